What follows belongs to an exercise in optimizing a design on an open flow for small area, a short achievable clock period and few clock cycles per item; a production flow would make more cautious choices.
Where RTL was checked, it was by simulation tests only, not by an equivalence proof against the original.
Runs are listed by start time; runs that overlapped did not see each other's results, and the first one shown may already differ from the original design.
Not every run is shown, and edits may drop behaviour that the tests do not exercise.
Function not checked in runs 5, 7, 12 and 13: the RTL went through the layout flow alone.
Power and IR drop assume default switching activity. The clock port is modelled as an ideal driver; clocking choices that lean on that would not hold on a real chip.

$ cat flow/constraint.sdc
create_clock -name core_clock -period 8.8 [get_ports {clk}]
set_input_delay 1.7600 -clock core_clock [delete_from_list [all_inputs] [get_ports {clk}]]
set_output_delay 1.7600 -clock core_clock [all_outputs]
set_load 0.01 [all_outputs]
$ cat flow/config.mk
export PLATFORM = sky130hd
export DESIGN_NAME = dsam_stream_encoder
export DESIGN_NICKNAME = dsam_stream_encoder
export VERILOG_FILES = /design/flow/design.v
export SDC_FILE = /design/flow/constraint.sdc
export NUM_CORES = 4
export LEC_CHECK = 0
export CAP_MARGIN = 20
export CORE_MARGIN = 2
export CORE_UTILIZATION = 40
export SLEW_MARGIN = 20
export SYNTH_MEMORY_MAX_BITS = 8192
$ cat flow/design.v
module dsam_stream_encoder #(
    parameter int DATA_WIDTH   = 16,
    parameter int MAX_CHANNELS = 256,
    parameter int CHAN_WIDTH   = 9
) (
    input  logic                  clk,
    input  logic                  reset,
    input  logic                  clear,
    input  logic [1:0]            mode,
    input  logic [CHAN_WIDTH-1:0] channels,
    input  logic                  in_valid,
    output logic                  in_ready,
    input  logic [DATA_WIDTH-1:0] in_data,
    output logic                  out_valid,
    input  logic                  out_ready,
    output logic [DATA_WIDTH-1:0] out_data
);
    localparam int W = DATA_WIDTH;
    logic          in_ready_q;
    logic          accept;
    logic          a_v, a_clr;
    logic [1:0]    a_mode;
    logic [8:0]    a_ch;
    logic [W-1:0]  a_x;
    assign in_ready = in_ready_q;
    assign accept   = in_valid && in_ready_q;
    always_ff @(posedge clk or negedge reset) begin
        if (!reset) begin
            a_v   <= 1'b0;
            a_clr <= 1'b0;
        end else begin
            a_v   <= accept;
            a_clr <= clear;
        end
    end
    always_ff @(posedge clk) begin
        a_x    <= in_data;
        a_mode <= mode;
        a_ch   <= channels;
    end
    logic [7:0] chm1;
    logic [7:0] seg_sel_new;
    logic       n1_new, n2_new;
    always_comb begin
        chm1 = ((a_ch == 9'd0) || (a_ch > 9'd256)) ? 8'd255 : 8'(a_ch - 9'd1);
        n1_new = (chm1 == 8'd0);
        n2_new = (chm1 == 8'd1);
        seg_sel_new[7]   = chm1[7];
        seg_sel_new[6:0] = chm1[7] ? chm1[6:0] : 7'(chm1[6:0] - 7'd2);
    end
    logic [1:0] mode_q;
    logic [7:0] seg_sel_q;
    logic       n1_q, n2_q;
    logic       cold_q;
    logic [7:0] rem_q;
    logic [W-2:0] c_q;
    logic [1:0] mode_e;
    logic       n1_e;
    logic       cold_e, warm;
    logic [7:0] rem_e;
    logic [W-2:0] c_e;
    assign mode_e = a_clr ? a_mode : mode_q;
    assign n1_e   = a_clr ? n1_new : n1_q;
    assign cold_e = a_clr | cold_q;
    assign warm   = !cold_e;
    assign rem_e  = a_clr ? chm1 : rem_q;
    assign c_e    = a_clr ? '0 : c_q;
    logic [W-1:0] x0_q, p_q, r_q;
    logic [W-1:0] s1_q;
    logic [2*W-1:0] s2_q;
    logic [4*W-1:0] s4_q;
    logic [8*W-1:0] s8_q;
    logic [16*W-1:0] s16_q;
    logic [32*W-1:0] s32_q;
    logic [64*W-1:0] s64_q;
    logic [126*W-1:0] s126_q;
    logic [W-1:0] n1, n2, n4, n8, n16, n32, n64, n126;
    assign n1   = seg_sel_q[0] ? s1_q                  : x0_q;
    assign n2   = seg_sel_q[1] ? s2_q[2*W-1 -: W]      : n1;
    assign n4   = seg_sel_q[2] ? s4_q[4*W-1 -: W]      : n2;
    assign n8   = seg_sel_q[3] ? s8_q[8*W-1 -: W]      : n4;
    assign n16  = seg_sel_q[4] ? s16_q[16*W-1 -: W]    : p_q;
    assign n32  = seg_sel_q[5] ? s32_q[32*W-1 -: W]    : n16;
    assign n64  = seg_sel_q[6] ? s64_q[64*W-1 -: W]    : n32;
    assign n126 = seg_sel_q[7] ? s126_q[126*W-1 -: W]  : n64;
    always_ff @(posedge clk) begin
        if (a_v) begin
            x0_q   <= a_x;
            s1_q   <= x0_q;
            s2_q   <= {s2_q[W-1:0], n1};
            s4_q   <= {s4_q[3*W-1:0], n2};
            s8_q   <= {s8_q[7*W-1:0], n4};
            p_q    <= n8;
            s16_q  <= {s16_q[15*W-1:0], p_q};
            s32_q  <= {s32_q[31*W-1:0], n16};
            s64_q  <= {s64_q[63*W-1:0], n32};
            s126_q <= {s126_q[125*W-1:0], n64};
            r_q    <= n1_e ? a_x : (n2_q ? x0_q : n126);
        end
    end
    logic [W-1:0] diff;
    logic         sgn;
    logic [W-2:0] mag;
    logic [W-2:0] cn;
    logic [W-1:0] word;
    always_comb begin
        diff = (mode_e[0] && warm) ? (a_x - r_q) : a_x;
        sgn  = diff[W-1];
        mag  = sgn ? ~diff[W-2:0] : diff[W-2:0];
        cn   = mag ^ c_e;
        case (mode_e)
            2'd0:    word = a_x;
            2'd1:    word = {sgn, mag};
            default: word = {sgn, cn};
        endcase
    end
    always_ff @(posedge clk or negedge reset) begin
        if (!reset) begin
            mode_q    <= 2'd3;
            seg_sel_q <= 8'hff;    
            n1_q      <= 1'b0;
            n2_q      <= 1'b0;
            cold_q    <= 1'b1;
            rem_q     <= 8'd255;
            c_q       <= '0;
        end else begin
            if (a_clr) begin
                mode_q    <= a_mode;
                seg_sel_q <= seg_sel_new;
                n1_q      <= n1_new;
                n2_q      <= n2_new;
            end
            if (a_v) begin
                if (cold_e) begin
                    if (rem_e == 8'd0) begin
                        cold_q <= 1'b0;
                    end else begin
                        cold_q <= 1'b1;
                        rem_q  <= rem_e - 8'd1;
                    end
                end
                if (mode_e[1]) c_q <= cn;
                else if (a_clr) c_q <= '0;
            end else if (a_clr) begin
                cold_q <= 1'b1;
                rem_q  <= chm1;
                c_q    <= '0;
            end
        end
    end
    logic         ov_q, q0v_q, q1v_q;
    logic [W-1:0] o_q, q0_q, q1_q;
    logic         o_free;
    logic [2:0]   occ_next;
    logic         ov_d, q0v_d, q1v_d;
    assign out_valid = ov_q;
    assign out_data  = o_q;
    assign o_free    = !ov_q || out_ready;
    always_comb begin
        ov_d  = ov_q;
        q0v_d = q0v_q;
        q1v_d = q1v_q;
        if (o_free) begin
            if (q0v_q) begin
                ov_d = 1'b1;
                if (q1v_q) begin
                    q0v_d = 1'b1;
                    q1v_d = a_v;
                end else begin
                    q0v_d = a_v;
                    q1v_d = 1'b0;
                end
            end else begin
                ov_d = a_v;
            end
        end else if (a_v) begin
            if (!q0v_q) q0v_d = 1'b1;
            else        q1v_d = 1'b1;
        end
        occ_next = 3'(ov_d) + 3'(q0v_d) + 3'(q1v_d) + 3'(accept);
    end
    always_ff @(posedge clk or negedge reset) begin
        if (!reset) begin
            ov_q       <= 1'b0;
            q0v_q      <= 1'b0;
            q1v_q      <= 1'b0;
            in_ready_q <= 1'b1;
        end else begin
            ov_q       <= ov_d;
            q0v_q      <= q0v_d;
            q1v_q      <= q1v_d;
            in_ready_q <= (occ_next < 3'd3);
        end
    end
    always_ff @(posedge clk) begin
        if (o_free) begin
            if (q0v_q) begin
                o_q <= q0_q;
                if (q1v_q) begin
                    q0_q <= q1_q;
                    q1_q <= word;
                end else begin
                    q0_q <= word;
                end
            end else begin
                o_q <= word;
            end
        end else begin
            if (!q0v_q) q0_q <= word;
            else if (!q1v_q) q1_q <= word;
        end
    end
endmodule
$ cat flow/run.sh
#!/bin/bash
# synth_recipe.tcl (not shown) runs the flow's synth.tcl, then flattens the netlist and writes it again
# the make line also repeats each setting of config.mk as NAME=value (left out here)
make -C /OpenROAD-flow-scripts/flow DESIGN_CONFIG=/design/flow/config.mk WORK_HOME=/design/flow/orfs CLKGATE_MAP_FILE= SYNTH_SCRIPT=/design/flow/synth_recipe.tcl finish
==> insert_results.sql, run 1 <==
INSERT INTO impl_metrics (metric_group, metric, value, unit) VALUES
('drt', 'post_drt_wl_per_cell', '17.8', 'um'),
('global_routing', 'initial_antenna_violation_count', '7', ''),
('sta', 'max_slew_margin', '27.1', '%'),
('power_and_ir_drop', 'powerDensity', '299', 'mW/mm2'),
('drt', 'post-route-drc-count', '0', ''),
('clock_tree', 'number_of_cts_inserted_buffers', '398', ''),
('clock_tree', 'cts.root.buffer_cell', 'sky130_fd_sc_hd__clkbuf_16', ''),
('setup_path', 'timing.critical_path.slowest_cell_delay', '0.55', 'ns'),
('drt', 'route.vias.total', '47300', ''),
('cells_and_area', 'area_growth', '14.6', '%'),
('place', 'port_buffers', '49', ''),
('setup_path', 'timing.critical_path.to_type', 'flop', ''),
('setup_path', 'crit_type', 'flop to flop', ''),
('clock_tree', 'cts.repair_timing.setup_buffer_count', '0', ''),
('place', 'gp_routability_congestion', '0.767', ''),
('hold_path', 'worst_hold_path.num_cells', '0', ''),
('drt', 'drt-initial-drc-count', '4852', ''),
('cells_and_area', 'area.sequential', '0.126', 'mm2'),
('sta', 'post-route-period-util', '46.1', '%'),
('clock_tree', 'sinks_on_clock_net', '4213', ''),
('logic_synthesis', 'synth-warning-count', '1', ''),
('floorplan', 'initial_core_util', '40.1', '%'),
('clock_tree', 'h-tree-depth', '5', ''),
('status', 'status', 'finished clean', ''),
('floorplan', 'floorplan.die.width', '579', 'um'),
('floorplan', 'std_cell_rows', '211', ''),
('floorplan', 'die_h', '579', 'um'),
('clock_tree', 'max-clock-path-buffers', '4', ''),
('sta', 'slew_at_the_pin_with_the_worst_max_slew_slack', '1.09', 'ns'),
('logic_synthesis', 'synth-seq-area-share', '95.4', '%'),
('floorplan', 'core_area', '0.329', 'mm2'),
('clock_tree', 'cts.reportedPaths.clkPinSlew', '0.06', 'ns'),
('sta', 'final_max_slew_viol_count', '0', ''),
('cells_and_area', 'multiInputGateArea', '0.00566', 'mm2'),
('setup_path', 'highest_net_fanout_along_the_worst_path', '6', ''),
('global_routing', 'grt.total_usage', '10.4', '%'),
('logic_synthesis', 'synth_seq_cells', '4213', ''),
('cells_and_area', 'nets', '5583', ''),
('setup_path', 'critPathMostFrequentCell', 'sky130_fd_sc_hd__o31a_1', ''),
('global_routing', 'wire_length_of_the_first_global_routing_pass', '274', 'mm'),
('global_routing', 'vias_in_the_first_global_route', '45400', ''),
('logic_synthesis', 'dominantRegCellSynth', 'sky130_fd_sc_hd__edfxtp_1', ''),
('setup_path', 'kind_of_start_point_of_the_critical_path', 'flop', ''),
('power_and_ir_drop', 'power_leakage', '44.8', 'nW'),
('drt', 'viasPerCell', '4.63', ''),
('sta', 'finalSetupViolations', '0', ''),
('cells_and_area', 'layout-drive-gt1-share', '13.6', '%'),
('drt', 'route.antenna.remaining_nets', '0', ''),
('logic_synthesis', 'synth_enable_flop_cells', '4144', ''),
('clock_tree', 'holdBufCountCts', '0', ''),
('cells_and_area', 'fill_cells', '26700', ''),
('place', 'dp.final_hpwl', '90.0', 'mm'),
('setup_path', 'worst_r2r_path_depth', '13', ''),
('setup_path', 'critPathSlowestCell', 'sky130_fd_sc_hd__a2111oi_4', ''),
('logic_synthesis', 'netlist_area_before_placement', '0.132', 'mm2'),
('run', 'max_cap_violations', '0', ''),
('drt', 'first_pass_iters', '6', ''),
('logic_synthesis', 'synthesis.area_per_instance', '26.0', 'um2'),
('drt', 'final_routed_wirelength_across_all_metal_layers', '182', 'mm'),
('setup_path', 'data_arrival_critical_path', '4.70', 'ns'),
('clock_tree', 'cts-resized-gates', '0', ''),
('hold_path', 'worstHoldPathType', 'flop to flop', ''),
('setup_path', 'crit_required', '9.44', 'ns'),
('global_routing', 'largest_net_degree_at_the_start_of_global_routing', '215', ''),
('clock_tree', 'insertion_delay', '0.91', 'ns'),
('sta', 'timing.fmax', '0.247', 'GHz'),
('sta', 'worst_clock_skew', '0.0638', 'ns'),
('logic_synthesis', 'async_reset_ff_share', '0.997', '%'),
('floorplan', 'fp.dieArea', '0.335', 'mm2'),
('logic_synthesis', 'synth_cell_type_count', '89', ''),
('sta', 'fin_setup_tns', '0', 'ns'),
('sta', 'grt_setup_unrepaired', 'false', ''),
('sta', 'holdWs', '0.373', 'ns'),
('sta', 'period_minus_slack', '4.05', 'ns'),
('floorplan', 'boundaryPins', '50', ''),
('global_routing', 'globalRoute.totalOverflow', '0', ''),
('setup_path', 'timing.critical_path.cells', 'inv_1 -> ha_1 -> fa_1 -> nor2b_1 -> o31a_1 -> o21ai_1 -> and4_1 -> nor3_1 -> nor2_1 -> a2111oi_4 -> mux2i_1 -> o31a_1 -> o2bb2ai_1', ''),
('clock_tree', 'cts_tree', 'built', ''),
('logic_synthesis', 'syn_inst', '5087', ''),
('sta', 'report.final.hold_viol_count', '0', ''),
('power_and_ir_drop', 'power.ir.vdd_worst', '0.191', 'mV');
## kinds of logic after synthesis
kind of cell             after synthesis  synth area share (%)
AND/OR/NAND/NOR                      313                  1.18
buffers and inverters                 98                 0.303
AO/OA/AOI/OAI                        243                  1.23
multiplexers                         150                  1.25
adder cells (fa/ha/maj)               24                 0.239
XOR/XNOR                              46                 0.378
flip-flops                          4213                  95.4
## Yosys cell counts, types with 4 or more instances
library cell	instances	share of area, %
sky130_fd_sc_hd__o31ai_1	6	0.034
sky130_fd_sc_hd__o21a_1	7	0.040
sky130_fd_sc_hd__or3_1	10	0.047
sky130_fd_sc_hd__a21oi_1	53	0.20
sky130_fd_sc_hd__nand2b_1	11	0.052
sky130_fd_sc_hd__o2111ai_1	4	0.027
sky130_fd_sc_hd__xor2_1	11	0.073
sky130_fd_sc_hd__nor3b_1	8	0.045
sky130_fd_sc_hd__o31a_1	5	0.033
sky130_fd_sc_hd__a211oi_1	8	0.045
sky130_fd_sc_hd__xnor2_1	28	0.19
sky130_fd_sc_hd__edfxtp_1	4144	94
sky130_fd_sc_hd__buf_1	8	0.023
sky130_fd_sc_hd__o211ai_1	8	0.045
sky130_fd_sc_hd__o21ai_0	55	0.21
sky130_fd_sc_hd__clkbuf_1	39	0.11
sky130_fd_sc_hd__nand3_1	11	0.042
sky130_fd_sc_hd__dfxtp_1	27	0.41
sky130_fd_sc_hd__nor4_1	7	0.033
sky130_fd_sc_hd__nor2b_1	10	0.047
sky130_fd_sc_hd__mux2_2	123	1.0
sky130_fd_sc_hd__o21ai_1	13	0.049
sky130_fd_sc_hd__o2bb2ai_1	9	0.060
sky130_fd_sc_hd__o22ai_1	14	0.066
sky130_fd_sc_hd__nor3_1	27	0.10
sky130_fd_sc_hd__dfrtp_1	22	0.42
sky130_fd_sc_hd__a211o_1	4	0.027
sky130_fd_sc_hd__nor2_1	91	0.26
sky130_fd_sc_hd__inv_1	34	0.097
sky130_fd_sc_hd__nand2_1	86	0.24
sky130_fd_sc_hd__and2_1	10	0.047
sky130_fd_sc_hd__dfstp_2	20	0.40
sky130_fd_sc_hd__o22a_1	9	0.060
sky130_fd_sc_hd__buf_2	10	0.038
sky130_fd_sc_hd__mux2i_1	27	0.20
sky130_fd_sc_hd__a31oi_1	8	0.038
sky130_fd_sc_hd__nand4_1	4	0.019
sky130_fd_sc_hd__ha_1	22	0.21
sky130_fd_sc_hd__xnor3_1	7	0.12
sky130_fd_sc_hd__and3_1	10	0.047
## state kept, by name, indices dropped and copies added (netlist names), 8 cells and up
register / cells
s126_q: 2016
s64_q: 1024
s32_q: 512
s16_q: 256
s8_q: 128
s4_q: 64
s2_q: 32
a_x: 16
o_q: 16
p_q: 16
q0_q: 16
q1_q: 16
r_q: 16
s1_q: 16
x0_q: 16
c_q: 15
a_ch: 9
rem_q: 8
seg_sel_q: 8
## metal layers
layer / vias up / global-route usage [%] / part of all wire, %
met1: 24600 / 17.0 / 52
met4: 0 / 4.21 / 3.3
met2: 935 / 13.7 / 40
met3: 386 / 1.90 / 4.4
li1: 21400 / - / -
met5: - / 0 / 0
## cell type report
type	count	share of cell area (%)
Antenna cell	2	0.00331
Tap cell	4366	3.61
Clock inverter	249	1.69
Sequential cell	4213	83.3
Multi-Input combinational cell	776	3.74
Inverter	37	0.0926
Clock buffer	485	6.87
Timing Repair Buffer	101	0.731
## placed cells by master (no fill, tap or decap), types with 21 or more instances in the layout
cell	synthesis	final
sky130_fd_sc_hd__edfxtp_1	4144	4144
sky130_fd_sc_hd__clkbuf_16	0	403
sky130_fd_sc_hd__mux2_2	123	123
sky130_fd_sc_hd__nor2_1	91	90
sky130_fd_sc_hd__nand2_1	86	86
sky130_fd_sc_hd__clkinv_2	1	83
sky130_fd_sc_hd__clkinv_1	2	82
sky130_fd_sc_hd__clkbuf_1	39	81
sky130_fd_sc_hd__a21oi_1	53	53
sky130_fd_sc_hd__o21ai_0	55	51
sky130_fd_sc_hd__clkdlybuf4s50_1	0	48
sky130_fd_sc_hd__bufinv_16	0	40
sky130_fd_sc_hd__inv_1	34	33
sky130_fd_sc_hd__buf_4	3	32
sky130_fd_sc_hd__xnor2_1	28	28
sky130_fd_sc_hd__mux2i_1	27	27
sky130_fd_sc_hd__nor3_1	27	27
sky130_fd_sc_hd__dfxtp_1	27	27
sky130_fd_sc_hd__ha_1	22	22
sky130_fd_sc_hd__dfrtp_1	22	21
## critical path: cells and delay by family (launching register included)
kind | cells | cell delay (ns)
AOI/OAI and AO/OA | 5 | 1.37
and+or+nand+nor | 4 | 1.04
adders and majority gates | 2 | 0.64
DFF | 1 | 0.42
muxes | 1 | 0.25
buffers and inverters | 1 | 0.08
## worst paths after layout
kind	start	endpoint	slack, ns
max in group asynchronous	reset	a_v	7.38
max	a_x[0]	q0_q[10]	4.75
min	s126_q[569]	s126_q[585]	0.37
min in group asynchronous	reset	ov_q	0.95
min reg2reg	s126_q[569]	s126_q[585]	0.37
max reg2reg	a_x[0]	q0_q[10]	4.75
## report_power, final
| part | internal [W] | total, W | switching [W] |
|---|---|---|---|
| clock | 0.00964 | 0.0168 | 0.00712 |
| sequential | 0.0255 | 0.0263 | 0.000767 |
| combinational | 0.000414 | 0.00219 | 0.00178 |
## through the flow
stage | cell area (um2) | util [%] | setup WS, ns | power, W | std cells
finish | 151000 | 46.0 | 4.75 | 0.0453 | 10200
global route | 151000 | 46.0 | 4.40 | 0.0471 | 10200
CTS | 151000 | 45.9 | 4.73 | 0.0460 | 10200
detailed placement | 138000 | 42.0 | 4.36 | 0.0290 | 9491
global placement | 138000 | 42.0 | 4.34 | 0.0288 | 9491
floorplan | 132000 | - | -23.30 | 0.0303 | 5087
Testbench counts, summed over its fixed seeds: cycles 27,216, items 27,200.
==> run 2: changes to the inputs <==
--- a/flow/design.v
+++ b/flow/design.v
@@ -58,13 +58,11 @@
     logic       n1_e;
     logic       cold_e, warm;
     logic [7:0] rem_e;
-    logic [W-2:0] c_e;
     assign mode_e = a_clr ? a_mode : mode_q;
     assign n1_e   = a_clr ? n1_new : n1_q;
     assign cold_e = a_clr | cold_q;
     assign warm   = !cold_e;
     assign rem_e  = a_clr ? chm1 : rem_q;
-    assign c_e    = a_clr ? '0 : c_q;
     logic [W-1:0] x0_q, p_q, r_q;
     logic [W-1:0] s1_q;
     logic [2*W-1:0] s2_q;
@@ -99,20 +97,22 @@
         end
     end
     logic [W-1:0] diff;
-    logic         sgn;
-    logic [W-2:0] mag;
-    logic [W-2:0] cn;
-    logic [W-1:0] word;
-    always_comb begin
-        diff = (mode_e[0] && warm) ? (a_x - r_q) : a_x;
-        sgn  = diff[W-1];
-        mag  = sgn ? ~diff[W-2:0] : diff[W-2:0];
-        cn   = mag ^ c_e;
-        case (mode_e)
-            2'd0:    word = a_x;
-            2'd1:    word = {sgn, mag};
-            default: word = {sgn, cn};
-        endcase
+    logic         b_v, b_clr;
+    logic [1:0]   b_mode;
+    logic [W-1:0] b_d;
+    assign diff = (mode_e[0] && warm) ? (a_x - r_q) : a_x;
+    always_ff @(posedge clk or negedge reset) begin
+        if (!reset) begin
+            b_v   <= 1'b0;
+            b_clr <= 1'b0;
+        end else begin
+            b_v   <= a_v;
+            b_clr <= a_clr;
+        end
+    end
+    always_ff @(posedge clk) begin
+        b_d    <= diff;
+        b_mode <= mode_e;
     end
     always_ff @(posedge clk or negedge reset) begin
         if (!reset) begin
@@ -122,7 +122,6 @@
             n2_q      <= 1'b0;
             cold_q    <= 1'b1;
             rem_q     <= 8'd255;
-            c_q       <= '0;
         end else begin
             if (a_clr) begin
                 mode_q    <= a_mode;
@@ -139,75 +138,72 @@
                         rem_q  <= rem_e - 8'd1;
                     end
                 end
-                if (mode_e[1]) c_q <= cn;
-                else if (a_clr) c_q <= '0;
             end else if (a_clr) begin
                 cold_q <= 1'b1;
                 rem_q  <= chm1;
-                c_q    <= '0;
             end
         end
     end
-    logic         ov_q, q0v_q, q1v_q;
-    logic [W-1:0] o_q, q0_q, q1_q;
-    logic         o_free;
-    logic [2:0]   occ_next;
-    logic         ov_d, q0v_d, q1v_d;
-    assign out_valid = ov_q;
-    assign out_data  = o_q;
-    assign o_free    = !ov_q || out_ready;
+    logic         sgn;
+    logic [W-2:0] mag;
+    logic [W-2:0] c_e;
+    logic [W-2:0] cn;
+    logic [W-1:0] word;
     always_comb begin
-        ov_d  = ov_q;
-        q0v_d = q0v_q;
-        q1v_d = q1v_q;
-        if (o_free) begin
-            if (q0v_q) begin
-                ov_d = 1'b1;
-                if (q1v_q) begin
-                    q0v_d = 1'b1;
-                    q1v_d = a_v;
-                end else begin
-                    q0v_d = a_v;
-                    q1v_d = 1'b0;
-                end
+        sgn  = b_d[W-1];
+        mag  = sgn ? ~b_d[W-2:0] : b_d[W-2:0];
+        c_e  = b_clr ? '0 : c_q;
+        cn   = mag ^ c_e;
+        case (b_mode)
+            2'd0:    word = b_d;
+            2'd1:    word = {sgn, mag};
+            default: word = {sgn, cn};
+        endcase
+    end
+    always_ff @(posedge clk or negedge reset) begin
+        if (!reset) begin
+            c_q <= '0;
+        end else if (b_v && b_mode[1]) begin
+            c_q <= cn;
+        end else if (b_clr) begin
+            c_q <= '0;
+        end
+    end
+    localparam int QD = 4;
+    logic [QD-1:0] qv_q, qv_d;
+    logic [W-1:0]  q_q [QD];
+    logic          take;
+    logic [2:0]    cnt_q, cnt_d;
+    assign out_valid = qv_q[0];
+    assign out_data  = q_q[0];
+    assign take      = qv_q[0] && out_ready;
+    always_comb begin
+        logic [QD:0] v_ext;
+        v_ext = {1'b0, qv_q};
+        if (take) v_ext = {1'b0, v_ext[QD:1]};
+        qv_d = v_ext[QD-1:0];
+        if (b_v) qv_d = {qv_d[QD-2:0], 1'b1};
+        cnt_d = cnt_q + 3'(accept) - 3'(take);
+    end
+    always_ff @(posedge clk or negedge reset) begin
+        if (!reset) begin
+            qv_q       <= '0;
+            cnt_q      <= '0;
+            in_ready_q <= 1'b1;
+        end else begin
+            qv_q       <= qv_d;
+            cnt_q      <= cnt_d;
+            in_ready_q <= (cnt_d < 3'(QD));
+        end
+    end
+    always_ff @(posedge clk) begin
+        for (int i = 0; i < QD; i++) begin
+            if (take) begin
+                if (i + 1 < QD && qv_q[i+1]) q_q[i] <= q_q[i+1];
+                else if (qv_q[i] && (i + 1 >= QD || !qv_q[i+1])) q_q[i] <= word;
             end else begin
-                ov_d = a_v;
+                if (!qv_q[i] && (i == 0 || qv_q[i-1])) q_q[i] <= word;
             end
-        end else if (a_v) begin
-            if (!q0v_q) q0v_d = 1'b1;
-            else        q1v_d = 1'b1;
-        end
-        occ_next = 3'(ov_d) + 3'(q0v_d) + 3'(q1v_d) + 3'(accept);
-    end
-    always_ff @(posedge clk or negedge reset) begin
-        if (!reset) begin
-            ov_q       <= 1'b0;
-            q0v_q      <= 1'b0;
-            q1v_q      <= 1'b0;
-            in_ready_q <= 1'b1;
-        end else begin
-            ov_q       <= ov_d;
-            q0v_q      <= q0v_d;
-            q1v_q      <= q1v_d;
-            in_ready_q <= (occ_next < 3'd3);
-        end
-    end
-    always_ff @(posedge clk) begin
-        if (o_free) begin
-            if (q0v_q) begin
-                o_q <= q0_q;
-                if (q1v_q) begin
-                    q0_q <= q1_q;
-                    q1_q <= word;
-                end else begin
-                    q0_q <= word;
-                end
-            end else begin
-                o_q <= word;
-            end
-        end else begin
-            if (!q0v_q) q0_q <= word;
-            else if (!q1v_q) q1_q <= word;
         end
     end
 endmodule
==> run 2 against run 1 <==
  * Still clean
  * Via count is 2.4% lower
  * Cell count fell by 0.95%
  * Global-route usage decreased by 0.39 points
  * Largest cell class unchanged
  * Clock-buffer cell count decreased by 1
  * Maximum frequency up 8.4%
  * First-iteration DRC count down 5.0%
  * Critical path type is now flop to output pin
==> insert_results.sql, run 2 <==
INSERT INTO impl_metrics (metric_group, metric, value, unit) VALUES
('clock_tree', 'insertion_delay', '0.94', 'ns'),
('logic_synthesis', 'synthesis.area_per_instance', '26.6', 'um2'),
('logic_synthesis', 'syn_inst', '4981', ''),
('cells_and_area', 'layout-drive-gt1-share', '14.5', '%'),
('setup_path', 'worstSetupPathDepth', '1', ''),
('cells_and_area', 'max_ffs_per_register', '2016', ''),
('power_and_ir_drop', 'powerDensity', '310', 'mW/mm2'),
('drt', 'post_drt_wl_per_cell', '17.3', 'um'),
('logic_synthesis', 'synth-seq-area-share', '95.9', '%'),
('status', 'status', 'finished clean', ''),
('power_and_ir_drop', 'power.share.clock', '36.0', '%'),
('run', 'max_cap_violations', '0', ''),
('place', 'gp_routability_congestion', '0.738', ''),
('cells_and_area', 'mostFrequentLayoutCell', 'sky130_fd_sc_hd__edfxtp_1', ''),
('drt', 'route.antenna.remaining_nets', '0', ''),
('clock_tree', 'sinks_on_clock_net', '4253', ''),
('logic_synthesis', 'yosys-mux-area-fraction', '1.62', '%'),
('cells_and_area', 'area_growth', '14.7', '%'),
('clock_tree', 'holdBufCountCts', '0', ''),
('hold_path', 'worstHoldPathType', 'flop to flop', ''),
('setup_path', 'crit_type', 'flop to output pin', ''),
('cells_and_area', 'max_flop_register', 's126_q', ''),
('logic_synthesis', 'largest_family_of_logic_cells_by_synthesized_area', 'multiplexers', ''),
('power_and_ir_drop', 'combPwrFrac', '5.9', '%'),
('drt', 'first_pass_iters', '5', ''),
('floorplan', 'boundaryPins', '50', ''),
('power_and_ir_drop', 'power_leakage', '43.9', 'nW'),
('logic_synthesis', 'synth_seq_cells', '4253', ''),
('floorplan', 'core_area', '0.330', 'mm2'),
('drt', 'post-route-drc-count', '0', ''),
('cells_and_area', 'area.sequential', '0.127', 'mm2'),
('global_routing', 'grt.total_usage', '10.1', '%'),
('cells_and_area', 'nets', '5481', ''),
('power_and_ir_drop', 'power.ir.vdd_worst', '0.186', 'mV'),
('drt', 'viasPerCell', '4.56', ''),
('setup_path', 'crit_required', '7.04', 'ns'),
('cells_and_area', 'largest_registers', 's126_q: 2016 flops, s64_q: 1024 flops, s32_q: 512 flops', ''),
('global_routing', 'wire_length_of_the_first_global_routing_pass', '266', 'mm'),
('logic_synthesis', 'synth_enable_flop_cells', '4160', ''),
('cells_and_area', 'mostFrequentLayoutCells', '4160 x sky130_fd_sc_hd__edfxtp_1, 406 x sky130_fd_sc_hd__clkbuf_16, 167 x sky130_fd_sc_hd__mux2_2', ''),
('cells_and_area', 'fill_cells', '26600', ''),
('sta', 'report.final.hold_viol_count', '0', ''),
('sta', 'slew_at_the_pin_with_the_worst_max_slew_slack', '1.17', 'ns'),
('place', 'dp.final_hpwl', '83.3', 'mm'),
('setup_path', 'worstReg2RegStart', 'a_v', ''),
('cells_and_area', 'layoutNonFillerInstCount', '10100', ''),
('power_and_ir_drop', 'internal-power', '0.0368', 'W'),
('setup_path', 'critical_path_buf_inv_count', '1', ''),
('clock_tree', 'number_of_cts_inserted_buffers', '402', ''),
('clock_tree', 'max-clock-path-buffers', '4', ''),
('drt', 'route.vias.total', '46200', ''),
('sta', 'max_slew_margin', '21.9', '%'),
('floorplan', 'floorplan.die.width', '579', 'um'),
('sta', 'grt_setup_unrepaired', 'false', ''),
('place', 'placed_cells_incl_taps', '9386', ''),
('setup_path', 'timing.critical_path.max_delay_family', 'flip-flops', ''),
('logic_synthesis', 'post_synth_xor_area_fraction', '0.463', '%'),
('sta', 'finalSetupViolations', '0', ''),
('logic_synthesis', 'ys_top_cells_by_area', 'sky130_fd_sc_hd__edfxtp_1 94%, sky130_fd_sc_hd__mux2_2 1.4%, sky130_fd_sc_hd__dfxtp_1 0.68%', ''),
('floorplan', 'std_cell_rows', '211', ''),
('global_routing', 'vias_in_the_first_global_route', '45300', ''),
('logic_synthesis', 'synthTopCellsByCount', '4160 x sky130_fd_sc_hd__edfxtp_1, 167 x sky130_fd_sc_hd__mux2_2, 67 x sky130_fd_sc_hd__nor2_1, 56 x sky130_fd_sc_hd__nand2_1, 54 x sky130_fd_sc_hd__a21oi_1', ''),
('logic_synthesis', 'synth-compound-area-share', '0.711', '%'),
('setup_path', 'timing.critical_path.slowest_cell_delay', '0.54', 'ns'),
('drt', 'final_routed_wirelength_across_all_metal_layers', '175', 'mm'),
('clock_tree', 'cts.repair_timing.setup_buffer_count', '0', ''),
('drt', 'drt-initial-drc-count', '4611', ''),
('global_routing', 'globalRoute.totalOverflow', '0', ''),
('sta', 'worst_clock_skew', '0.0590', 'ns'),
('logic_synthesis', 'synth_adder_area_share', '0.238', '%'),
('setup_path', 'worstReg2RegEnd', 's32_q[405]', ''),
('sta', 'final_max_slew_viol_count', '0', ''),
('logic_synthesis', 'synth_cell_type_count', '66', ''),
('logic_synthesis', 'synth-warning-count', '5', ''),
('setup_path', 'worst_r2r_path_depth', '3', ''),
('logic_synthesis', 'netlist_area_before_placement', '0.132', 'mm2'),
('power_and_ir_drop', 'switching_part_of_the_total', '22.0', '%'),
('power_and_ir_drop', 'switching_power', '0.0104', 'W'),
('sta', 'post-route-period-util', '42.5', '%'),
('setup_path', 'worst_setup_path_endpoint', 'in_ready', ''),
('logic_synthesis', 'dominantRegCellSynth', 'sky130_fd_sc_hd__edfxtp_1', ''),
('clock_tree', 'h-tree-depth', '5', ''),
('floorplan', 'fp.dieArea', '0.336', 'mm2'),
('logic_synthesis', 'synth_top_cell_by_area', 'sky130_fd_sc_hd__edfxtp_1', ''),
('logic_synthesis', 'synth_simple_gate_area_share', '0.766', '%'),
('setup_path', 'timing.critical_path.cells', 'clkdlybuf4s50_1', ''),
('setup_path', 'highest_net_fanout_along_the_worst_path', '2', ''),
('logic_synthesis', 'yosysMostFrequentCell', 'sky130_fd_sc_hd__edfxtp_1', ''),
('sta', 'period_minus_slack', '3.74', 'ns'),
('logic_synthesis', 'yosys.area.top_type_share', '94.3', '%'),
('power_and_ir_drop', 'seqPwrFrac', '58.1', '%'),
('setup_path', 'critPathSlowestCell', 'sky130_fd_sc_hd__dfstp_2', ''),
('setup_path', 'cp-startpoint', 'in_ready_q', ''),
('sta', 'timing.fmax', '0.267', 'GHz'),
('clock_tree', 'cts.reportedPaths.clkPinSlew', '0.06', 'ns'),
('setup_path', 'slack_of_the_worst_reg_to_reg_path', '5.50', 'ns'),
('global_routing', 'largest_net_degree_at_the_start_of_global_routing', '221', ''),
('clock_tree', 'cts.root.buffer_cell', 'sky130_fd_sc_hd__clkbuf_16', ''),
('place', 'port_buffers', '49', ''),
('floorplan', 'die_h', '579', 'um'),
('setup_path', 'kind_of_start_point_of_the_critical_path', 'flop', ''),
('logic_synthesis', 'async_reset_ff_share', '1.13', '%'),
('setup_path', 'data_arrival_critical_path', '1.98', 'ns'),
('floorplan', 'initial_core_util', '40.1', '%'),
('cells_and_area', 'multiInputGateArea', '0.00504', 'mm2'),
('setup_path', 'timing.critical_path.to_type', 'output pin', ''),
('clock_tree', 'cts_tree', 'built', ''),
('clock_tree', 'cts-resized-gates', '0', ''),
('sta', 'fin_setup_tns', '0', 'ns'),
('global_routing', 'initial_antenna_violation_count', '8', '');
[run 2: cell type report]
cell class / count / share of cell area [%]
Tap cell: 4366 / 3.59
Sequential cell: 4253 / 83.6
Timing Repair Buffer: 92 / 0.704
Inverter: 37 / 0.0914
Clock buffer: 484 / 6.94
Clock inverter: 257 / 1.74
Antenna cell: 4 / 0.00659
Multi-Input combinational cell: 639 / 3.32
[run 2: how the worst min path moves through the flow]
| stage | start | to | cells past startpoint |
|---|---|---|---|
| finish | s32_q[244] | s32_q[260] | 0 |
| global route | s32_q[212] | s32_q[228] | 0 |
| CTS | s32_q[212] | s32_q[228] | 0 |
| detailed placement | s126_q[85] | s126_q[101] | 0 |
| global placement | s16_q[206] | s16_q[222] | 0 |
| floorplan | a_mode[0] | mode_q[0] | 2 |
[run 2: cell families after synthesis]
| family | Yosys count |
|---|---|
| XOR/XNOR | 70 |
| flip-flops | 4253 |
| AND/OR/NAND/NOR | 205 |
| adder cells (fa/ha/maj) | 24 |
| multiplexers | 191 |
| AO/OA/AOI/OAI | 149 |
| buffers and inverters | 89 |
[run 2: stage by stage]
step	total power (W)	hold slack [ns]	instance area, um2	setup slack, ns	utilization [%]
2_1_floorplan	0.0302	0.381	132000	-22.15	-
3_3_place_gp	0.0305	0.400	139000	4.55	42.0
3_5_place_dp	0.0307	0.405	139000	4.46	42.0
4_1_cts	0.0479	0.366	152000	4.95	46.0
5_1_grt	0.0491	0.367	152000	4.95	46.0
6_report	0.0472	0.380	152000	5.06	46.0
[run 2: power groups by stage]
stage	clock [W]	combinational [W]	sequential, W
after detailed placement	0	0.00288	0.0278
after floorplan	0	0.000500	0.0297
after CTS	0.0176	0.00286	0.0274
final	0.0170	0.00279	0.0274
after global routing	0.0184	0.00313	0.0276
after global placement	0	0.00276	0.0277
[run 2: metal layers]
metal,global-route usage [%],part of all wire (%),up-vias
li1,-,-,20900
met1,15.4,50,24000
met2,14.0,42,868
met3,2.08,4.5,394
met4,4.15,3.5,0
met5,0,0,-
Testbench counts for the RTL of run 2, summed over its fixed seeds: cycles 27,224, items 27,200.
==> run 3: changes to the inputs <==
--- a/flow/config.mk
+++ b/flow/config.mk
@@ -5,8 +5,10 @@
 export SDC_FILE = /design/flow/constraint.sdc
 export NUM_CORES = 4
 export LEC_CHECK = 0
+export ABC_CLOCK_PERIOD_IN_PS = 3000
 export CAP_MARGIN = 20
 export CORE_MARGIN = 2
 export CORE_UTILIZATION = 40
+export SETUP_SLACK_MARGIN = 5
 export SLEW_MARGIN = 20
 export SYNTH_MEMORY_MAX_BITS = 8192
==> run 3 against run 2 <==
  * Global-route usage hardly changed
  * Non-clock buffer count unchanged
  * Sequential power is essentially flat
  * Critical path depth stayed put
  * Critical endpoint is now out_valid
  * Largest power group unchanged
==> insert_results.sql, run 3 <==
INSERT INTO impl_metrics (metric_group, metric, value, unit) VALUES
('logic_synthesis', 'syn_inst', '4981', ''),
('setup_path', 'kind_of_start_point_of_the_critical_path', 'flop', ''),
('clock_tree', 'h-tree-depth', '5', ''),
('floorplan', 'core_area', '0.330', 'mm2'),
('setup_path', 'timing.critical_path.max_delay_family', 'buffers and inverters', ''),
('sta', 'max_slew_margin', '21.7', '%'),
('sta', 'finalSetupViolations', '0', ''),
('floorplan', 'floorplan.die.width', '579', 'um'),
('logic_synthesis', 'post_synth_xor_area_fraction', '0.463', '%'),
('logic_synthesis', 'synth-seq-area-share', '95.9', '%'),
('sta', 'report.final.hold_viol_count', '0', ''),
('power_and_ir_drop', 'power.ir.vdd_worst', '0.185', 'mV'),
('drt', 'drt-initial-drc-count', '4721', ''),
('floorplan', 'initial_core_util', '40.1', '%'),
('floorplan', 'std_cell_rows', '211', ''),
('run', 'max_cap_violations', '0', ''),
('sta', 'worst_clock_skew', '0.0597', 'ns'),
('clock_tree', 'cts.reportedPaths.clkPinSlew', '0.06', 'ns'),
('drt', 'post_drt_wl_per_cell', '17.3', 'um'),
('place', 'port_buffers', '49', ''),
('setup_path', 'crit_required', '7.04', 'ns'),
('floorplan', 'die_h', '579', 'um'),
('cells_and_area', 'mostFrequentLayoutCells', '4160 x sky130_fd_sc_hd__edfxtp_1, 406 x sky130_fd_sc_hd__clkbuf_16, 167 x sky130_fd_sc_hd__mux2_2', ''),
('setup_path', 'slack_of_the_worst_reg_to_reg_path', '5.51', 'ns'),
('place', 'post-place-ws', '4.46', 'ns'),
('clock_tree', 'cts.repair_timing.setup_buffer_count', '0', ''),
('drt', 'final_routed_wirelength_across_all_metal_layers', '175', 'mm'),
('logic_synthesis', 'synth-warning-count', '5', ''),
('logic_synthesis', 'netlist_area_before_placement', '0.132', 'mm2'),
('hold_path', 'worst_hold_path.num_cells', '0', ''),
('power_and_ir_drop', 'seqPwrFrac', '58.1', '%'),
('drt', 'm1WireLength', '87.3', 'mm'),
('global_routing', 'vias_in_the_first_global_route', '45300', ''),
('logic_synthesis', 'synth_adder_area_share', '0.238', '%'),
('logic_synthesis', 'synth_enable_flop_cells', '4160', ''),
('sta', 'post-route-period-util', '41.4', '%'),
('global_routing', 'wire_length_of_the_first_global_routing_pass', '266', 'mm'),
('cells_and_area', 'layout-drive-gt1-share', '14.5', '%'),
('logic_synthesis', 'largest_family_of_logic_cells_by_synthesized_area', 'multiplexers', ''),
('cells_and_area', 'area_growth', '14.7', '%'),
('cells_and_area', 'max_ffs_per_register', '2016', ''),
('clock_tree', 'max-clock-path-buffers', '4', ''),
('cells_and_area', 'max_flop_register', 's126_q', ''),
('power_and_ir_drop', 'powerDensity', '310', 'mW/mm2'),
('setup_path', 'critPathSlowestCell', 'sky130_fd_sc_hd__clkdlybuf4s50_1', ''),
('logic_synthesis', 'synth_cell_type_count', '66', ''),
('power_and_ir_drop', 'power.share.clock', '36.0', '%'),
('setup_path', 'worstSetupPathDepth', '1', ''),
('drt', 'post-route-drc-count', '0', ''),
('logic_synthesis', 'synthTopCellsByCount', '4160 x sky130_fd_sc_hd__edfxtp_1, 167 x sky130_fd_sc_hd__mux2_2, 67 x sky130_fd_sc_hd__nor2_1, 56 x sky130_fd_sc_hd__nand2_1, 54 x sky130_fd_sc_hd__a21oi_1', ''),
('floorplan', 'boundaryPins', '50', ''),
('sta', 'grt_setup_unrepaired', 'false', ''),
('clock_tree', 'sinks_on_clock_net', '4253', ''),
('setup_path', 'crit_type', 'flop to output pin', ''),
('sta', 'timing.fmax', '0.275', 'GHz'),
('setup_path', 'worst_r2r_path_depth', '3', ''),
('logic_synthesis', 'synth-compound-area-share', '0.711', '%'),
('power_and_ir_drop', 'switching_part_of_the_total', '22.0', '%'),
('setup_path', 'data_arrival_critical_path', '1.88', 'ns'),
('sta', 'slew_at_the_pin_with_the_worst_max_slew_slack', '1.17', 'ns'),
('sta', 'final_max_slew_viol_count', '0', ''),
('cells_and_area', 'largest_registers', 's126_q: 2016 flops, s64_q: 1024 flops, s32_q: 512 flops', ''),
('hold_path', 'worstHoldPathType', 'flop to flop', ''),
('power_and_ir_drop', 'switching_power', '0.0104', 'W'),
('logic_synthesis', 'synth_simple_gate_area_share', '0.766', '%'),
('drt', 'top_layer_used', 'met4', ''),
('setup_path', 'timing.critical_path.to_type', 'output pin', ''),
('place', 'gp_routability_congestion', '0.738', ''),
('sta', 'fin_setup_tns', '0', 'ns'),
('clock_tree', 'cts.root.buffer_cell', 'sky130_fd_sc_hd__clkbuf_16', ''),
('sta', 'timing.final.ws_setup', '5.16', 'ns'),
('sta', 'period_minus_slack', '3.64', 'ns'),
('logic_synthesis', 'synth_top_cell_by_area', 'sky130_fd_sc_hd__edfxtp_1', ''),
('global_routing', 'largest_net_degree_at_the_start_of_global_routing', '221', ''),
('power_and_ir_drop', 'power_leakage', '43.9', 'nW'),
('drt', 'first_pass_iters', '5', ''),
('floorplan', 'fp.dieArea', '0.336', 'mm2'),
('drt', 'routed-wl-met3', '7.37', 'mm'),
('drt', 'route.vias.total', '46200', ''),
('global_routing', 'globalRoute.totalOverflow', '0', ''),
('logic_synthesis', 'yosys-mux-area-fraction', '1.62', '%'),
('logic_synthesis', 'async_reset_ff_share', '1.13', '%'),
('logic_synthesis', 'synth_seq_cells', '4253', ''),
('logic_synthesis', 'yosysMostFrequentCell', 'sky130_fd_sc_hd__edfxtp_1', ''),
('drt', 'route.antenna.remaining_nets', '0', ''),
('clock_tree', 'cts_tree', 'built', ''),
('place', 'dp.final_hpwl', '83.3', 'mm'),
('drt', 'wl_met2', '74.3', 'mm'),
('clock_tree', 'number_of_cts_inserted_buffers', '402', ''),
('status', 'status', 'finished clean', ''),
('drt', 'viasPerCell', '4.56', ''),
('power_and_ir_drop', 'total_power', '0.0471', 'W'),
('logic_synthesis', 'yosys.area.top_type_share', '94.3', '%'),
('setup_path', 'critical_path_buf_inv_count', '1', ''),
('setup_path', 'timing.critical_path.cells', 'clkdlybuf4s50_1', ''),
('setup_path', 'highest_net_fanout_along_the_worst_path', '7', ''),
('cells_and_area', 'nets', '5481', ''),
('logic_synthesis', 'dominantRegCellSynth', 'sky130_fd_sc_hd__edfxtp_1', ''),
('clock_tree', 'insertion_delay', '0.94', 'ns'),
('setup_path', 'timing.critical_path.slowest_cell_delay', '0.55', 'ns'),
('logic_synthesis', 'synthesis.area_per_instance', '26.6', 'um2'),
('power_and_ir_drop', 'internal-power', '0.0368', 'W'),
('cells_and_area', 'fill_cells', '26600', ''),
('power_and_ir_drop', 'combPwrFrac', '5.9', '%'),
('logic_synthesis', 'ys_top_cells_by_area', 'sky130_fd_sc_hd__edfxtp_1 94%, sky130_fd_sc_hd__mux2_2 1.4%, sky130_fd_sc_hd__dfxtp_1 0.68%', ''),
('cells_and_area', 'mostFrequentLayoutCell', 'sky130_fd_sc_hd__edfxtp_1', ''),
('global_routing', 'initial_antenna_violation_count', '8', ''),
('global_routing', 'grt.total_usage', '10.1', '%');
-- run 3: cell count changes in the layout (fill, tap and decap cells not counted), sizes merged --
| cell | previous run | this run |
|---|---|---|
| clkdlybuf4s50 | 48 | 47 |
| diode | 4 | 2 |
| dlygate4sd2 | 0 | 1 |
-- run 3: power groups by stage --
stage,logic [W],clock network (W),registers (W)
3_5_place_dp,0.00288,0,0.0278
4_1_cts,0.00286,0.0176,0.0274
6_report,0.00279,0.0170,0.0274
2_1_floorplan,0.000500,0,0.0297
5_1_grt,0.00312,0.0184,0.0276
3_3_place_gp,0.00276,0,0.0277
-- run 3: cell type report --
| type | instances | area [um2] | share of cell area [%] |
|---|---|---|---|
| diodes | 2 | 5.00 | 0.00329 |
| clock buffers | 484 | 10500 | 6.94 |
| clock inverters | 257 | 2650 | 1.74 |
| inverters | 37 | 139 | 0.0914 |
| multi-input cells | 639 | 5040 | 3.32 |
| flip-flops and latches | 4253 | 127000 | 83.6 |
| well taps | 4366 | 5460 | 3.59 |
| repair buffers | 92 | 1070 | 0.703 |
-- run 3: worst paths after layout --
path                              end  startpoint
min                        s32_q[228]  s32_q[212]
max in group asynchronous       a_clr       reset
max                         out_valid     qv_q[0]
max reg2reg                s32_q[405]         a_v
min in group asynchronous    cnt_q[0]       reset
min reg2reg                s32_q[228]  s32_q[212]
-- run 3: repair_timing --
item,CTS,global route
setup endpoints to repair,1,1
hold buffers,0,0
gates resized for setup,1,1
-- run 3: metrics by stage --
step / std cells / instance area, um2 / util [%] / hold slack (ns)
2_1_floorplan: 4981 / 132000 / - / 0.381
3_3_place_gp: 9386 / 139000 / 42.0 / 0.400
3_5_place_dp: 9386 / 139000 / 42.0 / 0.405
4_1_cts: 10100 / 152000 / 46.0 / 0.366
5_1_grt: 10100 / 152000 / 46.0 / 0.367
6_report: 10100 / 152000 / 46.0 / 0.381
-- run 3: kinds of logic after synthesis --
logic type                 count (synthesis)
AOI/OAI and AO/OA                        149
xor gates and xnor gates                  70
adders and majority gates                 24
DFF                                     4253
muxes                                    191
and+or+nand+nor                          205
buffers and inverters                     89
-- run 3: routing by layer --
layer / vias to the layer above / track usage, %
li1: 20900 / -
met1: 24000 / 15.4
met2: 841 / 14.0
met3: 387 / 2.08
met4: 0 / 4.15
met5: - / 0
==> run 4: changes to the inputs <==
--- a/flow/design.v
+++ b/flow/design.v
@@ -174,8 +174,9 @@
     logic [W-1:0]  q_q [QD];
     logic          take;
     logic [2:0]    cnt_q, cnt_d;
+    logic [W-1:0] out_q, q0_d;
     assign out_valid = qv_q[0];
-    assign out_data  = q_q[0];
+    assign out_data  = out_q;
     assign take      = qv_q[0] && out_ready;
     always_comb begin
         logic [QD:0] v_ext;
@@ -195,6 +196,18 @@
             cnt_q      <= cnt_d;
             in_ready_q <= (cnt_d < 3'(QD));
         end
+    end
+    always_comb begin
+        q0_d = q_q[0];
+        if (take) begin
+            if (qv_q[1]) q0_d = q_q[1];
+            else if (qv_q[0]) q0_d = word;
+        end else if (!qv_q[0]) begin
+            q0_d = word;
+        end
+    end
+    always_ff @(posedge clk) begin
+        out_q <= q0_d;
     end
     always_ff @(posedge clk) begin
         for (int i = 0; i < QD; i++) begin
--- a/flow/config.mk
+++ b/flow/config.mk
@@ -9,6 +9,8 @@
 export CAP_MARGIN = 20
 export CORE_MARGIN = 2
 export CORE_UTILIZATION = 40
+export CTS_CLUSTER_DIAMETER = 80
+export CTS_CLUSTER_SIZE = 25
 export SETUP_SLACK_MARGIN = 5
 export SLEW_MARGIN = 20
 export SYNTH_MEMORY_MAX_BITS = 8192
==> run 4 against run 3 <==
  * Still clean on timing, DRC and antenna
  * Area after synthesis up 0.43%
  * Via count down 1.7%
  * Final area down 4.5%
  * Hold slack better by 0.0043 ns
  * Flip-flop and latch count up 16
==> insert_results.sql, run 4 <==
INSERT INTO impl_metrics (metric_group, metric, value, unit) VALUES
('status', 'status', 'finished clean', ''),
('logic_synthesis', 'synth_seq_cells', '4269', ''),
('clock_tree', 'insertion_delay', '0.88', 'ns'),
('place', 'gp_routability_congestion', '0.734', ''),
('global_routing', 'largest_net_degree_at_the_start_of_global_routing', '227', ''),
('logic_synthesis', 'synth_adder_area_share', '0.237', '%'),
('place', 'dp.final_hpwl', '84.2', 'mm'),
('drt', 'first_pass_iters', '5', ''),
('logic_synthesis', 'netlist_area_before_placement', '0.133', 'mm2'),
('cells_and_area', 'mostFrequentLayoutCell', 'sky130_fd_sc_hd__edfxtp_1', ''),
('cells_and_area', 'mostFrequentLayoutCells', '4160 x sky130_fd_sc_hd__edfxtp_1, 204 x sky130_fd_sc_hd__clkbuf_16, 145 x sky130_fd_sc_hd__mux2_2', ''),
('sta', 'holdWs', '0.385', 'ns'),
('logic_synthesis', 'syn_inst', '5048', ''),
('clock_tree', 'number_of_cts_inserted_buffers', '202', ''),
('logic_synthesis', 'synth-warning-count', '5', ''),
('clock_tree', 'cts.root.buffer_cell', 'sky130_fd_sc_hd__clkbuf_16', ''),
('cells_and_area', 'finalCoreUtilization', '43.9', '%'),
('global_routing', 'initial_antenna_violation_count', '13', ''),
('clock_tree', 'max-clock-path-buffers', '4', ''),
('drt', 'viasPerCell', '4.65', ''),
('floorplan', 'floorplan.die.width', '581', 'um'),
('clock_tree', 'sinks_on_clock_net', '4269', ''),
('logic_synthesis', 'dominantRegCellSynth', 'sky130_fd_sc_hd__edfxtp_1', ''),
('cells_and_area', 'largest_registers', 's126_q: 2016 flops, s64_q: 1024 flops, s32_q: 512 flops', ''),
('power_and_ir_drop', 'power_leakage', '40.4', 'nW'),
('sta', 'period_minus_slack', '3.68', 'ns'),
('cells_and_area', 'max_ffs_per_register', '2016', ''),
('logic_synthesis', 'synth-compound-area-share', '1.06', '%'),
('floorplan', 'boundaryPins', '50', ''),
('power_and_ir_drop', 'total_power', '0.0405', 'W'),
('clock_tree', 'h-tree-depth', '4', ''),
('global_routing', 'globalRoute.totalOverflow', '0', ''),
('floorplan', 'fp.dieArea', '0.337', 'mm2'),
('cells_and_area', 'max_flop_register', 's126_q', ''),
('drt', 'route.antenna.remaining_nets', '0', ''),
('setup_path', 'crit_required', '9.62', 'ns'),
('logic_synthesis', 'synth_cell_type_count', '72', ''),
('clock_tree', 'cts_tree', 'built', ''),
('hold_path', 'worstHoldPathType', 'flop to flop', ''),
('logic_synthesis', 'synthTopCellsByCount', '4160 x sky130_fd_sc_hd__edfxtp_1, 150 x sky130_fd_sc_hd__mux2_2, 92 x sky130_fd_sc_hd__nand2_1, 61 x sky130_fd_sc_hd__dfxtp_1, 61 x sky130_fd_sc_hd__o21ai_0', ''),
('setup_path', 'crit_type', 'primary input to flop', ''),
('floorplan', 'die_h', '581', 'um'),
('setup_path', 'data_arrival_critical_path', '4.50', 'ns'),
('run', 'max_cap_violations', '0', ''),
('global_routing', 'wire_length_of_the_first_global_routing_pass', '260', 'mm'),
('sta', 'fin_setup_tns', '0', 'ns'),
('sta', 'post-route-period-util', '41.9', '%'),
('drt', 'route.vias.total', '45400', ''),
('setup_path', 'timing.critical_path.to_type', 'flop', ''),
('global_routing', 'vias_in_the_first_global_route', '43100', ''),
('cells_and_area', 'nets', '5351', ''),
('cells_and_area', 'layout-drive-gt1-share', '8.64', '%'),
('sta', 'final_max_slew_viol_count', '0', ''),
('logic_synthesis', 'async_reset_ff_share', '1.12', '%'),
('logic_synthesis', 'synth_simple_gate_area_share', '0.689', '%'),
('floorplan', 'std_cell_rows', '211', ''),
('drt', 'drt-initial-drc-count', '4918', ''),
('drt', 'final_routed_wirelength_across_all_metal_layers', '171', 'mm'),
('global_routing', 'grt.total_usage', '9.66', '%'),
('cells_and_area', 'area_growth', '9.07', '%'),
('logic_synthesis', 'synth-seq-area-share', '95.8', '%'),
('sta', 'timing.final.ws_setup', '5.12', 'ns'),
('power_and_ir_drop', 'powerDensity', '279', 'mW/mm2'),
('sta', 'finalSetupViolations', '0', ''),
('logic_synthesis', 'post_synth_xor_area_fraction', '0.535', '%'),
('sta', 'slew_at_the_pin_with_the_worst_max_slew_slack', '1.12', 'ns'),
('setup_path', 'kind_of_start_point_of_the_critical_path', 'primary input', ''),
('logic_synthesis', 'synthesis.area_per_instance', '26.3', 'um2'),
('floorplan', 'core_area', '0.331', 'mm2'),
('power_and_ir_drop', 'power.ir.vdd_worst', '0.181', 'mV'),
('sta', 'max_slew_margin', '25.0', '%'),
('floorplan', 'initial_core_util', '40.2', '%'),
('logic_synthesis', 'yosysMostFrequentCell', 'sky130_fd_sc_hd__edfxtp_1', ''),
('setup_path', 'highest_net_fanout_along_the_worst_path', '36', ''),
('logic_synthesis', 'largest_family_of_logic_cells_by_synthesized_area', 'multiplexers', ''),
('clock_tree', 'cts.reportedPaths.clkPinSlew', '0.09', 'ns'),
('drt', 'post_drt_wl_per_cell', '17.5', 'um'),
('logic_synthesis', 'ys_top_cells_by_area', 'sky130_fd_sc_hd__edfxtp_1 94%, sky130_fd_sc_hd__mux2_2 1.3%, sky130_fd_sc_hd__dfxtp_1 0.92%', ''),
('place', 'post-place-ws', '3.83', 'ns'),
('drt', 'post-route-drc-count', '0', ''),
('place', 'port_buffers', '49', ''),
('logic_synthesis', 'synth_enable_flop_cells', '4160', ''),
('sta', 'worst_clock_skew', '0.0516', 'ns'),
('sta', 'report.final.hold_viol_count', '0', ''),
('logic_synthesis', 'yosys.area.top_type_share', '93.9', '%'),
('sta', 'grt_setup_unrepaired', 'false', ''),
('clock_tree', 'holdBufCountCts', '0', ''),
('sta', 'timing.fmax', '0.272', 'GHz'),
('logic_synthesis', 'synth_top_cell_by_area', 'sky130_fd_sc_hd__edfxtp_1', ''),
('clock_tree', 'cts.repair_timing.setup_buffer_count', '0', ''),
('logic_synthesis', 'yosys-mux-area-fraction', '1.41', '%');
[run 4: cell types whose count changed after synthesis, sizes merged, moves of 11 or more]
cell | previous run | this run
o21ai | 27 | 61
mux2 | 172 | 150
xnor2 | 46 | 57
dfxtp | 45 | 61
a21o | 2 | 14
nand2b | 22 | 6
nor2 | 67 | 39
nand2 | 56 | 92
o22ai | 18 | 33
[run 4: area by class of cell]
type	count	area [um2]
fillers	27200	185000
diodes	2	5.00
multi-input cells	700	5350
repair buffers	88	1060
inverters	34	128
well taps	4366	5460
flip-flops and latches	4269	127000
clock inverters	20	289
clock buffers	281	5390
[run 4: critical path, cell delays in order]
cell                              delay (ns)
sky130_fd_sc_hd__clkdlybuf4s50_1        0.46
sky130_fd_sc_hd__buf_4                  0.33
sky130_fd_sc_hd__nand2_1                0.26
sky130_fd_sc_hd__inv_1                  0.31
sky130_fd_sc_hd__ha_1                   0.30
sky130_fd_sc_hd__inv_1                  0.06
sky130_fd_sc_hd__ha_1                   0.14
sky130_fd_sc_hd__inv_1                  0.05
sky130_fd_sc_hd__fa_1                   0.37
sky130_fd_sc_hd__xnor2_1                0.20
sky130_fd_sc_hd__xnor2_1                0.17
sky130_fd_sc_hd__inv_1                  0.06
[run 4: metrics by stage]
stage,area (um2),std cells
2_1_floorplan,133000,5063
3_3_place_gp,139000,9454
3_5_place_dp,139000,9454
4_1_cts,145000,9755
5_1_grt,145000,9759
6_report,145000,9760
[run 4: final timing paths]
check / startpoint / end / slack, ns / depth (start not counted)
setup reg to reg: a_ch[0] / rem_q[2] / 5.21 / 11
min in group asynchronous: reset / a_clr / 1.03 / 2
max in group asynchronous: reset / qv_q[0] / 7.08 / 2
hold reg to reg: s32_q[222] / s32_q[238] / 0.39 / 0
hold / removal: s32_q[222] / s32_q[238] / 0.39 / 0
setup / recovery: out_ready / in_ready_q / 5.12 / 12
[run 4: cells by family (layout without fill, tap and decap cells)]
| kind of cell | count (synthesis) | count (layout) |
|---|---|---|
| flip-flops | 4269 | 4269 |
| multiplexers | 169 | 169 |
| adder cells (fa/ha/maj) | 24 | 24 |
| other | 1 | 18 |
| AO/OA/AOI/OAI | 221 | 221 |
| XOR/XNOR | 77 | 77 |
| buffers and inverters | 94 | 423 |
| AND/OR/NAND/NOR | 193 | 193 |
[run 4: where the power goes]
group	switching, W	internal [W]	leakage [nW]	total [W]
Combinational	0.00234	0.000538	2.71	0.00288
Sequential	0.000917	0.0266	34.9	0.0275
Clock	0.00571	0.00439	2.74	0.0101
[run 4: what timing repair did]
action | CTS | global route
gates resized for setup | 11 | 3
setup endpoints to repair | 25 | 23
pin swaps | 0 | 0
[run 4: layer usage]
metal / vias up / track usage [%] / routed length (um) / share of wire [%]
met5: - / 0 / 0 / 0
met4: 0 / 3.02 / 4460 / 2.6
met3: 274 / 1.60 / 7070 / 4.1
met2: 739 / 12.8 / 69000 / 40
met1: 23900 / 16.0 / 90600 / 53
li1: 20500 / - / - / -
Testbench counts for the RTL of run 4, summed over its fixed seeds: cycles 27,224, items 27,200.
==> run 5: changes to the inputs <==
--- a/flow/design.v
+++ b/flow/design.v
@@ -15,15 +15,19 @@
     input  logic                  out_ready,
     output logic [DATA_WIDTH-1:0] out_data
 );
-    localparam int W = DATA_WIDTH;
+    localparam int W  = DATA_WIDTH;
+    localparam int QD = 4;
     logic          in_ready_q;
     logic          accept;
     logic          a_v, a_clr;
     logic [1:0]    a_mode;
-    logic [8:0]    a_ch;
+    logic [7:0]    a_chm1;     
+    logic          a_n1, a_n2;
     logic [W-1:0]  a_x;
+    logic [7:0]    ch_m1;
     assign in_ready = in_ready_q;
     assign accept   = in_valid && in_ready_q;
+    assign ch_m1    = ((channels == 9'd0) || (channels > 9'd256)) ? 8'd255 : 8'(channels - 9'd1);
     always_ff @(posedge clk or negedge reset) begin
         if (!reset) begin
             a_v   <= 1'b0;
@@ -36,20 +40,18 @@
     always_ff @(posedge clk) begin
         a_x    <= in_data;
         a_mode <= mode;
-        a_ch   <= channels;
-    end
-    logic [7:0] chm1;
+        a_chm1 <= ch_m1;
+        a_n1   <= (ch_m1 == 8'd0);
+        a_n2   <= (ch_m1 == 8'd1);
+    end
     logic [7:0] seg_sel_new;
-    logic       n1_new, n2_new;
-    always_comb begin
-        chm1 = ((a_ch == 9'd0) || (a_ch > 9'd256)) ? 8'd255 : 8'(a_ch - 9'd1);
-        n1_new = (chm1 == 8'd0);
-        n2_new = (chm1 == 8'd1);
-        seg_sel_new[7]   = chm1[7];
-        seg_sel_new[6:0] = chm1[7] ? chm1[6:0] : 7'(chm1[6:0] - 7'd2);
+    always_comb begin
+        seg_sel_new[7]   = a_chm1[7];
+        seg_sel_new[6:0] = a_chm1[7] ? a_chm1[6:0] : 7'(a_chm1[6:0] - 7'd2);
     end
     logic [1:0] mode_q;
-    logic [7:0] seg_sel_q;
+    logic [7:0] seg_sel_q, seg_sel_d;
+    logic [7:0] seg_en_q;
     logic       n1_q, n2_q;
     logic       cold_q;
     logic [7:0] rem_q;
@@ -58,11 +60,12 @@
     logic       n1_e;
     logic       cold_e, warm;
     logic [7:0] rem_e;
-    assign mode_e = a_clr ? a_mode : mode_q;
-    assign n1_e   = a_clr ? n1_new : n1_q;
-    assign cold_e = a_clr | cold_q;
-    assign warm   = !cold_e;
-    assign rem_e  = a_clr ? chm1 : rem_q;
+    assign mode_e    = a_clr ? a_mode : mode_q;
+    assign n1_e      = a_clr ? a_n1 : n1_q;
+    assign cold_e    = a_clr | cold_q;
+    assign warm      = !cold_e;
+    assign rem_e     = a_clr ? a_chm1 : rem_q;
+    assign seg_sel_d = a_clr ? seg_sel_new : seg_sel_q;
     logic [W-1:0] x0_q, p_q, r_q;
     logic [W-1:0] s1_q;
     logic [2*W-1:0] s2_q;
@@ -83,18 +86,18 @@
     assign n126 = seg_sel_q[7] ? s126_q[126*W-1 -: W]  : n64;
     always_ff @(posedge clk) begin
         if (a_v) begin
-            x0_q   <= a_x;
-            s1_q   <= x0_q;
-            s2_q   <= {s2_q[W-1:0], n1};
-            s4_q   <= {s4_q[3*W-1:0], n2};
-            s8_q   <= {s8_q[7*W-1:0], n4};
-            p_q    <= n8;
-            s16_q  <= {s16_q[15*W-1:0], p_q};
-            s32_q  <= {s32_q[31*W-1:0], n16};
-            s64_q  <= {s64_q[63*W-1:0], n32};
-            s126_q <= {s126_q[125*W-1:0], n64};
-            r_q    <= n1_e ? a_x : (n2_q ? x0_q : n126);
-        end
+            x0_q <= a_x;
+            p_q  <= n8;
+            r_q  <= n1_e ? a_x : (n2_q ? x0_q : n126);
+        end
+        if (seg_en_q[0]) s1_q   <= x0_q;
+        if (seg_en_q[1]) s2_q   <= {s2_q[W-1:0], n1};
+        if (seg_en_q[2]) s4_q   <= {s4_q[3*W-1:0], n2};
+        if (seg_en_q[3]) s8_q   <= {s8_q[7*W-1:0], n4};
+        if (seg_en_q[4]) s16_q  <= {s16_q[15*W-1:0], p_q};
+        if (seg_en_q[5]) s32_q  <= {s32_q[31*W-1:0], n16};
+        if (seg_en_q[6]) s64_q  <= {s64_q[63*W-1:0], n32};
+        if (seg_en_q[7]) s126_q <= {s126_q[125*W-1:0], n64};
     end
     logic [W-1:0] diff;
     logic         b_v, b_clr;
@@ -118,16 +121,18 @@
         if (!reset) begin
             mode_q    <= 2'd3;
             seg_sel_q <= 8'hff;    
+            seg_en_q  <= 8'h00;
             n1_q      <= 1'b0;
             n2_q      <= 1'b0;
             cold_q    <= 1'b1;
             rem_q     <= 8'd255;
         end else begin
+            seg_en_q <= seg_sel_d & {8{accept}};
             if (a_clr) begin
                 mode_q    <= a_mode;
                 seg_sel_q <= seg_sel_new;
-                n1_q      <= n1_new;
-                n2_q      <= n2_new;
+                n1_q      <= a_n1;
+                n2_q      <= a_n2;
             end
             if (a_v) begin
                 if (cold_e) begin
@@ -140,7 +145,7 @@
                 end
             end else if (a_clr) begin
                 cold_q <= 1'b1;
-                rem_q  <= chm1;
+                rem_q  <= a_chm1;
             end
         end
     end
@@ -169,13 +174,14 @@
             c_q <= '0;
         end
     end
-    localparam int QD = 4;
     logic [QD-1:0] qv_q, qv_d;
     logic [W-1:0]  q_q [QD];
     logic          take;
     logic [2:0]    cnt_q, cnt_d;
-    logic [W-1:0] out_q, q0_d;
-    assign out_valid = qv_q[0];
+    logic          in_ready_d;
+    logic [W-1:0]  out_q, q0_d;
+    logic          out_valid_q;
+    assign out_valid = out_valid_q;
     assign out_data  = out_q;
     assign take      = qv_q[0] && out_ready;
     always_comb begin
@@ -185,16 +191,20 @@
         qv_d = v_ext[QD-1:0];
         if (b_v) qv_d = {qv_d[QD-2:0], 1'b1};
         cnt_d = cnt_q + 3'(accept) - 3'(take);
-    end
-    always_ff @(posedge clk or negedge reset) begin
-        if (!reset) begin
-            qv_q       <= '0;
-            cnt_q      <= '0;
-            in_ready_q <= 1'b1;
-        end else begin
-            qv_q       <= qv_d;
-            cnt_q      <= cnt_d;
-            in_ready_q <= (cnt_d < 3'(QD));
+        if (take) in_ready_d = accept ? (cnt_q != 3'd4) : 1'b1;
+        else      in_ready_d = accept ? (cnt_q <  3'd3) : (cnt_q != 3'd4);
+    end
+    always_ff @(posedge clk or negedge reset) begin
+        if (!reset) begin
+            qv_q        <= '0;
+            cnt_q       <= '0;
+            in_ready_q  <= 1'b0;
+            out_valid_q <= 1'b0;
+        end else begin
+            qv_q        <= qv_d;
+            cnt_q       <= cnt_d;
+            in_ready_q  <= in_ready_d;
+            out_valid_q <= |qv_d;
         end
     end
     always_comb begin
==> flow/flow/run.sh (new file) <==
#!/bin/bash
set -euo pipefail
bash standard.sh SETUP_SLACK_MARGIN=5.7 finish > std_flow.log 2>&1
==> flow/standard.sh (new file) <==
#!/bin/bash
# synth_recipe.tcl (not shown) runs the flow's synth.tcl, then flattens the netlist and writes it again
# the make line also repeats each setting of config.mk as NAME=value (left out here)
make -C /OpenROAD-flow-scripts/flow DESIGN_CONFIG=/design/flow/config.mk WORK_HOME=/design/flow/orfs CLKGATE_MAP_FILE= SYNTH_SCRIPT=/design/flow/synth_recipe.tcl "${@:-finish}"
removed: flow/run.sh
==> run 5 against run 4 <==
  * Setup slack gained 0.43 ns
  * Core utilization is 0.075 points higher
  * Flip-flop and latch count up 10
  * Maximum frequency rose by 13%
  * Non-clock buffer count is 10 higher
  * Clock power hardly changed
  * Routed wire length increased by 3.5%
  * Clock skew rose by 0.029 ns
  * Sequential power is 4% lower
  * Highest routed layer unchanged
  * Die area up 0.23%
==> insert_results.sql, run 5 <==
INSERT INTO impl_metrics (metric_group, metric, value, unit) VALUES
('clock_tree', 'cts_tree', 'built', ''),
('global_routing', 'groute.layer.met2.usage', '14.0', '%'),
('drt', 'post-route-drc-count', '0', ''),
('sta', 'timing.fmax', '0.307', 'GHz'),
('power_and_ir_drop', 'power_leakage', '40.9', 'nW'),
('cells_and_area', 'design_area', '0.146', 'mm2'),
('floorplan', 'floorplan.die.width', '581', 'um'),
('clock_tree', 'sinks_on_clock_net', '4279', ''),
('place', 'gp_routability_congestion', '0.782', ''),
('setup_path', 'timing.critical_path.cells', 'buf_6', ''),
('power_and_ir_drop', 'switching_part_of_the_total', '21.6', '%'),
('floorplan', 'die_h', '581', 'um'),
('logic_synthesis', 'yosys.area.top_type_share', '93.7', '%'),
('clock_tree', 'number_of_cts_inserted_buffers', '198', ''),
('cells_and_area', 'nets', '5386', ''),
('sta', 'final_max_slew_viol_count', '0', ''),
('cells_and_area', 'mostFrequentLayoutCell', 'sky130_fd_sc_hd__edfxtp_1', ''),
('global_routing', 'grt.total_usage', '9.98', '%'),
('setup_path', 'worstReg2RegEnd', 'r_q[3]', ''),
('hold_path', 'hold_start', 's126_q[1663]', ''),
('logic_synthesis', 'synth_enable_flop_cells', '4160', ''),
('run', 'max_cap_violations', '0', ''),
('cells_and_area', 'max_flop_register', 's126_q', ''),
('floorplan', 'std_cell_rows', '211', ''),
('setup_path', 'kind_of_start_point_of_the_critical_path', 'flop', ''),
('setup_path', 'crit_type', 'flop to output pin', ''),
('power_and_ir_drop', 'power.share.clock', '26.1', '%'),
('logic_synthesis', 'synth-seq-area-share', '95.7', '%'),
('floorplan', 'core_area', '0.331', 'mm2'),
('hold_path', 'worst_hold_path.num_cells', '0', ''),
('drt', 'route.vias.total', '45600', ''),
('power_and_ir_drop', 'switching_power', '0.00837', 'W'),
('logic_synthesis', 'synth-warning-count', '5', ''),
('hold_path', 'worstHoldPathType', 'flop to flop', ''),
('sta', 'fin_setup_tns', '0', 'ns'),
('drt', 'drt-initial-drc-count', '4573', ''),
('setup_path', 'data_arrival_critical_path', '1.49', 'ns'),
('setup_path', 'worst_r2r_path_depth', '6', ''),
('setup_path', 'critPathSlowestCell', 'sky130_fd_sc_hd__dfxtp_4', ''),
('sta', 'max_slew_margin', '32.7', '%'),
('setup_path', 'timing.critical_path.max_delay_family', 'flip-flops', ''),
('cells_and_area', 'finalCoreUtilization', '44.0', '%'),
('logic_synthesis', 'synth_cell_type_count', '65', ''),
('global_routing', 'wire_length_of_the_first_global_routing_pass', '268', 'mm'),
('status', 'status', 'finished clean', ''),
('setup_path', 'critical_path_buf_inv_count', '1', ''),
('clock_tree', 'insertion_delay', '0.91', 'ns'),
('logic_synthesis', 'synth_seq_cells', '4279', ''),
('logic_synthesis', 'syn_inst', '5075', ''),
('place', 'port_buffers', '49', ''),
('logic_synthesis', 'ys_top_cells_by_area', 'sky130_fd_sc_hd__edfxtp_1 94%, sky130_fd_sc_hd__mux2_2 1.2%, sky130_fd_sc_hd__dfxtp_1 0.93%', ''),
('sta', 'post-route-period-util', '37.0', '%'),
('global_routing', 'globalRouteMet1Util', '16.1', '%'),
('sta', 'finalSetupViolations', '0', ''),
('power_and_ir_drop', 'seqPwrFrac', '68.1', '%'),
('place', 'post-place-ws', '4.40', 'ns'),
('floorplan', 'boundaryPins', '50', ''),
('logic_synthesis', 'synthesis.area_per_instance', '26.3', 'um2'),
('cells_and_area', 'mostFrequentLayoutCells', '4160 x sky130_fd_sc_hd__edfxtp_1, 202 x sky130_fd_sc_hd__clkbuf_16, 142 x sky130_fd_sc_hd__mux2_2', ''),
('drt', 'post_drt_wl_per_cell', '18.1', 'um'),
('power_and_ir_drop', 'combPwrFrac', '5.8', '%'),
('setup_path', 'crit_required', '7.04', 'ns'),
('clock_tree', 'cts.reportedPaths.clkPinSlew', '0.09', 'ns'),
('logic_synthesis', 'synth_top_cell_by_area', 'sky130_fd_sc_hd__edfxtp_1', ''),
('drt', 'final_routed_wirelength_across_all_metal_layers', '177', 'mm'),
('global_routing', 'busiest_layer', 'met1', ''),
('clock_tree', 'h-tree-depth', '4', ''),
('sta', 'grt_setup_unrepaired', 'true', ''),
('sta', 'period_minus_slack', '3.25', 'ns'),
('logic_synthesis', 'async_reset_ff_share', '1.33', '%'),
('drt', 'route.antenna.remaining_nets', '0', ''),
('sta', 'worst_clock_skew', '0.0810', 'ns'),
('global_routing', 'globalRouteMet3Util', '1.57', '%'),
('clock_tree', 'cts.root.buffer_cell', 'sky130_fd_sc_hd__clkbuf_16', ''),
('setup_path', 'worstReg2RegStart', 'seg_sel_q[4]', ''),
('place', 'dp.final_hpwl', '89.4', 'mm'),
('drt', 'first_pass_iters', '5', ''),
('place', 'placed_area', '0.140', 'mm2'),
('global_routing', 'globalRoute.totalOverflow', '0', ''),
('cells_and_area', 'layout-drive-gt1-share', '9.55', '%'),
('sta', 'timing.final.ws_setup', '5.55', 'ns'),
('cells_and_area', 'fill_cells', '27300', ''),
('power_and_ir_drop', 'internal-power', '0.0303', 'W'),
('power_and_ir_drop', 'power.ir.vdd_worst', '0.170', 'mV'),
('setup_path', 'timing.critical_path.slowest_cell_delay', '0.45', 'ns'),
('setup_path', 'timing.critical_path.to_type', 'output pin', ''),
('cells_and_area', 'area_growth', '9.17', '%'),
('power_and_ir_drop', 'powerDensity', '266', 'mW/mm2'),
('sta', 'report.final.hold_viol_count', '0', ''),
('global_routing', 'vias_in_the_first_global_route', '44000', ''),
('floorplan', 'fp.dieArea', '0.338', 'mm2'),
('logic_synthesis', 'yosysMostFrequentCell', 'sky130_fd_sc_hd__edfxtp_1', ''),
('global_routing', 'initial_antenna_violation_count', '6', ''),
('logic_synthesis', 'synthTopCellsByCount', '4160 x sky130_fd_sc_hd__edfxtp_1, 142 x sky130_fd_sc_hd__mux2_2, 70 x sky130_fd_sc_hd__a21oi_1, 62 x sky130_fd_sc_hd__dfxtp_1, 61 x sky130_fd_sc_hd__nand2_1', ''),
('logic_synthesis', 'dominantRegCellSynth', 'sky130_fd_sc_hd__edfxtp_1', ''),
('global_routing', 'largest_net_degree_at_the_start_of_global_routing', '220', ''),
('hold_path', 'hold_end', 's126_q[1679]', ''),
('sta', 'slew_at_the_pin_with_the_worst_max_slew_slack', '1.01', 'ns'),
('cells_and_area', 'largest_registers', 's126_q: 2016 flops, s64_q: 1024 flops, s32_q: 512 flops', ''),
('place', 'placed_cells_incl_taps', '9485', ''),
('floorplan', 'initial_core_util', '40.3', '%'),
('setup_path', 'highest_net_fanout_along_the_worst_path', '1', ''),
('cells_and_area', 'layoutNonFillerInstCount', '9778', ''),
('setup_path', 'slack_of_the_worst_reg_to_reg_path', '5.92', 'ns'),
('logic_synthesis', 'netlist_area_before_placement', '0.133', 'mm2'),
('drt', 'viasPerCell', '4.66', ''),
('clock_tree', 'max-clock-path-buffers', '4', ''),
('cells_and_area', 'max_ffs_per_register', '2016', '');
[run 5: cell type report]
| class | count | area [um2] | area share, % |
|---|---|---|---|
| diodes | 1 | 2.50 | 0.00172 |
| well taps | 4366 | 5460 | 3.75 |
| flip-flops and latches | 4279 | 128000 | 87.7 |
| repair buffers | 98 | 1210 | 0.832 |
| multi-input cells | 717 | 5460 | 3.75 |
| inverters | 35 | 133 | 0.0911 |
| clock inverters | 28 | 380 | 0.261 |
| clock buffers | 254 | 5230 | 3.59 |
[run 5: cells by family after synthesis]
family	Yosys count	synth area share, %
DFF	4279	95.7
AOI/OAI and AO/OA	223	1.05
and+or+nand+nor	210	0.782
muxes	172	1.45
buffers and inverters	95	0.293
xor gates and xnor gates	70	0.460
adders and majority gates	25	0.246
other	1	0.00281
[run 5: power by group through the flow]
stage | logic (W) | clock network, W | registers [W]
after detailed placement | 0.00225 | 0 | 0.0268
after global placement | 0.00214 | 0 | 0.0268
final | 0.00225 | 0.0101 | 0.0264
after global routing | 0.00252 | 0.0112 | 0.0266
after CTS | 0.00224 | 0.0106 | 0.0264
after floorplan | 0.000593 | 0 | 0.0289
[run 5: stage by stage]
stage	power, W	hold WS, ns
after floorplan	0.0295	0.381
after global placement	0.0289	0.400
after detailed placement	0.0291	0.405
after CTS	0.0393	0.371
after global routing	0.0404	0.377
final	0.0387	0.381
[run 5: per-layer routing]
metal,routed length (um),share of wire [%]
met2,75300,43
met1,91000,51
met4,4140,2.3
met5,0,0
met3,6560,3.7
[run 5: what timing repair did]
action	4_1_cts	5_1_grt
cloned	0	2
endpoints found under the hold margin	0	0
endpoints found under the setup margin	265	1568
resized for setup	124	15
hold buffers	0	0
setup buffers	0	4
pin swaps	0	1
[run 5: worst max-delay path by stage]
stage / to / depth (start not counted) / startpoint / slack, ns
2_1_floorplan: s126_q[0] / 0 / seg_en_q[7] / -5.51
3_3_place_gp: q_q[3][10] / 6 / out_ready / 4.18
3_5_place_dp: q_q[3][12] / 6 / out_ready / 4.40
4_1_cts: out_data[7] / 1 / out_q[7] / 5.44
5_1_grt: out_data[7] / 1 / out_q[7] / 5.48
6_report: out_data[14] / 1 / out_q[14] / 5.55
==> run 6: changes to the inputs <==
==> flow/design.v: back to that of run 4 <==
==> flow/flow/run.sh (replaced) <==
#!/bin/bash
set -euo pipefail
bash standard.sh SETUP_SLACK_MARGIN=5.6 finish > std_flow.log 2>&1
==> run 6 against run 5 <==
  * Critical endpoint is now in_ready
  * Flip-flop and latch count shrank 10
  * Synthesized cell count decreased by 0.53%
  * Via count is the same
  * Clock skew decreased by 0.033 ns
  * Non-clock buffer count up 7
  * Clock power about the same
  * Maximum frequency shrank 4.1%
  * Clock-buffer cell count rose by 27
  * Routed wire length down 2.8%
  * Total power grew 4.7%
  * Critical path type unchanged
  * Final area fell by 0.15%
  * Register-to-register slack worse by 0.31 ns
  * Still clean on timing, DRC and antenna
==> insert_results.sql, run 6 <==
INSERT INTO impl_metrics (metric_group, metric, value, unit) VALUES
('drt', 'route.antenna.remaining_nets', '0', ''),
('sta', 'slew_at_the_pin_with_the_worst_max_slew_slack', '1.29', 'ns'),
('sta', 'finalSetupViolations', '0', ''),
('sta', 'max_slew_margin', '14.0', '%'),
('logic_synthesis', 'synth-compound-area-share', '1.06', '%'),
('floorplan', 'std_cell_rows', '211', ''),
('hold_path', 'hold_start', 's32_q[222]', ''),
('clock_tree', 'cts.root.buffer_cell', 'sky130_fd_sc_hd__clkbuf_16', ''),
('cells_and_area', 'area_growth', '9.27', '%'),
('logic_synthesis', 'post_synth_xor_area_fraction', '0.535', '%'),
('setup_path', 'worst_r2r_path_depth', '11', ''),
('logic_synthesis', 'yosys-mux-area-fraction', '1.41', '%'),
('logic_synthesis', 'yosysMostFrequentCell', 'sky130_fd_sc_hd__edfxtp_1', ''),
('setup_path', 'data_arrival_critical_path', '1.63', 'ns'),
('logic_synthesis', 'synth_seq_cells', '4269', ''),
('logic_synthesis', 'netlist_area_before_placement', '0.133', 'mm2'),
('global_routing', 'vias_in_the_first_global_route', '43100', ''),
('logic_synthesis', 'synth_cell_type_count', '72', ''),
('floorplan', 'floorplan.die.width', '581', 'um'),
('drt', 'first_pass_iters', '7', ''),
('cells_and_area', 'largest_registers', 's126_q: 2016 flops, s64_q: 1024 flops, s32_q: 512 flops', ''),
('drt', 'viasPerCell', '4.66', ''),
('clock_tree', 'insertion_delay', '0.88', 'ns'),
('drt', 'route.vias.total', '45600', ''),
('clock_tree', 'number_of_cts_inserted_buffers', '202', ''),
('hold_path', 'worstHoldPathType', 'flop to flop', ''),
('cells_and_area', 'finalCoreUtilization', '44.0', '%'),
('clock_tree', 'max-clock-path-buffers', '4', ''),
('logic_synthesis', 'synth_top_cell_by_area', 'sky130_fd_sc_hd__edfxtp_1', ''),
('run', 'max_cap_violations', '0', ''),
('place', 'gp_routability_congestion', '0.734', ''),
('global_routing', 'wire_length_of_the_first_global_routing_pass', '260', 'mm'),
('global_routing', 'globalRoute.totalOverflow', '0', ''),
('place', 'placed_cells_incl_taps', '9454', ''),
('logic_synthesis', 'syn_inst', '5048', ''),
('setup_path', 'timing.critical_path.max_delay_family', 'flip-flops', ''),
('sta', 'worst_clock_skew', '0.0481', 'ns'),
('logic_synthesis', 'async_reset_ff_share', '1.12', '%'),
('setup_path', 'critical_path_buf_inv_count', '1', ''),
('place', 'dp.final_hpwl', '84.2', 'mm'),
('sta', 'timing.fmax', '0.295', 'GHz'),
('cells_and_area', 'nets', '5368', ''),
('logic_synthesis', 'yosys.area.top_type_share', '93.9', '%'),
('global_routing', 'initial_antenna_violation_count', '13', ''),
('hold_path', 'worst_hold_path.num_cells', '0', ''),
('setup_path', 'worstReg2RegStart', 'a_ch[1]', ''),
('logic_synthesis', 'synth_enable_flop_cells', '4160', ''),
('global_routing', 'largest_net_degree_at_the_start_of_global_routing', '227', ''),
('power_and_ir_drop', 'power_leakage', '40.5', 'nW'),
('setup_path', 'worstReg2RegEnd', 'rem_q[1]', ''),
('setup_path', 'timing.critical_path.slowest_cell_delay', '0.62', 'ns'),
('hold_path', 'hold_end', 's32_q[238]', ''),
('logic_synthesis', 'synthesis.area_per_instance', '26.3', 'um2'),
('cells_and_area', 'mostFrequentLayoutCells', '4160 x sky130_fd_sc_hd__edfxtp_1, 205 x sky130_fd_sc_hd__clkbuf_16, 145 x sky130_fd_sc_hd__mux2_2', ''),
('setup_path', 'slack_of_the_worst_reg_to_reg_path', '5.61', 'ns'),
('clock_tree', 'holdBufCountCts', '0', ''),
('setup_path', 'highest_net_fanout_along_the_worst_path', '2', ''),
('setup_path', 'crit_required', '7.04', 'ns'),
('setup_path', 'kind_of_start_point_of_the_critical_path', 'flop', ''),
('clock_tree', 'h-tree-depth', '4', ''),
('drt', 'drt-initial-drc-count', '4904', ''),
('place', 'port_buffers', '49', ''),
('setup_path', 'timing.critical_path.to_type', 'output pin', ''),
('setup_path', 'critPathSlowestCell', 'sky130_fd_sc_hd__dfstp_2', ''),
('logic_synthesis', 'synth_simple_gate_area_share', '0.689', '%'),
('logic_synthesis', 'largest_family_of_logic_cells_by_synthesized_area', 'multiplexers', ''),
('drt', 'final_routed_wirelength_across_all_metal_layers', '172', 'mm'),
('logic_synthesis', 'synthTopCellsByCount', '4160 x sky130_fd_sc_hd__edfxtp_1, 150 x sky130_fd_sc_hd__mux2_2, 92 x sky130_fd_sc_hd__nand2_1, 61 x sky130_fd_sc_hd__dfxtp_1, 61 x sky130_fd_sc_hd__o21ai_0', ''),
('cells_and_area', 'layout-drive-gt1-share', '9.71', '%'),
('drt', 'post-route-drc-count', '0', ''),
('cells_and_area', 'max_ffs_per_register', '2016', ''),
('sta', 'post-route-period-util', '38.6', '%'),
('sta', 'report.final.hold_viol_count', '0', ''),
('floorplan', 'initial_core_util', '40.2', '%'),
('status', 'status', 'finished clean', ''),
('cells_and_area', 'mostFrequentLayoutCell', 'sky130_fd_sc_hd__edfxtp_1', ''),
('logic_synthesis', 'dominantRegCellSynth', 'sky130_fd_sc_hd__edfxtp_1', ''),
('floorplan', 'core_area', '0.331', 'mm2'),
('global_routing', 'grt.total_usage', '9.67', '%'),
('power_and_ir_drop', 'power.ir.vdd_worst', '0.206', 'mV'),
('clock_tree', 'cts_tree', 'built', ''),
('floorplan', 'boundaryPins', '50', ''),
('floorplan', 'die_h', '581', 'um'),
('sta', 'period_minus_slack', '3.39', 'ns'),
('sta', 'final_max_slew_viol_count', '0', ''),
('cells_and_area', 'layoutNonFillerInstCount', '9778', ''),
('logic_synthesis', 'synth-seq-area-share', '95.8', '%'),
('drt', 'post_drt_wl_per_cell', '17.6', 'um'),
('cells_and_area', 'max_flop_register', 's126_q', ''),
('clock_tree', 'sinks_on_clock_net', '4269', ''),
('power_and_ir_drop', 'powerDensity', '279', 'mW/mm2'),
('logic_synthesis', 'synth_adder_area_share', '0.237', '%'),
('clock_tree', 'cts.reportedPaths.clkPinSlew', '0.09', 'ns'),
('floorplan', 'fp.dieArea', '0.337', 'mm2'),
('logic_synthesis', 'ys_top_cells_by_area', 'sky130_fd_sc_hd__edfxtp_1 94%, sky130_fd_sc_hd__mux2_2 1.3%, sky130_fd_sc_hd__dfxtp_1 0.92%', ''),
('setup_path', 'crit_type', 'flop to output pin', ''),
('sta', 'grt_setup_unrepaired', 'true', ''),
('sta', 'fin_setup_tns', '0', 'ns'),
('setup_path', 'timing.critical_path.cells', 'buf_6', ''),
('logic_synthesis', 'synth-warning-count', '5', '');
==> run 6: cell count changes after synthesis, sizes merged, moves of 11 or more <==
cell,previous run,this run
nor3,20,7
nand2,62,92
xnor2,46,57
nand2b,18,6
o22ai,47,33
o21a,23,6
o211ai,17,1
a21o,3,14
o21ai,29,61
a21oi,70,50
nor2,52,39
==> run 6: worst max path at each step <==
stage,from,endpoint,cells past startpoint
floorplan,a_v,rem_q[6],3
global placement,out_ready,q_q[3][0],6
detailed placement,out_ready,q_q[3][1],6
CTS,in_ready_q,in_ready,1
global route,in_ready_q,in_ready,1
finish,in_ready_q,in_ready,1
==> run 6: metrics by stage <==
stage               hold WS (ns)  power [W]  area [um2]  setup slack [ns]
global route               0.393     0.0423      145000              5.31
detailed placement         0.405     0.0309      139000              3.83
global placement           0.400     0.0307      139000              3.99
finish                     0.387     0.0405      145000              5.41
floorplan                  0.381     0.0304      133000            -24.86
CTS                        0.375     0.0412      145000              5.29
==> run 6: timing repair <==
| action | CTS | global route |
|---|---|---|
| gates resized for setup | 129 | 17 |
| endpoints found under the setup margin | 300 | 1500 |
| cloned | 0 | 1 |
| pin swaps | 2 | 6 |
| setup buffers | 4 | 13 |
==> run 6: cell type report <==
class	instances	area [um2]
repair buffers	105	1230
diodes	3	7.51
well taps	4366	5460
clock buffers	281	5390
clock inverters	20	289
flip-flops and latches	4269	127000
inverters	34	135
fillers	27200	185000
multi-input cells	700	5410
==> run 6: power breakdown <==
part | switching (W) | internal [W]
registers | 0.000903 | 0.0266
clock network | 0.00571 | 0.00439
logic | 0.00238 | 0.000555
total | 0.00899 | 0.0315
==> run 6: logic make-up after synthesis <==
family / Yosys count
flip-flops: 4269
multiplexers: 169
other: 1
adder cells (fa/ha/maj): 24
AND/OR/NAND/NOR: 193
XOR/XNOR: 77
AO/OA/AOI/OAI: 221
buffers and inverters: 94
==> run 6: layer usage <==
layer | vias to the layer above | GRT usage [%] | routed length, um
met5 | - | 0 | 0
met4 | 0 | 3.01 | 4430
met3 | 277 | 1.59 | 7210
met1 | 24000 | 16.0 | 90900
li1 | 20500 | - | -
met2 | 804 | 12.8 | 69500
Testbench counts for the RTL of run 6, summed over its fixed seeds: cycles 27,224, items 27,200.
==> run 7: changes to the inputs <==
==> flow/design.v (replaced) <==
module dsam_stream_encoder #(
    parameter int DATA_WIDTH   = 16,
    parameter int MAX_CHANNELS = 256,
    parameter int CHAN_WIDTH   = 9
) (
    input  logic                  clk,
    input  logic                  reset,
    input  logic                  clear,
    input  logic [1:0]            mode,
    input  logic [CHAN_WIDTH-1:0] channels,
    input  logic                  in_valid,
    output logic                  in_ready,
    input  logic [DATA_WIDTH-1:0] in_data,
    output logic                  out_valid,
    input  logic                  out_ready,
    output logic [DATA_WIDTH-1:0] out_data
);
    localparam int W  = DATA_WIDTH;
    localparam int QD = 3;
    logic          in_ready_q;
    logic          accept;
    logic          a_v, a_clr;
    logic [1:0]    a_mode;
    logic [7:0]    a_chm1;     
    logic          a_n1, a_n2;
    logic [W-1:0]  a_x;
    logic [7:0]    ch_m1;
    assign in_ready = in_ready_q;
    assign accept   = in_valid && in_ready_q;
    assign ch_m1    = ((channels == 9'd0) || (channels > 9'd256)) ? 8'd255 : 8'(channels - 9'd1);
    always_ff @(posedge clk or negedge reset) begin
        if (!reset) begin
            a_v   <= 1'b0;
            a_clr <= 1'b0;
        end else begin
            a_v   <= accept;
            a_clr <= clear;
        end
    end
    always_ff @(posedge clk) begin
        a_x    <= in_data;
        a_mode <= mode;
        a_chm1 <= ch_m1;
        a_n1   <= (channels == 9'd1);
        a_n2   <= (channels == 9'd2);
    end
    logic [7:0] seg_sel_new;
    always_comb begin
        seg_sel_new[7]   = a_chm1[7];
        seg_sel_new[6:0] = a_chm1[7] ? a_chm1[6:0] : 7'(a_chm1[6:0] - 7'd2);
    end
    logic [1:0] mode_q;
    logic [7:0] seg_sel_q, seg_sel_d;
    logic [7:0] seg_en_q;
    logic       n1_q, n2_q;
    logic       cold_q;
    logic [7:0] rem_q;
    logic [W-2:0] c_q;
    logic [1:0] mode_e;
    logic       n1_e;
    logic       cold_e, warm;
    logic [7:0] rem_e;
    assign mode_e    = a_clr ? a_mode : mode_q;
    assign n1_e      = a_clr ? a_n1 : n1_q;
    assign cold_e    = a_clr | cold_q;
    assign warm      = !cold_e;
    assign rem_e     = a_clr ? a_chm1 : rem_q;
    assign seg_sel_d = a_clr ? seg_sel_new : seg_sel_q;
    logic [W-1:0] x0_q, p_q, r_q;
    logic [W-1:0] s1_q;
    logic [2*W-1:0] s2_q;
    logic [4*W-1:0] s4_q;
    logic [8*W-1:0] s8_q;
    logic [16*W-1:0] s16_q;
    logic [32*W-1:0] s32_q;
    logic [64*W-1:0] s64_q;
    logic [126*W-1:0] s126_q;
    logic [W-1:0] n1, n2, n4, n8, n16, n32, n64, n126;
    assign n1   = seg_sel_q[0] ? s1_q                  : x0_q;
    assign n2   = seg_sel_q[1] ? s2_q[2*W-1 -: W]      : n1;
    assign n4   = seg_sel_q[2] ? s4_q[4*W-1 -: W]      : n2;
    assign n8   = seg_sel_q[3] ? s8_q[8*W-1 -: W]      : n4;
    assign n16  = seg_sel_q[4] ? s16_q[16*W-1 -: W]    : p_q;
    assign n32  = seg_sel_q[5] ? s32_q[32*W-1 -: W]    : n16;
    assign n64  = seg_sel_q[6] ? s64_q[64*W-1 -: W]    : n32;
    assign n126 = seg_sel_q[7] ? s126_q[126*W-1 -: W]  : n64;
    always_ff @(posedge clk) begin
        if (a_v) begin
            x0_q <= a_x;
            p_q  <= n8;
            r_q  <= n1_e ? a_x : (n2_q ? x0_q : n126);
        end
        if (seg_en_q[0]) s1_q   <= x0_q;
        if (seg_en_q[1]) s2_q   <= {s2_q[W-1:0], n1};
        if (seg_en_q[2]) s4_q   <= {s4_q[3*W-1:0], n2};
        if (seg_en_q[3]) s8_q   <= {s8_q[7*W-1:0], n4};
        if (seg_en_q[4]) s16_q  <= {s16_q[15*W-1:0], p_q};
        if (seg_en_q[5]) s32_q  <= {s32_q[31*W-1:0], n16};
        if (seg_en_q[6]) s64_q  <= {s64_q[63*W-1:0], n32};
        if (seg_en_q[7]) s126_q <= {s126_q[125*W-1:0], n64};
    end
    logic [W-1:0] diff;
    logic         sgn;
    logic [W-2:0] mag;
    logic [W-2:0] c_e;
    logic [W-2:0] cn;
    logic [W-1:0] word;
    always_comb begin
        diff = (mode_e[0] && warm) ? (a_x - r_q) : a_x;
        sgn  = diff[W-1];
        mag  = sgn ? ~diff[W-2:0] : diff[W-2:0];
        c_e  = a_clr ? '0 : c_q;
        cn   = mag ^ c_e;
        case (mode_e)
            2'd0:    word = a_x;
            2'd1:    word = {sgn, mag};
            default: word = {sgn, cn};
        endcase
    end
    always_ff @(posedge clk or negedge reset) begin
        if (!reset) begin
            mode_q    <= 2'd3;
            seg_sel_q <= 8'hff;    
            seg_en_q  <= 8'h00;
            n1_q      <= 1'b0;
            n2_q      <= 1'b0;
            cold_q    <= 1'b1;
            rem_q     <= 8'd255;
            c_q       <= '0;
        end else begin
            seg_en_q <= seg_sel_d & {8{accept}};
            if (a_clr) begin
                mode_q    <= a_mode;
                seg_sel_q <= seg_sel_new;
                n1_q      <= a_n1;
                n2_q      <= a_n2;
            end
            if (a_v) begin
                if (cold_e) begin
                    if (rem_e == 8'd0) begin
                        cold_q <= 1'b0;
                    end else begin
                        cold_q <= 1'b1;
                        rem_q  <= rem_e - 8'd1;
                    end
                end
                if (mode_e[1]) c_q <= cn;
                else if (a_clr) c_q <= '0;
            end else if (a_clr) begin
                cold_q <= 1'b1;
                rem_q  <= a_chm1;
                c_q    <= '0;
            end
        end
    end
    logic [QD-1:0] qv_q, qv_d;
    logic [W-1:0]  q_q [QD];
    logic          take;
    logic [2:0]    cnt_q, cnt_d;
    logic          in_ready_d;
    logic [W-1:0]  out_q, q0_d;
    logic          out_valid_q;
    assign out_valid = out_valid_q;
    assign out_data  = out_q;
    assign take      = qv_q[0] && out_ready;
    always_comb begin
        logic [QD:0] v_ext;
        v_ext = {1'b0, qv_q};
        if (take) v_ext = {1'b0, v_ext[QD:1]};
        qv_d = v_ext[QD-1:0];
        if (a_v) qv_d = {qv_d[QD-2:0], 1'b1};
        if (accept && !take)      cnt_d = cnt_q + 3'd1;
        else if (!accept && take) cnt_d = cnt_q - 3'd1;
        else                      cnt_d = cnt_q;
        if (take) in_ready_d = accept ? (cnt_q != 3'd3) : 1'b1;
        else      in_ready_d = accept ? (cnt_q <  3'd2) : (cnt_q != 3'd3);
    end
    always_ff @(posedge clk or negedge reset) begin
        if (!reset) begin
            qv_q        <= '0;
            cnt_q       <= '0;
            in_ready_q  <= 1'b0;
            out_valid_q <= 1'b0;
        end else begin
            qv_q        <= qv_d;
            cnt_q       <= cnt_d;
            in_ready_q  <= in_ready_d;
            out_valid_q <= |qv_d;
        end
    end
    always_comb begin
        q0_d = q_q[0];
        if (take) begin
            if (qv_q[1]) q0_d = q_q[1];
            else if (qv_q[0]) q0_d = word;
        end else if (!qv_q[0]) begin
            q0_d = word;
        end
    end
    always_ff @(posedge clk) begin
        out_q <= q0_d;
    end
    always_ff @(posedge clk) begin
        for (int i = 0; i < QD; i++) begin
            if (take) begin
                if (i + 1 < QD && qv_q[i+1]) q_q[i] <= q_q[i+1];
                else if (qv_q[i] && (i + 1 >= QD || !qv_q[i+1])) q_q[i] <= word;
            end else begin
                if (!qv_q[i] && (i == 0 || qv_q[i-1])) q_q[i] <= word;
            end
        end
    end
endmodule
==> flow/flow/run.sh (replaced) <==
#!/bin/bash
set -euo pipefail
bash standard.sh SETUP_SLACK_MARGIN=5.8 finish > std_flow.log 2>&1
--- a/flow/config.mk
+++ b/flow/config.mk
@@ -8,9 +8,10 @@
 export ABC_CLOCK_PERIOD_IN_PS = 3000
 export CAP_MARGIN = 20
 export CORE_MARGIN = 2
-export CORE_UTILIZATION = 40
+export CORE_UTILIZATION = 60
 export CTS_CLUSTER_DIAMETER = 80
 export CTS_CLUSTER_SIZE = 25
+export PLACE_DENSITY = 0.7
 export SETUP_SLACK_MARGIN = 5
 export SLEW_MARGIN = 20
 export SYNTH_MEMORY_MAX_BITS = 8192
==> run 7 against run 6 <==
  * Routed wire length up 1.6%
  * Final area shrank 0.35%
  * Still clean
  * Combinational power down 18%
  * Critical path depth rose by 12
  * Setup slack better by 0.16 ns
  * Largest power group unchanged
==> insert_results.sql, run 7 <==
INSERT INTO impl_metrics (metric_group, metric, value, unit) VALUES
('status', 'status', 'finished clean', ''),
('logic_synthesis', 'synth-warning-count', '5', ''),
('global_routing', 'globalRoute.totalOverflow', '0', ''),
('setup_path', 'critPathMostFrequentCell', 'sky130_fd_sc_hd__a211o_1', ''),
('run', 'max_cap_violations', '0', ''),
('sta', 'final_max_slew_viol_count', '0', ''),
('logic_synthesis', 'synth_enable_flop_cells', '4144', ''),
('logic_synthesis', 'ys_top_cells_by_area', 'sky130_fd_sc_hd__edfxtp_1 94%, sky130_fd_sc_hd__mux2_2 1.1%, sky130_fd_sc_hd__dfxtp_1 0.66%', ''),
('setup_path', 'critPathSlowestCell', 'sky130_fd_sc_hd__edfxtp_1', ''),
('cells_and_area', 'nets', '5527', ''),
('cells_and_area', 'mostFrequentLayoutCells', '4144 x sky130_fd_sc_hd__edfxtp_1, 199 x sky130_fd_sc_hd__clkbuf_16, 127 x sky130_fd_sc_hd__mux2_2', ''),
('cells_and_area', 'mostFrequentLayoutCell', 'sky130_fd_sc_hd__edfxtp_1', ''),
('sta', 'period_minus_slack', '3.24', 'ns'),
('floorplan', 'initial_core_util', '60.5', '%'),
('setup_path', 'crit_required', '9.41', 'ns'),
('sta', 'report.final.hold_viol_count', '0', ''),
('power_and_ir_drop', 'power_leakage', '40.8', 'nW'),
('floorplan', 'die_h', '475', 'um'),
('logic_synthesis', 'post_synth_xor_area_fraction', '0.333', '%'),
('sta', 'slew_at_the_pin_with_the_worst_max_slew_slack', '1.06', 'ns'),
('cells_and_area', 'max_flop_register', 's126_q', ''),
('drt', 'post_drt_wl_per_cell', '20.6', 'um'),
('logic_synthesis', 'async_reset_ff_share', '1.27', '%'),
('logic_synthesis', 'synth_top_cell_by_area', 'sky130_fd_sc_hd__edfxtp_1', ''),
('setup_path', 'crit_type', 'flop to flop', ''),
('cells_and_area', 'finalCoreUtilization', '65.8', '%'),
('setup_path', 'timing.critical_path.cells', 'inv_2 -> ha_4 -> a21o_1 -> a211o_1 -> o2111ai_4 -> o21bai_4 -> a22o_4 -> nor2_8 -> buf_12 -> inv_16 -> o311ai_4 -> o41ai_2 -> a211o_1', ''),
('global_routing', 'wire_length_of_the_first_global_routing_pass', '261', 'mm'),
('global_routing', 'vias_in_the_first_global_route', '43700', ''),
('setup_path', 'worst_r2r_path_depth', '13', ''),
('floorplan', 'floorplan.die.width', '475', 'um'),
('sta', 'worst_clock_skew', '0.0309', 'ns'),
('cells_and_area', 'fill_cells', '13800', ''),
('cells_and_area', 'max_ffs_per_register', '2016', ''),
('sta', 'post-route-period-util', '36.8', '%'),
('logic_synthesis', 'yosysMostFrequentCell', 'sky130_fd_sc_hd__edfxtp_1', ''),
('logic_synthesis', 'synth_adder_area_share', '0.235', '%'),
('clock_tree', 'cts.reportedPaths.clkPinSlew', '0.09', 'ns'),
('clock_tree', 'cts.root.buffer_cell', 'sky130_fd_sc_hd__clkbuf_16', ''),
('drt', 'drt-initial-drc-count', '4772', ''),
('logic_synthesis', 'dominantRegCellSynth', 'sky130_fd_sc_hd__edfxtp_1', ''),
('logic_synthesis', 'synthesis.area_per_instance', '25.7', 'um2'),
('power_and_ir_drop', 'powerDensity', '263', 'mW/mm2'),
('clock_tree', 'cts_tree', 'built', ''),
('hold_path', 'worstHoldPathType', 'flop to flop', ''),
('logic_synthesis', 'synth-compound-area-share', '1.19', '%'),
('floorplan', 'std_cell_rows', '172', ''),
('place', 'port_buffers', '49', ''),
('cells_and_area', 'area.sequential', '0.127', 'mm2'),
('sta', 'timing.final.ws_setup', '5.56', 'ns'),
('clock_tree', 'sinks_on_clock_net', '4242', ''),
('sta', 'max_slew_margin', '29.2', '%'),
('sta', 'grt_setup_unrepaired', 'true', ''),
('drt', 'viasPerCell', '5.45', ''),
('cells_and_area', 'area_growth', '8.92', '%'),
('place', 'placed_cells_incl_taps', '8165', ''),
('logic_synthesis', 'synthTopCellsByCount', '4144 x sky130_fd_sc_hd__edfxtp_1, 134 x sky130_fd_sc_hd__mux2_2, 97 x sky130_fd_sc_hd__nor2_1, 86 x sky130_fd_sc_hd__a21oi_1, 83 x sky130_fd_sc_hd__nand2_1', ''),
('sta', 'fin_setup_tns', '0', 'ns'),
('logic_synthesis', 'synth_cell_type_count', '74', ''),
('clock_tree', 'max-clock-path-buffers', '3', ''),
('clock_tree', 'number_of_cts_inserted_buffers', '195', ''),
('cells_and_area', 'layout-drive-gt1-share', '12.3', '%'),
('power_and_ir_drop', 'power.ir.vdd_worst', '0.214', 'mV'),
('clock_tree', 'h-tree-depth', '4', ''),
('drt', 'route.antenna.remaining_nets', '0', ''),
('cells_and_area', 'layoutNonFillerInstCount', '8486', ''),
('setup_path', 'kind_of_start_point_of_the_critical_path', 'flop', ''),
('drt', 'final_routed_wirelength_across_all_metal_layers', '175', 'mm'),
('logic_synthesis', 'yosys-mux-area-fraction', '1.42', '%'),
('logic_synthesis', 'netlist_area_before_placement', '0.133', 'mm2'),
('logic_synthesis', 'yosys.area.top_type_share', '93.6', '%'),
('place', 'gp_routability_congestion', '0.779', ''),
('place', 'post-place-ws', '4.10', 'ns'),
('logic_synthesis', 'syn_inst', '5168', ''),
('global_routing', 'largest_net_degree_at_the_start_of_global_routing', '211', ''),
('hold_path', 'worst_hold_path.num_cells', '0', ''),
('logic_synthesis', 'synth-seq-area-share', '95.3', '%'),
('floorplan', 'boundaryPins', '50', ''),
('cells_and_area', 'multiInputGateArea', '0.00703', 'mm2'),
('setup_path', 'timing.critical_path.slowest_cell_delay', '0.40', 'ns'),
('clock_tree', 'holdBufCountCts', '0', ''),
('floorplan', 'fp.dieArea', '0.225', 'mm2'),
('clock_tree', 'insertion_delay', '0.86', 'ns'),
('setup_path', 'data_arrival_critical_path', '3.84', 'ns'),
('logic_synthesis', 'synth_simple_gate_area_share', '1.25', '%'),
('logic_synthesis', 'largest_family_of_logic_cells_by_synthesized_area', 'multiplexers', ''),
('setup_path', 'timing.critical_path.to_type', 'flop', ''),
('logic_synthesis', 'synth_seq_cells', '4242', ''),
('sta', 'finalSetupViolations', '0', ''),
('drt', 'post-route-drc-count', '0', ''),
('global_routing', 'initial_antenna_violation_count', '17', ''),
('setup_path', 'highest_net_fanout_along_the_worst_path', '6', ''),
('drt', 'first_pass_iters', '5', ''),
('global_routing', 'grt.total_usage', '15.2', '%'),
('place', 'dp.final_hpwl', '87.4', 'mm'),
('drt', 'route.vias.total', '46200', ''),
('sta', 'timing.fmax', '0.309', 'GHz'),
('floorplan', 'core_area', '0.220', 'mm2'),
('cells_and_area', 'largest_registers', 's126_q: 2016 flops, s64_q: 1024 flops, s32_q: 512 flops', '');
run 7: worst max-delay path: cells and delay by family (launching register included):
| kind | cells | cell delay [ns] |
|---|---|---|
| AO/OA/AOI/OAI | 8 | 1.90 |
| flip-flops | 1 | 0.40 |
| buffers and inverters | 3 | 0.32 |
| adder cells (fa/ha/maj) | 1 | 0.20 |
| AND/OR/NAND/NOR | 1 | 0.15 |
run 7: final timing paths:
check                      startpoint          end  slack (ns)
min                         s64_q[78]    s64_q[94]        0.41
max reg2reg                    r_q[4]   q_q[0][13]        5.56
max in group asynchronous       reset  seg_en_q[3]        7.06
min in group asynchronous       reset      qv_q[1]        1.05
max                            r_q[4]   q_q[0][13]        5.56
min reg2reg                 s64_q[78]    s64_q[94]        0.41
run 7: final cells by class:
class	instances	area share (%)
clock inverters	32	0.283
diodes	1	0.00173
inverters	33	0.0985
clock buffers	220	3.48
flip-flops and latches	4242	87.5
repair buffers	151	1.16
multi-input cells	847	4.85
repair inverters	2	0.0320
well taps	2958	2.56
run 7: kinds of logic after synthesis:
kind of cell | Yosys count
DFF | 4242
and+or+nand+nor | 342
AOI/OAI and AO/OA | 244
muxes | 171
buffers and inverters | 96
xor gates and xnor gates | 48
adders and majority gates | 24
other | 1
run 7: timing repair:
action,in CTS,in global routing
resized for setup,297,68
cloned,3,2
pin swaps,51,35
setup buffers,46,17
setup endpoints to repair,869,1025
run 7: power breakdown:
group          leakage, nW  switching (W)  total [W]  internal, W
Clock                 2.66        0.00561    0.00978      0.00417
Combinational         3.55        0.00183    0.00240     0.000580
Sequential            34.6       0.000726     0.0259       0.0252
run 7: layer usage:
layer	vias up	share of wire [%]	global-route usage (%)
li1	21000	-	-
met1	24000	52	25.7
met2	871	42	20.7
met3	270	4.4	2.52
met4	0	2.3	4.16
met5	-	0	0
run 7: stage by stage:
step	area (um2)	hold WS (ns)	power, W
6_report	145000	0.407	0.0381
5_1_grt	145000	0.414	0.0396
3_5_place_dp	137000	0.405	0.0286
2_1_floorplan	133000	0.400	0.0289
4_1_cts	144000	0.400	0.0385
3_3_place_gp	137000	0.400	0.0285
==> run 8: changes to the inputs <==
--- a/flow/design.v
+++ b/flow/design.v
@@ -16,7 +16,7 @@
     output logic [DATA_WIDTH-1:0] out_data
 );
     localparam int W  = DATA_WIDTH;
-    localparam int QD = 3;
+    localparam int QD = 4;
     logic          in_ready_q;
     logic          accept;
     logic          a_v, a_clr;
@@ -100,22 +100,22 @@
         if (seg_en_q[7]) s126_q <= {s126_q[125*W-1:0], n64};
     end
     logic [W-1:0] diff;
-    logic         sgn;
-    logic [W-2:0] mag;
-    logic [W-2:0] c_e;
-    logic [W-2:0] cn;
-    logic [W-1:0] word;
-    always_comb begin
-        diff = (mode_e[0] && warm) ? (a_x - r_q) : a_x;
-        sgn  = diff[W-1];
-        mag  = sgn ? ~diff[W-2:0] : diff[W-2:0];
-        c_e  = a_clr ? '0 : c_q;
-        cn   = mag ^ c_e;
-        case (mode_e)
-            2'd0:    word = a_x;
-            2'd1:    word = {sgn, mag};
-            default: word = {sgn, cn};
-        endcase
+    logic         b_v, b_clr;
+    logic [1:0]   b_mode;
+    logic [W-1:0] b_d;
+    assign diff = (mode_e[0] && warm) ? (a_x - r_q) : a_x;
+    always_ff @(posedge clk or negedge reset) begin
+        if (!reset) begin
+            b_v   <= 1'b0;
+            b_clr <= 1'b0;
+        end else begin
+            b_v   <= a_v;
+            b_clr <= a_clr;
+        end
+    end
+    always_ff @(posedge clk) begin
+        b_d    <= diff;
+        b_mode <= mode_e;
     end
     always_ff @(posedge clk or negedge reset) begin
         if (!reset) begin
@@ -126,7 +126,6 @@
             n2_q      <= 1'b0;
             cold_q    <= 1'b1;
             rem_q     <= 8'd255;
-            c_q       <= '0;
         end else begin
             seg_en_q <= seg_sel_d & {8{accept}};
             if (a_clr) begin
@@ -144,13 +143,35 @@
                         rem_q  <= rem_e - 8'd1;
                     end
                 end
-                if (mode_e[1]) c_q <= cn;
-                else if (a_clr) c_q <= '0;
             end else if (a_clr) begin
                 cold_q <= 1'b1;
                 rem_q  <= a_chm1;
-                c_q    <= '0;
             end
+        end
+    end
+    logic         sgn;
+    logic [W-2:0] mag;
+    logic [W-2:0] c_e;
+    logic [W-2:0] cn;
+    logic [W-1:0] word;
+    always_comb begin
+        sgn  = b_d[W-1];
+        mag  = sgn ? ~b_d[W-2:0] : b_d[W-2:0];
+        c_e  = b_clr ? '0 : c_q;
+        cn   = mag ^ c_e;
+        case (b_mode)
+            2'd0:    word = b_d;
+            2'd1:    word = {sgn, mag};
+            default: word = {sgn, cn};
+        endcase
+    end
+    always_ff @(posedge clk or negedge reset) begin
+        if (!reset) begin
+            c_q <= '0;
+        end else if (b_v && b_mode[1]) begin
+            c_q <= cn;
+        end else if (b_clr) begin
+            c_q <= '0;
         end
     end
     logic [QD-1:0] qv_q, qv_d;
@@ -168,12 +189,12 @@
         v_ext = {1'b0, qv_q};
         if (take) v_ext = {1'b0, v_ext[QD:1]};
         qv_d = v_ext[QD-1:0];
-        if (a_v) qv_d = {qv_d[QD-2:0], 1'b1};
+        if (b_v) qv_d = {qv_d[QD-2:0], 1'b1};
         if (accept && !take)      cnt_d = cnt_q + 3'd1;
         else if (!accept && take) cnt_d = cnt_q - 3'd1;
         else                      cnt_d = cnt_q;
-        if (take) in_ready_d = accept ? (cnt_q != 3'd3) : 1'b1;
-        else      in_ready_d = accept ? (cnt_q <  3'd2) : (cnt_q != 3'd3);
+        if (take) in_ready_d = accept ? (cnt_q != 3'd4) : 1'b1;
+        else      in_ready_d = accept ? (cnt_q <  3'd3) : (cnt_q != 3'd4);
     end
     always_ff @(posedge clk or negedge reset) begin
         if (!reset) begin
==> run 8 against run 7 <==
  * Still clean on timing, DRC and antenna
  * Register-to-register slack better by 0.39 ns
  * Die area up 0.19%
  * Maximum frequency up 3.8%
  * Clock skew up 0.0075 ns
  * Routed wire length down 3.9%
  * Global-route usage down 0.58 points
  * Highest routed layer unchanged
==> insert_results.sql, run 8 <==
INSERT INTO impl_metrics (metric_group, metric, value, unit) VALUES
('setup_path', 'timing.critical_path.max_delay_family', 'flip-flops', ''),
('cells_and_area', 'max_ffs_per_register', '2016', ''),
('global_routing', 'globalRoute.totalOverflow', '0', ''),
('setup_path', 'timing.critical_path.cells', 'buf_2', ''),
('sta', 'worst_clock_skew', '0.0383', 'ns'),
('floorplan', 'fp.dieArea', '0.226', 'mm2'),
('cells_and_area', 'area_growth', '7.44', '%'),
('logic_synthesis', 'synth_enable_flop_cells', '4160', ''),
('setup_path', 'timing.critical_path.to_type', 'output pin', ''),
('cells_and_area', 'max_flop_register', 's126_q', ''),
('setup_path', 'critical_path_buf_inv_count', '1', ''),
('power_and_ir_drop', 'power.ir.vdd_worst', '0.227', 'mV'),
('cells_and_area', 'mostFrequentLayoutCell', 'sky130_fd_sc_hd__edfxtp_1', ''),
('floorplan', 'core_area', '0.220', 'mm2'),
('cells_and_area', 'mostFrequentLayoutCells', '4160 x sky130_fd_sc_hd__edfxtp_1, 196 x sky130_fd_sc_hd__clkbuf_16, 149 x sky130_fd_sc_hd__mux2_2', ''),
('floorplan', 'std_cell_rows', '172', ''),
('logic_synthesis', 'yosys.area.top_type_share', '93.8', '%'),
('cells_and_area', 'design_area', '0.143', 'mm2'),
('logic_synthesis', 'async_reset_ff_share', '1.33', '%'),
('logic_synthesis', 'synth_simple_gate_area_share', '0.713', '%'),
('sta', 'slew_at_the_pin_with_the_worst_max_slew_slack', '1.11', 'ns'),
('drt', 'route.antenna.remaining_nets', '0', ''),
('power_and_ir_drop', 'power_leakage', '40.2', 'nW'),
('clock_tree', 'cts_tree', 'built', ''),
('status', 'status', 'finished clean', ''),
('sta', 'finalSetupViolations', '0', ''),
('logic_synthesis', 'synth_top_cell_by_area', 'sky130_fd_sc_hd__edfxtp_1', ''),
('place', 'placed_area', '0.138', 'mm2'),
('drt', 'final_routed_wirelength_across_all_metal_layers', '168', 'mm'),
('sta', 'timing.fmax', '0.321', 'GHz'),
('sta', 'fin_setup_tns', '0', 'ns'),
('sta', 'final_max_slew_viol_count', '0', ''),
('cells_and_area', 'finalCoreUtilization', '65.0', '%'),
('drt', 'first_pass_iters', '5', ''),
('global_routing', 'largest_net_degree_at_the_start_of_global_routing', '222', ''),
('logic_synthesis', 'netlist_area_before_placement', '0.133', 'mm2'),
('logic_synthesis', 'synth-seq-area-share', '95.8', '%'),
('cells_and_area', 'layout-drive-gt1-share', '9.07', '%'),
('setup_path', 'kind_of_start_point_of_the_critical_path', 'flop', ''),
('setup_path', 'data_arrival_critical_path', '1.36', 'ns'),
('logic_synthesis', 'yosysMostFrequentCell', 'sky130_fd_sc_hd__edfxtp_1', ''),
('floorplan', 'initial_core_util', '60.5', '%'),
('setup_path', 'timing.critical_path.slowest_cell_delay', '0.39', 'ns'),
('drt', 'route.vias.total', '45300', ''),
('power_and_ir_drop', 'powerDensity', '264', 'mW/mm2'),
('sta', 'report.final.hold_viol_count', '0', ''),
('logic_synthesis', 'synthesis.area_per_instance', '26.3', 'um2'),
('place', 'dp.final_hpwl', '85.3', 'mm'),
('global_routing', 'grt.total_usage', '14.6', '%'),
('clock_tree', 'holdBufCountCts', '0', ''),
('logic_synthesis', 'synth_cell_type_count', '66', ''),
('hold_path', 'worstHoldPathType', 'flop to flop', ''),
('logic_synthesis', 'post_synth_xor_area_fraction', '0.454', '%'),
('sta', 'period_minus_slack', '3.12', 'ns'),
('logic_synthesis', 'ys_top_cells_by_area', 'sky130_fd_sc_hd__edfxtp_1 94%, sky130_fd_sc_hd__mux2_2 1.3%, sky130_fd_sc_hd__dfxtp_1 0.93%', ''),
('global_routing', 'vias_in_the_first_global_route', '42200', ''),
('floorplan', 'floorplan.die.width', '475', 'um'),
('place', 'placed_cells_incl_taps', '8060', ''),
('drt', 'drt-initial-drc-count', '5154', ''),
('clock_tree', 'cts.root.buffer_cell', 'sky130_fd_sc_hd__clkbuf_16', ''),
('logic_synthesis', 'synth_adder_area_share', '0.244', '%'),
('clock_tree', 'sinks_on_clock_net', '4279', ''),
('logic_synthesis', 'syn_inst', '5057', ''),
('drt', 'post-route-drc-count', '0', ''),
('drt', 'viasPerCell', '5.45', ''),
('global_routing', 'wire_length_of_the_first_global_routing_pass', '251', 'mm'),
('place', 'port_buffers', '49', ''),
('sta', 'post-route-period-util', '35.5', '%'),
('setup_path', 'highest_net_fanout_along_the_worst_path', '2', ''),
('cells_and_area', 'nets', '5354', ''),
('floorplan', 'boundaryPins', '50', ''),
('clock_tree', 'insertion_delay', '0.85', 'ns'),
('clock_tree', 'cts.reportedPaths.clkPinSlew', '0.10', 'ns'),
('floorplan', 'die_h', '475', 'um'),
('drt', 'post_drt_wl_per_cell', '20.2', 'um'),
('clock_tree', 'max-clock-path-buffers', '3', ''),
('logic_synthesis', 'largest_family_of_logic_cells_by_synthesized_area', 'multiplexers', ''),
('setup_path', 'crit_required', '7.04', 'ns'),
('place', 'gp_routability_congestion', '0.781', ''),
('sta', 'grt_setup_unrepaired', 'true', ''),
('logic_synthesis', 'synth_seq_cells', '4279', ''),
('cells_and_area', 'largest_registers', 's126_q: 2016 flops, s64_q: 1024 flops, s32_q: 512 flops', ''),
('clock_tree', 'h-tree-depth', '4', ''),
('logic_synthesis', 'yosys-mux-area-fraction', '1.45', '%'),
('logic_synthesis', 'synth-warning-count', '5', ''),
('global_routing', 'initial_antenna_violation_count', '9', ''),
('clock_tree', 'number_of_cts_inserted_buffers', '191', ''),
('cells_and_area', 'layoutNonFillerInstCount', '8320', ''),
('power_and_ir_drop', 'total_power', '0.0377', 'W'),
('clock_tree', 'cts.repair_timing.setup_buffer_count', '0', ''),
('logic_synthesis', 'dominantRegCellSynth', 'sky130_fd_sc_hd__edfxtp_1', ''),
('setup_path', 'critPathSlowestCell', 'sky130_fd_sc_hd__dfrtp_1', ''),
('setup_path', 'crit_type', 'flop to output pin', ''),
('run', 'max_cap_violations', '0', ''),
('sta', 'max_slew_margin', '26.2', '%'),
('logic_synthesis', 'synth-compound-area-share', '1.07', '%'),
('cells_and_area', 'fill_cells', '13500', ''),
('logic_synthesis', 'synthTopCellsByCount', '4160 x sky130_fd_sc_hd__edfxtp_1, 149 x sky130_fd_sc_hd__mux2_2, 65 x sky130_fd_sc_hd__a21oi_1, 62 x sky130_fd_sc_hd__dfxtp_1, 59 x sky130_fd_sc_hd__nand2_1', '');
[run 8: cell count changes after synthesis, sizes merged, moves of 15 or more]
cell / change
nor2: -54
o22ai: +39
o21ai: -25
a21oi: -23
nand2: -23
o21a: +23
dfxtp: +18
and3: -17
edfxtp: +16
mux2: +15
[run 8: final timing paths]
| path | depth (start not counted) | slack [ns] | from | to |
|---|---|---|---|---|
| max in group asynchronous | 2 | 7.07 | reset | seg_en_q[5] |
| hold reg to reg | 0 | 0.39 | s32_q[377] | s32_q[393] |
| setup reg to reg | 3 | 5.95 | seg_en_q[7] | s126_q[750] |
| hold / removal | 0 | 0.39 | s32_q[377] | s32_q[393] |
| setup / recovery | 1 | 5.68 | in_ready_q | in_ready |
| min in group asynchronous | 2 | 1.10 | reset | qv_q[2] |
[run 8: cell type report]
type	instances	area, um2	area share, %
flip-flops and latches	4279	128000	89.2
multi-input cells	702	5340	3.73
clock buffers	235	5030	3.51
well taps	2958	3700	2.59
repair buffers	91	1110	0.777
clock inverters	20	161	0.113
inverters	33	128	0.0892
diodes	2	5.00	0.00350
[run 8: power by group]
group / leakage [nW] / internal (W) / switching (W) / total (W)
Combinational: 2.67 / 0.000488 / 0.00161 / 0.00210
Sequential: 35.0 / 0.0253 / 0.000788 / 0.0261
Clock: 2.52 / 0.00405 / 0.00549 / 0.00954
Total: 40.2 / 0.0298 / 0.00789 / 0.0377
[run 8: routing by layer]
layer	part of all wire (%)	GRT usage, %	wire length [um]	vias up
met5	0	0	0	-
met4	2.4	4.14	4050	0
met3	4.4	2.40	7400	268
met2	42	19.5	70600	892
met1	51	25.1	86000	23700
li1	-	-	-	20500
[run 8: kinds of logic (layout without fill, tap and decap cells)]
group	count (synthesis)	count (layout)
AOI/OAI and AO/OA	221	221
xor gates and xnor gates	69	69
adders and majority gates	25	25
buffers and inverters	91	379
DFF	4279	4279
muxes	175	175
other	1	18
and+or+nand+nor	196	196
[run 8: through the flow]
step | setup slack (ns) | hold WS, ns
6_report | 5.68 | 0.394
5_1_grt | 5.59 | 0.400
4_1_cts | 5.49 | 0.394
3_5_place_dp | 4.52 | 0.405
3_3_place_gp | 4.34 | 0.400
2_1_floorplan | -5.51 | 0.374
[run 8: what timing repair did]
| action | 4_1_cts | 5_1_grt |
|---|---|---|
| cloned | 1 | 1 |
| setup endpoints to repair | 316 | 541 |
| gates resized for setup | 100 | 23 |
Testbench counts for the RTL of run 8, summed over its fixed seeds: cycles 27,224, items 27,200.
==> run 9: changes to the inputs <==
==> flow/flow/run.sh (replaced) <==
#!/bin/bash
set -euo pipefail
bash standard.sh SETUP_SLACK_MARGIN=5.8 \
  CTS_ARGS="-sink_clustering_enable -repair_clock_nets -sink_clustering_size 30 -sink_clustering_max_diameter 100 -dont_use_dummy_load" \
  finish > std_flow.log 2>&1
==> run 9 against run 8 <==
  * Critical path depth stayed put
  * First-iteration DRC count is 2.2% lower
  * Routed wire length down 0.93%
  * Cell count down 1.1%
  * Final area is 0.79% lower
  * Total power decreased by 2.7%
  * Combinational power hardly changed
  * Via count decreased by 0.97%
  * Flip-flop and latch count unchanged
  * Clock skew up 0.026 ns
  * Critical path type unchanged
  * Largest cell class unchanged
==> insert_results.sql, run 9 <==
INSERT INTO impl_metrics (metric_group, metric, value, unit) VALUES
('clock_tree', 'sinks_on_clock_net', '4279', ''),
('logic_synthesis', 'dominantRegCellSynth', 'sky130_fd_sc_hd__edfxtp_1', ''),
('logic_synthesis', 'synth_cell_type_count', '66', ''),
('power_and_ir_drop', 'power_leakage', '39.7', 'nW'),
('global_routing', 'grt.total_usage', '14.4', '%'),
('global_routing', 'vias_in_the_first_global_route', '41700', ''),
('logic_synthesis', 'async_reset_ff_share', '1.33', '%'),
('floorplan', 'core_area', '0.220', 'mm2'),
('global_routing', 'globalRoute.totalOverflow', '0', ''),
('cells_and_area', 'finalCoreUtilization', '64.5', '%'),
('cells_and_area', 'area.sequential', '0.128', 'mm2'),
('setup_path', 'timing.critical_path.cells', 'buf_2', ''),
('global_routing', 'globalRouteMet3Util', '2.35', '%'),
('logic_synthesis', 'yosysMostFrequentCell', 'sky130_fd_sc_hd__edfxtp_1', ''),
('power_and_ir_drop', 'powerDensity', '259', 'mW/mm2'),
('place', 'post-place-ws', '4.52', 'ns'),
('clock_tree', 'cts.root.buffer_cell', 'sky130_fd_sc_hd__clkbuf_16', ''),
('sta', 'max_slew_margin', '26.6', '%'),
('hold_path', 'worst_hold_path.num_cells', '0', ''),
('setup_path', 'kind_of_start_point_of_the_critical_path', 'flop', ''),
('floorplan', 'boundaryPins', '50', ''),
('hold_path', 'worstHoldPathType', 'flop to flop', ''),
('floorplan', 'floorplan.die.width', '475', 'um'),
('sta', 'final_max_slew_viol_count', '0', ''),
('global_routing', 'largest_net_degree_at_the_start_of_global_routing', '222', ''),
('drt', 'drt-initial-drc-count', '5043', ''),
('drt', 'viasPerCell', '5.46', ''),
('setup_path', 'crit_type', 'flop to output pin', ''),
('setup_path', 'highest_net_fanout_along_the_worst_path', '2', ''),
('logic_synthesis', 'synth_seq_cells', '4279', ''),
('setup_path', 'slack_of_the_worst_reg_to_reg_path', '5.98', 'ns'),
('drt', 'final_routed_wirelength_across_all_metal_layers', '166', 'mm'),
('floorplan', 'die_h', '475', 'um'),
('cells_and_area', 'layout-drive-gt1-share', '8.28', '%'),
('place', 'port_buffers', '49', ''),
('setup_path', 'worstReg2RegStart', 'seg_sel_q[4]', ''),
('logic_synthesis', 'ys_top_cells_by_area', 'sky130_fd_sc_hd__edfxtp_1 94%, sky130_fd_sc_hd__mux2_2 1.3%, sky130_fd_sc_hd__dfxtp_1 0.93%', ''),
('drt', 'first_pass_iters', '5', ''),
('setup_path', 'worstReg2RegEnd', 'r_q[11]', ''),
('cells_and_area', 'fill_cells', '13700', ''),
('setup_path', 'data_arrival_critical_path', '1.34', 'ns'),
('global_routing', 'globalRouteMet1Util', '24.9', '%'),
('logic_synthesis', 'synth_top_cell_by_area', 'sky130_fd_sc_hd__edfxtp_1', ''),
('floorplan', 'fp.dieArea', '0.226', 'mm2'),
('global_routing', 'initial_antenna_violation_count', '10', ''),
('status', 'status', 'finished clean', ''),
('logic_synthesis', 'synthesis.area_per_instance', '26.3', 'um2'),
('global_routing', 'wire_length_of_the_first_global_routing_pass', '249', 'mm'),
('setup_path', 'critical_path_buf_inv_count', '1', ''),
('floorplan', 'initial_core_util', '60.5', '%'),
('hold_path', 'hold_start', 's64_q[258]', ''),
('cells_and_area', 'largest_registers', 's126_q: 2016 flops, s64_q: 1024 flops, s32_q: 512 flops', ''),
('setup_path', 'timing.critical_path.slowest_cell_delay', '0.39', 'ns'),
('setup_path', 'crit_required', '7.04', 'ns'),
('clock_tree', 'insertion_delay', '0.83', 'ns'),
('power_and_ir_drop', 'power.ir.vdd_worst', '0.246', 'mV'),
('setup_path', 'timing.critical_path.max_delay_family', 'flip-flops', ''),
('sta', 'worst_clock_skew', '0.0645', 'ns'),
('logic_synthesis', 'yosys.area.top_type_share', '93.8', '%'),
('cells_and_area', 'max_flop_register', 's126_q', ''),
('setup_path', 'worst_r2r_path_depth', '6', ''),
('drt', 'post-route-drc-count', '0', ''),
('floorplan', 'std_cell_rows', '172', ''),
('sta', 'slew_at_the_pin_with_the_worst_max_slew_slack', '1.10', 'ns'),
('place', 'gp_routability_congestion', '0.781', ''),
('cells_and_area', 'mostFrequentLayoutCells', '4160 x sky130_fd_sc_hd__edfxtp_1, 163 x sky130_fd_sc_hd__clkbuf_16, 149 x sky130_fd_sc_hd__mux2_2', ''),
('place', 'dp.final_hpwl', '85.3', 'mm'),
('logic_synthesis', 'synth-seq-area-share', '95.8', '%'),
('cells_and_area', 'area_growth', '6.59', '%'),
('clock_tree', 'h-tree-depth', '4', ''),
('logic_synthesis', 'synth_enable_flop_cells', '4160', ''),
('hold_path', 'hold_end', 's64_q[274]', ''),
('logic_synthesis', 'synth-warning-count', '5', ''),
('sta', 'finalSetupViolations', '0', ''),
('logic_synthesis', 'synthTopCellsByCount', '4160 x sky130_fd_sc_hd__edfxtp_1, 149 x sky130_fd_sc_hd__mux2_2, 65 x sky130_fd_sc_hd__a21oi_1, 62 x sky130_fd_sc_hd__dfxtp_1, 59 x sky130_fd_sc_hd__nand2_1', ''),
('global_routing', 'groute.layer.met2.usage', '19.4', '%'),
('drt', 'route.vias.total', '44900', ''),
('sta', 'fin_setup_tns', '0', 'ns'),
('logic_synthesis', 'netlist_area_before_placement', '0.133', 'mm2'),
('setup_path', 'timing.critical_path.to_type', 'output pin', ''),
('cells_and_area', 'max_ffs_per_register', '2016', ''),
('run', 'max_cap_violations', '0', ''),
('drt', 'post_drt_wl_per_cell', '20.2', 'um'),
('sta', 'report.final.hold_viol_count', '0', ''),
('logic_synthesis', 'syn_inst', '5057', ''),
('cells_and_area', 'nets', '5325', ''),
('sta', 'grt_setup_unrepaired', 'true', ''),
('setup_path', 'critPathSlowestCell', 'sky130_fd_sc_hd__dfrtp_1', ''),
('global_routing', 'busiest_layer', 'met1', ''),
('clock_tree', 'cts.reportedPaths.clkPinSlew', '0.10', 'ns'),
('cells_and_area', 'multiInputGateArea', '0.00535', 'mm2'),
('cells_and_area', 'mostFrequentLayoutCell', 'sky130_fd_sc_hd__edfxtp_1', ''),
('clock_tree', 'cts_tree', 'built', ''),
('sta', 'post-route-period-util', '35.2', '%'),
('clock_tree', 'number_of_cts_inserted_buffers', '162', ''),
('sta', 'timing.fmax', '0.323', 'GHz'),
('sta', 'timing.final.ws_setup', '5.70', 'ns'),
('sta', 'period_minus_slack', '3.10', 'ns'),
('drt', 'route.antenna.remaining_nets', '0', ''),
('clock_tree', 'max-clock-path-buffers', '3', ''),
('clock_tree', 'cts.repair_timing.setup_buffer_count', '0', ''),
('sta', 'holdWs', '0.358', 'ns');
run 9: metal layers:
| metal | share of wire [%] | wire [um] |
|---|---|---|
| met5 | 0 | 0 |
| met4 | 2.2 | 3720 |
| met3 | 4.6 | 7730 |
| met2 | 42 | 69600 |
| met1 | 51 | 85400 |
run 9: where the power goes:
part / internal (W) / switching [W]
clock network: 0.00332 / 0.00522
logic: 0.000491 / 0.00161
registers: 0.0253 / 0.000787
total: 0.0291 / 0.00761
run 9: area by class of cell:
class                           count  share of cell area [%]
Sequential cell                  4279                    89.9
Multi-Input combinational cell    702                    3.76
Clock buffer                      162                    2.85
Tap cell                         2958                    2.61
Timing Repair Buffer               91                   0.786
Inverter                           33                  0.0899
Antenna cell                        2                 0.00352
run 9: worst max path at each step:
stage               cells past startpoint  slack [ns]     endpoint         from
finish                                  1        5.70     in_ready   in_ready_q
global route                            1        5.60     in_ready   in_ready_q
CTS                                     1        5.56  out_data[6]     out_q[6]
detailed placement                      4        4.52    q_q[3][6]    out_ready
global placement                        4        4.34   q_q[3][10]    out_ready
floorplan                               0       -5.51    s126_q[0]  seg_en_q[7]
run 9: per-stage QoR:
stage               cells  instance area, um2  total power [W]
detailed placement   8060              138000           0.0286
floorplan            5072              133000           0.0290
finish               8227              142000           0.0367
global placement     8060              138000           0.0285
global route         8226              142000           0.0382
CTS                  8223              142000           0.0372
run 9: cells by family after synthesis:
group	count (synthesis)	synth area share, %
AOI/OAI and AO/OA	221	1.07
xor gates and xnor gates	69	0.454
adders and majority gates	25	0.244
buffers and inverters	91	0.274
DFF	4279	95.8
muxes	175	1.45
other	1	0.00281
and+or+nand+nor	196	0.713
run 9: what timing repair did:
item                                    4_1_cts  5_1_grt
hold buffers                                  0        0
gates cloned                                  1        1
endpoints found under the setup margin      214      700
gates resized for setup                     104       22
==> run 10: changes to the inputs <==
==> flow/flow/run.sh (replaced) <==
#!/bin/bash
set -euo pipefail
bash standard.sh SETUP_SLACK_MARGIN=5.8 \
  BUFFER_PORTS_ARGS="-buffer_cell sky130_fd_sc_hd__buf_4" \
  finish > std_flow.log 2>&1
--- a/flow/config.mk
+++ b/flow/config.mk
@@ -9,8 +9,8 @@
 export CAP_MARGIN = 20
 export CORE_MARGIN = 2
 export CORE_UTILIZATION = 60
-export CTS_CLUSTER_DIAMETER = 80
-export CTS_CLUSTER_SIZE = 25
+export CTS_CLUSTER_DIAMETER = 100
+export CTS_CLUSTER_SIZE = 30
 export PLACE_DENSITY = 0.7
 export SETUP_SLACK_MARGIN = 5
 export SLEW_MARGIN = 20
==> run 10 against run 9 <==
  * Synthesized cell count unchanged
  * Global-route usage fell by 0.074 points
  * Area after synthesis stayed put
  * Clock-buffer cell count up 46
  * Largest cell class unchanged
  * Highest routed layer unchanged
  * Sequential share of layout area down 0.23 points
  * Core utilization is 0.16 points higher
  * Cell count rose by 0.79%
  * Combinational power about the same
  * Critical endpoint unchanged
  * Maximum frequency fell by 1.7%
  * Total power is 1.1% higher
  * Clock power increased by 5.2%
==> insert_results.sql, run 10 <==
INSERT INTO impl_metrics (metric_group, metric, value, unit) VALUES
('place', 'placed_cells_incl_taps', '8060', ''),
('sta', 'grt_setup_unrepaired', 'true', ''),
('drt', 'route.vias.total', '44900', ''),
('logic_synthesis', 'synth-seq-area-share', '95.8', '%'),
('logic_synthesis', 'syn_inst', '5057', ''),
('sta', 'slew_at_the_pin_with_the_worst_max_slew_slack', '1.12', 'ns'),
('setup_path', 'slack_of_the_worst_reg_to_reg_path', '5.97', 'ns'),
('setup_path', 'kind_of_start_point_of_the_critical_path', 'flop', ''),
('drt', 'first_pass_iters', '6', ''),
('clock_tree', 'max-clock-path-buffers', '3', ''),
('floorplan', 'fp.dieArea', '0.226', 'mm2'),
('sta', 'final_max_slew_viol_count', '0', ''),
('setup_path', 'highest_net_fanout_along_the_worst_path', '2', ''),
('logic_synthesis', 'synthesis.area_per_instance', '26.3', 'um2'),
('drt', 'viasPerCell', '5.42', ''),
('logic_synthesis', 'synth_enable_flop_cells', '4160', ''),
('global_routing', 'grt.total_usage', '14.4', '%'),
('sta', 'report.final.hold_viol_count', '0', ''),
('cells_and_area', 'area_growth', '6.87', '%'),
('setup_path', 'critical_path_buf_inv_count', '1', ''),
('drt', 'final_routed_wirelength_across_all_metal_layers', '166', 'mm'),
('logic_synthesis', 'synth_top_cell_by_area', 'sky130_fd_sc_hd__edfxtp_1', ''),
('drt', 'drt-initial-drc-count', '4944', ''),
('logic_synthesis', 'synthTopCellsByCount', '4160 x sky130_fd_sc_hd__edfxtp_1, 149 x sky130_fd_sc_hd__mux2_2, 65 x sky130_fd_sc_hd__a21oi_1, 62 x sky130_fd_sc_hd__dfxtp_1, 59 x sky130_fd_sc_hd__nand2_1', ''),
('floorplan', 'initial_core_util', '60.5', '%'),
('clock_tree', 'number_of_cts_inserted_buffers', '162', ''),
('cells_and_area', 'mostFrequentLayoutCells', '4160 x sky130_fd_sc_hd__edfxtp_1, 166 x sky130_fd_sc_hd__clkbuf_16, 149 x sky130_fd_sc_hd__mux2_2', ''),
('setup_path', 'timing.critical_path.slowest_cell_delay', '0.41', 'ns'),
('floorplan', 'floorplan.die.width', '475', 'um'),
('power_and_ir_drop', 'power_leakage', '39.9', 'nW'),
('setup_path', 'worstReg2RegStart', 'seg_en_q[7]', ''),
('global_routing', 'wire_length_of_the_first_global_routing_pass', '248', 'mm'),
('sta', 'worst_clock_skew', '0.0288', 'ns'),
('sta', 'period_minus_slack', '3.15', 'ns'),
('logic_synthesis', 'synth_cell_type_count', '66', ''),
('cells_and_area', 'max_ffs_per_register', '2016', ''),
('power_and_ir_drop', 'powerDensity', '261', 'mW/mm2'),
('cells_and_area', 'max_flop_register', 's126_q', ''),
('setup_path', 'worst_r2r_path_depth', '3', ''),
('logic_synthesis', 'ys_top_cells_by_area', 'sky130_fd_sc_hd__edfxtp_1 94%, sky130_fd_sc_hd__mux2_2 1.3%, sky130_fd_sc_hd__dfxtp_1 0.93%', ''),
('setup_path', 'critPathSlowestCell', 'sky130_fd_sc_hd__dfrtp_1', ''),
('place', 'dp.final_hpwl', '85.0', 'mm'),
('cells_and_area', 'layoutNonFillerInstCount', '8292', ''),
('global_routing', 'globalRoute.totalOverflow', '0', ''),
('sta', 'holdWs', '0.400', 'ns'),
('drt', 'post_drt_wl_per_cell', '20.0', 'um'),
('power_and_ir_drop', 'power.ir.vdd_worst', '0.267', 'mV'),
('logic_synthesis', 'yosys.area.top_type_share', '93.8', '%'),
('clock_tree', 'insertion_delay', '0.86', 'ns'),
('floorplan', 'die_h', '475', 'um'),
('cells_and_area', 'layout-drive-gt1-share', '9.06', '%'),
('setup_path', 'crit_type', 'flop to output pin', ''),
('clock_tree', 'cts.root.buffer_cell', 'sky130_fd_sc_hd__clkbuf_16', ''),
('setup_path', 'worstSetupPathDepth', '1', ''),
('hold_path', 'hold_start', 's16_q[218]', ''),
('clock_tree', 'h-tree-depth', '4', ''),
('setup_path', 'timing.critical_path.cells', 'buf_6', ''),
('drt', 'post-route-drc-count', '0', ''),
('clock_tree', 'cts_tree', 'built', ''),
('global_routing', 'largest_net_degree_at_the_start_of_global_routing', '221', ''),
('setup_path', 'timing.critical_path.to_type', 'output pin', ''),
('cells_and_area', 'largest_registers', 's126_q: 2016 flops, s64_q: 1024 flops, s32_q: 512 flops', ''),
('place', 'post-place-ws', '5.04', 'ns'),
('clock_tree', 'cts.reportedPaths.clkPinSlew', '0.11', 'ns'),
('setup_path', 'data_arrival_critical_path', '1.39', 'ns'),
('sta', 'max_slew_margin', '25.3', '%'),
('setup_path', 'crit_required', '7.04', 'ns'),
('floorplan', 'boundaryPins', '50', ''),
('place', 'gp_routability_congestion', '0.772', ''),
('sta', 'fin_setup_tns', '0', 'ns'),
('cells_and_area', 'mostFrequentLayoutCell', 'sky130_fd_sc_hd__edfxtp_1', ''),
('run', 'max_cap_violations', '0', ''),
('cells_and_area', 'nets', '5325', ''),
('sta', 'post-route-period-util', '35.8', '%'),
('sta', 'finalSetupViolations', '0', ''),
('clock_tree', 'holdBufCountCts', '0', ''),
('sta', 'timing.fmax', '0.317', 'GHz'),
('place', 'port_buffers', '49', ''),
('drt', 'route.antenna.remaining_nets', '0', ''),
('sta', 'timing.final.ws_setup', '5.65', 'ns'),
('hold_path', 'worstHoldPathType', 'flop to flop', ''),
('logic_synthesis', 'synth-warning-count', '5', ''),
('setup_path', 'timing.critical_path.max_delay_family', 'flip-flops', ''),
('clock_tree', 'sinks_on_clock_net', '4279', ''),
('floorplan', 'core_area', '0.220', 'mm2'),
('logic_synthesis', 'dominantRegCellSynth', 'sky130_fd_sc_hd__edfxtp_1', ''),
('hold_path', 'worst_hold_path.num_cells', '0', ''),
('hold_path', 'hold_end', 's16_q[234]', ''),
('logic_synthesis', 'netlist_area_before_placement', '0.133', 'mm2'),
('logic_synthesis', 'synth_seq_cells', '4279', ''),
('status', 'status', 'finished clean', ''),
('logic_synthesis', 'yosysMostFrequentCell', 'sky130_fd_sc_hd__edfxtp_1', ''),
('floorplan', 'std_cell_rows', '172', ''),
('global_routing', 'initial_antenna_violation_count', '16', ''),
('logic_synthesis', 'async_reset_ff_share', '1.33', '%'),
('setup_path', 'worstReg2RegEnd', 's126_q[1117]', ''),
('global_routing', 'vias_in_the_first_global_route', '41900', '');
run 10: changes by cell type in the layout (fill, tap and decap cells not counted), sizes merged:
cell / previous run / this run
clkbuf: 163 / 208
bufbuf: 1 / 0
bufinv: 0 / 2
clkinv: 0 / 9
buf: 59 / 91
diode: 2 / 1
clkdlybuf4s50: 30 / 0
inv: 32 / 41
run 10: layout make-up:
| cell class | count | area, um2 |
|---|---|---|
| Antenna cell | 1 | 2.50 |
| Clock buffer | 208 | 4310 |
| Clock inverter | 20 | 279 |
| Fill cell | 13600 | 77800 |
| Inverter | 33 | 128 |
| Multi-Input combinational cell | 702 | 5310 |
| Sequential cell | 4279 | 128000 |
| Tap cell | 2958 | 3700 |
| Timing Repair Buffer | 91 | 982 |
run 10: cell families (layout without fill, tap and decap cells):
logic type	after synthesis	after routing	synth area share, %
other cells	1	17	0.00281
mux	175	175	1.45
buf+inv	91	352	0.274
compound gates	221	221	1.07
xor+xnor	69	69	0.454
fa+ha+maj	25	25	0.244
flops	4279	4279	95.8
simple gates	196	196	0.713
run 10: timing repair:
action / CTS / global route
endpoints found under the setup margin: 99 / 1159
pin swaps: 0 / 0
setup buffers: 0 / 2
resized for setup: 34 / 4
run 10: metrics by stage:
step / area [um2] / util, % / total power [W]
after floorplan: 133000 / - / 0.0290
after global placement: 138000 / 62.5 / 0.0285
after detailed placement: 138000 / 62.5 / 0.0286
after CTS: 142000 / 64.6 / 0.0376
after global routing: 142000 / 64.7 / 0.0386
final: 142000 / 64.7 / 0.0371
run 10: worst max-delay path by stage:
stage	from	end	slack, ns
2_1_floorplan	seg_en_q[7]	s126_q[0]	-5.51
3_3_place_gp	in_valid	cnt_q[2]	4.97
3_5_place_dp	in_valid	cnt_q[2]	5.04
4_1_cts	in_ready_q	in_ready	5.56
5_1_grt	in_ready_q	in_ready	5.57
6_report	in_ready_q	in_ready	5.65
run 10: metal layers:
metal,vias up,wire length [um],track usage (%)
li1,20400,-,-
met1,23400,85200,24.5
met2,871,69800,19.7
met3,215,7460,2.22
met4,0,3370,3.66
met5,-,0,0
run 10: report_power, final:
part           internal [W]  switching, W
clock network       0.00358       0.00539
registers            0.0253      0.000774
logic              0.000483       0.00160
total                0.0294       0.00777
==> run 11: changes to the inputs <==
==> flow/flow/run.sh (replaced) <==
#!/bin/bash
set -euo pipefail
bash standard.sh SETUP_SLACK_MARGIN=6.0 \
  BUFFER_PORTS_ARGS="-buffer_cell sky130_fd_sc_hd__buf_4" \
  finish > std_flow.log 2>&1
==> run 11 against run 10 <==
  * Still clean
  * Synthesized cell count unchanged
  * Critical path depth unchanged
  * Sequential share of layout area shrank 0.092 points
  * Flip-flop and latch count unchanged
  * Non-clock buffer count rose by 2
  * Clock skew barely moved
  * Hold slack improved by 0.0038 ns
  * Final area is 0.10% higher
  * Via count decreased by 0.14%
  * Setup slack improved by 0.0028 ns
  * Cell count about the same
  * Area after synthesis is the same
  * Critical path type unchanged
==> insert_results.sql, run 11 <==
INSERT INTO impl_metrics (metric_group, metric, value, unit) VALUES
('status', 'status', 'finished clean', ''),
('power_and_ir_drop', 'powerDensity', '261', 'mW/mm2'),
('drt', 'first_pass_iters', '5', ''),
('drt', 'post-route-drc-count', '0', ''),
('global_routing', 'largest_net_degree_at_the_start_of_global_routing', '207', ''),
('clock_tree', 'max-clock-path-buffers', '3', ''),
('logic_synthesis', 'synth-warning-count', '5', ''),
('cells_and_area', 'area_growth', '6.98', '%'),
('sta', 'finalSetupViolations', '0', ''),
('setup_path', 'timing.critical_path.to_type', 'output pin', ''),
('setup_path', 'worstReg2RegEnd', 'r_q[15]', ''),
('place', 'post-place-ws', '5.04', 'ns'),
('drt', 'post_drt_wl_per_cell', '20.1', 'um'),
('global_routing', 'groute.layer.met2.usage', '19.9', '%'),
('sta', 'timing.final.ws_setup', '5.65', 'ns'),
('setup_path', 'kind_of_start_point_of_the_critical_path', 'flop', ''),
('setup_path', 'crit_type', 'flop to output pin', ''),
('drt', 'route.vias.total', '44900', ''),
('logic_synthesis', 'synth_cell_type_count', '66', ''),
('floorplan', 'core_area', '0.220', 'mm2'),
('sta', 'post-route-period-util', '35.8', '%'),
('hold_path', 'worstHoldPathType', 'flop to flop', ''),
('cells_and_area', 'mostFrequentLayoutCell', 'sky130_fd_sc_hd__edfxtp_1', ''),
('sta', 'final_max_slew_viol_count', '0', ''),
('floorplan', 'floorplan.die.width', '475', 'um'),
('sta', 'timing.fmax', '0.318', 'GHz'),
('global_routing', 'busiest_layer', 'met1', ''),
('setup_path', 'highest_net_fanout_along_the_worst_path', '2', ''),
('sta', 'worst_clock_skew', '0.0289', 'ns'),
('setup_path', 'timing.critical_path.max_delay_family', 'flip-flops', ''),
('cells_and_area', 'max_flop_register', 's126_q', ''),
('setup_path', 'timing.critical_path.slowest_cell_delay', '0.41', 'ns'),
('sta', 'max_slew_margin', '28.7', '%'),
('global_routing', 'globalRouteMet3Util', '2.22', '%'),
('floorplan', 'boundaryPins', '50', ''),
('floorplan', 'initial_core_util', '60.5', '%'),
('cells_and_area', 'max_ffs_per_register', '2016', ''),
('logic_synthesis', 'synth_top_cell_by_area', 'sky130_fd_sc_hd__edfxtp_1', ''),
('cells_and_area', 'layout-drive-gt1-share', '9.15', '%'),
('logic_synthesis', 'ys_top_cells_by_area', 'sky130_fd_sc_hd__edfxtp_1 94%, sky130_fd_sc_hd__mux2_2 1.3%, sky130_fd_sc_hd__dfxtp_1 0.93%', ''),
('hold_path', 'hold_end', 's16_q[234]', ''),
('logic_synthesis', 'synth-seq-area-share', '95.8', '%'),
('logic_synthesis', 'yosysMostFrequentCell', 'sky130_fd_sc_hd__edfxtp_1', ''),
('hold_path', 'worst_hold_path.num_cells', '0', ''),
('logic_synthesis', 'yosys.area.top_type_share', '93.8', '%'),
('run', 'max_cap_violations', '0', ''),
('clock_tree', 'cts.reportedPaths.clkPinSlew', '0.11', 'ns'),
('cells_and_area', 'mostFrequentLayoutCells', '4160 x sky130_fd_sc_hd__edfxtp_1, 166 x sky130_fd_sc_hd__clkbuf_16, 149 x sky130_fd_sc_hd__mux2_2', ''),
('setup_path', 'crit_required', '7.04', 'ns'),
('sta', 'fin_setup_tns', '0', 'ns'),
('cells_and_area', 'largest_registers', 's126_q: 2016 flops, s64_q: 1024 flops, s32_q: 512 flops', ''),
('cells_and_area', 'nets', '5327', ''),
('cells_and_area', 'finalCoreUtilization', '64.7', '%'),
('drt', 'drt-initial-drc-count', '4909', ''),
('global_routing', 'wire_length_of_the_first_global_routing_pass', '248', 'mm'),
('global_routing', 'initial_antenna_violation_count', '16', ''),
('global_routing', 'globalRouteMet1Util', '24.5', '%'),
('clock_tree', 'cts_tree', 'built', ''),
('drt', 'final_routed_wirelength_across_all_metal_layers', '166', 'mm'),
('clock_tree', 'insertion_delay', '0.86', 'ns'),
('logic_synthesis', 'synth_seq_cells', '4279', ''),
('logic_synthesis', 'syn_inst', '5057', ''),
('place', 'dp.final_hpwl', '85.0', 'mm'),
('power_and_ir_drop', 'total_power', '0.0372', 'W'),
('clock_tree', 'holdBufCountCts', '0', ''),
('clock_tree', 'cts.root.buffer_cell', 'sky130_fd_sc_hd__clkbuf_16', ''),
('setup_path', 'worstReg2RegStart', 'seg_sel_q[4]', ''),
('logic_synthesis', 'netlist_area_before_placement', '0.133', 'mm2'),
('floorplan', 'die_h', '475', 'um'),
('setup_path', 'slack_of_the_worst_reg_to_reg_path', '6.09', 'ns'),
('clock_tree', 'sinks_on_clock_net', '4279', ''),
('drt', 'route.antenna.remaining_nets', '0', ''),
('logic_synthesis', 'async_reset_ff_share', '1.33', '%'),
('clock_tree', 'h-tree-depth', '4', ''),
('place', 'gp_routability_congestion', '0.772', ''),
('logic_synthesis', 'synthesis.area_per_instance', '26.3', 'um2'),
('setup_path', 'critPathSlowestCell', 'sky130_fd_sc_hd__dfrtp_1', ''),
('setup_path', 'timing.critical_path.cells', 'buf_6', ''),
('place', 'port_buffers', '49', ''),
('global_routing', 'globalRoute.totalOverflow', '0', ''),
('setup_path', 'data_arrival_critical_path', '1.39', 'ns'),
('logic_synthesis', 'synthTopCellsByCount', '4160 x sky130_fd_sc_hd__edfxtp_1, 149 x sky130_fd_sc_hd__mux2_2, 65 x sky130_fd_sc_hd__a21oi_1, 62 x sky130_fd_sc_hd__dfxtp_1, 59 x sky130_fd_sc_hd__nand2_1', ''),
('sta', 'period_minus_slack', '3.15', 'ns'),
('sta', 'report.final.hold_viol_count', '0', ''),
('logic_synthesis', 'synth_enable_flop_cells', '4160', ''),
('hold_path', 'hold_start', 's16_q[218]', ''),
('floorplan', 'fp.dieArea', '0.226', 'mm2'),
('global_routing', 'grt.total_usage', '14.4', '%'),
('power_and_ir_drop', 'power.ir.vdd_worst', '0.267', 'mV'),
('drt', 'viasPerCell', '5.41', ''),
('clock_tree', 'number_of_cts_inserted_buffers', '162', ''),
('setup_path', 'critical_path_buf_inv_count', '1', ''),
('power_and_ir_drop', 'power_leakage', '40.0', 'nW'),
('sta', 'slew_at_the_pin_with_the_worst_max_slew_slack', '1.07', 'ns'),
('sta', 'grt_setup_unrepaired', 'true', ''),
('setup_path', 'worst_r2r_path_depth', '6', ''),
('floorplan', 'std_cell_rows', '172', ''),
('logic_synthesis', 'dominantRegCellSynth', 'sky130_fd_sc_hd__edfxtp_1', ''),
('global_routing', 'vias_in_the_first_global_route', '41900', '');
==> run 11: worst max-delay path by stage <==
stage / depth (start not counted) / end / from
6_report: 1 / in_ready / in_ready_q
5_1_grt: 1 / in_ready / in_ready_q
4_1_cts: 1 / in_ready / in_ready_q
3_5_place_dp: 8 / cnt_q[2] / in_valid
3_3_place_gp: 8 / cnt_q[2] / in_valid
2_1_floorplan: 0 / s126_q[0] / seg_en_q[7]
==> run 11: metal layers <==
| layer | part of all wire, % | vias up |
|---|---|---|
| li1 | - | 20400 |
| met1 | 51 | 23400 |
| met2 | 42 | 799 |
| met3 | 4.3 | 209 |
| met4 | 2.0 | 0 |
| met5 | 0 | - |
==> run 11: power breakdown <==
group          internal, W  leakage [nW]  switching, W
sequential          0.0253          35.0      0.000776
combinational     0.000505          2.73       0.00161
clock              0.00358          2.23       0.00539
==> run 11: per-stage QoR <==
stage / hold WS, ns / std cells / area (um2)
floorplan: 0.374 / 5072 / 133000
global placement: 0.400 / 8060 / 138000
detailed placement: 0.405 / 8060 / 138000
CTS: 0.403 / 8292 / 142000
global route: 0.409 / 8294 / 143000
finish: 0.404 / 8295 / 143000
==> run 11: cell families after synthesis <==
logic type	share of synthesized area [%]
fa+ha+maj	0.244
xor+xnor	0.454
compound gates	1.07
simple gates	0.713
buf+inv	0.274
other cells	0.00281
mux	1.45
flops	95.8
==> run 11: cell type report <==
cell class | instances | area, um2
antenna | 2 | 5.00
clock buffer | 208 | 4310
clock inverter | 20 | 279
fill | 13600 | 77600
inverter | 33 | 128
multi-input combinational | 702 | 5320
sequential | 4279 | 128000
tap | 2958 | 3700
timing repair buffer | 93 | 1110
==> run 11: repair_timing <==
action | in CTS | in global routing
pin swaps | 0 | 0
gates resized for setup | 45 | 7
setup buffers | 1 | 1
gates cloned | 3 | 0
endpoints found under the setup margin | 1387 | 1370
==> run 12: changes to the inputs <==
==> flow/design.v (replaced) <==
module dsam_stream_encoder #(
    parameter int DATA_WIDTH   = 16,
    parameter int MAX_CHANNELS = 256,
    parameter int CHAN_WIDTH   = 9
) (
    input  logic                  clk,
    input  logic                  reset,
    input  logic                  clear,
    input  logic [1:0]            mode,
    input  logic [CHAN_WIDTH-1:0] channels,
    input  logic                  in_valid,
    output logic                  in_ready,
    input  logic [DATA_WIDTH-1:0] in_data,
    output logic                  out_valid,
    input  logic                  out_ready,
    output logic [DATA_WIDTH-1:0] out_data
);
    localparam int W  = DATA_WIDTH;
    localparam int QD = 3;
    logic          in_ready_q;
    logic          accept;
    assign in_ready = in_ready_q;
    assign accept   = in_valid && in_ready_q;
    logic       ch_big;        
    logic [7:0] ch_m1, ch_m2;  
    logic [7:0] seg_sel_new;
    always_comb begin
        ch_big = (channels == 9'd0) || (channels > 9'd256);
        ch_m1  = ch_big ? 8'd255 : 8'(channels - 9'd1);
        ch_m2  = ch_big ? 8'd254 : 8'(channels - 9'd2);
        seg_sel_new[7]   = ch_m1[7];
        seg_sel_new[6:0] = ch_m1[7] ? ch_m1[6:0] : ch_m2[6:0] - 7'd1;
    end
    logic [1:0] mode_q;
    logic [7:0] seg_sel_q;
    logic       n1_q, n2_q;
    logic       cold_q;
    logic [7:0] rem_q;         
    logic [W-2:0] c_q;
    logic [1:0] mode_e;
    logic       n1_e;
    logic       warm;
    assign mode_e = clear ? mode : mode_q;
    assign n1_e   = clear ? (channels == 9'd1) : n1_q;
    assign warm   = !clear && !cold_q;
    logic [W-1:0] x0_q, p_q, r_q;
    logic [W-1:0] s1_q;
    logic [2*W-1:0] s2_q;
    logic [4*W-1:0] s4_q;
    logic [8*W-1:0] s8_q;
    logic [16*W-1:0] s16_q;
    logic [32*W-1:0] s32_q;
    logic [64*W-1:0] s64_q;
    logic [126*W-1:0] s126_q;
    logic [W-1:0] n1, n2, n4, n8, n16, n32, n64, n126;
    logic [7:0]   seg_en;
    assign n1   = seg_sel_q[0] ? s1_q                  : x0_q;
    assign n2   = seg_sel_q[1] ? s2_q[2*W-1 -: W]      : n1;
    assign n4   = seg_sel_q[2] ? s4_q[4*W-1 -: W]      : n2;
    assign n8   = seg_sel_q[3] ? s8_q[8*W-1 -: W]      : n4;
    assign n16  = seg_sel_q[4] ? s16_q[16*W-1 -: W]    : p_q;
    assign n32  = seg_sel_q[5] ? s32_q[32*W-1 -: W]    : n16;
    assign n64  = seg_sel_q[6] ? s64_q[64*W-1 -: W]    : n32;
    assign n126 = seg_sel_q[7] ? s126_q[126*W-1 -: W]  : n64;
    assign seg_en = seg_sel_q & {8{accept}};
    always_ff @(posedge clk) begin
        if (accept) begin
            x0_q <= in_data;
            p_q  <= n8;
            r_q  <= n1_e ? in_data : (n2_q ? x0_q : n126);
        end
        if (seg_en[0]) s1_q   <= x0_q;
        if (seg_en[1]) s2_q   <= {s2_q[W-1:0], n1};
        if (seg_en[2]) s4_q   <= {s4_q[3*W-1:0], n2};
        if (seg_en[3]) s8_q   <= {s8_q[7*W-1:0], n4};
        if (seg_en[4]) s16_q  <= {s16_q[15*W-1:0], p_q};
        if (seg_en[5]) s32_q  <= {s32_q[31*W-1:0], n16};
        if (seg_en[6]) s64_q  <= {s64_q[63*W-1:0], n32};
        if (seg_en[7]) s126_q <= {s126_q[125*W-1:0], n64};
    end
    logic         b_v, b_clr;
    logic [1:0]   b_mode;
    logic [W-1:0] b_d;
    always_ff @(posedge clk or negedge reset) begin
        if (!reset) begin
            b_v   <= 1'b0;
            b_clr <= 1'b0;
        end else begin
            b_v   <= accept;
            b_clr <= clear;
        end
    end
    always_ff @(posedge clk) begin
        b_d    <= (mode_e[0] && warm) ? (in_data - r_q) : in_data;
        b_mode <= mode_e;
    end
    always_ff @(posedge clk or negedge reset) begin
        if (!reset) begin
            mode_q    <= 2'd3;
            seg_sel_q <= 8'hff;    
            n1_q      <= 1'b0;
            n2_q      <= 1'b0;
            cold_q    <= 1'b1;
            rem_q     <= 8'd255;
        end else begin
            if (clear) begin
                mode_q    <= mode;
                seg_sel_q <= seg_sel_new;
                n1_q      <= (channels == 9'd1);
                n2_q      <= (channels == 9'd2);
                if (accept) begin
                    cold_q <= (channels != 9'd1);
                    rem_q  <= ch_m2;
                end else begin
                    cold_q <= 1'b1;
                    rem_q  <= ch_m1;
                end
            end else if (accept && cold_q) begin
                if (rem_q == 8'd0) cold_q <= 1'b0;
                else               rem_q  <= rem_q - 8'd1;
            end
        end
    end
    logic         sgn;
    logic [W-2:0] mag;
    logic [W-2:0] c_e;
    logic [W-2:0] cn;
    logic [W-1:0] word;
    always_comb begin
        sgn  = b_d[W-1];
        mag  = sgn ? ~b_d[W-2:0] : b_d[W-2:0];
        c_e  = b_clr ? '0 : c_q;
        cn   = mag ^ c_e;
        case (b_mode)
            2'd0:    word = b_d;
            2'd1:    word = {sgn, mag};
            default: word = {sgn, cn};
        endcase
    end
    always_ff @(posedge clk or negedge reset) begin
        if (!reset) begin
            c_q <= '0;
        end else if (b_v && b_mode[1]) begin
            c_q <= cn;
        end else if (b_clr) begin
            c_q <= '0;
        end
    end
    logic [QD-1:0] qv_q, qv_d;
    logic [W-1:0]  q_q [QD];
    logic          take;
    logic [1:0]    cnt_q, cnt_d;
    logic          in_ready_d;
    logic [W-1:0]  out_q, q0_d;
    logic          out_valid_q;
    assign out_valid = out_valid_q;
    assign out_data  = out_q;
    assign take      = qv_q[0] && out_ready;
    always_comb begin
        logic [QD:0] v_ext;
        v_ext = {1'b0, qv_q};
        if (take) v_ext = {1'b0, v_ext[QD:1]};
        qv_d = v_ext[QD-1:0];
        if (b_v) qv_d = {qv_d[QD-2:0], 1'b1};
        if (accept && !take)      cnt_d = cnt_q + 2'd1;
        else if (!accept && take) cnt_d = cnt_q - 2'd1;
        else                      cnt_d = cnt_q;
        if (take) in_ready_d = accept ? (cnt_q != 2'd3) : 1'b1;
        else      in_ready_d = accept ? (cnt_q <  2'd2) : (cnt_q != 2'd3);
    end
    always_ff @(posedge clk or negedge reset) begin
        if (!reset) begin
            qv_q        <= '0;
            cnt_q       <= '0;
            in_ready_q  <= 1'b0;
            out_valid_q <= 1'b0;
        end else begin
            qv_q        <= qv_d;
            cnt_q       <= cnt_d;
            in_ready_q  <= in_ready_d;
            out_valid_q <= |qv_d;
        end
    end
    always_comb begin
        q0_d = q_q[0];
        if (take) begin
            if (qv_q[1]) q0_d = q_q[1];
            else if (qv_q[0]) q0_d = word;
        end else if (!qv_q[0]) begin
            q0_d = word;
        end
    end
    always_ff @(posedge clk) begin
        out_q <= q0_d;
    end
    always_ff @(posedge clk) begin
        for (int i = 0; i < QD; i++) begin
            if (take) begin
                if (i + 1 < QD && qv_q[i+1]) q_q[i] <= q_q[i+1];
                else if (qv_q[i] && (i + 1 >= QD || !qv_q[i+1])) q_q[i] <= word;
            end else begin
                if (!qv_q[i] && (i == 0 || qv_q[i-1])) q_q[i] <= word;
            end
        end
    end
endmodule
==> flow/flow/run.sh (replaced) <==
#!/bin/bash
set -euo pipefail
bash standard.sh SETUP_SLACK_MARGIN=5.8 \
  BUFFER_PORTS_ARGS="-buffer_cell sky130_fd_sc_hd__buf_4" \
  finish > std_flow.log 2>&1
==> run 12 against run 11 <==
  * Still clean on timing, DRC and antenna
  * Sequential power rose by 2%
  * Routed wire length rose by 0.43%
  * Clock-buffer cell count down 6
  * Largest cell class unchanged
  * Highest routed layer is now met5
==> insert_results.sql, run 12 <==
INSERT INTO impl_metrics (metric_group, metric, value, unit) VALUES
('drt', 'post-route-drc-count', '0', ''),
('setup_path', 'timing.critical_path.max_delay_family', 'flip-flops', ''),
('logic_synthesis', 'synth_seq_cells', '4223', ''),
('floorplan', 'boundaryPins', '50', ''),
('cells_and_area', 'mostFrequentLayoutCell', 'sky130_fd_sc_hd__edfxtp_1', ''),
('sta', 'grt_setup_unrepaired', 'true', ''),
('logic_synthesis', 'synth_top_cell_by_area', 'sky130_fd_sc_hd__edfxtp_1', ''),
('logic_synthesis', 'async_reset_ff_share', '1.07', '%'),
('drt', 'route.antenna.remaining_nets', '0', ''),
('sta', 'holdWs', '0.410', 'ns'),
('clock_tree', 'sinks_on_clock_net', '4223', ''),
('sta', 'finalSetupViolations', '0', ''),
('power_and_ir_drop', 'powerDensity', '267', 'mW/mm2'),
('logic_synthesis', 'yosys-mux-area-fraction', '1.16', '%'),
('global_routing', 'vias_in_the_first_global_route', '41300', ''),
('logic_synthesis', 'synth_simple_gate_area_share', '0.861', '%'),
('floorplan', 'initial_core_util', '60.5', '%'),
('setup_path', 'crit_type', 'flop to output pin', ''),
('drt', 'post_drt_wl_per_cell', '20.5', 'um'),
('sta', 'timing.fmax', '0.312', 'GHz'),
('logic_synthesis', 'syn_inst', '5000', ''),
('cells_and_area', 'area_growth', '7.37', '%'),
('sta', 'period_minus_slack', '3.21', 'ns'),
('run', 'max_cap_violations', '0', ''),
('clock_tree', 'max-clock-path-buffers', '3', ''),
('cells_and_area', 'layoutNonFillerInstCount', '8153', ''),
('sta', 'worst_clock_skew', '0.0324', 'ns'),
('logic_synthesis', 'synth-warning-count', '5', ''),
('logic_synthesis', 'synth-seq-area-share', '95.9', '%'),
('logic_synthesis', 'synth-compound-area-share', '1.00', '%'),
('clock_tree', 'cts_tree', 'built', ''),
('logic_synthesis', 'synthTopCellsByCount', '4144 x sky130_fd_sc_hd__edfxtp_1, 133 x sky130_fd_sc_hd__mux2_2, 68 x sky130_fd_sc_hd__a21oi_1, 64 x sky130_fd_sc_hd__nor2_1, 61 x sky130_fd_sc_hd__nand2_1', ''),
('floorplan', 'fp.dieArea', '0.223', 'mm2'),
('setup_path', 'timing.critical_path.slowest_cell_delay', '0.47', 'ns'),
('cells_and_area', 'mostFrequentLayoutCells', '4144 x sky130_fd_sc_hd__edfxtp_1, 167 x sky130_fd_sc_hd__clkbuf_16, 131 x sky130_fd_sc_hd__mux2_2', ''),
('drt', 'route.vias.total', '44200', ''),
('drt', 'viasPerCell', '5.43', ''),
('setup_path', 'timing.critical_path.to_type', 'output pin', ''),
('global_routing', 'initial_antenna_violation_count', '32', ''),
('logic_synthesis', 'synth_cell_type_count', '60', ''),
('sta', 'final_max_slew_viol_count', '0', ''),
('clock_tree', 'cts.root.buffer_cell', 'sky130_fd_sc_hd__clkbuf_16', ''),
('setup_path', 'critical_path_buf_inv_count', '1', ''),
('place', 'gp_routability_congestion', '0.784', ''),
('clock_tree', 'holdBufCountCts', '0', ''),
('place', 'placed_cells_incl_taps', '7895', ''),
('global_routing', 'wire_length_of_the_first_global_routing_pass', '247', 'mm'),
('setup_path', 'crit_required', '7.04', 'ns'),
('place', 'dp.final_hpwl', '83.1', 'mm'),
('cells_and_area', 'largest_registers', 's126_q: 2016 flops, s64_q: 1024 flops, s32_q: 512 flops', ''),
('sta', 'post-route-period-util', '36.4', '%'),
('clock_tree', 'h-tree-depth', '4', ''),
('logic_synthesis', 'synth_enable_flop_cells', '4144', ''),
('logic_synthesis', 'dominantRegCellSynth', 'sky130_fd_sc_hd__edfxtp_1', ''),
('setup_path', 'critPathSlowestCell', 'sky130_fd_sc_hd__dfrtp_2', ''),
('status', 'status', 'finished clean', ''),
('logic_synthesis', 'synthesis.area_per_instance', '26.3', 'um2'),
('power_and_ir_drop', 'power_leakage', '40.0', 'nW'),
('cells_and_area', 'max_ffs_per_register', '2016', ''),
('setup_path', 'kind_of_start_point_of_the_critical_path', 'flop', ''),
('cells_and_area', 'fill_cells', '13300', ''),
('drt', 'first_pass_iters', '5', ''),
('hold_path', 'worstHoldPathType', 'flop to flop', ''),
('clock_tree', 'cts.reportedPaths.clkPinSlew', '0.11', 'ns'),
('cells_and_area', 'max_flop_register', 's126_q', ''),
('logic_synthesis', 'yosysMostFrequentCell', 'sky130_fd_sc_hd__edfxtp_1', ''),
('drt', 'drt-initial-drc-count', '4535', ''),
('setup_path', 'timing.critical_path.cells', 'buf_6', ''),
('logic_synthesis', 'post_synth_xor_area_fraction', '0.525', '%'),
('cells_and_area', 'nets', '5297', ''),
('power_and_ir_drop', 'power.ir.vdd_worst', '0.249', 'mV'),
('clock_tree', 'insertion_delay', '0.84', 'ns'),
('setup_path', 'data_arrival_critical_path', '1.45', 'ns'),
('floorplan', 'floorplan.die.width', '472', 'um'),
('cells_and_area', 'area.sequential', '0.126', 'mm2'),
('logic_synthesis', 'ys_top_cells_by_area', 'sky130_fd_sc_hd__edfxtp_1 95%, sky130_fd_sc_hd__mux2_2 1.1%, sky130_fd_sc_hd__dfxtp_1 0.52%', ''),
('sta', 'slew_at_the_pin_with_the_worst_max_slew_slack', '1.02', 'ns'),
('global_routing', 'grt.total_usage', '14.5', '%'),
('global_routing', 'largest_net_degree_at_the_start_of_global_routing', '209', ''),
('logic_synthesis', 'synth_adder_area_share', '0.260', '%'),
('cells_and_area', 'layout-drive-gt1-share', '9.38', '%'),
('sta', 'max_slew_margin', '32.1', '%'),
('sta', 'fin_setup_tns', '0', 'ns'),
('drt', 'final_routed_wirelength_across_all_metal_layers', '167', 'mm'),
('floorplan', 'std_cell_rows', '171', ''),
('logic_synthesis', 'largest_family_of_logic_cells_by_synthesized_area', 'multiplexers', ''),
('logic_synthesis', 'yosys.area.top_type_share', '94.5', '%'),
('global_routing', 'globalRoute.totalOverflow', '0', ''),
('floorplan', 'die_h', '472', 'um'),
('place', 'port_buffers', '49', ''),
('clock_tree', 'number_of_cts_inserted_buffers', '159', ''),
('setup_path', 'highest_net_fanout_along_the_worst_path', '1', ''),
('sta', 'report.final.hold_viol_count', '0', ''),
('cells_and_area', 'multiInputGateArea', '0.00526', 'mm2'),
('floorplan', 'core_area', '0.218', 'mm2'),
('logic_synthesis', 'netlist_area_before_placement', '0.132', 'mm2');
## run 12: changes by cell type after synthesis, moves of 12 or more
cell	delta
sky130_fd_sc_hd__dfxtp_1	-28
sky130_fd_sc_hd__mux2i_1	-25
sky130_fd_sc_hd__edfxtp_1	-16
sky130_fd_sc_hd__a31oi_1	+27
sky130_fd_sc_hd__nand2b_1	+14
sky130_fd_sc_hd__nor2_1	+19
sky130_fd_sc_hd__dfrtp_1	-12
sky130_fd_sc_hd__clkbuf_1	+12
sky130_fd_sc_hd__o21a_1	-23
sky130_fd_sc_hd__mux2_2	-16
## run 12: power breakdown
group	internal (W)	switching (W)	leakage, nW	total (W)
combinational	0.000590	0.00188	2.95	0.00247
sequential	0.0258	0.000848	34.9	0.0266
clock	0.00340	0.00529	2.11	0.00870
## run 12: metrics by stage
step	total power [W]	utilization (%)	worst slack, ns	cell area [um2]
finish	0.0378	65.0	5.59	141000
global route	0.0393	64.9	5.51	141000
CTS	0.0382	64.8	5.48	141000
detailed placement	0.0294	62.5	4.15	136000
global placement	0.0292	62.5	4.14	136000
floorplan	0.0299	-	-7.54	132000
## run 12: final cells by class
cell class / count / area share [%]
flip-flops and latches: 4223 / 89.4
clock inverters: 17 / 0.147
well taps: 2854 / 2.53
diodes: 2 / 0.00354
clock buffers: 202 / 2.94
repair buffers: 115 / 1.18
inverters: 31 / 0.0868
multi-input cells: 709 / 3.72
## run 12: worst paths after layout
| check | from | slack [ns] | cells past startpoint | to |
|---|---|---|---|---|
| hold reg to reg | s32_q[163] | 0.41 | 0 | s32_q[179] |
| hold / removal | s32_q[163] | 0.41 | 0 | s32_q[179] |
| max in group asynchronous | reset | 7.37 | 1 | out_valid_q |
| min in group asynchronous | reset | 0.95 | 1 | n2_q |
| setup reg to reg | seg_sel_q[4] | 5.91 | 5 | r_q[6] |
| setup / recovery | out_valid_q | 5.59 | 1 | out_valid |
## run 12: cells by family (layout without fill, tap and decap cells)
logic type | count (synthesis) | after routing
XOR/XNOR | 78 | 78
flip-flops | 4223 | 4223
buffers and inverters | 90 | 365
AO/OA/AOI/OAI | 214 | 214
multiplexers | 135 | 136
other | 1 | 18
AND/OR/NAND/NOR | 232 | 238
adder cells (fa/ha/maj) | 27 | 27
## run 12: metal layers
metal | up-vias | track usage [%] | wire length, um
li1 | 20300 | - | -
met1 | 22900 | 23.7 | 83800
met5 | - | 0 | 73
met4 | 12 | 3.69 | 3620
met3 | 236 | 2.50 | 6750
met2 | 742 | 20.6 | 72900
## run 12: what timing repair did
item                                     CTS  global route
cloned                                    14             8
setup buffers                              5             9
pin swaps                                 11             6
endpoints found under the setup margin  3098          1862
gates resized for setup                   83            27
==> run 13: changes to the inputs <==
--- a/flow/config.mk
+++ b/flow/config.mk
@@ -9,8 +9,8 @@
 export CAP_MARGIN = 20
 export CORE_MARGIN = 2
 export CORE_UTILIZATION = 60
-export CTS_CLUSTER_DIAMETER = 100
-export CTS_CLUSTER_SIZE = 30
+export CTS_CLUSTER_DIAMETER = 80
+export CTS_CLUSTER_SIZE = 25
 export PLACE_DENSITY = 0.7
 export SETUP_SLACK_MARGIN = 5
 export SLEW_MARGIN = 20
==> run 13 against run 12 <==
  * Maximum frequency shrank 0.61%
  * Clock power grew 12%
  * Final area grew 0.81%
  * Total power grew 2.9%
  * Global-route usage grew 0.36 points
  * Routed wire length grew 2.3%
  * Cell count grew 0.66%
  * Area after synthesis is the same
  * Clock-buffer cell count grew 45
  * Critical endpoint unchanged
  * Flip-flop and latch count is the same
  * Hold slack lost 0.013 ns
  * Core utilization grew 0.53 points
==> insert_results.sql, run 13 <==
INSERT INTO impl_metrics (metric_group, metric, value, unit) VALUES
('floorplan', 'boundaryPins', '50', ''),
('drt', 'first_pass_iters', '5', ''),
('logic_synthesis', 'synth_top_cell_by_area', 'sky130_fd_sc_hd__edfxtp_1', ''),
('global_routing', 'globalRoute.totalOverflow', '0', ''),
('global_routing', 'wire_length_of_the_first_global_routing_pass', '253', 'mm'),
('logic_synthesis', 'synthesis.area_per_instance', '26.3', 'um2'),
('logic_synthesis', 'ys_top_cells_by_area', 'sky130_fd_sc_hd__edfxtp_1 95%, sky130_fd_sc_hd__mux2_2 1.1%, sky130_fd_sc_hd__dfxtp_1 0.52%', ''),
('cells_and_area', 'layoutNonFillerInstCount', '8207', ''),
('drt', 'route.antenna.remaining_nets', '0', ''),
('cells_and_area', 'max_ffs_per_register', '2016', ''),
('logic_synthesis', 'synth-warning-count', '5', ''),
('setup_path', 'crit_required', '7.04', 'ns'),
('setup_path', 'crit_type', 'flop to output pin', ''),
('place', 'post-place-ws', '4.15', 'ns'),
('setup_path', 'data_arrival_critical_path', '1.47', 'ns'),
('global_routing', 'vias_in_the_first_global_route', '42000', ''),
('logic_synthesis', 'yosys.area.top_type_share', '94.5', '%'),
('drt', 'route.vias.total', '44700', ''),
('drt', 'drt-initial-drc-count', '4575', ''),
('status', 'status', 'finished clean', ''),
('sta', 'holdWs', '0.397', 'ns'),
('sta', 'timing.final.ws_setup', '5.57', 'ns'),
('floorplan', 'initial_core_util', '60.5', '%'),
('sta', 'period_minus_slack', '3.23', 'ns'),
('cells_and_area', 'area_growth', '8.24', '%'),
('cells_and_area', 'multiInputGateArea', '0.00524', 'mm2'),
('power_and_ir_drop', 'powerDensity', '273', 'mW/mm2'),
('floorplan', 'fp.dieArea', '0.223', 'mm2'),
('sta', 'grt_setup_unrepaired', 'true', ''),
('cells_and_area', 'nets', '5329', ''),
('place', 'placed_cells_incl_taps', '7895', ''),
('clock_tree', 'cts.reportedPaths.clkPinSlew', '0.09', 'ns'),
('clock_tree', 'cts_tree', 'built', ''),
('drt', 'post_drt_wl_per_cell', '20.8', 'um'),
('sta', 'finalSetupViolations', '0', ''),
('clock_tree', 'h-tree-depth', '4', ''),
('power_and_ir_drop', 'power.ir.vdd_worst', '0.228', 'mV'),
('place', 'dp.final_hpwl', '83.1', 'mm'),
('clock_tree', 'insertion_delay', '0.86', 'ns'),
('sta', 'report.final.hold_viol_count', '0', ''),
('hold_path', 'worst_hold_path.num_cells', '0', ''),
('logic_synthesis', 'async_reset_ff_share', '1.07', '%'),
('sta', 'final_max_slew_viol_count', '0', ''),
('cells_and_area', 'fill_cells', '13100', ''),
('setup_path', 'timing.critical_path.max_delay_family', 'flip-flops', ''),
('logic_synthesis', 'dominantRegCellSynth', 'sky130_fd_sc_hd__edfxtp_1', ''),
('cells_and_area', 'mostFrequentLayoutCells', '4144 x sky130_fd_sc_hd__edfxtp_1, 200 x sky130_fd_sc_hd__clkbuf_16, 132 x sky130_fd_sc_hd__mux2_2', ''),
('logic_synthesis', 'synth-seq-area-share', '95.9', '%'),
('sta', 'max_slew_margin', '31.9', '%'),
('cells_and_area', 'max_flop_register', 's126_q', ''),
('logic_synthesis', 'syn_inst', '5000', ''),
('clock_tree', 'cts.root.buffer_cell', 'sky130_fd_sc_hd__clkbuf_16', ''),
('sta', 'worst_clock_skew', '0.0496', 'ns'),
('cells_and_area', 'layout-drive-gt1-share', '10.0', '%'),
('power_and_ir_drop', 'power_leakage', '40.5', 'nW'),
('clock_tree', 'holdBufCountCts', '0', ''),
('setup_path', 'kind_of_start_point_of_the_critical_path', 'flop', ''),
('drt', 'final_routed_wirelength_across_all_metal_layers', '171', 'mm'),
('setup_path', 'critPathSlowestCell', 'sky130_fd_sc_hd__dfrtp_2', ''),
('setup_path', 'worstSetupPathDepth', '1', ''),
('global_routing', 'grt.total_usage', '14.8', '%'),
('drt', 'viasPerCell', '5.44', ''),
('sta', 'post-route-period-util', '36.7', '%'),
('setup_path', 'worst_r2r_path_depth', '3', ''),
('sta', 'timing.fmax', '0.310', 'GHz'),
('drt', 'post-route-drc-count', '0', ''),
('clock_tree', 'number_of_cts_inserted_buffers', '191', ''),
('setup_path', 'timing.critical_path.to_type', 'output pin', ''),
('sta', 'slew_at_the_pin_with_the_worst_max_slew_slack', '1.02', 'ns'),
('global_routing', 'largest_net_degree_at_the_start_of_global_routing', '193', ''),
('place', 'port_buffers', '49', ''),
('run', 'max_cap_violations', '0', ''),
('logic_synthesis', 'synthTopCellsByCount', '4144 x sky130_fd_sc_hd__edfxtp_1, 133 x sky130_fd_sc_hd__mux2_2, 68 x sky130_fd_sc_hd__a21oi_1, 64 x sky130_fd_sc_hd__nor2_1, 61 x sky130_fd_sc_hd__nand2_1', ''),
('cells_and_area', 'area.sequential', '0.126', 'mm2'),
('place', 'gp_routability_congestion', '0.784', ''),
('cells_and_area', 'largest_registers', 's126_q: 2016 flops, s64_q: 1024 flops, s32_q: 512 flops', ''),
('logic_synthesis', 'yosysMostFrequentCell', 'sky130_fd_sc_hd__edfxtp_1', ''),
('setup_path', 'critical_path_buf_inv_count', '1', ''),
('sta', 'fin_setup_tns', '0', 'ns'),
('setup_path', 'highest_net_fanout_along_the_worst_path', '1', ''),
('setup_path', 'timing.critical_path.cells', 'buf_6', ''),
('clock_tree', 'max-clock-path-buffers', '3', ''),
('logic_synthesis', 'netlist_area_before_placement', '0.132', 'mm2'),
('cells_and_area', 'mostFrequentLayoutCell', 'sky130_fd_sc_hd__edfxtp_1', ''),
('global_routing', 'initial_antenna_violation_count', '31', ''),
('floorplan', 'std_cell_rows', '171', ''),
('logic_synthesis', 'synth_cell_type_count', '60', ''),
('floorplan', 'floorplan.die.width', '472', 'um'),
('hold_path', 'worstHoldPathType', 'flop to flop', ''),
('logic_synthesis', 'synth_seq_cells', '4223', ''),
('logic_synthesis', 'synth_enable_flop_cells', '4144', ''),
('clock_tree', 'sinks_on_clock_net', '4223', ''),
('floorplan', 'die_h', '472', 'um'),
('floorplan', 'core_area', '0.218', 'mm2'),
('setup_path', 'timing.critical_path.slowest_cell_delay', '0.47', 'ns');
[run 13: cells by family (layout without fill, tap and decap cells)]
logic type | after synthesis | count (layout) | share of synthesized area (%)
buf+inv | 90 | 417 | 0.264
flops | 4223 | 4223 | 95.9
compound gates | 214 | 214 | 1.00
simple gates | 232 | 238 | 0.861
fa+ha+maj | 27 | 27 | 0.260
other cells | 1 | 21 | 0.00285
mux | 135 | 135 | 1.16
xor+xnor | 78 | 78 | 0.525
[run 13: worst paths after layout]
| path | end | startpoint | slack (ns) |
|---|---|---|---|
| worst max-delay path | out_valid | out_valid_q | 5.57 |
| worst min-delay path | s16_q[82] | s16_q[66] | 0.40 |
| worst max register to register | s126_q[1571] | seg_sel_q[7] | 6.00 |
| worst min register to register | s16_q[82] | s16_q[66] | 0.40 |
| max in group asynchronous | out_valid_q | reset | 7.40 |
| min in group asynchronous | in_ready_q | reset | 0.93 |
[run 13: area by class of cell]
class	count	share of cell area, %
flip-flops and latches	4223	88.7
multi-input cells	708	3.67
clock buffers	247	3.54
repair buffers	116	1.21
well taps	2854	2.51
diodes	5	0.00878
clock inverters	23	0.295
inverters	31	0.0861
[run 13: routing by layer]
| layer | share of wire, % | track usage, % |
|---|---|---|
| met5 | 0.050 | 0 |
| met2 | 44 | 21.1 |
| met3 | 4.2 | 2.72 |
| met4 | 2.0 | 3.83 |
| met1 | 49 | 24.2 |
[run 13: what timing repair did]
action / CTS / global route
endpoints found under the setup margin: 2984 / 1400
resized for setup: 85 / 27
setup buffers: 5 / 8
gates cloned: 15 / 8
pin swaps: 7 / 8
[run 13: power breakdown]
group	internal [W]	total [W]	switching, W
Combinational	0.000604	0.00250	0.00189
Sequential	0.0258	0.0266	0.000868
Clock	0.00414	0.00973	0.00560
[run 13: stage by stage]
step / cell area [um2] / total power, W / utilization [%]
2_1_floorplan: 132000 / 0.0299 / -
3_3_place_gp: 136000 / 0.0292 / 62.5
3_5_place_dp: 136000 / 0.0294 / 62.5
4_1_cts: 142000 / 0.0393 / 65.3
5_1_grt: 142000 / 0.0404 / 65.5
6_report: 142000 / 0.0389 / 65.5
==> run 14: changes to the inputs <==
==> flow/design.v: back to that of run 8 <==
--- a/flow/config.mk
+++ b/flow/config.mk
@@ -8,10 +8,10 @@
 export ABC_CLOCK_PERIOD_IN_PS = 3000
 export CAP_MARGIN = 20
 export CORE_MARGIN = 2
-export CORE_UTILIZATION = 60
+export CORE_UTILIZATION = 65
 export CTS_CLUSTER_DIAMETER = 80
 export CTS_CLUSTER_SIZE = 25
-export PLACE_DENSITY = 0.7
+export PLACE_DENSITY = 0.75
 export SETUP_SLACK_MARGIN = 5
 export SLEW_MARGIN = 20
 export SYNTH_MEMORY_MAX_BITS = 8192
==> run 14 against run 13 <==
  * Final area increased by 0.24%
  * Area after synthesis increased by 1.2%
  * Maximum frequency rose by 2.0%
  * Sequential power fell by 2%
  * Core utilization is 4.5 points higher
  * Total power shrank 2.2%
  * Synthesized cell count rose by 1.1%
  * Largest cell class unchanged
  * Clock-buffer cell count stayed put
  * First-iteration DRC count is 9.5% higher
  * Global-route usage is 2.9 points higher
==> insert_results.sql, run 14 <==
INSERT INTO impl_metrics (metric_group, metric, value, unit) VALUES
('status', 'status', 'finished clean', ''),
('sta', 'period_minus_slack', '3.16', 'ns'),
('clock_tree', 'holdBufCountCts', '0', ''),
('clock_tree', 'max-clock-path-buffers', '3', ''),
('sta', 'worst_clock_skew', '0.0331', 'ns'),
('setup_path', 'crit_required', '7.04', 'ns'),
('logic_synthesis', 'async_reset_ff_share', '1.33', '%'),
('sta', 'grt_setup_unrepaired', 'true', ''),
('clock_tree', 'cts.reportedPaths.clkPinSlew', '0.10', 'ns'),
('place', 'post-place-ws', '4.94', 'ns'),
('floorplan', 'boundaryPins', '50', ''),
('logic_synthesis', 'synth_enable_flop_cells', '4160', ''),
('logic_synthesis', 'synth_seq_cells', '4279', ''),
('logic_synthesis', 'ys_top_cells_by_area', 'sky130_fd_sc_hd__edfxtp_1 94%, sky130_fd_sc_hd__mux2_2 1.3%, sky130_fd_sc_hd__dfxtp_1 0.93%', ''),
('floorplan', 'std_cell_rows', '166', ''),
('setup_path', 'slack_of_the_worst_reg_to_reg_path', '5.93', 'ns'),
('logic_synthesis', 'yosys.area.top_type_share', '93.8', '%'),
('global_routing', 'largest_net_degree_at_the_start_of_global_routing', '230', ''),
('global_routing', 'initial_antenna_violation_count', '10', ''),
('cells_and_area', 'layout-drive-gt1-share', '9.58', '%'),
('floorplan', 'core_area', '0.204', 'mm2'),
('setup_path', 'timing.critical_path.max_delay_family', 'flip-flops', ''),
('place', 'port_buffers', '49', ''),
('drt', 'first_pass_iters', '6', ''),
('power_and_ir_drop', 'power_leakage', '40.2', 'nW'),
('clock_tree', 'sinks_on_clock_net', '4279', ''),
('setup_path', 'crit_type', 'flop to output pin', ''),
('clock_tree', 'h-tree-depth', '4', ''),
('sta', 'slew_at_the_pin_with_the_worst_max_slew_slack', '1.07', 'ns'),
('global_routing', 'globalRoute.totalOverflow', '0', ''),
('sta', 'post-route-period-util', '35.9', '%'),
('drt', 'viasPerCell', '5.68', ''),
('global_routing', 'vias_in_the_first_global_route', '44300', ''),
('power_and_ir_drop', 'powerDensity', '266', 'mW/mm2'),
('floorplan', 'initial_core_util', '65.2', '%'),
('floorplan', 'die_h', '457', 'um'),
('sta', 'report.final.hold_viol_count', '0', ''),
('clock_tree', 'number_of_cts_inserted_buffers', '190', ''),
('floorplan', 'fp.dieArea', '0.209', 'mm2'),
('sta', 'fin_setup_tns', '0', 'ns'),
('setup_path', 'critPathSlowestCell', 'sky130_fd_sc_hd__dfrtp_1', ''),
('sta', 'max_slew_margin', '28.6', '%'),
('cells_and_area', 'max_ffs_per_register', '2016', ''),
('setup_path', 'timing.critical_path.cells', 'buf_6', ''),
('power_and_ir_drop', 'power.ir.vdd_worst', '0.222', 'mV'),
('logic_synthesis', 'netlist_area_before_placement', '0.133', 'mm2'),
('run', 'max_cap_violations', '0', ''),
('logic_synthesis', 'synth_cell_type_count', '66', ''),
('setup_path', 'timing.critical_path.to_type', 'output pin', ''),
('drt', 'final_routed_wirelength_across_all_metal_layers', '188', 'mm'),
('logic_synthesis', 'synth-warning-count', '5', ''),
('logic_synthesis', 'synthesis.area_per_instance', '26.3', 'um2'),
('cells_and_area', 'nets', '5357', ''),
('drt', 'route.vias.total', '45800', ''),
('sta', 'timing.final.ws_setup', '5.64', 'ns'),
('drt', 'post_drt_wl_per_cell', '23.4', 'um'),
('place', 'gp_routability_congestion', '0.795', ''),
('logic_synthesis', 'yosysMostFrequentCell', 'sky130_fd_sc_hd__edfxtp_1', ''),
('global_routing', 'grt.total_usage', '17.7', '%'),
('setup_path', 'kind_of_start_point_of_the_critical_path', 'flop', ''),
('setup_path', 'highest_net_fanout_along_the_worst_path', '2', ''),
('cells_and_area', 'max_flop_register', 's126_q', ''),
('place', 'placed_area', '0.137', 'mm2'),
('clock_tree', 'cts.root.buffer_cell', 'sky130_fd_sc_hd__clkbuf_16', ''),
('floorplan', 'floorplan.die.width', '457', 'um'),
('sta', 'finalSetupViolations', '0', ''),
('logic_synthesis', 'synthTopCellsByCount', '4160 x sky130_fd_sc_hd__edfxtp_1, 149 x sky130_fd_sc_hd__mux2_2, 65 x sky130_fd_sc_hd__a21oi_1, 62 x sky130_fd_sc_hd__dfxtp_1, 59 x sky130_fd_sc_hd__nand2_1', ''),
('clock_tree', 'cts_tree', 'built', ''),
('logic_synthesis', 'synth-seq-area-share', '95.8', '%'),
('setup_path', 'critical_path_buf_inv_count', '1', ''),
('logic_synthesis', 'dominantRegCellSynth', 'sky130_fd_sc_hd__edfxtp_1', ''),
('place', 'dp.final_hpwl', '89.5', 'mm'),
('sta', 'timing.fmax', '0.316', 'GHz'),
('cells_and_area', 'fill_cells', '11300', ''),
('drt', 'drt-initial-drc-count', '5010', ''),
('logic_synthesis', 'syn_inst', '5057', ''),
('clock_tree', 'insertion_delay', '0.85', 'ns'),
('logic_synthesis', 'synth_top_cell_by_area', 'sky130_fd_sc_hd__edfxtp_1', ''),
('drt', 'route.antenna.remaining_nets', '0', ''),
('hold_path', 'worstHoldPathType', 'flop to flop', ''),
('cells_and_area', 'area_growth', '7.20', '%'),
('sta', 'holdWs', '0.392', 'ns'),
('drt', 'post-route-drc-count', '0', ''),
('cells_and_area', 'finalCoreUtilization', '70.0', '%'),
('sta', 'final_max_slew_viol_count', '0', ''),
('cells_and_area', 'largest_registers', 's126_q: 2016 flops, s64_q: 1024 flops, s32_q: 512 flops', ''),
('global_routing', 'wire_length_of_the_first_global_routing_pass', '278', 'mm'),
('setup_path', 'data_arrival_critical_path', '1.40', 'ns'),
('cells_and_area', 'mostFrequentLayoutCells', '4160 x sky130_fd_sc_hd__edfxtp_1, 192 x sky130_fd_sc_hd__clkbuf_16, 149 x sky130_fd_sc_hd__mux2_2', ''),
('cells_and_area', 'design_area', '0.143', 'mm2'),
('setup_path', 'timing.critical_path.slowest_cell_delay', '0.41', 'ns'),
('cells_and_area', 'mostFrequentLayoutCell', 'sky130_fd_sc_hd__edfxtp_1', '');
==> run 14: through the flow <==
stage	power, W	std cells
2_1_floorplan	0.0290	5072
3_3_place_gp	0.0285	7790
3_5_place_dp	0.0286	7791
4_1_cts	0.0384	8060
5_1_grt	0.0393	8065
6_report	0.0380	8066
==> run 14: worst paths after layout <==
check                          endpoint  depth (start not counted)         from
max                            in_ready                          1   in_ready_q
min                          s16_q[189]                          0   s16_q[173]
max reg2reg                s126_q[1015]                          2  seg_en_q[7]
min reg2reg                  s16_q[189]                          0   s16_q[173]
max in group asynchronous   seg_en_q[5]                          1        reset
min in group asynchronous   out_valid_q                          1        reset
==> run 14: per-layer routing <==
metal	wire (um)	up-vias	GRT usage, %
met4	3880	0	4.25
met2	87600	1090	26.6
li1	-	20500	-
met1	87900	24000	28.3
met5	0	-	0
met3	8990	229	2.66
==> run 14: kinds of logic after synthesis <==
family | share of synthesized area [%]
simple gates | 0.713
xor+xnor | 0.454
mux | 1.45
other cells | 0.00281
buf+inv | 0.274
fa+ha+maj | 0.244
compound gates | 1.07
flops | 95.8
==> run 14: repair_timing <==
action / in CTS / in global routing
endpoints found under the setup margin: 1001 / 711
setup buffers: 1 / 1
resized for setup: 42 / 10
hold endpoints to repair: 0 / 0
==> run 14: layout make-up <==
cell class                 instances  area [um2]  share of cell area, %
sequential                      4279      128000                   89.4
multi-input combinational        702        5310                   3.72
clock buffer                     247        5010                   3.51
tap                             2688        3360                   2.35
timing repair buffer              95        1100                  0.774
clock inverter                    21         238                  0.166
inverter                          33         128                 0.0894
antenna                            1        2.50                0.00175
==> run 14: report_power, final <==
group          internal, W  switching (W)
clock network      0.00405        0.00565
logic             0.000503        0.00163
registers           0.0253       0.000867
Testbench counts for the RTL of run 14, summed over its fixed seeds: cycles 27,224, items 27,200.
==> run 15: changes to the inputs <==
--- a/flow/config.mk
+++ b/flow/config.mk
@@ -8,10 +8,10 @@
 export ABC_CLOCK_PERIOD_IN_PS = 3000
 export CAP_MARGIN = 20
 export CORE_MARGIN = 2
-export CORE_UTILIZATION = 65
+export CORE_UTILIZATION = 55
 export CTS_CLUSTER_DIAMETER = 80
 export CTS_CLUSTER_SIZE = 25
-export PLACE_DENSITY = 0.75
+export PLACE_DENSITY = 0.7
 export SETUP_SLACK_MARGIN = 5
 export SLEW_MARGIN = 20
 export SYNTH_MEMORY_MAX_BITS = 8192
==> run 15 against run 14 <==
  * Flip-flop and latch count stayed put
  * First-iteration DRC count is 5.7% lower
  * Routed wire length is 10% lower
  * Largest cell class unchanged
  * Synthesized cell count stayed put
  * Critical path depth stayed put
==> insert_results.sql, run 15 <==
INSERT INTO impl_metrics (metric_group, metric, value, unit) VALUES
('floorplan', 'std_cell_rows', '180', ''),
('power_and_ir_drop', 'combPwrFrac', '5.6', '%'),
('logic_synthesis', 'synthTopCellsByCount', '4160 x sky130_fd_sc_hd__edfxtp_1, 149 x sky130_fd_sc_hd__mux2_2, 65 x sky130_fd_sc_hd__a21oi_1, 62 x sky130_fd_sc_hd__dfxtp_1, 59 x sky130_fd_sc_hd__nand2_1', ''),
('logic_synthesis', 'post_synth_xor_area_fraction', '0.454', '%'),
('cells_and_area', 'area_growth', '7.69', '%'),
('cells_and_area', 'fill_cells', '16000', ''),
('setup_path', 'crit_required', '7.04', 'ns'),
('place', 'post-place-ws', '5.15', 'ns'),
('run', 'max_cap_violations', '0', ''),
('logic_synthesis', 'dominantRegCellSynth', 'sky130_fd_sc_hd__edfxtp_1', ''),
('setup_path', 'data_arrival_critical_path', '1.37', 'ns'),
('setup_path', 'timing.critical_path.cells', 'buf_6', ''),
('logic_synthesis', 'netlist_area_before_placement', '0.133', 'mm2'),
('sta', 'timing.fmax', '0.319', 'GHz'),
('cells_and_area', 'max_ffs_per_register', '2016', ''),
('power_and_ir_drop', 'seqPwrFrac', '68.9', '%'),
('cells_and_area', 'mostFrequentLayoutCells', '4160 x sky130_fd_sc_hd__edfxtp_1, 198 x sky130_fd_sc_hd__clkbuf_16, 149 x sky130_fd_sc_hd__mux2_2', ''),
('floorplan', 'initial_core_util', '55.3', '%'),
('sta', 'max_slew_margin', '25.7', '%'),
('clock_tree', 'cts_tree', 'built', ''),
('power_and_ir_drop', 'power.ir.vdd_worst', '0.196', 'mV'),
('logic_synthesis', 'synth-compound-area-share', '1.07', '%'),
('logic_synthesis', 'ys_top_cells_by_area', 'sky130_fd_sc_hd__edfxtp_1 94%, sky130_fd_sc_hd__mux2_2 1.3%, sky130_fd_sc_hd__dfxtp_1 0.93%', ''),
('drt', 'route.antenna.remaining_nets', '0', ''),
('setup_path', 'kind_of_start_point_of_the_critical_path', 'flop', ''),
('global_routing', 'wire_length_of_the_first_global_routing_pass', '253', 'mm'),
('status', 'status', 'finished clean', ''),
('sta', 'slew_at_the_pin_with_the_worst_max_slew_slack', '1.11', 'ns'),
('global_routing', 'largest_net_degree_at_the_start_of_global_routing', '231', ''),
('sta', 'period_minus_slack', '3.13', 'ns'),
('power_and_ir_drop', 'switching_power', '0.00794', 'W'),
('cells_and_area', 'design_area', '0.143', 'mm2'),
('drt', 'route.vias.total', '45200', ''),
('logic_synthesis', 'yosys-mux-area-fraction', '1.45', '%'),
('global_routing', 'globalRoute.totalOverflow', '0', ''),
('logic_synthesis', 'synth_adder_area_share', '0.244', '%'),
('logic_synthesis', 'synth-seq-area-share', '95.8', '%'),
('drt', 'post_drt_wl_per_cell', '19.7', 'um'),
('logic_synthesis', 'yosysMostFrequentCell', 'sky130_fd_sc_hd__edfxtp_1', ''),
('place', 'port_buffers', '49', ''),
('global_routing', 'grt.total_usage', '13.3', '%'),
('floorplan', 'fp.dieArea', '0.246', 'mm2'),
('sta', 'report.final.hold_viol_count', '0', ''),
('logic_synthesis', 'largest_family_of_logic_cells_by_synthesized_area', 'multiplexers', ''),
('setup_path', 'timing.critical_path.to_type', 'output pin', ''),
('clock_tree', 'cts.reportedPaths.clkPinSlew', '0.09', 'ns'),
('clock_tree', 'h-tree-depth', '4', ''),
('global_routing', 'vias_in_the_first_global_route', '42600', ''),
('floorplan', 'die_h', '496', 'um'),
('place', 'gp_routability_congestion', '0.791', ''),
('logic_synthesis', 'synth_simple_gate_area_share', '0.713', '%'),
('setup_path', 'timing.critical_path.max_delay_family', 'flip-flops', ''),
('sta', 'post-route-period-util', '35.6', '%'),
('power_and_ir_drop', 'switching_part_of_the_total', '21.0', '%'),
('global_routing', 'initial_antenna_violation_count', '10', ''),
('drt', 'post-route-drc-count', '0', ''),
('logic_synthesis', 'synth_enable_flop_cells', '4160', ''),
('logic_synthesis', 'yosys.area.top_type_share', '93.8', '%'),
('cells_and_area', 'layout-drive-gt1-share', '9.53', '%'),
('clock_tree', 'number_of_cts_inserted_buffers', '191', ''),
('sta', 'timing.final.ws_setup', '5.67', 'ns'),
('sta', 'final_max_slew_viol_count', '0', ''),
('logic_synthesis', 'synth_cell_type_count', '66', ''),
('logic_synthesis', 'synthesis.area_per_instance', '26.3', 'um2'),
('logic_synthesis', 'synth_seq_cells', '4279', ''),
('cells_and_area', 'mostFrequentLayoutCell', 'sky130_fd_sc_hd__edfxtp_1', ''),
('logic_synthesis', 'async_reset_ff_share', '1.33', '%'),
('clock_tree', 'insertion_delay', '0.85', 'ns'),
('hold_path', 'worstHoldPathType', 'flop to flop', ''),
('power_and_ir_drop', 'powerDensity', '264', 'mW/mm2'),
('setup_path', 'critPathSlowestCell', 'sky130_fd_sc_hd__dfrtp_1', ''),
('drt', 'viasPerCell', '5.28', ''),
('cells_and_area', 'nets', '5355', ''),
('clock_tree', 'max-clock-path-buffers', '3', ''),
('power_and_ir_drop', 'power.share.clock', '25.5', '%'),
('sta', 'grt_setup_unrepaired', 'true', ''),
('power_and_ir_drop', 'internal-power', '0.0299', 'W'),
('logic_synthesis', 'synth_top_cell_by_area', 'sky130_fd_sc_hd__edfxtp_1', ''),
('drt', 'drt-initial-drc-count', '4722', ''),
('logic_synthesis', 'synth-warning-count', '5', ''),
('power_and_ir_drop', 'power_leakage', '40.3', 'nW'),
('sta', 'finalSetupViolations', '0', ''),
('drt', 'first_pass_iters', '7', ''),
('place', 'placed_area', '0.138', 'mm2'),
('sta', 'worst_clock_skew', '0.0332', 'ns'),
('clock_tree', 'holdBufCountCts', '0', ''),
('setup_path', 'timing.critical_path.slowest_cell_delay', '0.40', 'ns'),
('place', 'dp.final_hpwl', '85.5', 'mm'),
('setup_path', 'highest_net_fanout_along_the_worst_path', '2', ''),
('logic_synthesis', 'syn_inst', '5057', ''),
('cells_and_area', 'largest_registers', 's126_q: 2016 flops, s64_q: 1024 flops, s32_q: 512 flops', ''),
('sta', 'fin_setup_tns', '0', 'ns'),
('setup_path', 'crit_type', 'flop to output pin', ''),
('floorplan', 'boundaryPins', '50', ''),
('clock_tree', 'sinks_on_clock_net', '4279', ''),
('floorplan', 'core_area', '0.241', 'mm2'),
('floorplan', 'floorplan.die.width', '496', 'um'),
('setup_path', 'critical_path_buf_inv_count', '1', ''),
('clock_tree', 'cts.root.buffer_cell', 'sky130_fd_sc_hd__clkbuf_16', ''),
('cells_and_area', 'max_flop_register', 's126_q', ''),
('drt', 'final_routed_wirelength_across_all_metal_layers', '169', 'mm');
==> run 15: path summary, 6_finish.rpt <==
| check | startpoint | end | slack (ns) | depth (start not counted) |
|---|---|---|---|---|
| worst min register to register | s126_q[901] | s126_q[917] | 0.40 | 0 |
| worst max-delay path | in_ready_q | in_ready | 5.67 | 1 |
| max in group asynchronous | reset | seg_en_q[5] | 7.19 | 1 |
| worst min-delay path | s126_q[901] | s126_q[917] | 0.40 | 0 |
| worst max register to register | seg_en_q[5] | s32_q[40] | 5.97 | 2 |
| min in group asynchronous | reset | qv_q[1] | 0.98 | 1 |
==> run 15: layout make-up <==
class / instances / area, um2 / area share [%]
sequential: 4279 / 128000 / 89.0
tap: 3185 / 3990 / 2.78
timing repair buffer: 92 / 1030 / 0.717
clock inverter: 19 / 236 / 0.165
antenna: 1 / 2.50 / 0.00174
multi-input combinational: 702 / 5320 / 3.70
clock buffer: 246 / 5110 / 3.56
inverter: 33 / 128 / 0.0890
==> run 15: power groups by stage <==
stage               clock network [W]  logic [W]  registers (W)
global placement                    0    0.00200         0.0265
detailed placement                  0    0.00210         0.0265
global route                   0.0107    0.00234         0.0263
CTS                            0.0101    0.00211         0.0261
floorplan                           0   0.000603         0.0284
finish                        0.00967    0.00210         0.0261
==> run 15: metal layers <==
layer	global-route usage [%]	vias to the layer above	share of wire, %
met1	22.4	23700	51
met5	0	-	0.0083
met4	3.66	2	2.2
met2	18.2	788	42
li1	-	20500	-
met3	2.23	240	4.0
==> run 15: kinds of logic (layout without fill, tap and decap cells) <==
| logic type | count (synthesis) | after routing |
|---|---|---|
| AO/OA/AOI/OAI | 221 | 221 |
| XOR/XNOR | 69 | 69 |
| adder cells (fa/ha/maj) | 25 | 25 |
| buffers and inverters | 91 | 390 |
| flip-flops | 4279 | 4279 |
| multiplexers | 175 | 175 |
| other | 1 | 17 |
| AND/OR/NAND/NOR | 196 | 196 |
==> run 15: metrics by stage <==
step | hold WS (ns) | instances | util (%) | power, W
after floorplan | 0.374 | 5072 | - | 0.0290
after global placement | 0.400 | 8287 | 57.3 | 0.0285
after detailed placement | 0.405 | 8287 | 57.3 | 0.0286
after CTS | 0.391 | 8552 | 59.5 | 0.0383
after global routing | 0.404 | 8557 | 59.6 | 0.0393
final | 0.397 | 8557 | 59.6 | 0.0378
==> run 15: repair_timing <==
item / in CTS / in global routing
setup buffers: 0 / 0
gates resized for setup: 38 / 12
pin swaps: 0 / 0
cloned: 0 / 1
setup endpoints to repair: 194 / 1284

static timing again, ports no longer ideal:
Ports are ideal in the flow. The routed layouts listed here were re-timed in OpenROAD.
Step 1, drivers: a clkbuf_16 drives clk and a buf_2 each remaining input, both assumed.
Step 2 times the ports against the registers' clock, not the clock port: input delays grow and output delays shrink by t, the midpoint of the rising clock arrivals with the driver on.
a / b / c = ideal / step 1 / step 2; a / b = the first two.
run	shift t [ns]	setup WS [ns]	worst hold slack (ns)	worst register clock-pin slew, ns	cell pins on the clock port's net
run 1	0.992	4.746 / 4.746 / 4.398	0.373 / 0.373 / 0.373	0.07 / 0.07	1
run 2	1.014	5.060 / 4.958 / 4.670	0.380 / 0.380 / 0.380	0.07 / 0.07	1
run 3	1.015	5.160 / 5.057 / 4.671	0.381 / 0.381 / 0.381	0.07 / 0.07	1
run 4	0.962	5.117 / 5.056 / 4.221	0.385 / 0.385 / 0.385	0.10 / 0.10	1
run 5	0.956	5.547 / 5.461 / 4.779	0.381 / 0.381 / 0.381	0.10 / 0.10	1
run 6	0.962	5.407 / 5.307 / 4.924	0.387 / 0.387 / 0.387	0.10 / 0.10	1
run 7	0.924	5.562 / 5.562 / 4.959	0.407 / 0.407 / 0.407	0.10 / 0.10	1
run 8	0.920	5.680 / 5.591 / 4.853	0.394 / 0.394 / 0.394	0.10 / 0.10	1
run 9	0.870	5.701 / 5.618 / 4.874	0.358 / 0.358 / 0.358	0.12 / 0.12	1
run 10	0.932	5.649 / 5.561 / 5.042	0.400 / 0.400 / 0.400	0.11 / 0.11	1
run 11	0.932	5.652 / 5.565 / 5.048	0.404 / 0.404 / 0.404	0.11 / 0.11	1
run 12	0.909	5.593 / 5.511 / 4.804	0.410 / 0.410 / 0.410	0.12 / 0.12	1
run 13	0.926	5.573 / 5.489 / 4.854	0.397 / 0.397 / 0.397	0.11 / 0.11	1
run 14	0.920	5.637 / 5.552 / 5.020	0.392 / 0.392 / 0.392	0.11 / 0.11	1
run 15	0.930	5.666 / 5.574 / 5.150	0.397 / 0.397 / 0.397	0.10 / 0.10	1
After both steps every run listed still meets setup and hold. For run 4, which loses most, drivers alone change the setup slack by -0.061 ns; drivers and shift together by -0.896 ns.
